From an optimization exercise on the open Yosys and OpenROAD flow, aimed at small area, a short achievable clock period and few clock cycles per item; shortcuts taken in it are not production practice.
The RTL was checked by simulation tests, not by an equivalence proof against the original design.
Runs are listed by start time; runs that overlapped did not see each other's results, and the first one shown may already differ from the original design.
Some runs may be left out. An edit can pass the tests and still lose a function that they never use.

`design.v`:
```
package aes_pkg;
  localparam int NUM_ROUNDS = 10;   
  localparam logic [7:0] REG_KEY0   = 8'h00;   
  localparam logic [7:0] REG_PT0    = 8'h10;   
  localparam logic [7:0] REG_CTRL   = 8'h20;   
  localparam logic [7:0] REG_STATUS = 8'h24;   
  localparam logic [7:0] REG_CT0    = 8'h30;   
  localparam logic [1:0] RESP_OKAY   = 2'b00;
  localparam logic [1:0] RESP_SLVERR = 2'b10;
  function automatic logic [7:0] xtime(input logic [7:0] b);
    xtime = {b[6:0], 1'b0} ^ (b[7] ? 8'h1b : 8'h00);
  endfunction
  function automatic logic [7:0] rcon(input logic [3:0] round);
    logic [7:0] rc;
    case (round)
      4'd1:    rc = 8'h01;
      4'd2:    rc = 8'h02;
      4'd3:    rc = 8'h04;
      4'd4:    rc = 8'h08;
      4'd5:    rc = 8'h10;
      4'd6:    rc = 8'h20;
      4'd7:    rc = 8'h40;
      4'd8:    rc = 8'h80;
      4'd9:    rc = 8'h1b;
      4'd10:   rc = 8'h36;
      default: rc = 8'h00;
    endcase
    rcon = rc;
  endfunction
endpackage
module aes_sbox (
  input  logic [7:0] a,
  output logic [7:0] y
);
  logic U0, U1, U2, U3, U4, U5, U6, U7;
  logic T1, T2, T3, T4, T5, T6, T7, T8, T9, T10, T11, T12;
  logic T13, T14, T15, T16, T17, T18, T19, T20, T21, T22, T23, T24;
  logic T25, T26, T27, M1, M2, M3, M4, M5, M6, M7, M8, M9;
  logic M10, M11, M12, M13, M14, M15, M16, M17, M18, M19, M20, M21;
  logic M22, M23, M24, M25, M26, M27, M28, M29, M30, M31, M32, M33;
  logic M34, M35, M36, M37, M38, M39, M40, M41, M42, M43, M44, M45;
  logic M46, M47, M48, M49, M50, M51, M52, M53, M54, M55, M56, M57;
  logic M58, M59, M60, M61, M62, M63, L0, L1, L2, L3, L4, L5;
  logic L6, L7, L8, L9, L10, L11, L12, L13, L14, L15, L16, L17;
  logic L18, L19, L20, L21, L22, L23, L24, L25, L26, L27, L28, L29;
  assign {U0, U1, U2, U3, U4, U5, U6, U7} = a;   
  assign T1 = U0 ^ U3;
  assign T2 = U0 ^ U5;
  assign T3 = U0 ^ U6;
  assign T4 = U3 ^ U5;
  assign T5 = U4 ^ U6;
  assign T6 = T1 ^ T5;
  assign T7 = U1 ^ U2;
  assign T8 = U7 ^ T6;
  assign T9 = U7 ^ T7;
  assign T10 = T6 ^ T7;
  assign T11 = U1 ^ U5;
  assign T12 = U2 ^ U5;
  assign T13 = T3 ^ T4;
  assign T14 = T6 ^ T11;
  assign T15 = T5 ^ T11;
  assign T16 = T5 ^ T12;
  assign T17 = T9 ^ T16;
  assign T18 = U3 ^ U7;
  assign T19 = T7 ^ T18;
  assign T20 = T1 ^ T19;
  assign T21 = U6 ^ U7;
  assign T22 = T7 ^ T21;
  assign T23 = T2 ^ T22;
  assign T24 = T2 ^ T10;
  assign T25 = T20 ^ T17;
  assign T26 = T3 ^ T16;
  assign T27 = T1 ^ T12;
  assign M1 = T13 & T6;
  assign M2 = T23 & T8;
  assign M3 = T14 ^ M1;
  assign M4 = T19 & U7;
  assign M5 = M4 ^ M1;
  assign M6 = T3 & T16;
  assign M7 = T22 & T9;
  assign M8 = T26 ^ M6;
  assign M9 = T20 & T17;
  assign M10 = M9 ^ M6;
  assign M11 = T1 & T15;
  assign M12 = T4 & T27;
  assign M13 = M12 ^ M11;
  assign M14 = T2 & T10;
  assign M15 = M14 ^ M11;
  assign M16 = M3 ^ M2;
  assign M17 = M5 ^ T24;
  assign M18 = M8 ^ M7;
  assign M19 = M10 ^ M15;
  assign M20 = M16 ^ M13;
  assign M21 = M17 ^ M15;
  assign M22 = M18 ^ M13;
  assign M23 = M19 ^ T25;
  assign M24 = M22 ^ M23;
  assign M25 = M22 & M20;
  assign M26 = M21 ^ M25;
  assign M27 = M20 ^ M21;
  assign M28 = M23 ^ M25;
  assign M29 = M28 & M27;
  assign M30 = M26 & M24;
  assign M31 = M20 & M23;
  assign M32 = M27 & M31;
  assign M33 = M27 ^ M25;
  assign M34 = M21 & M22;
  assign M35 = M24 & M34;
  assign M36 = M24 ^ M25;
  assign M37 = M21 ^ M29;
  assign M38 = M32 ^ M33;
  assign M39 = M23 ^ M30;
  assign M40 = M35 ^ M36;
  assign M41 = M38 ^ M40;
  assign M42 = M37 ^ M39;
  assign M43 = M37 ^ M38;
  assign M44 = M39 ^ M40;
  assign M45 = M42 ^ M41;
  assign M46 = M44 & T6;
  assign M47 = M40 & T8;
  assign M48 = M39 & U7;
  assign M49 = M43 & T16;
  assign M50 = M38 & T9;
  assign M51 = M37 & T17;
  assign M52 = M42 & T15;
  assign M53 = M45 & T27;
  assign M54 = M41 & T10;
  assign M55 = M44 & T13;
  assign M56 = M40 & T23;
  assign M57 = M39 & T19;
  assign M58 = M43 & T3;
  assign M59 = M38 & T22;
  assign M60 = M37 & T20;
  assign M61 = M42 & T1;
  assign M62 = M45 & T4;
  assign M63 = M41 & T2;
  assign L0 = M61 ^ M62;
  assign L1 = M50 ^ M56;
  assign L2 = M46 ^ M48;
  assign L3 = M47 ^ M55;
  assign L4 = M54 ^ M58;
  assign L5 = M49 ^ M61;
  assign L6 = M62 ^ L5;
  assign L7 = M46 ^ L3;
  assign L8 = M51 ^ M59;
  assign L9 = M52 ^ M53;
  assign L10 = M53 ^ L4;
  assign L11 = M60 ^ L2;
  assign L12 = M48 ^ M51;
  assign L13 = M50 ^ L0;
  assign L14 = M52 ^ M61;
  assign L15 = M55 ^ L1;
  assign L16 = M56 ^ L0;
  assign L17 = M57 ^ L1;
  assign L18 = M58 ^ L8;
  assign L19 = M63 ^ L4;
  assign L20 = L0 ^ L1;
  assign L21 = L1 ^ L7;
  assign L22 = L3 ^ L12;
  assign L23 = L18 ^ L2;
  assign L24 = L15 ^ L9;
  assign L25 = L6 ^ L10;
  assign L26 = L7 ^ L9;
  assign L27 = L8 ^ L10;
  assign L28 = L11 ^ L14;
  assign L29 = L11 ^ L17;
  assign y[7] = L6 ^ L24;
  assign y[6] = ~(L16 ^ L26);
  assign y[5] = ~(L19 ^ L28);
  assign y[4] = L6 ^ L21;
  assign y[3] = L20 ^ L22;
  assign y[2] = L25 ^ L29;
  assign y[1] = ~(L13 ^ L27);
  assign y[0] = ~(L6 ^ L23);
endmodule
module aes_round (
  input  logic [127:0] state_in,
  input  logic [127:0] round_key,
  input  logic         final_round,   
  output logic [127:0] state_out
);
  logic [127:0] shifted;   
  for (genvar c = 0; c < 4; c++)
  begin : g_col
    for (genvar r = 0; r < 4; r++)
    begin : g_row
      aes_sbox i_sbox (
        .a (state_in[127 - 8*(4*((c + r) % 4) + r) -: 8]),
        .y (shifted[127 - 8*(4*c + r) -: 8])
      );
    end
    logic [7:0] s0, s1, s2, s3, sum;
    assign s0  = shifted[127 - 8*(4*c)     -: 8];
    assign s1  = shifted[127 - 8*(4*c + 1) -: 8];
    assign s2  = shifted[127 - 8*(4*c + 2) -: 8];
    assign s3  = shifted[127 - 8*(4*c + 3) -: 8];
    assign sum = s0 ^ s1 ^ s2 ^ s3;
    assign state_out[127 - 8*(4*c)     -: 8] = s0 ^ round_key[127 - 8*(4*c)     -: 8]
             ^ ({8{!final_round}} & (sum ^ aes_pkg::xtime(s0 ^ s1)));
    assign state_out[127 - 8*(4*c + 1) -: 8] = s1 ^ round_key[127 - 8*(4*c + 1) -: 8]
             ^ ({8{!final_round}} & (sum ^ aes_pkg::xtime(s1 ^ s2)));
    assign state_out[127 - 8*(4*c + 2) -: 8] = s2 ^ round_key[127 - 8*(4*c + 2) -: 8]
             ^ ({8{!final_round}} & (sum ^ aes_pkg::xtime(s2 ^ s3)));
    assign state_out[127 - 8*(4*c + 3) -: 8] = s3 ^ round_key[127 - 8*(4*c + 3) -: 8]
             ^ ({8{!final_round}} & (sum ^ aes_pkg::xtime(s3 ^ s0)));
  end
endmodule
module aes_key_sched (
  input  logic [127:0] key_in,      
  input  logic [7:0]   rcon,
  output logic [127:0] round_key
);
  logic [31:0] w0, w1, w2, w3;
  logic [31:0] temp;
  logic [31:0] p1, p2, p3;
  assign {w0, w1, w2, w3} = key_in;
  aes_sbox i_sb0 (.a (w3[23:16]), .y (temp[31:24]));
  aes_sbox i_sb1 (.a (w3[15:8]),  .y (temp[23:16]));
  aes_sbox i_sb2 (.a (w3[7:0]),   .y (temp[15:8]));
  aes_sbox i_sb3 (.a (w3[31:24]), .y (temp[7:0]));
  assign p1 = w0 ^ w1;
  assign p2 = p1 ^ w2;
  assign p3 = p2 ^ w3;
  assign round_key[127:96] = (w0 ^ {rcon, 24'h0}) ^ temp;
  assign round_key[95:64]  = (p1 ^ {rcon, 24'h0}) ^ temp;
  assign round_key[63:32]  = (p2 ^ {rcon, 24'h0}) ^ temp;
  assign round_key[31:0]   = (p3 ^ {rcon, 24'h0}) ^ temp;
endmodule
`timescale 1ns/1ps
module aes_core (
  input  logic         clk,
  input  logic         reset,
  input  logic         start,        
  input  logic [127:0] key,
  input  logic [127:0] plaintext,
  output logic         busy,         
  output logic         done,         
  output logic         finish,       
  output logic [127:0] ciphertext
);
  logic [127:0] state_q;     
  logic [127:0] key_q;       
  logic [127:0] round_key;   
  logic [127:0] round_out;
  logic [3:0]   round_q;     
  logic         busy_q;
  logic         done_q;
  logic         last;
  assign last = round_q == 4'(aes_pkg::NUM_ROUNDS);
  aes_key_sched i_key_sched (
    .key_in    (key_q),
    .rcon      (aes_pkg::rcon(round_q)),
    .round_key (round_key)
  );
  aes_round i_round (
    .state_in    (state_q),
    .round_key   (round_key),
    .final_round (last),
    .state_out   (round_out)
  );
  always_ff @(posedge clk)
  begin
    if (busy_q)
    begin
      state_q <= round_out;
      key_q   <= round_key;
    end
    else
    begin
      key_q <= key;                   
      if (start)
        state_q <= plaintext ^ key;   
    end
  end
  always_ff @(posedge clk or negedge reset)
  begin
    if (!reset)
    begin
      round_q <= '0;
      busy_q  <= 1'b0;
      done_q  <= 1'b0;
    end
    else if (start)
    begin
      round_q <= 4'd1;
      busy_q  <= 1'b1;
      done_q  <= 1'b0;   
    end
    else if (busy_q)
    begin
      if (last)
      begin
        busy_q <= 1'b0;
        done_q <= 1'b1;
      end
      else
        round_q <= round_q + 4'd1;
    end
  end
  assign busy       = busy_q;
  assign done       = done_q;
  assign finish     = busy_q && last;
  assign ciphertext = state_q;
endmodule
`timescale 1ns/1ps
module aes_axil_write #(
  parameter int ADDR_W = 8
) (
  input  logic              clk,
  input  logic              reset,
  input  logic [ADDR_W-1:0] awaddr,
  input  logic              awvalid,
  output logic              awready,
  input  logic [31:0]       wdata,
  input  logic [3:0]        wstrb,
  input  logic              wvalid,
  output logic              wready,
  output logic [1:0]        bresp,
  output logic              bvalid,
  input  logic              bready,
  output logic              start,       
  output logic [127:0]      key,
  output logic [127:0]      plaintext,
  input  logic              busy
);
  localparam logic [ADDR_W-1:0] KEY_A  = ADDR_W'(aes_pkg::REG_KEY0);
  localparam logic [ADDR_W-1:0] PT_A   = ADDR_W'(aes_pkg::REG_PT0);
  localparam logic [ADDR_W-1:0] CTRL_A = ADDR_W'(aes_pkg::REG_CTRL);
  localparam logic [ADDR_W-1:0] STAT_A = ADDR_W'(aes_pkg::REG_STATUS);
  localparam logic [ADDR_W-1:0] CT_A   = ADDR_W'(aes_pkg::REG_CT0);
  logic         ready_q;   
  logic         accept;
  logic         is_key, is_pt, is_ctrl, is_stat, is_ct;
  logic         mapped;
  logic [1:0]   word;
  logic [127:0] key_q;
  logic [127:0] pt_q;
  assign accept  = awvalid && wvalid && ready_q;   
  assign awready = ready_q;
  assign wready  = ready_q;
  assign word    = awaddr[3:2];                                 
  assign is_key  = awaddr[ADDR_W-1:4] == KEY_A[ADDR_W-1:4];    
  assign is_pt   = awaddr[ADDR_W-1:4] == PT_A[ADDR_W-1:4];
  assign is_ct   = awaddr[ADDR_W-1:4] == CT_A[ADDR_W-1:4];     
  assign is_ctrl = awaddr[ADDR_W-1:2] == CTRL_A[ADDR_W-1:2];
  assign is_stat = awaddr[ADDR_W-1:2] == STAT_A[ADDR_W-1:2];   
  assign mapped  = is_key || is_pt || is_ctrl || is_stat || is_ct;
  assign start     = accept && is_ctrl && wdata[0] && !busy;
  assign key       = key_q;
  assign plaintext = pt_q;
  always_ff @(posedge clk or negedge reset)
  begin
    if (!reset)
    begin
      key_q <= '0;
      pt_q  <= '0;
    end
    else if (accept)
    begin
      for (int k = 0; k < 4; k++)
      begin
        if (wstrb[k] && is_key)
          key_q[32 * (3 - int'(word)) + 8*k +: 8] <= wdata[8*k +: 8];
        if (wstrb[k] && is_pt)
          pt_q[32 * (3 - int'(word)) + 8*k +: 8] <= wdata[8*k +: 8];
      end
    end
  end
  always_ff @(posedge clk or negedge reset)
  begin
    if (!reset)
    begin
      ready_q <= 1'b0;
      bvalid  <= 1'b0;
      bresp   <= aes_pkg::RESP_OKAY;
    end
    else if (accept)
    begin
      ready_q <= 1'b0;
      bvalid  <= 1'b1;   
      bresp   <= mapped ? aes_pkg::RESP_OKAY : aes_pkg::RESP_SLVERR;
    end
    else if (bvalid)
    begin
      if (bready)
      begin
        bvalid  <= 1'b0;
        ready_q <= 1'b1;
      end
    end
    else
      ready_q <= 1'b1;   
  end
endmodule
`timescale 1ns/1ps
module aes_axil_read #(
  parameter int ADDR_W = 8
) (
  input  logic              clk,
  input  logic              reset,
  input  logic [ADDR_W-1:0] araddr,
  input  logic              arvalid,
  output logic              arready,
  output logic [31:0]       rdata,
  output logic [1:0]        rresp,
  output logic              rvalid,
  input  logic              rready,
  input  logic [127:0]      plaintext,
  input  logic              busy,
  input  logic              done,
  input  logic              finish,      
  input  logic [127:0]      ciphertext
);
  localparam logic [ADDR_W-1:0] KEY_A  = ADDR_W'(aes_pkg::REG_KEY0);
  localparam logic [ADDR_W-1:0] PT_A   = ADDR_W'(aes_pkg::REG_PT0);
  localparam logic [ADDR_W-1:0] CTRL_A = ADDR_W'(aes_pkg::REG_CTRL);
  localparam logic [ADDR_W-1:0] STAT_A = ADDR_W'(aes_pkg::REG_STATUS);
  localparam logic [ADDR_W-1:0] CT_A   = ADDR_W'(aes_pkg::REG_CT0);
  logic        accept;
  logic        is_stat;
  logic        wait_q;    
  logic        respond;
  logic [1:0]  word;
  logic [1:0]  status;    
  logic [31:0] rd_data;
  logic [1:0]  rd_resp;
  assign accept  = arvalid && arready;
  assign word    = araddr[3:2];
  assign is_stat = araddr[ADDR_W-1:2] == STAT_A[ADDR_W-1:2];
  assign status  = finish ? 2'b10 : {done, busy};
  assign respond = accept ? !(is_stat && busy && !finish) : (wait_q && (finish || !busy));
  always_comb
  begin
    rd_data = '0;
    rd_resp = aes_pkg::RESP_OKAY;
    if (!accept)
      rd_data = {30'b0, status};   
    else if (araddr[ADDR_W-1:4] == PT_A[ADDR_W-1:4])
      rd_data = plaintext[32 * (3 - int'(word)) +: 32];
    else if (araddr[ADDR_W-1:4] == CT_A[ADDR_W-1:4])
      rd_data = ciphertext[32 * (3 - int'(word)) +: 32];
    else if (is_stat)
      rd_data = {30'b0, status};
    else if (araddr[ADDR_W-1:4] != KEY_A[ADDR_W-1:4]
             && araddr[ADDR_W-1:2] != CTRL_A[ADDR_W-1:2])
      rd_resp = aes_pkg::RESP_SLVERR;   
  end
  always_ff @(posedge clk or negedge reset)
  begin
    if (!reset)
    begin
      arready <= 1'b0;
      rvalid  <= 1'b0;
      wait_q  <= 1'b0;
    end
    else if (respond)
    begin
      arready <= 1'b0;   
      rvalid  <= 1'b1;
      wait_q  <= 1'b0;
    end
    else if (accept)
    begin
      arready <= 1'b0;
      wait_q  <= 1'b1;
    end
    else if (rvalid && rready)
    begin
      rvalid  <= 1'b0;
      arready <= 1'b1;
    end
    else if (!rvalid && !wait_q)
      arready <= 1'b1;   
  end
  always_ff @(posedge clk)
  begin
    if (respond)
    begin
      rdata <= rd_data;
      rresp <= rd_resp;
    end
  end
endmodule
`timescale 1ns/1ps
module aes_top #(
  parameter int ADDR_W = 8
) (
  input  logic              clk,
  input  logic              reset,
  input  logic [ADDR_W-1:0] awaddr,
  input  logic              awvalid,
  output logic              awready,
  input  logic [31:0]       wdata,
  input  logic [3:0]        wstrb,
  input  logic              wvalid,
  output logic              wready,
  output logic [1:0]        bresp,
  output logic              bvalid,
  input  logic              bready,
  input  logic [ADDR_W-1:0] araddr,
  input  logic              arvalid,
  output logic              arready,
  output logic [31:0]       rdata,
  output logic [1:0]        rresp,
  output logic              rvalid,
  input  logic              rready
);
  logic         start;        
  logic [127:0] key;
  logic [127:0] plaintext;
  logic         busy;         
  logic         done;         
  logic         finish;       
  logic [127:0] ciphertext;
  aes_axil_write #(.ADDR_W(ADDR_W)) i_axil_write (
    .clk       (clk),
    .reset     (reset),
    .awaddr    (awaddr),
    .awvalid   (awvalid),
    .awready   (awready),
    .wdata     (wdata),
    .wstrb     (wstrb),
    .wvalid    (wvalid),
    .wready    (wready),
    .bresp     (bresp),
    .bvalid    (bvalid),
    .bready    (bready),
    .start     (start),
    .key       (key),
    .plaintext (plaintext),
    .busy      (busy)
  );
  aes_core i_core (
    .clk        (clk),
    .reset      (reset),
    .start      (start),
    .key        (key),
    .plaintext  (plaintext),
    .busy       (busy),
    .done       (done),
    .finish     (finish),
    .ciphertext (ciphertext)
  );
  aes_axil_read #(.ADDR_W(ADDR_W)) i_axil_read (
    .clk        (clk),
    .reset      (reset),
    .araddr     (araddr),
    .arvalid    (arvalid),
    .arready    (arready),
    .rdata      (rdata),
    .rresp      (rresp),
    .rvalid     (rvalid),
    .rready     (rready),
    .plaintext  (plaintext),
    .busy       (busy),
    .done       (done),
    .finish     (finish),
    .ciphertext (ciphertext)
  );
endmodule
```
`run.sh`:
```
#!/bin/bash
# synth_recipe.tcl (not shown) runs the flow's synth.tcl, then flattens the netlist and writes it again
# the make line also repeats each setting of config.mk as NAME=value (left out here)
make -C /OpenROAD-flow-scripts/flow DESIGN_CONFIG=/design/flow/config.mk WORK_HOME=/design/flow/orfs CLKGATE_MAP_FILE= SYNTH_SCRIPT=/design/flow/synth_recipe.tcl finish
```
`config.mk`:
```
export PLATFORM = sky130hd
export DESIGN_NAME = aes_top
export DESIGN_NICKNAME = aes_top
export VERILOG_FILES = /design/flow/design.v
export SDC_FILE = /design/flow/constraint.sdc
export NUM_CORES = 4
export LEC_CHECK = 0
export CAP_MARGIN = 20
export CELL_PAD_IN_SITES_DETAIL_PLACEMENT = 1
export CELL_PAD_IN_SITES_GLOBAL_PLACEMENT = 2
export CORE_MARGIN = 2
export CORE_UTILIZATION = 40
export PLACE_DENSITY = 0.55
export SLEW_MARGIN = 20
```
`constraint.sdc`:
```
create_clock -name core_clock -period 10.0 [get_ports {clk}]
set_input_delay 2.0000 -clock core_clock [delete_from_list [all_inputs] [get_ports {clk}]]
set_output_delay 2.0000 -clock core_clock [all_outputs]
set_load 0.01 [all_outputs]
```
==> impl_metrics.yaml, run 1 <==
outcome:
  status: "timing/DRC/antenna clean"
worst_setup_path:
  crit_path_max_fanout: 18
  worstPathRequired_ns: 10.39
  reg2reg_depth: 22
  crit_arrival_ns: 8.83
  setup.worst_path.end_class: "register"
  cp-start-kind: "register"
  worstReg2RegEnd: "i_core.state_q[98]"
  reg2reg_slack_ns: 1.56
  rr_startpoint: "i_core.state_q[7]"
  path_class: "register to register"
placed_design:
  port_buffers: 93
  gp_congestion: 0.924
  dp_hpwl_um: 225000
die:
  rows: 153
  io_pins: 100
  coreArea_um2: 174000
  die_y_um: 423
  die_area_um2: 179000
  start_util_pct: 40.3
  die_w_um: 423
synthesis:
  yosys-top-cells-area: "xnor2_1, dfrtp_1, xnor3_1"
  synth_comb_area_leader: "XOR/XNOR gates"
  synth.yosys.warnings: 4
  yosys-top-cells-count: "xnor2_1, nor2_1, xor2_1, nand2_1, a21oi_1"
  syn_avg_cell_area_um2: 8.98
  synth_cells: 7834
  async_reset_ff_share_pct: 48.1
  synth_xor_area_share_pct: 35.5
  ys_types: 117
  synth_fa_ha_area_share_pct: 1.02
  yosys.area_share.simple_pct: 13.0
  synth_area_um2: 70400
  synth_flop_cell: "dfrtp_1"
  synth-edff-count: 161
  synth_top_area_share_pct: 15.0
  yosysMostFrequentCell: "xnor2_1"
  synth-compound-area-share_pct: 19.9
  synth_top_cell_by_area: "xnor2_1"
  synth_seq_area_share_pct: 20.0
  ys_ff_latch: 557
  synth_mux_area_share_pct: 6.66
routing:
  viasPerCell: 6.17
  drt_iter0_markers: 5438
  post_drt_wl_per_cell_um: 29.0
  wl_um: 292000
  drtAntennaViolNets: 0
  remaining_drc_errors: 0
  vias: 62062
  first_pass_iters: 6
global_route:
  grt_pass1_wl_um: 429000
  grt_pass1_vias: 61753
  antenna_found_initial: 9
  grt_usage_pct: 31.5
  grt.overflow.total: 0
  grt_start_max_net_pins: 99
timing:
  period_share_pct: 84.4
  tightest_slew_ns: 1.16
  slew_violations: 0
  fin_skew_ns: 0.0302
  fmax_mhz: 118
  hold_violations: 0
  finalSetupViolCount: 0
  period_needed_ns: 8.44
  rsz0062_at_grt: "false"
  slew_headroom_pct: 22.4
  tns_ns: 0
cts:
  cts-root-buf: "clkbuf_16"
  clock_latency_ns: 0.65
  h-tree-depth: 3
  cts_resized: 0
  cts_buffers: 67
  path_clk_slew_ns: 0.06
  cts_tree: "done"
  clockBufferDepth: 3
  postCtsHoldBufs: 0
  clock_sinks: 557
  post_cts_buffers: 0
finish:
  area_delta_synth_final_pct: 7.67
  final_nets: 7781
  utilization_pct: 43.4
  drive_gt1_share_pct: 8.58
hold_path:
  hold_path.class: "register to register"
  min-delay-start: "i_axil_write.bvalid"
  hold_depth: 1
  worstHoldEndpoint: "i_axil_write.bvalid"
run:
  cap_violations: 0
[metal layers]
metal	global-route usage (%)	vias up	wire length, um
li1	-	28071	-
met4	8.53	8	8700
met3	2.88	328	14200
met5	0	-	54
met2	51.5	1753	136000
met1	44.4	31902	133000
[critical path, stage by stage (launching register included)]
cell	delay (ns)
edfxtp_1	0.77
nor2b_1	0.33
nor2_1	0.17
xnor2_1	0.68
xnor2_1	0.30
inv_1	0.16
ha_1	0.31
or3_1	0.40
a21boi_0	0.43
o211ai_1	0.27
nand2_1	0.61
nor3_1	0.09
a221o_1	0.28
a221o_1	0.33
xnor2_1	0.37
xnor3_1	0.48
xor2_1	0.15
buf_4	0.19
xnor2_1	0.56
xor2_1	0.43
xor2_1	0.24
or3_1	0.35
a31o_2	0.24
[sequential cells by signal, indices dropped and copies added (netlist names), 4 cells and up]
register,cells
i_axil_write.key_q,128
i_core.round_q,4
i_axil_write.pt_q,128
i_axil_read.rdata,32
i_core.state_q,128
i_core.key_q,128
[kinds of logic (layout without fill, tap and decap cells)]
logic type,Yosys count,count (layout)
other cells,1,5
fa+ha+maj,59,59
compound gates,2016,2016
xor+xnor,2207,2207
buf+inv,635,526
flops,557,557
mux,373,373
simple gates,1986,1986
[cell type report]
type / instances / area (um2)
antenna: 3 / 7.51
timing repair buffer: 292 / 2420
clock buffer: 98 / 1970
tap: 2325 / 2910
sequential: 557 / 14100
multi-input combinational: 6643 / 53600
inverter: 111 / 417
clock inverter: 25 / 288
fill: 20055 / 98600
[layout by cell type (no fill, tap or decap), drive strengths merged, types with 48 or more instances in the layout]
cell,netlist,final
a211oi,93,93
a21oi,470,470
a22o,255,255
a22oi,55,55
a31oi,95,95
and2,61,61
buf,261,203
clkbuf,263,98
clkdlybuf4s50,0,89
dfrtp,268,268
dfxtp,128,128
edfxtp,161,161
ha,50,50
inv,111,113
mux2,92,92
mux2i,214,214
mux4,67,67
nand2,569,569
nand3,198,198
nor2,670,670
nor2b,51,51
nor3,138,138
nor4,48,48
o211ai,76,76
o21ai,338,338
o22ai,110,110
or3,54,54
xnor2,1264,1264
xnor3,301,301
xor2,586,586
xor3,56,56
[worst max path at each step]
stage	startpoint	to	slack [ns]	cells after the start
3_3_place_gp	i_core.state_q[23]	i_core.state_q[44]	1.76	20
4_1_cts	i_core.state_q[113]	i_core.state_q[27]	1.71	18
6_report	i_core.state_q[7]	i_core.state_q[98]	1.56	22
2_1_floorplan	i_core.state_q[4]	i_core.state_q[98]	3.58	23
3_5_place_dp	i_core.state_q[113]	i_core.state_q[27]	1.72	18
5_1_grt	i_core.state_q[7]	i_core.state_q[98]	1.26	22
[stage by stage]
| step | instance area [um2] | instances | hold slack [ns] | setup slack, ns |
|---|---|---|---|---|
| 3_3_place_gp | 73500 | 9927 | 0.494 | 1.76 |
| 5_1_grt | 75700 | 10053 | 0.548 | 1.26 |
| 3_5_place_dp | 73500 | 9928 | 0.508 | 1.72 |
| 2_1_floorplan | 70400 | 7835 | 0.449 | 3.58 |
| 6_report | 75700 | 10054 | 0.523 | 1.56 |
| 4_1_cts | 75700 | 10051 | 0.527 | 1.71 |
Testbench counts, summed over its fixed seeds: cycles 3,904, blocks 128.
Power of run 1 is not shown: default switching activity piles up to over one toggle a cycle in this logic, so the estimate is an artifact.
==> inputs of run 2 (changes only) <==
==> flow/run.sh (new file) <==
#!/bin/bash
# Layout flow: the standard flow, except that synthesis maps the logic with
# the ABC script in flow/synth.abc (area-oriented mapping that keeps the xor
# structure of the s-boxes) instead of ORFS's speed script. Everything else
# (yosys synth -nofsm -noshare, flattening, renaming, floorplan to finish) is
# the standard flow.
set -euo pipefail
W=$PWD
F=$W/flow

# ORFS synthesis script with only the abc script replaced
sed -e 's|^\( *\)log_cmd abc {\*}\$abc_args|\1set abc_args [lreplace $abc_args 1 1 '"$F"'/synth.abc]\n\1log_cmd abc {*}$abc_args|' \
  "$FLOW_HOME/scripts/synth.tcl" > "$W/synth_custom.tcl"
grep -q "$F/synth.abc" "$W/synth_custom.tcl"
sed -e 's|source \$::env(SCRIPTS_DIR)/synth.tcl|source '"$W"'/synth_custom.tcl|' synth_recipe.tcl > "$W/synth_recipe_custom.tcl"
grep -q "synth_custom.tcl" "$W/synth_recipe_custom.tcl"

# same make call as standard.sh, with the custom synthesis script
sed -e 's|SYNTH_SCRIPT=[^ ]*|SYNTH_SCRIPT='"$W"'/synth_recipe_custom.tcl|' standard.sh > "$W/synth_custom.sh"
bash "$W/synth_custom.sh" synth > "$W/synth.log" 2>&1

# the rest of the standard flow, from floorplan on
bash standard.sh > "$W/layout.log" 2>&1
==> flow/synth.abc (new file) <==
strash
&get -n
&dch -f
&nf -R 1000
&put
buffer -c
topo
stime -c
upsize -c
dnsize -c
stime -p
==> standard.sh (new file) <==
#!/bin/bash
# synth_recipe.tcl (not shown) runs the flow's synth.tcl, then flattens the netlist and writes it again
# the make line also repeats each setting of config.mk as NAME=value (left out here)
make -C /OpenROAD-flow-scripts/flow DESIGN_CONFIG=/design/flow/config.mk WORK_HOME=/design/flow/orfs CLKGATE_MAP_FILE= SYNTH_SCRIPT=/design/flow/synth_recipe.tcl "${@:-finish}"
removed: run.sh
==> impl_metrics.yaml, run 2 <==
outcome:
  status: "timing/DRC/antenna clean"
finish:
  multi_input_area_um2: 35700
  instances_no_fill: 7526
  mostFrequentLayoutCells: "xnor2_1, xor2_1, nand2_1, nor2_1, a21oi_1"
  layout_commonest_cell: "xnor2_1"
  drive_gt1_share_pct: 9.05
  area_delta_synth_final_pct: 10.7
  seqCellArea_um2: 14100
  fillCellCount: 14792
  final_nets: 5906
timing:
  period_share_pct: 73.9
  tightest_slew_ns: 1.23
  slew_headroom_pct: 17.7
  slew_violations: 0
  hold_violations: 0
  fin_skew_ns: 0.0389
  fmax_mhz: 135
  tns_ns: 0
  finalSetupViolCount: 0
  period_needed_ns: 7.39
  rsz0062_at_grt: "false"
worst_setup_path:
  crit_arrival_ns: 7.88
  worstPathRequired_ns: 10.49
  worstPathCellList: "xnor2_1 > xnor2_1 > xor2_1 > ha_1 > xor2_1 > xnor2_1 > xnor2_1 > o21ai_0 > xnor2_1 > xnor2_1 > xnor2_1 > nor2_2 > xnor2_2 > xnor2_1 > xnor2_1 > xor2_1 > xnor2_1 > xnor2_1 > nand2_1 > xnor2_1 > nand2_1 > o21ai_0"
  cp-start-kind: "register"
  crit_top_cell: "xnor2_1"
  slowest_stage: "xnor2_1"
  setup.worst_path.end_class: "register"
  crit_path_max_fanout: 7
  crit_path_max_incr_delay_ns: 0.85
  path_class: "register to register"
die:
  coreArea_um2: 127000
  start_util_pct: 40.1
  die_area_um2: 130000
  rows: 131
  die_w_um: 361
  die_y_um: 361
  io_pins: 100
routing:
  vias: 39917
  drtAntennaViolNets: 0
  remaining_drc_errors: 0
  wl_um: 199000
  first_pass_iters: 5
  viasPerCell: 5.30
  post_drt_wl_per_cell_um: 26.5
  drt_iter0_markers: 2620
synthesis:
  synth_cells: 5740
  syn_avg_cell_area_um2: 8.88
  synth-edff-count: 161
  yosys-top-cells-area: "xnor2_1, dfrtp_1, xor2_1"
  ys_types: 71
  synth.yosys.warnings: 4
  synth_top_area_share_pct: 25.6
  yosys-top-cells-count: "xnor2_1, xor2_1, nand2_1, nor2_1, a21oi_1"
  synth_seq_area_share_pct: 27.7
  synth_flop_cell: "dfrtp_1"
  synth_area_um2: 51000
  synth_top_cell_by_area: "xnor2_1"
  yosysMostFrequentCell: "xnor2_1"
  async_reset_ff_share_pct: 48.1
  ys_ff_latch: 557
cts:
  cts_resized: 0
  postCtsHoldBufs: 0
  clock_sinks: 557
  path_clk_slew_ns: 0.06
  cts_tree: "done"
  h-tree-depth: 3
  post_cts_buffers: 0
  cts-root-buf: "clkbuf_16"
  clock_latency_ns: 0.70
  clockBufferDepth: 3
  cts_buffers: 73
global_route:
  grt_use_met3_pct: 4.46
  grt_pass1_wl_um: 290000
  grt.overflow.total: 0
  grt_usage_pct: 30.4
  grt_start_max_net_pins: 97
  grt_pass1_vias: 41013
  busiest_layer: "met2"
  met1_usage_pct: 42.8
  antenna_found_initial: 13
  met2_usage_pct: 48.2
placed_design:
  port_buffers: 93
  gp_congestion: 0.914
  place_inst: 7384
  dp_hpwl_um: 159000
hold_path:
  hold_path.class: "register to register"
run:
  cap_violations: 0
[run 2: cell types whose count changed in the layout (fill, tap and decap cells not counted), sizes merged, moves of 152 or more]
cell	change
xor2	+152
xnor2	+358
a22o	-191
mux2i	-204
nor2	-183
xnor3	-300
[run 2: kinds of logic after synthesis]
group | after synthesis | synth area share (%)
XOR/XNOR | 2362 | 44.1
buffers and inverters | 318 | 2.49
flip-flops | 557 | 27.7
multiplexers | 64 | 2.10
AND/OR/NAND/NOR | 1460 | 12.2
other | 1 | 0.00735
AO/OA/AOI/OAI | 928 | 10.2
adder cells (fa/ha/maj) | 50 | 1.23
[run 2: worst max-delay path: cells and delay by family, from the launching register on]
kind | cells | cell delay [ns]
DFF | 1 | 0.51
xor gates and xnor gates | 16 | 5.69
adders and majority gates | 1 | 0.28
AOI/OAI and AO/OA | 2 | 0.35
and+or+nand+nor | 3 | 0.37
[run 2: area by class of cell]
type                       count  share of cell area (%)
antenna                        6                  0.0266
inverter                      94                   0.625
tap                         1662                    3.68
sequential                   557                    25.0
clock inverter                34                   0.545
timing repair buffer         205                    3.13
multi-input combinational   4866                    63.3
clock buffer                 102                    3.72
[run 2: routing by layer]
| metal | wire (um) | vias to the layer above |
|---|---|---|
| met5 | 67 | - |
| met4 | 5660 | 10 |
| li1 | - | 18811 |
| met1 | 93200 | 20094 |
| met3 | 10800 | 200 |
| met2 | 89800 | 802 |
[run 2: final timing paths]
kind	startpoint	end	depth (start not counted)	slack [ns]
worst max register to register	i_core.state_q[63]	i_core.state_q[38]	22	2.61
worst min register to register	i_core.done_q	i_core.done_q	2	0.52
max in group asynchronous	reset	i_axil_write.key_q[43]	3	6.61
min in group asynchronous	reset	i_axil_write.pt_q[2]	1	1.30
worst max-delay path	i_core.state_q[63]	i_core.state_q[38]	22	2.61
worst min-delay path	i_core.done_q	i_core.done_q	2	0.52
[run 2: metrics by stage]
step                hold WS (ns)  instance area (um2)  setup WS (ns)  util [%]
finish                     0.519                56400           2.61      44.4
global route               0.553                56400           2.11      44.4
CTS                        0.522                56400           2.63      44.4
detailed placement         0.509                54000           2.69      42.5
global placement           0.503                54000           2.79      42.5
floorplan                  0.450                51000           3.05         -
Power of run 2 is left out for the same reason.
==> inputs of run 3 (changes only) <==
--- a/design.v
+++ b/design.v
@@ -28,9 +28,11 @@
     rcon = rc;
   endfunction
 endpackage
-module aes_sbox (
-  input  logic [7:0] a,
-  output logic [7:0] y
+module aes_sbox2 (
+  input  logic [7:0] a,        
+  output logic [3:0] m_next,   
+  input  logic [3:0] m,        
+  output logic [7:0] y         
 );
   logic U0, U1, U2, U3, U4, U5, U6, U7;
   logic T1, T2, T3, T4, T5, T6, T7, T8, T9, T10, T11, T12;
@@ -38,11 +40,13 @@
   logic T25, T26, T27, M1, M2, M3, M4, M5, M6, M7, M8, M9;
   logic M10, M11, M12, M13, M14, M15, M16, M17, M18, M19, M20, M21;
   logic M22, M23, M24, M25, M26, M27, M28, M29, M30, M31, M32, M33;
-  logic M34, M35, M36, M37, M38, M39, M40, M41, M42, M43, M44, M45;
-  logic M46, M47, M48, M49, M50, M51, M52, M53, M54, M55, M56, M57;
-  logic M58, M59, M60, M61, M62, M63, L0, L1, L2, L3, L4, L5;
-  logic L6, L7, L8, L9, L10, L11, L12, L13, L14, L15, L16, L17;
-  logic L18, L19, L20, L21, L22, L23, L24, L25, L26, L27, L28, L29;
+  logic M34, M35, M36, M41, M42, M43, M44, M45, M46, M47, M48, M49;
+  logic M50, M51, M52, M53, M54, M55, M56, M57, M58, M59, M60, M61;
+  logic M62, M63, L0, L1, L2, L3, L4, L5, L6, L7, L8, L9;
+  logic L10, L11, L12, L13, L14, L15, L16, L17, L18, L19, L20, L21;
+  logic L22, L23, L24, L25, L26, L27, L28, L29;
+  logic M37, M38, M39, M40;       
+  logic M37_d, M38_d, M39_d, M40_d;
   assign {U0, U1, U2, U3, U4, U5, U6, U7} = a;   
   assign T1 = U0 ^ U3;
   assign T2 = U0 ^ U5;
@@ -107,10 +111,12 @@
   assign M34 = M21 & M22;
   assign M35 = M24 & M34;
   assign M36 = M24 ^ M25;
-  assign M37 = M21 ^ M29;
-  assign M38 = M32 ^ M33;
-  assign M39 = M23 ^ M30;
-  assign M40 = M35 ^ M36;
+  assign M37_d = M21 ^ M29;
+  assign M38_d = M32 ^ M33;
+  assign M39_d = M23 ^ M30;
+  assign M40_d = M35 ^ M36;
+  assign m_next = {M37_d, M38_d, M39_d, M40_d};
+  assign {M37, M38, M39, M40} = m;
   assign M41 = M38 ^ M40;
   assign M42 = M37 ^ M39;
   assign M43 = M37 ^ M38;
@@ -175,6 +181,8 @@
 endmodule
 module aes_round (
   input  logic [127:0] state_in,
+  output logic [63:0]  mid_next,    
+  input  logic [63:0]  mid,         
   input  logic [127:0] round_key,
   input  logic         final_round,   
   output logic [127:0] state_out
@@ -184,29 +192,31 @@
   begin : g_col
     for (genvar r = 0; r < 4; r++)
     begin : g_row
-      aes_sbox i_sbox (
-        .a (state_in[127 - 8*(4*((c + r) % 4) + r) -: 8]),
-        .y (shifted[127 - 8*(4*c + r) -: 8])
+      aes_sbox2 i_sbox (
+        .a      (state_in[127 - 8*(4*((c + r) % 4) + r) -: 8]),
+        .m_next (mid_next[63 - 4*(4*c + r) -: 4]),
+        .m      (mid[63 - 4*(4*c + r) -: 4]),
+        .y      (shifted[127 - 8*(4*c + r) -: 8])
       );
     end
-    logic [7:0] s0, s1, s2, s3, sum;
-    assign s0  = shifted[127 - 8*(4*c)     -: 8];
-    assign s1  = shifted[127 - 8*(4*c + 1) -: 8];
-    assign s2  = shifted[127 - 8*(4*c + 2) -: 8];
-    assign s3  = shifted[127 - 8*(4*c + 3) -: 8];
-    assign sum = s0 ^ s1 ^ s2 ^ s3;
-    assign state_out[127 - 8*(4*c)     -: 8] = s0 ^ round_key[127 - 8*(4*c)     -: 8]
-             ^ ({8{!final_round}} & (sum ^ aes_pkg::xtime(s0 ^ s1)));
-    assign state_out[127 - 8*(4*c + 1) -: 8] = s1 ^ round_key[127 - 8*(4*c + 1) -: 8]
-             ^ ({8{!final_round}} & (sum ^ aes_pkg::xtime(s1 ^ s2)));
-    assign state_out[127 - 8*(4*c + 2) -: 8] = s2 ^ round_key[127 - 8*(4*c + 2) -: 8]
-             ^ ({8{!final_round}} & (sum ^ aes_pkg::xtime(s2 ^ s3)));
-    assign state_out[127 - 8*(4*c + 3) -: 8] = s3 ^ round_key[127 - 8*(4*c + 3) -: 8]
-             ^ ({8{!final_round}} & (sum ^ aes_pkg::xtime(s3 ^ s0)));
+    logic [7:0] s0, s1, s2, s3;
+    logic [31:0] mixed, plain;
+    assign s0 = shifted[127 - 8*(4*c)     -: 8];
+    assign s1 = shifted[127 - 8*(4*c + 1) -: 8];
+    assign s2 = shifted[127 - 8*(4*c + 2) -: 8];
+    assign s3 = shifted[127 - 8*(4*c + 3) -: 8];
+    assign mixed[31:24] = aes_pkg::xtime(s0) ^ aes_pkg::xtime(s1) ^ s1 ^ s2 ^ s3;
+    assign mixed[23:16] = s0 ^ aes_pkg::xtime(s1) ^ aes_pkg::xtime(s2) ^ s2 ^ s3;
+    assign mixed[15:8]  = s0 ^ s1 ^ aes_pkg::xtime(s2) ^ aes_pkg::xtime(s3) ^ s3;
+    assign mixed[7:0]   = aes_pkg::xtime(s0) ^ s0 ^ s1 ^ s2 ^ aes_pkg::xtime(s3);
+    assign plain        = {s0, s1, s2, s3};
+    assign state_out[127 - 32*c -: 32] = (final_round ? plain : mixed) ^ round_key[127 - 32*c -: 32];
   end
 endmodule
 module aes_key_sched (
   input  logic [127:0] key_in,      
+  output logic [15:0]  kmid_next,
+  input  logic [15:0]  kmid,
   input  logic [7:0]   rcon,
   output logic [127:0] round_key
 );
@@ -214,10 +224,10 @@
   logic [31:0] temp;
   logic [31:0] p1, p2, p3;
   assign {w0, w1, w2, w3} = key_in;
-  aes_sbox i_sb0 (.a (w3[23:16]), .y (temp[31:24]));
-  aes_sbox i_sb1 (.a (w3[15:8]),  .y (temp[23:16]));
-  aes_sbox i_sb2 (.a (w3[7:0]),   .y (temp[15:8]));
-  aes_sbox i_sb3 (.a (w3[31:24]), .y (temp[7:0]));
+  aes_sbox2 i_sb0 (.a (w3[23:16]), .m_next (kmid_next[15:12]), .m (kmid[15:12]), .y (temp[31:24]));
+  aes_sbox2 i_sb1 (.a (w3[15:8]),  .m_next (kmid_next[11:8]),  .m (kmid[11:8]),  .y (temp[23:16]));
+  aes_sbox2 i_sb2 (.a (w3[7:0]),   .m_next (kmid_next[7:4]),   .m (kmid[7:4]),   .y (temp[15:8]));
+  aes_sbox2 i_sb3 (.a (w3[31:24]), .m_next (kmid_next[3:0]),   .m (kmid[3:0]),   .y (temp[7:0]));
   assign p1 = w0 ^ w1;
   assign p2 = p1 ^ w2;
   assign p3 = p2 ^ w3;
@@ -240,30 +250,44 @@
 );
   logic [127:0] state_q;     
   logic [127:0] key_q;       
+  logic [63:0]  mid_q;       
+  logic [63:0]  mid_d;
+  logic [15:0]  kmid_q;      
+  logic [15:0]  kmid_d;
   logic [127:0] round_key;   
   logic [127:0] round_out;
   logic [3:0]   round_q;     
+  logic         phase_q;
   logic         busy_q;
   logic         done_q;
   logic         last;
   assign last = round_q == 4'(aes_pkg::NUM_ROUNDS);
   aes_key_sched i_key_sched (
     .key_in    (key_q),
+    .kmid_next (kmid_d),
+    .kmid      (kmid_q),
     .rcon      (aes_pkg::rcon(round_q)),
     .round_key (round_key)
   );
   aes_round i_round (
     .state_in    (state_q),
+    .mid_next    (mid_d),
+    .mid         (mid_q),
     .round_key   (round_key),
     .final_round (last),
     .state_out   (round_out)
   );
   always_ff @(posedge clk)
   begin
+    mid_q  <= mid_d;
+    kmid_q <= kmid_d;
     if (busy_q)
     begin
-      state_q <= round_out;
-      key_q   <= round_key;
+      if (phase_q)
+      begin
+        state_q <= round_out;
+        key_q   <= round_key;
+      end
     end
     else
     begin
@@ -277,24 +301,30 @@
     if (!reset)
     begin
       round_q <= '0;
+      phase_q <= 1'b0;
       busy_q  <= 1'b0;
       done_q  <= 1'b0;
     end
     else if (start)
     begin
       round_q <= 4'd1;
+      phase_q <= 1'b0;
       busy_q  <= 1'b1;
       done_q  <= 1'b0;   
     end
     else if (busy_q)
     begin
-      if (last)
+      phase_q <= !phase_q;
+      if (phase_q)
       begin
-        busy_q <= 1'b0;
-        done_q <= 1'b1;
+        if (last)
+        begin
+          busy_q <= 1'b0;
+          done_q <= 1'b1;
+        end
+        else
+          round_q <= round_q + 4'd1;
       end
-      else
-        round_q <= round_q + 4'd1;
     end
   end
   assign busy       = busy_q;
==> impl_metrics.yaml, run 3 <==
global_route:
  grt_usage_pct: 30.1
  grt_pass1_wl_um: 301000
  antenna_found_initial: 11
  grt_pass1_vias: 42327
  grt_start_max_net_pins: 114
  grt.overflow.total: 0
synthesis:
  yosys-top-cells-area: "xnor2_1, edfxtp_1, dfrtp_1"
  synth_mux_area_share_pct: 1.95
  synth_top_cell_by_area: "xnor2_1"
  synth_fa_ha_area_share_pct: 1.16
  synth_xor_area_share_pct: 41.3
  synth-compound-area-share_pct: 10.3
  synth.yosys.warnings: 4
  ys_ff_latch: 638
  yosys-top-cells-count: "xnor2_1, nand2_1, xor2_1, nor2_1, o21ai_0"
  synth_area_um2: 54000
  async_reset_ff_share_pct: 42.2
  synth_top_area_share_pct: 26.5
  synth_flop_cell: "edfxtp_1"
  yosysMostFrequentCell: "xnor2_1"
  ys_types: 60
  synth_cells: 5936
  synth-edff-count: 289
  syn_avg_cell_area_um2: 9.09
  yosys.area_share.simple_pct: 11.4
  synth_seq_area_share_pct: 31.5
  synth_comb_area_leader: "XOR/XNOR gates"
worst_setup_path:
  path_class: "primary input to register"
  cp-start-kind: "primary input"
  crit_start: "awaddr[3]"
  rr_startpoint: "i_core.state_q[31]"
  worstPathRequired_ns: 10.31
  crit_arrival_ns: 6.66
  crit_path_max_fanout: 55
  setup.worst_path.end_class: "register"
placed_design:
  port_buffers: 93
  dp_slack_ns: 3.04
  gp_congestion: 0.901
  placed_area_um2: 56900
  dp_hpwl_um: 164000
die:
  die_w_um: 371
  die_area_um2: 138000
  coreArea_um2: 134000
  die_y_um: 371
  io_pins: 100
  start_util_pct: 40.4
  rows: 134
finish:
  mostFrequentLayoutCells: "xnor2_1, nand2_1, xor2_1, nor2_1, o21ai_0"
  area_delta_synth_final_pct: 10.7
  drive_gt1_share_pct: 7.93
  layout_commonest_cell: "xnor2_1"
  final_nets: 6067
  fin_area_um2: 59700
timing:
  slew_violations: 0
  fin_skew_ns: 0.0401
  hold_violations: 0
  tightest_slew_ns: 1.20
  fmax_mhz: 158
  finalSetupViolCount: 0
  tns_ns: 0
  finalWorstSetupSlack_ns: 3.65
  rsz0062_at_grt: "false"
  period_share_pct: 63.5
  slew_headroom_pct: 19.7
  period_needed_ns: 6.35
routing:
  remaining_drc_errors: 0
  viasPerCell: 5.31
  first_pass_iters: 6
  drt_iter0_markers: 3340
  drtAntennaViolNets: 0
  vias: 41417
  post_drt_wl_per_cell_um: 26.6
  wl_um: 208000
cts:
  clock_sinks: 638
  cts_buffers: 85
  postCtsHoldBufs: 0
  cts_resized: 0
  h-tree-depth: 3
  post_cts_buffers: 0
  cts-root-buf: "clkbuf_16"
  clockBufferDepth: 3
  clock_latency_ns: 0.71
  path_clk_slew_ns: 0.06
  cts_tree: "done"
hold_path:
  hold_path.class: "register to register"
  min-delay-start: "i_axil_write.pt_q[90]"
outcome:
  status: "timing/DRC/antenna clean"
run:
  cap_violations: 0
[run 3: cell count changes after synthesis, moves of 18 or more]
| cell | previous run | this run |
|---|---|---|
| nor2_1 | 475 | 513 |
| o21ai_1 | 68 | 34 |
| o21ai_0 | 326 | 446 |
| dfxtp_1 | 128 | 80 |
| nand3_1 | 109 | 85 |
| xnor2_1 | 1488 | 1634 |
| clkbuf_1 | 154 | 180 |
| o22ai_1 | 28 | 10 |
| nor3_1 | 8 | 28 |
| xor2_1 | 679 | 598 |
| edfxtp_1 | 161 | 289 |
[run 3: layout make-up]
| cell class | count | area, um2 |
|---|---|---|
| repair buffers | 173 | 1540 |
| well taps | 1768 | 2210 |
| diodes | 2 | 5.00 |
| inverters | 82 | 308 |
| multi-input cells | 4978 | 35800 |
| clock buffers | 121 | 2460 |
| flip-flops and latches | 638 | 17000 |
| clock inverters | 37 | 375 |
| fillers | 15280 | 73900 |
[run 3: per-layer routing]
| metal | track usage [%] | part of all wire, % |
|---|---|---|
| met5 | 0 | 0.0063 |
| met4 | 6.49 | 1.9 |
| met3 | 3.65 | 5.3 |
| met2 | 47.6 | 45 |
| met1 | 43.7 | 48 |
[run 3: logic make-up after synthesis]
family / count (synthesis)
compound gates: 999
other cells: 1
xor+xnor: 2393
flops: 638
buf+inv: 321
fa+ha+maj: 50
simple gates: 1472
mux: 62
[run 3: metrics by stage]
stage | hold slack, ns | std cells | util [%]
floorplan | 0.477 | 5937 | -
global placement | 0.499 | 7639 | 42.6
detailed placement | 0.510 | 7639 | 42.6
CTS | 0.523 | 7797 | 44.7
global route | 0.553 | 7797 | 44.7
finish | 0.519 | 7799 | 44.7
[run 3: path summary, 6_finish.rpt]
path / depth (start not counted) / end / slack (ns)
max: 9 / i_core.state_q[20] / 3.65
min: 2 / i_axil_write.pt_q[90] / 0.52
max reg2reg: 13 / i_core.state_q[13] / 4.58
min reg2reg: 2 / i_axil_write.pt_q[90] / 0.52
max in group asynchronous: 2 / i_axil_write.key_q[73] / 7.15
min in group asynchronous: 1 / i_axil_write.key_q[59] / 1.26
[run 3: critical path, stage by stage]
cell	delay [ns]
buf_4	0.38
inv_1	0.15
buf_4	0.58
ha_1	1.02
nand4_1	0.20
nor3_1	0.57
inv_1	0.27
nand2_4	0.71
buf_4	0.63
Testbench counts for the RTL of run 3, summed over its fixed seeds: cycles 5,056, blocks 128.
Power of run 3 is left out for the same reason.
==> inputs of run 4 (changes only) <==
--- a/design.v
+++ b/design.v
@@ -200,15 +200,20 @@
       );
     end
     logic [7:0] s0, s1, s2, s3;
+    logic [7:0] p0, p1, p2, p3;
     logic [31:0] mixed, plain;
     assign s0 = shifted[127 - 8*(4*c)     -: 8];
     assign s1 = shifted[127 - 8*(4*c + 1) -: 8];
     assign s2 = shifted[127 - 8*(4*c + 2) -: 8];
     assign s3 = shifted[127 - 8*(4*c + 3) -: 8];
-    assign mixed[31:24] = aes_pkg::xtime(s0) ^ aes_pkg::xtime(s1) ^ s1 ^ s2 ^ s3;
-    assign mixed[23:16] = s0 ^ aes_pkg::xtime(s1) ^ aes_pkg::xtime(s2) ^ s2 ^ s3;
-    assign mixed[15:8]  = s0 ^ s1 ^ aes_pkg::xtime(s2) ^ aes_pkg::xtime(s3) ^ s3;
-    assign mixed[7:0]   = aes_pkg::xtime(s0) ^ s0 ^ s1 ^ s2 ^ aes_pkg::xtime(s3);
+    assign p0 = s0 ^ s1;
+    assign p1 = s1 ^ s2;
+    assign p2 = s2 ^ s3;
+    assign p3 = s3 ^ s0;
+    assign mixed[31:24] = aes_pkg::xtime(p0) ^ p1 ^ s3;
+    assign mixed[23:16] = aes_pkg::xtime(p1) ^ p2 ^ s0;
+    assign mixed[15:8]  = aes_pkg::xtime(p2) ^ p3 ^ s1;
+    assign mixed[7:0]   = aes_pkg::xtime(p3) ^ p0 ^ s2;
     assign plain        = {s0, s1, s2, s3};
     assign state_out[127 - 32*c -: 32] = (final_round ? plain : mixed) ^ round_key[127 - 32*c -: 32];
   end
==> flow/synth.abc (replaced) <==
strash
&get -n
&dch -f
&nf -R 1000
&put
--- a/config.mk
+++ b/config.mk
@@ -11,4 +11,5 @@
 export CORE_MARGIN = 2
 export CORE_UTILIZATION = 40
 export PLACE_DENSITY = 0.55
+export SETUP_SLACK_MARGIN = 5
 export SLEW_MARGIN = 20
==> impl_metrics.yaml, run 4 <==
timing:
  hold_violations: 0
  finalWorstSetupSlack_ns: 5.08
  slew_headroom_pct: 21.7
  finalSetupViolCount: 0
  period_needed_ns: 4.92
  period_share_pct: 49.2
  tightest_slew_ns: 1.16
  slew_violations: 0
  fin_skew_ns: 0.0283
  rsz0062_at_grt: "true"
  holdWs_ns: 0.501
  fmax_mhz: 203
  tns_ns: 0
routing:
  drtAntennaViolNets: 0
  wl_um: 196000
  remaining_drc_errors: 0
  viasPerCell: 5.32
  first_pass_iters: 5
  vias: 40756
  drt_iter0_markers: 2646
  post_drt_wl_per_cell_um: 25.6
synthesis:
  yosys.area_share.simple_pct: 12.0
  synth_top_area_share_pct: 28.5
  yosysMostFrequentCell: "xnor2_1"
  ys_ff_latch: 638
  synth_comb_area_leader: "XOR/XNOR gates"
  synth_seq_area_share_pct: 33.2
  synth_fa_ha_area_share_pct: 1.22
  yosys-top-cells-count: "xnor2_1, xor2_1, nand2_1, nor2_1, o21ai_0"
  synth-edff-count: 289
  synth_xor_area_share_pct: 40.3
  synth.yosys.warnings: 4
  syn_avg_cell_area_um2: 9.07
  ys_types: 46
  synth-compound-area-share_pct: 10.4
  async_reset_ff_share_pct: 42.2
  synth_cells: 5651
  synth_flop_cell: "edfxtp_1"
  synth_top_cell_by_area: "xnor2_1"
  synth_area_um2: 51300
  yosys-top-cells-area: "xnor2_1, edfxtp_1, dfrtp_1"
  synth_mux_area_share_pct: 2.17
die:
  rows: 131
  die_y_um: 362
  start_util_pct: 40.2
  die_area_um2: 131000
  coreArea_um2: 127000
  die_w_um: 362
  io_pins: 100
placed_design:
  dp_slack_ns: 4.30
  port_buffers: 93
  dp_hpwl_um: 151000
  gp_congestion: 0.904
worst_setup_path:
  worstPathRequired_ns: 10.41
  reg2reg_depth: 17
  worstReg2RegEnd: "i_core.state_q[27]"
  rr_startpoint: "i_core.state_q[116]"
  cp-start-kind: "register"
  crit_path_max_fanout: 5
  crit_arrival_ns: 5.33
  reg2reg_slack_ns: 5.08
  setup.worst_path.end_class: "register"
  path_class: "register to register"
cts:
  clock_sinks: 638
  clockBufferDepth: 3
  clock_latency_ns: 0.70
  h-tree-depth: 3
  postCtsHoldBufs: 0
  cts_tree: "done"
  path_clk_slew_ns: 0.06
  cts-root-buf: "clkbuf_16"
  cts_buffers: 84
hold_path:
  min-delay-start: "i_core.done_q"
  hold_depth: 1
  hold_path.class: "register to register"
  worstHoldEndpoint: "i_core.done_q"
finish:
  seqCellArea_um2: 17000
  multi_input_area_um2: 34800
  utilization_pct: 46.0
  area_delta_synth_final_pct: 14.3
  fillCellCount: 14733
  final_nets: 6029
  drive_gt1_share_pct: 6.18
  mostFrequentLayoutCells: "xnor2_1, nand2_1, xor2_1, nor2_1, o21ai_0"
  layout_commonest_cell: "xnor2_1"
outcome:
  status: "timing/DRC/antenna clean"
global_route:
  grt_pass1_wl_um: 286000
  grt_pass1_vias: 42153
  grt.overflow.total: 0
  antenna_found_initial: 12
  grt_start_max_net_pins: 164
  grt_usage_pct: 29.5
run:
  cap_violations: 0
[run 4: cell types whose count changed after synthesis, moves of 32 or more]
cell,change
buf_2,-32
clkbuf_1,-180
clkinv_1,+87
inv_1,-82
o21ai_1,-34
xnor2_1,+35
xnor2_2,-102
xor2_1,+87
xor2_2,-47
[run 4: worst max-delay path by stage]
stage | start | endpoint | cells past startpoint
2_1_floorplan | i_core.busy_q | i_core.round_q[3] | 5
3_3_place_gp | awaddr[3] | i_core.state_q[13] | 9
3_5_place_dp | awaddr[3] | i_core.state_q[0] | 9
4_1_cts | i_core.state_q[29] | i_core.state_q[27] | 15
5_1_grt | i_core.state_q[116] | i_core.state_q[27] | 16
6_report | i_core.state_q[116] | i_core.state_q[27] | 17
[run 4: final cells by class]
cell class              instances  share of cell area [%]
multi-input cells            4926                    59.4
clock buffers                 127                    4.16
diodes                          1                 0.00427
clock inverters                30                   0.530
inverters                      87                   0.558
flip-flops and latches        638                    29.1
well taps                    1662                    3.55
repair buffers                183                    2.77
[run 4: timing repair]
action                                  in CTS  in global routing
setup buffers                                0                 11
pin swaps                                    0                  7
cloned                                       0                  2
endpoints found under the setup margin      58                120
gates resized for setup                     57                 70
[run 4: critical path, stage by stage (launching register included)]
cell and delay [ns]:
edfxtp_1 0.56, xnor2_1 0.49, xor2_1 0.45, xnor2_1 0.23, nand2b_1 0.10, xnor2_1 0.36
xor2_1 0.33, xnor2_1 0.21, xnor2_2 0.14, buf_4 0.20, xor2_1 0.20, xnor2_1 0.17
a21oi_1 0.09, o21ai_0 0.19, o21ai_0 0.45, xnor2_1 0.25, nand2_1 0.09, o21ai_0 0.11
[run 4: layer usage]
layer | wire (um) | GRT usage, % | up-vias | share of wire (%)
met4 | 4390 | 6.51 | 0 | 2.2
met1 | 89800 | 40.4 | 20474 | 46
met5 | 0 | 0 | - | 0
li1 | - | - | 19425 | -
met2 | 93600 | 50.0 | 695 | 48
met3 | 7840 | 3.35 | 162 | 4.0
[run 4: per-stage QoR]
step	cell area (um2)	std cells
after floorplan	51300	5652
after global placement	54900	7482
after detailed placement	54900	7482
after CTS	58000	7639
after global routing	58600	7653
final	58600	7654
[run 4: cells by family after synthesis]
kind of cell,count (synthesis)
xor gates and xnor gates,2355
and+or+nand+nor,1487
AOI/OAI and AO/OA,963
DFF,638
buffers and inverters,90
muxes,67
adders and majority gates,50
other,1
Testbench counts for the RTL of run 4, summed over its fixed seeds: cycles 5,056, blocks 128.
Power of run 4 is left out for the same reason.
==> inputs of run 5 (changes only) <==
==> config.mk (replaced) <==
export PLATFORM = sky130hd
export DESIGN_NAME = aes_top
export DESIGN_NICKNAME = aes_top
export VERILOG_FILES = /design/flow/design.v
export SDC_FILE = /design/flow/constraint.sdc
export NUM_CORES = 4
export LEC_CHECK = 0
export CAP_MARGIN = 20
export CELL_PAD_IN_SITES_DETAIL_PLACEMENT = 0
export CELL_PAD_IN_SITES_GLOBAL_PLACEMENT = 1
export CORE_MARGIN = 2
export CORE_UTILIZATION = 60
export PLACE_DENSITY = 0.72
export SETUP_SLACK_MARGIN = 5
export SLEW_MARGIN = 20
==> impl_metrics.yaml, run 5 <==
outcome:
  status: "timing/DRC/antenna clean"
synthesis:
  synth_flop_cell: "edfxtp_1"
  synth.yosys.warnings: 4
  synth-edff-count: 289
  synth_top_cell_by_area: "xnor2_1"
  async_reset_ff_share_pct: 42.2
  yosys-top-cells-area: "xnor2_1, edfxtp_1, dfrtp_1"
  synth_fa_ha_area_share_pct: 1.22
  syn_avg_cell_area_um2: 9.07
  synth_mux_area_share_pct: 2.17
  ys_ff_latch: 638
  synth_seq_area_share_pct: 33.2
  yosysMostFrequentCell: "xnor2_1"
  synth_xor_area_share_pct: 40.3
  synth_top_area_share_pct: 28.5
  synth_area_um2: 51300
  yosys.area_share.simple_pct: 12.0
  ys_types: 46
  synth_cells: 5651
  synth_comb_area_leader: "XOR/XNOR gates"
  synth-compound-area-share_pct: 10.4
  yosys-top-cells-count: "xnor2_1, xor2_1, nand2_1, nor2_1, o21ai_0"
placed_design:
  gp_congestion: 0.990
  port_buffers: 93
  dp_hpwl_um: 124000
worst_setup_path:
  crit_arrival_ns: 5.31
  crit_end: "i_core.state_q[76]"
  cp-start-kind: "register"
  worstReg2RegEnd: "i_core.state_q[76]"
  path_class: "register to register"
  reg2reg_slack_ns: 5.02
  setup.worst_path.end_class: "register"
  crit_path_max_fanout: 6
  worstPathRequired_ns: 10.33
  crit_start: "i_core.state_q[13]"
  reg2reg_depth: 15
  rr_startpoint: "i_core.state_q[13]"
global_route:
  grt.overflow.total: 0
  antenna_found_initial: 2
  grt_usage_pct: 37.2
  grt_pass1_vias: 39098
  grt_start_max_net_pins: 156
  grt_pass1_wl_um: 243000
cts:
  path_clk_slew_ns: 0.06
  clock_latency_ns: 0.67
  cts_tree: "done"
  cts_buffers: 76
  h-tree-depth: 3
  clock_sinks: 638
  clockBufferDepth: 3
  postCtsHoldBufs: 0
  cts-root-buf: "clkbuf_16"
timing:
  tightest_slew_ns: 1.22
  tns_ns: 0
  rsz0062_at_grt: "true"
  period_needed_ns: 4.98
  slew_headroom_pct: 18.4
  period_share_pct: 49.8
  finalSetupViolCount: 0
  hold_violations: 0
  slew_violations: 0
  fmax_mhz: 201
  fin_skew_ns: 0.0331
hold_path:
  min-delay-start: "i_axil_write.bvalid"
  hold_path.class: "register to register"
finish:
  mostFrequentLayoutCells: "xnor2_1, nand2_1, xor2_1, nor2_1, o21ai_0"
  layout_commonest_cell: "xnor2_1"
  drive_gt1_share_pct: 5.36
  area_delta_synth_final_pct: 12.0
  final_nets: 5992
routing:
  first_pass_iters: 6
  viasPerCell: 5.78
  post_drt_wl_per_cell_um: 23.1
  drtAntennaViolNets: 0
  wl_um: 164000
  drt_iter0_markers: 3933
  vias: 41009
  remaining_drc_errors: 0
die:
  coreArea_um2: 84900
  die_y_um: 296
  start_util_pct: 60.4
  io_pins: 100
  rows: 107
  die_w_um: 296
  die_area_um2: 87800
run:
  cap_violations: 0
## run 5: how the worst min path moves through the flow
stage,depth (start not counted),to,slack (ns)
6_report,1,i_axil_write.bvalid,0.51
3_3_place_gp,1,i_axil_write.bresp[1],0.48
2_1_floorplan,1,i_core.done_q,0.47
5_1_grt,2,i_axil_write.pt_q[52],0.53
4_1_cts,1,i_core.done_q,0.51
3_5_place_dp,1,i_axil_write.bresp[1],0.49
## run 5: routing by layer
metal	track usage [%]	share of wire (%)	wire, um	vias to the layer above
met1	49.9	41	68100	19717
met5	0	0.0079	13	-
met4	16.8	4.9	8010	2
met3	7.23	8.5	14000	324
met2	58.3	45	74000	1593
li1	-	-	-	19373
## run 5: critical path: stages, from the launching register on
cell,delay (ns)
edfxtp_1,0.45
xor2_1,0.22
xnor2_1,0.55
xnor2_1,0.25
xnor2_1,0.26
nand2_1,0.17
xnor2_1,0.22
xnor2_1,0.18
xnor2_2,0.47
xor2_1,0.53
xnor2_1,0.16
xnor2_1,0.16
o21ai_1,0.66
xnor2_1,0.12
nand2_1,0.09
o21ai_0,0.13
## run 5: repair_timing
item                                    4_1_cts  5_1_grt
resized for setup                            25       73
pin swaps                                     2        2
setup buffers                                 1        4
endpoints found under the setup margin       75      114
gates cloned                                  2        0
## run 5: through the flow
step / hold WS (ns) / instances / cell area [um2] / utilization [%] / worst slack (ns)
2_1_floorplan: 0.467 / 5652 / 51300 / - / 2.48
3_3_place_gp: 0.479 / 6940 / 54100 / 63.7 / 3.92
3_5_place_dp: 0.492 / 6941 / 54100 / 63.7 / 3.92
6_report: 0.508 / 7095 / 57400 / 67.6 / 5.02
5_1_grt: 0.535 / 7090 / 57400 / 67.6 / 4.82
4_1_cts: 0.506 / 7085 / 56800 / 66.9 / 4.94
## run 5: cell type report
| type | count | area [um2] |
|---|---|---|
| sequential | 638 | 17000 |
| clock inverter | 37 | 390 |
| antenna | 5 | 12.5 |
| timing repair buffer | 154 | 1420 |
| fill | 7180 | 27500 |
| tap | 1144 | 1430 |
| inverter | 87 | 327 |
| clock buffer | 104 | 2130 |
| multi-input combinational | 4926 | 34700 |
## run 5: kinds of logic (layout without fill, tap and decap cells)
kind of cell,Yosys count,in the layout
AO/OA/AOI/OAI,963,963
XOR/XNOR,2355,2355
adder cells (fa/ha/maj),50,50
buffers and inverters,90,382
flip-flops,638,638
multiplexers,67,67
other,1,7
AND/OR/NAND/NOR,1487,1489
Power of run 5 is left out for the same reason.
==> inputs of run 6 (changes only) <==
--- a/design.v
+++ b/design.v
@@ -183,7 +183,6 @@
   input  logic [127:0] state_in,
   output logic [63:0]  mid_next,    
   input  logic [63:0]  mid,         
-  input  logic [127:0] round_key,
   input  logic         final_round,   
   output logic [127:0] state_out
 );
@@ -215,7 +214,7 @@
     assign mixed[15:8]  = aes_pkg::xtime(p2) ^ p3 ^ s1;
     assign mixed[7:0]   = aes_pkg::xtime(p3) ^ p0 ^ s2;
     assign plain        = {s0, s1, s2, s3};
-    assign state_out[127 - 32*c -: 32] = (final_round ? plain : mixed) ^ round_key[127 - 32*c -: 32];
+    assign state_out[127 - 32*c -: 32] = final_round ? plain : mixed;
   end
 endmodule
 module aes_key_sched (
@@ -260,7 +259,9 @@
   logic [15:0]  kmid_q;      
   logic [15:0]  kmid_d;
   logic [127:0] round_key;   
-  logic [127:0] round_out;
+  logic [127:0] round_out;   
+  logic [127:0] key_d;
+  logic         load;
   logic [3:0]   round_q;     
   logic         phase_q;
   logic         busy_q;
@@ -278,28 +279,19 @@
     .state_in    (state_q),
     .mid_next    (mid_d),
     .mid         (mid_q),
-    .round_key   (round_key),
     .final_round (last),
     .state_out   (round_out)
   );
+  assign key_d = busy_q ? round_key : key;
+  assign load = busy_q ? phase_q : start;
   always_ff @(posedge clk)
   begin
     mid_q  <= mid_d;
     kmid_q <= kmid_d;
-    if (busy_q)
-    begin
-      if (phase_q)
-      begin
-        state_q <= round_out;
-        key_q   <= round_key;
-      end
-    end
-    else
-    begin
-      key_q <= key;                   
-      if (start)
-        state_q <= plaintext ^ key;   
-    end
+    if (!busy_q || phase_q)
+      key_q <= key_d;
+    if (load)
+      state_q <= (busy_q ? round_out : plaintext) ^ key_d;
   end
   always_ff @(posedge clk or negedge reset)
   begin
==> flow/run.sh (replaced) <==
#!/bin/bash
# Layout flow: the standard flow, except that
#  - synthesis maps the logic with the ABC script in flow/synth.abc (area-oriented
#    mapping that keeps the xor structure of the s-boxes) instead of ORFS's speed script;
#  - the make calls get the extra settings in EXTRA (repair aims at a larger setup margin).
# Everything else (yosys synth -nofsm -noshare, flattening, renaming, floorplan to finish,
# the final DEF) is the standard flow.
set -euo pipefail
W=$PWD
F=$W/flow
EXTRA="SETUP_SLACK_MARGIN=5.5"

# ORFS synthesis script with only the abc script replaced
sed -e 's|^\( *\)log_cmd abc {\*}\$abc_args|\1set abc_args [lreplace $abc_args 1 1 '"$F"'/synth.abc]\n\1log_cmd abc {*}$abc_args|' \
  "$FLOW_HOME/scripts/synth.tcl" > "$W/synth_custom.tcl"
grep -q "$F/synth.abc" "$W/synth_custom.tcl"
sed -e 's|source \$::env(SCRIPTS_DIR)/synth.tcl|source '"$W"'/synth_custom.tcl|' synth_recipe.tcl > "$W/synth_recipe_custom.tcl"
grep -q "synth_custom.tcl" "$W/synth_recipe_custom.tcl"

# standard.sh with the extra settings; synthesis also with the custom script
sed -e 's|"\${@:-finish}"|'"$EXTRA"' "${@:-finish}"|' standard.sh > "$W/layout_custom.sh"
grep -q "$EXTRA" "$W/layout_custom.sh"
sed -e 's|SYNTH_SCRIPT=[^ ]*|SYNTH_SCRIPT='"$W"'/synth_recipe_custom.tcl|' "$W/layout_custom.sh" > "$W/synth_custom.sh"

bash "$W/synth_custom.sh" synth > "$W/synth.log" 2>&1
bash "$W/layout_custom.sh" > "$W/layout.log" 2>&1
==> config.mk (replaced) <==
export PLATFORM = sky130hd
export DESIGN_NAME = aes_top
export DESIGN_NICKNAME = aes_top
export VERILOG_FILES = /design/flow/design.v
export SDC_FILE = /design/flow/constraint.sdc
export NUM_CORES = 4
export LEC_CHECK = 0
export CAP_MARGIN = 20
export CELL_PAD_IN_SITES_DETAIL_PLACEMENT = 1
export CELL_PAD_IN_SITES_GLOBAL_PLACEMENT = 2
export CORE_MARGIN = 2
export CORE_UTILIZATION = 40
export PLACE_DENSITY = 0.55
export SLEW_MARGIN = 20
==> impl_metrics.yaml, run 6 <==
global_route:
  grt_usage_pct: 32.0
  grt_start_max_net_pins: 149
  grt_pass1_vias: 40846
  antenna_found_initial: 3
  grt.overflow.total: 0
  grt_pass1_wl_um: 295000
routing:
  remaining_drc_errors: 0
  drt_iter0_markers: 3366
  first_pass_iters: 5
  vias: 40384
  drtAntennaViolNets: 0
  post_drt_wl_per_cell_um: 28.1
  viasPerCell: 5.55
  wl_um: 204000
worst_setup_path:
  setup.worst_path.end_class: "register"
  worstReg2RegEnd: "i_core.state_q[71]"
  reg2reg_slack_ns: 5.54
  worstPathRequired_ns: 10.45
  rr_startpoint: "i_core.state_q[97]"
  crit_arrival_ns: 4.91
  path_class: "register to register"
  cp-start-kind: "register"
  crit_start: "i_core.state_q[97]"
  crit_path_max_fanout: 6
  reg2reg_depth: 12
die:
  io_pins: 100
  rows: 129
  die_w_um: 356
  die_y_um: 356
  die_area_um2: 127000
  coreArea_um2: 123000
  start_util_pct: 40.2
hold_path:
  hold_depth: 2
  worstHoldEndpoint: "i_axil_write.key_q[57]"
  min-delay-start: "i_axil_write.key_q[57]"
  hold_path.class: "register to register"
finish:
  layout_commonest_cell: "xnor2_1"
  drive_gt1_share_pct: 9.44
  mostFrequentLayoutCells: "xnor2_1, xor2_1, nand2_1, nor2_1, a21oi_1"
  fillCellCount: 13893
  area_delta_synth_final_pct: 17.6
  instances_no_fill: 7282
  final_nets: 5683
timing:
  slew_violations: 0
  hold_violations: 0
  rsz0062_at_grt: "true"
  tightest_slew_ns: 1.13
  slew_headroom_pct: 24.2
  period_needed_ns: 4.46
  period_share_pct: 44.6
  fmax_mhz: 224
  finalSetupViolCount: 0
  fin_skew_ns: 0.0325
  tns_ns: 0
cts:
  clock_sinks: 638
  cts_tree: "done"
  path_clk_slew_ns: 0.06
  clockBufferDepth: 3
  h-tree-depth: 3
  clock_latency_ns: 0.72
  cts_buffers: 83
  postCtsHoldBufs: 0
  cts-root-buf: "clkbuf_16"
synthesis:
  ys_ff_latch: 638
  synth.yosys.warnings: 4
  syn_avg_cell_area_um2: 9.41
  synth_top_area_share_pct: 27.5
  synth_top_cell_by_area: "xnor2_1"
  synth-edff-count: 289
  yosys-top-cells-count: "xnor2_1, xor2_1, nand2_1, nor2_1, a21oi_1"
  yosysMostFrequentCell: "xnor2_1"
  ys_types: 47
  synth_area_um2: 49600
  synth_flop_cell: "edfxtp_1"
  yosys-top-cells-area: "xnor2_1, edfxtp_1, dfrtp_1"
  synth_seq_area_share_pct: 34.3
  synth_cells: 5270
  async_reset_ff_share_pct: 42.2
placed_design:
  port_buffers: 93
  gp_congestion: 0.952
  dp_hpwl_um: 156000
  place_inst: 7104
outcome:
  status: "timing/DRC/antenna clean"
run:
  cap_violations: 0
[run 6: changes by cell type in the layout (fill, tap and decap cells not counted), moves of 69 or more]
cell / previous run / this run
xnor2_1: 1608 / 1404
o21ai_0: 460 / 277
nor2_1: 512 / 391
nand2_1: 680 / 578
o22ai_1: 14 / 100
xnor2_2: 59 / 128
[run 6: routing by layer]
layer  track usage [%]  share of wire [%]  vias to the layer above
met1              44.4                 45                    20421
met5                 0             0.0064                        -
met3              4.90                6.0                      336
met4              11.9                4.4                        2
li1                  -                  -                    18421
met2              50.2                 45                     1204
[run 6: logic make-up after synthesis]
logic type / Yosys count / synth area share (%)
adders and majority gates: 50 / 1.26
xor gates and xnor gates: 2282 / 40.4
DFF: 638 / 34.3
other: 1 / 0.00756
and+or+nand+nor: 1280 / 11.0
buffers and inverters: 79 / 0.621
muxes: 49 / 1.83
AOI/OAI and AO/OA: 891 / 10.7
[run 6: worst max path at each step]
stage | endpoint | slack [ns] | cells past startpoint
CTS | i_core.state_q[67] | 5.44 | 15
global placement | i_core.state_q[8] | 3.85 | 10
finish | i_core.state_q[71] | 5.54 | 12
global route | i_core.state_q[58] | 5.40 | 13
floorplan | i_core.key_q[0] | 3.42 | 1
detailed placement | i_core.state_q[8] | 3.82 | 10
[run 6: area by class of cell]
| class | instances | area [um2] | share of cell area (%) |
|---|---|---|---|
| clock buffers | 119 | 2350 | 4.02 |
| flip-flops and latches | 638 | 17000 | 29.2 |
| inverters | 76 | 287 | 0.491 |
| clock inverters | 36 | 270 | 0.463 |
| diodes | 1 | 2.50 | 0.00429 |
| well taps | 1637 | 2050 | 3.51 |
| multi-input cells | 4556 | 34400 | 59.0 |
| repair buffers | 219 | 1940 | 3.33 |
[run 6: repair_timing]
| action | CTS | global route |
|---|---|---|
| cloned | 2 | 0 |
| setup buffers | 7 | 12 |
| pin swaps | 8 | 6 |
| gates resized for setup | 148 | 115 |
| endpoints found under the setup margin | 230 | 218 |
[run 6: stage by stage]
stage | hold WS (ns) | utilization [%] | area, um2 | setup WS (ns)
finish | 0.477 | 47.3 | 58300 | 5.54
global route | 0.504 | 47.3 | 58300 | 5.40
CTS | 0.483 | 46.5 | 57300 | 5.44
detailed placement | 0.469 | 43.4 | 53500 | 3.82
global placement | 0.461 | 43.4 | 53500 | 3.85
floorplan | 0.443 | - | 49600 | 3.42
[run 6: critical path: stages (launching register included)]
cell and delay, ns:
edfxtp_1 0.62, xnor2_2 0.43, xnor2_2 0.23, xnor2_1 0.19
nand2_1 0.10, xnor2_1 0.31, xor2_1 0.22, xnor2_2 0.51
xnor2_1 0.21, xor2_1 0.19, xnor2_1 0.51, o221ai_1 0.25
xnor2_1 0.41
Testbench counts for the RTL of run 6, summed over its fixed seeds: cycles 5,056, blocks 128.
Power of run 6 is left out for the same reason.
==> inputs of run 7 (changes only) <==
--- a/config.mk
+++ b/config.mk
@@ -10,5 +10,6 @@
 export CELL_PAD_IN_SITES_GLOBAL_PLACEMENT = 2
 export CORE_MARGIN = 2
 export CORE_UTILIZATION = 40
+export CTS_BUF_LIST = sky130_fd_sc_hd__clkbuf_4 sky130_fd_sc_hd__clkbuf_8
 export PLACE_DENSITY = 0.55
 export SLEW_MARGIN = 20
==> impl_metrics.yaml, run 7 <==
outcome:
  status: "timing/DRC/antenna clean"
hold_path:
  hold_path.class: "register to register"
  min-delay-start: "i_axil_write.key_q[57]"
worst_setup_path:
  crit_start: "awaddr[2]"
  worstPathRequired_ns: 10.50
  path_class: "primary input to register"
  crit_arrival_ns: 4.96
  crit_path_max_fanout: 56
  rr_startpoint: "i_core.state_q[101]"
  setup.worst_path.end_class: "register"
  reg2reg_slack_ns: 5.57
  cp-start-kind: "primary input"
die:
  die_w_um: 356
  die_area_um2: 127000
  die_y_um: 356
  io_pins: 100
  start_util_pct: 40.2
  rows: 129
  coreArea_um2: 123000
synthesis:
  yosys-top-cells-count: "xnor2_1, xor2_1, nand2_1, nor2_1, a21oi_1"
  synth-edff-count: 289
  yosys-top-cells-area: "xnor2_1, edfxtp_1, dfrtp_1"
  ys_types: 47
  yosysMostFrequentCell: "xnor2_1"
  synth_area_um2: 49600
  synth_seq_area_share_pct: 34.3
  synth.yosys.warnings: 4
  async_reset_ff_share_pct: 42.2
  synth_cells: 5270
  ys_ff_latch: 638
  synth_flop_cell: "edfxtp_1"
  syn_avg_cell_area_um2: 9.41
  synth_top_area_share_pct: 27.5
  synth_top_cell_by_area: "xnor2_1"
finish:
  fillCellCount: 13918
  instances_no_fill: 7380
  fin_area_um2: 58700
  area_delta_synth_final_pct: 18.4
  final_nets: 5739
  layout_commonest_cell: "xnor2_1"
  drive_gt1_share_pct: 11.6
  mostFrequentLayoutCells: "xnor2_1, xor2_1, nand2_1, nor2_1, a21oi_1"
global_route:
  grt.overflow.total: 0
  grt_pass1_wl_um: 296000
  grt_start_max_net_pins: 149
  grt_pass1_vias: 41348
  grt_usage_pct: 32.1
  antenna_found_initial: 6
timing:
  slew_headroom_pct: 24.5
  fin_skew_ns: 0.0391
  tns_ns: 0
  fmax_mhz: 224
  finalSetupViolCount: 0
  finalWorstSetupSlack_ns: 5.54
  period_share_pct: 44.6
  tightest_slew_ns: 1.13
  hold_violations: 0
  period_needed_ns: 4.46
  rsz0062_at_grt: "true"
  slew_violations: 0
cts:
  cts-root-buf: "clkbuf_8"
  clockBufferDepth: 3
  cts_buffers: 131
  h-tree-depth: 4
  clock_sinks: 638
  clock_latency_ns: 0.88
  path_clk_slew_ns: 0.06
  cts_tree: "done"
placed_design:
  placed_area_um2: 53500
  dp_hpwl_um: 156000
  dp_slack_ns: 3.82
  gp_congestion: 0.952
  port_buffers: 93
  place_inst: 7104
routing:
  drt_iter0_markers: 3476
  wl_um: 206000
  post_drt_wl_per_cell_um: 27.8
  first_pass_iters: 6
  drtAntennaViolNets: 0
  vias: 40884
  remaining_drc_errors: 0
  viasPerCell: 5.54
run:
  cap_violations: 0
-- run 7: final timing paths --
kind / to / cells past startpoint
worst max-delay path: i_core.state_q[14] / 11
worst min-delay path: i_axil_write.key_q[57] / 2
worst max register to register: i_core.state_q[67] / 14
worst min register to register: i_axil_write.key_q[57] / 2
max in group asynchronous: i_core.busy_q / 2
min in group asynchronous: i_axil_write.key_q[34] / 1
-- run 7: per-stage QoR --
step	util, %	hold slack (ns)
5_1_grt	47.6	0.505
3_5_place_dp	43.4	0.469
6_report	47.6	0.476
4_1_cts	46.8	0.481
3_3_place_gp	43.4	0.461
2_1_floorplan	-	0.443
-- run 7: cell type report --
cell class                 count  area [um2]  area share, %
timing repair buffer         227        2000           3.41
antenna                        3        7.51         0.0128
inverter                      76         287          0.488
multi-input combinational   4556       34500           58.7
clock buffer                 202        2490           4.24
sequential                   638       17000           29.0
clock inverter                41         392          0.667
tap                         1637        2050           3.49
-- run 7: cells by family (layout without fill, tap and decap cells) --
logic type	count (synthesis)	count (layout)	synth area share, %
xor gates and xnor gates	2282	2282	40.4
and+or+nand+nor	1280	1282	11.0
AOI/OAI and AO/OA	891	891	10.7
DFF	638	638	34.3
buffers and inverters	79	546	0.621
adders and majority gates	50	50	1.26
muxes	49	49	1.83
other	1	5	0.00756
-- run 7: routing by layer --
layer	up-vias	track usage [%]	part of all wire (%)
li1	18558	-	-
met1	20621	44.1	44
met2	1338	50.4	45
met3	365	5.93	6.5
met4	2	11.9	4.0
met5	-	0	0.0078
-- run 7: timing repair --
item / CTS / global route
setup buffers: 12 / 15
setup endpoints to repair: 157 / 111
pin swaps: 8 / 8
resized for setup: 147 / 120
cloned: 2 / 0
hold buffers: 0 / 0
-- run 7: worst max-delay path, cell delays in order --
cell and delay [ns]:
buf_2 0.09, buf_4 0.26, clkinv_2 0.10, buf_6 0.51
ha_1 0.25, buf_4 0.31, and4b_1 0.27, nand4b_1 0.10
buf_4 0.20, nand2_8 0.23, buf_6 0.49
Power of run 7 is left out for the same reason.
==> inputs of run 8 (changes only) <==
--- a/flow/run.sh
+++ b/flow/run.sh
@@ -8,7 +8,7 @@
 set -euo pipefail
 W=$PWD
 F=$W/flow
-EXTRA="SETUP_SLACK_MARGIN=5.5"
+EXTRA="SETUP_SLACK_MARGIN=5.75"
 
 # ORFS synthesis script with only the abc script replaced
 sed -e 's|^\( *\)log_cmd abc {\*}\$abc_args|\1set abc_args [lreplace $abc_args 1 1 '"$F"'/synth.abc]\n\1log_cmd abc {*}$abc_args|' \
--- a/config.mk
+++ b/config.mk
@@ -10,6 +10,5 @@
 export CELL_PAD_IN_SITES_GLOBAL_PLACEMENT = 2
 export CORE_MARGIN = 2
 export CORE_UTILIZATION = 40
-export CTS_BUF_LIST = sky130_fd_sc_hd__clkbuf_4 sky130_fd_sc_hd__clkbuf_8
 export PLACE_DENSITY = 0.55
 export SLEW_MARGIN = 20
==> impl_metrics.yaml, run 8 <==
die:
  io_pins: 100
  start_util_pct: 40.2
  die_y_um: 356
  die_w_um: 356
  coreArea_um2: 123000
  die_area_um2: 127000
  rows: 129
routing:
  first_pass_iters: 6
  drt_iter0_markers: 3197
  remaining_drc_errors: 0
  wl_um: 208000
  vias: 41086
  viasPerCell: 5.55
  post_drt_wl_per_cell_um: 28.1
  drtAntennaViolNets: 0
cts:
  clock_latency_ns: 0.69
  clock_sinks: 638
  postCtsHoldBufs: 0
  cts_buffers: 83
  h-tree-depth: 3
  cts_tree: "done"
  cts-root-buf: "clkbuf_16"
  path_clk_slew_ns: 0.06
  clockBufferDepth: 3
hold_path:
  min-delay-start: "i_axil_write.key_q[1]"
  hold_path.class: "register to register"
  hold_depth: 2
  worstHoldEndpoint: "i_axil_write.key_q[1]"
timing:
  finalSetupViolCount: 0
  hold_violations: 0
  rsz0062_at_grt: "true"
  tns_ns: 0
  slew_headroom_pct: 24.5
  slew_violations: 0
  tightest_slew_ns: 1.13
  period_needed_ns: 4.23
  fmax_mhz: 236
  period_share_pct: 42.3
  fin_skew_ns: 0.0256
worst_setup_path:
  crit_path_max_incr_delay_ns: 0.55
  reg2reg_depth: 15
  crit_arrival_ns: 4.64
  setup.worst_path.end_class: "register"
  worstPathRequired_ns: 10.41
  reg2reg_slack_ns: 5.77
  cp-start-kind: "register"
  cp_num_buf_inv: 2
  path_class: "register to register"
  rr_startpoint: "i_core.state_q[1]"
  path_delay_family: "XOR/XNOR gates"
  worstPathCellList: "xor2_2 > buf_4 > xnor2_2 > xnor2_1 > nand2_1 > xor2_1 > xnor2_1 > xnor2_4 > buf_12 > xor2_1 > xor2_1 > xnor2_1 > xnor2_1 > a21oi_1 > xor2_1"
  slowest_stage: "edfxtp_1"
  worstReg2RegEnd: "i_core.state_q[115]"
  crit_path_max_fanout: 6
synthesis:
  ys_types: 47
  syn_avg_cell_area_um2: 9.41
  synth_area_um2: 49600
  async_reset_ff_share_pct: 42.2
  synth_cells: 5270
  synth-edff-count: 289
  synth_flop_cell: "edfxtp_1"
  synth_seq_area_share_pct: 34.3
  synth_top_cell_by_area: "xnor2_1"
  synth_top_area_share_pct: 27.5
  yosys-top-cells-area: "xnor2_1, edfxtp_1, dfrtp_1"
  ys_ff_latch: 638
  yosysMostFrequentCell: "xnor2_1"
  yosys-top-cells-count: "xnor2_1, xor2_1, nand2_1, nor2_1, a21oi_1"
  synth.yosys.warnings: 4
finish:
  fillCellCount: 13751
  num_antenna_cells: 0
  mostFrequentLayoutCells: "xnor2_1, xor2_1, nand2_1, nor2_1, a21oi_1"
  drive_gt1_share_pct: 14.8
  utilization_pct: 49.9
  final_nets: 5810
  area_delta_synth_final_pct: 24.1
  layout_commonest_cell: "xnor2_1"
global_route:
  grt_pass1_vias: 41703
  antenna_found_initial: 5
  grt_usage_pct: 32.3
  grt.overflow.total: 0
  grt_pass1_wl_um: 299000
  grt_start_max_net_pins: 136
placed_design:
  gp_congestion: 0.960
  port_buffers: 93
  dp_hpwl_um: 156000
run:
  cap_violations: 0
outcome:
  status: "timing/DRC/antenna clean"
==> run 8: cell counts after synthesis <==
No cell type changed its count.
==> run 8: routing by layer <==
metal / GRT usage, % / vias up / part of all wire, %
met5: 0 / - / 0.013
met4: 12.5 / 4 / 4.5
met3: 4.30 / 337 / 6.1
met2: 51.1 / 1217 / 45
met1: 44.7 / 20862 / 44
li1: - / 18666 / -
==> run 8: area by class of cell <==
| type | instances | area [um2] | share of cell area [%] |
|---|---|---|---|
| multi-input cells | 4556 | 36500 | 59.3 |
| flip-flops and latches | 638 | 17000 | 27.6 |
| repair buffers | 346 | 2990 | 4.86 |
| clock buffers | 116 | 2380 | 3.86 |
| well taps | 1637 | 2050 | 3.33 |
| clock inverters | 38 | 360 | 0.585 |
| inverters | 76 | 288 | 0.467 |
==> run 8: timing repair <==
action                     in CTS  in global routing
gates cloned                    2                  0
setup endpoints to repair     326                219
setup buffers                  39                107
hold endpoints to repair        0                  0
pin swaps                      19                 48
gates resized for setup       293                223
==> run 8: worst reg2reg max path, cell delays in order (launching register included) <==
cell and delay [ns]:
edfxtp_1 0.55, xor2_2 0.27, buf_4 0.17, xnor2_2 0.27
xnor2_1 0.21, nand2_1 0.18, xor2_1 0.21, xnor2_1 0.36
xnor2_4 0.17, buf_12 0.16, xor2_1 0.31, xor2_1 0.13
xnor2_1 0.19, xnor2_1 0.35, a21oi_1 0.22, xor2_1 0.22
==> run 8: cell families after synthesis <==
logic type               Yosys count  share of synthesized area [%]
multiplexers                      49                           1.83
AND/OR/NAND/NOR                 1280                           11.0
buffers and inverters             79                          0.621
AO/OA/AOI/OAI                    891                           10.7
XOR/XNOR                        2282                           40.4
other                              1                        0.00756
flip-flops                       638                           34.3
adder cells (fa/ha/maj)           50                           1.26
==> run 8: worst max path at each step <==
| stage | slack [ns] | to | startpoint | cells after the start |
|---|---|---|---|---|
| after global routing | 5.65 | i_core.state_q[115] | i_core.state_q[1] | 15 |
| after detailed placement | 4.10 | i_core.state_q[2] | awaddr[2] | 9 |
| after CTS | 5.69 | i_core.state_q[51] | i_core.state_q[57] | 15 |
| after floorplan | 3.42 | i_core.key_q[0] | i_core.busy_q | 1 |
| final | 5.77 | i_core.state_q[115] | i_core.state_q[1] | 15 |
| after global placement | 4.10 | i_core.state_q[2] | awaddr[2] | 9 |
==> run 8: metrics by stage <==
step / area, um2 / hold slack, ns / cells / setup slack [ns]
floorplan: 49600 / 0.443 / 5271 / 3.42
global placement: 53500 / 0.457 / 7105 / 4.10
CTS: 58900 / 0.482 / 7300 / 5.69
finish: 61600 / 0.477 / 7407 / 5.77
global route: 61600 / 0.512 / 7407 / 5.65
detailed placement: 53500 / 0.470 / 7105 / 4.10
Power of run 8 is left out for the same reason.
==> inputs of run 9 (changes only) <==
--- a/design.v
+++ b/design.v
@@ -447,6 +447,7 @@
   logic        is_stat;
   logic        wait_q;    
   logic        respond;
+  logic        take;      
   logic [1:0]  word;
   logic [1:0]  status;    
   logic [31:0] rd_data;
@@ -456,11 +457,12 @@
   assign is_stat = araddr[ADDR_W-1:2] == STAT_A[ADDR_W-1:2];
   assign status  = finish ? 2'b10 : {done, busy};
   assign respond = accept ? !(is_stat && busy && !finish) : (wait_q && (finish || !busy));
+  assign take = wait_q ? (finish || !busy) : !rvalid;
   always_comb
   begin
     rd_data = '0;
     rd_resp = aes_pkg::RESP_OKAY;
-    if (!accept)
+    if (wait_q)
       rd_data = {30'b0, status};   
     else if (araddr[ADDR_W-1:4] == PT_A[ADDR_W-1:4])
       rd_data = plaintext[32 * (3 - int'(word)) +: 32];
@@ -501,7 +503,7 @@
   end
   always_ff @(posedge clk)
   begin
-    if (respond)
+    if (take)
     begin
       rdata <= rd_data;
       rresp <= rd_resp;
==> impl_metrics.yaml, run 9 <==
outcome:
  status: "timing/DRC/antenna clean"
global_route:
  grt.overflow.total: 0
  grt_pass1_wl_um: 297000
  grt_usage_pct: 32.1
  grt_start_max_net_pins: 155
  antenna_found_initial: 4
  grt_pass1_vias: 41576
cts:
  clockBufferDepth: 3
  cts-root-buf: "clkbuf_16"
  h-tree-depth: 3
  cts_tree: "done"
  path_clk_slew_ns: 0.06
  cts_buffers: 85
  postCtsHoldBufs: 0
  clock_latency_ns: 0.70
  clock_sinks: 638
timing:
  tightest_slew_ns: 1.20
  hold_violations: 0
  rsz0062_at_grt: "true"
  fin_skew_ns: 0.0348
  period_needed_ns: 4.27
  holdWs_ns: 0.480
  finalSetupViolCount: 0
  fmax_mhz: 234
  slew_violations: 0
  period_share_pct: 42.7
  tns_ns: 0
  slew_headroom_pct: 19.7
die:
  start_util_pct: 40.2
  die_w_um: 356
  coreArea_um2: 123000
  rows: 129
  io_pins: 100
  die_y_um: 356
  die_area_um2: 127000
worst_setup_path:
  path_class: "primary input to register"
  setup.worst_path.end_class: "register"
  reg2reg_depth: 14
  crit_arrival_ns: 4.81
  rr_startpoint: "i_core.state_q[63]"
  worstReg2RegEnd: "i_core.state_q[36]"
  crit_end: "i_axil_write.key_q[60]"
  cp-start-kind: "primary input"
  worstPathRequired_ns: 10.53
  crit_path_max_fanout: 37
  crit_start: "awaddr[2]"
  reg2reg_slack_ns: 5.73
synthesis:
  synth_area_um2: 49600
  synth.yosys.warnings: 4
  yosys-top-cells-area: "xnor2_1, edfxtp_1, dfrtp_1"
  async_reset_ff_share_pct: 42.2
  yosys-top-cells-count: "xnor2_1, xor2_1, nand2_1, nor2_1, a21oi_1"
  synth_seq_area_share_pct: 34.3
  ys_types: 47
  synth-edff-count: 289
  synth_top_area_share_pct: 27.4
  ys_ff_latch: 638
  yosysMostFrequentCell: "xnor2_1"
  synth_cells: 5267
  syn_avg_cell_area_um2: 9.42
  synth_flop_cell: "edfxtp_1"
  synth_top_cell_by_area: "xnor2_1"
finish:
  final_nets: 5814
  drive_gt1_share_pct: 14.4
  mostFrequentLayoutCells: "xnor2_1, xor2_1, nand2_1, nor2_1, edfxtp_1"
  area_delta_synth_final_pct: 23.9
  layout_commonest_cell: "xnor2_1"
hold_path:
  hold_path.class: "register to register"
routing:
  drtAntennaViolNets: 0
  vias: 40877
  viasPerCell: 5.51
  remaining_drc_errors: 0
  first_pass_iters: 5
  drt_iter0_markers: 3251
  wl_um: 207000
  post_drt_wl_per_cell_um: 27.9
placed_design:
  dp_hpwl_um: 157000
  port_buffers: 93
  gp_congestion: 0.926
run:
  cap_violations: 0
[run 9: cell count changes after synthesis, sizes merged, moves of 4 or more]
cell   before   now
a21oi     310   294
nor2      394   398
nor2b      35    43
nor3       22    18
o22ai     100    95
xnor2    1555  1549
xor2      725   735
[run 9: worst min-delay path by stage]
stage          slack, ns                     end                    from  cells past startpoint
2_1_floorplan       0.44   i_axil_write.key_q[1]   i_axil_write.key_q[1]                      2
3_3_place_gp        0.46  i_axil_write.key_q[80]  i_axil_write.key_q[80]                      2
3_5_place_dp        0.47  i_axil_write.key_q[52]  i_axil_write.key_q[52]                      2
4_1_cts             0.48  i_axil_write.key_q[52]  i_axil_write.key_q[52]                      2
5_1_grt             0.51  i_axil_write.key_q[33]  i_axil_write.key_q[33]                      2
6_report            0.48  i_axil_write.key_q[58]  i_axil_write.key_q[58]                      2
[run 9: metal layers]
metal | track usage [%] | wire length (um)
met1 | 43.8 | 91300
met2 | 51.3 | 95000
met3 | 5.47 | 12600
met4 | 11.4 | 8310
met5 | 0 | 26
[run 9: kinds of logic (layout without fill, tap and decap cells)]
kind of cell | after synthesis | count (layout) | share of synthesized area (%)
xor gates and xnor gates | 2285 | 2285 | 40.4
and+or+nand+nor | 1286 | 1288 | 11.0
AOI/OAI and AO/OA | 875 | 875 | 10.5
DFF | 638 | 638 | 34.3
buffers and inverters | 82 | 590 | 0.643
adders and majority gates | 50 | 50 | 1.26
muxes | 50 | 50 | 1.85
other | 1 | 3 | 0.00756
[run 9: area by class of cell]
class	count	area [um2]
fillers	13680	61800
multi-input cells	4550	36100
flip-flops and latches	638	17000
repair buffers	351	3020
clock buffers	116	2430
well taps	1637	2050
clock inverters	44	539
inverters	79	330
diodes	1	2.50
[run 9: timing repair]
action,CTS,global route
gates cloned,2,0
pin swaps,17,38
gates resized for setup,255,214
endpoints found under the setup margin,364,251
setup buffers,33,113
[run 9: worst max-delay path: stages]
cell and delay (ns):
buf_2 0.10, clkbuf_8 0.25, inv_8 0.24, buf_4 0.48, ha_1 0.73, nand2_1 0.60, nand2_1 0.20, o21ai_0 0.11
[run 9: metrics by stage]
step | setup slack (ns) | cell area, um2 | utilization (%) | std cells
global placement | 3.55 | 53500 | 43.4 | 7107
CTS | 5.63 | 58800 | 47.7 | 7302
detailed placement | 3.50 | 53500 | 43.4 | 7107
global route | 5.58 | 61500 | 49.9 | 7415
finish | 5.73 | 61500 | 49.9 | 7416
floorplan | 3.45 | 49600 | - | 5268
Testbench counts for the RTL of run 9, summed over its fixed seeds: cycles 5,056, blocks 128.
Power of run 9 is left out for the same reason.
==> inputs of run 10 (changes only) <==
--- a/design.v
+++ b/design.v
@@ -362,6 +362,11 @@
   logic [1:0]   word;
   logic [127:0] key_q;
   logic [127:0] pt_q;
+  logic         wr_q;      
+  logic         wkey_q;    
+  logic [1:0]   wword_q;
+  logic [3:0]   wstrb_q;
+  logic [31:0]  wdata_q;
   assign accept  = awvalid && wvalid && ready_q;   
   assign awready = ready_q;
   assign wready  = ready_q;
@@ -375,21 +380,33 @@
   assign start     = accept && is_ctrl && wdata[0] && !busy;
   assign key       = key_q;
   assign plaintext = pt_q;
+  always_ff @(posedge clk)
+  begin
+    wkey_q  <= is_key;
+    wword_q <= word;
+    wstrb_q <= wstrb;
+    wdata_q <= wdata;
+  end
   always_ff @(posedge clk or negedge reset)
   begin
     if (!reset)
     begin
+      wr_q  <= 1'b0;
       key_q <= '0;
       pt_q  <= '0;
     end
-    else if (accept)
+    else
     begin
-      for (int k = 0; k < 4; k++)
+      wr_q <= accept && (is_key || is_pt);
+      if (wr_q)
       begin
-        if (wstrb[k] && is_key)
-          key_q[32 * (3 - int'(word)) + 8*k +: 8] <= wdata[8*k +: 8];
-        if (wstrb[k] && is_pt)
-          pt_q[32 * (3 - int'(word)) + 8*k +: 8] <= wdata[8*k +: 8];
+        for (int k = 0; k < 4; k++)
+        begin
+          if (wstrb_q[k] && wkey_q)
+            key_q[32 * (3 - int'(wword_q)) + 8*k +: 8] <= wdata_q[8*k +: 8];
+          if (wstrb_q[k] && !wkey_q)
+            pt_q[32 * (3 - int'(wword_q)) + 8*k +: 8] <= wdata_q[8*k +: 8];
+        end
       end
     end
   end
==> impl_metrics.yaml, run 10 <==
timing:
  holdWs_ns: 0.475
  period_needed_ns: 4.20
  fin_skew_ns: 0.0364
  tns_ns: 0
  rsz0062_at_grt: "true"
  tightest_slew_ns: 1.12
  fmax_mhz: 238
  finalWorstSetupSlack_ns: 5.80
  finalSetupViolCount: 0
  slew_headroom_pct: 25.4
  hold_violations: 0
  slew_violations: 0
  period_share_pct: 42.0
routing:
  post_drt_wl_per_cell_um: 27.8
  viasPerCell: 5.51
  drtAntennaViolNets: 0
  drt_iter0_markers: 3101
  wl_um: 208000
  first_pass_iters: 5
  vias: 41235
  remaining_drc_errors: 0
synthesis:
  synth_top_area_share_pct: 26.7
  async_reset_ff_share_pct: 39.8
  synth_area_um2: 50500
  synth-edff-count: 289
  synth_top_cell_by_area: "xnor2_1"
  yosys-top-cells-count: "xnor2_1, xor2_1, nand2_1, nor2_1, o21ai_0"
  ys_types: 45
  synth_cells: 5334
  syn_avg_cell_area_um2: 9.46
  yosysMostFrequentCell: "xnor2_1"
  synth.yosys.warnings: 4
  ys_ff_latch: 678
  synth_flop_cell: "edfxtp_1"
  synth_seq_area_share_pct: 35.3
  yosys-top-cells-area: "xnor2_1, edfxtp_1, dfrtp_1"
cts:
  postCtsHoldBufs: 0
  cts_buffers: 85
  cts_tree: "done"
  cts-root-buf: "clkbuf_16"
  clockBufferDepth: 3
  h-tree-depth: 3
  path_clk_slew_ns: 0.06
  clock_latency_ns: 0.72
  clock_sinks: 678
global_route:
  grt_start_max_net_pins: 152
  grt.overflow.total: 0
  grt_pass1_vias: 41929
  grt_usage_pct: 31.5
  grt_pass1_wl_um: 299000
  antenna_found_initial: 3
die:
  start_util_pct: 40.3
  die_y_um: 359
  die_area_um2: 129000
  die_w_um: 359
  coreArea_um2: 125000
  rows: 130
  io_pins: 100
outcome:
  status: "timing/DRC/antenna clean"
placed_design:
  gp_congestion: 0.931
  dp_slack_ns: 4.31
  port_buffers: 93
  dp_hpwl_um: 157000
worst_setup_path:
  path_class: "register to register"
  setup.worst_path.end_class: "register"
  crit_path_max_fanout: 5
  crit_arrival_ns: 4.69
  worstPathRequired_ns: 10.49
  cp-start-kind: "register"
finish:
  final_nets: 5873
  drive_gt1_share_pct: 13.8
  fillCellCount: 14039
  layout_commonest_cell: "xnor2_1"
  area_delta_synth_final_pct: 22.8
  mostFrequentLayoutCells: "xnor2_1, xor2_1, nand2_1, nor2_1, edfxtp_1"
hold_path:
  hold_path.class: "register to register"
run:
  cap_violations: 0
==> run 10: final timing paths <==
| path | startpoint | end | slack, ns | depth (start not counted) |
|---|---|---|---|---|
| max reg2reg | i_core.state_q[90] | i_core.state_q[79] | 5.80 | 13 |
| max | i_core.state_q[90] | i_core.state_q[79] | 5.80 | 13 |
| min reg2reg | i_axil_write.wdata_q[4] | i_axil_write.key_q[4] | 0.48 | 2 |
| min | i_axil_write.wdata_q[4] | i_axil_write.key_q[4] | 0.48 | 2 |
| min in group asynchronous | reset | i_axil_write.ready_q | 1.36 | 1 |
| max in group asynchronous | reset | i_axil_write.pt_q[112] | 6.45 | 3 |
==> run 10: cells by family (layout without fill, tap and decap cells) <==
family,count (synthesis),count (layout),share of synthesized area (%)
flip-flops,678,678,35.3
XOR/XNOR,2289,2289,39.7
adder cells (fa/ha/maj),50,50,1.24
other,1,5,0.00743
AO/OA/AOI/OAI,872,872,10.3
AND/OR/NAND/NOR,1289,1290,10.7
multiplexers,57,57,1.96
buffers and inverters,98,599,0.751
==> run 10: what timing repair did <==
item                                    CTS  global route
resized for setup                       247           207
pin swaps                                27            45
gates cloned                              1             0
setup buffers                            34           113
endpoints found under the setup margin  189           131
==> run 10: final cells by class <==
class,instances,area (um2),share of cell area [%]
clock buffer,127,2420,3.90
clock inverter,33,434,0.700
sequential,678,17800,28.7
multi-input combinational,4560,36000,58.0
timing repair buffer,344,2930,4.73
tap,1650,2060,3.33
inverter,95,357,0.575
antenna,3,7.51,0.0121
==> run 10: worst max-delay path, cell delays in order (launching register included) <==
cell      delay, ns
edfxtp_1       0.59
xnor2_1        0.40
xnor2_1        0.20
nor2_1         0.10
xnor2_1        0.32
xor2_1         0.22
xnor2_1        0.15
xnor2_1        0.13
buf_4          0.26
xor2_4         0.33
xnor2_1        0.13
xnor2_1        0.36
o221ai_1       0.31
xnor2_1        0.44
==> run 10: stage by stage <==
step | area [um2] | std cells | utilization, %
2_1_floorplan | 50500 | 5335 | -
3_3_place_gp | 54300 | 7178 | 43.3
3_5_place_dp | 54300 | 7178 | 43.3
4_1_cts | 59400 | 7373 | 47.3
5_1_grt | 62000 | 7487 | 49.4
6_report | 62000 | 7490 | 49.4
==> run 10: per-layer routing <==
layer	track usage (%)	up-vias	part of all wire, %
met4	12.7	4	4.4
li1	-	18804	-
met5	0	-	0.012
met3	4.49	322	6.0
met1	43.6	20887	44
met2	49.6	1218	45
Testbench counts for the RTL of run 10, summed over its fixed seeds: cycles 5,056, blocks 128.
Power of run 10 is left out for the same reason.
==> inputs of run 11 (changes only) <==
--- a/config.mk
+++ b/config.mk
@@ -10,5 +10,7 @@
 export CELL_PAD_IN_SITES_GLOBAL_PLACEMENT = 2
 export CORE_MARGIN = 2
 export CORE_UTILIZATION = 40
+export CTS_CLUSTER_DIAMETER = 80
+export CTS_CLUSTER_SIZE = 28
 export PLACE_DENSITY = 0.55
 export SLEW_MARGIN = 20
==> impl_metrics.yaml, run 11 <==
die:
  die_area_um2: 129000
  coreArea_um2: 125000
  io_pins: 100
  die_y_um: 359
  start_util_pct: 40.3
  rows: 130
  die_w_um: 359
hold_path:
  hold_depth: 2
  hold_path.class: "register to register"
  worstHoldEndpoint: "i_axil_write.key_q[4]"
  min-delay-start: "i_axil_write.wdata_q[4]"
routing:
  remaining_drc_errors: 0
  viasPerCell: 5.51
  first_pass_iters: 5
  post_drt_wl_per_cell_um: 27.9
  drtAntennaViolNets: 0
  drt_iter0_markers: 3279
  wl_um: 207000
  vias: 40931
placed_design:
  gp_congestion: 0.931
  dp_slack_ns: 4.31
  port_buffers: 93
  dp_hpwl_um: 157000
worst_setup_path:
  reg2reg_depth: 6
  crit_arrival_ns: 4.71
  worstPathCellList: "buf_4 > buf_12 > buf_4 > o211ai_1 > o21ai_0 > xnor2_1"
  rr_startpoint: "i_core.busy_q"
  worstReg2RegEnd: "i_core.state_q[120]"
  worstPathRequired_ns: 10.46
  slowest_stage: "buf_4"
  path_delay_family: "buffers and inverters"
  path_class: "register to register"
  crit_path_max_incr_delay_ns: 0.84
  setup.worst_path.end_class: "register"
  cp-start-kind: "register"
  crit_top_cell: "buf_4"
  reg2reg_slack_ns: 5.75
  cp_num_buf_inv: 3
  crit_path_max_fanout: 151
synthesis:
  yosys-top-cells-area: "xnor2_1, edfxtp_1, dfrtp_1"
  synth_cells: 5334
  synth_top_area_share_pct: 26.7
  synth_flop_cell: "edfxtp_1"
  ys_types: 45
  synth_area_um2: 50500
  yosysMostFrequentCell: "xnor2_1"
  synth-edff-count: 289
  async_reset_ff_share_pct: 39.8
  ys_ff_latch: 678
  synth_top_cell_by_area: "xnor2_1"
  synth_seq_area_share_pct: 35.3
  syn_avg_cell_area_um2: 9.46
  yosys-top-cells-count: "xnor2_1, xor2_1, nand2_1, nor2_1, o21ai_0"
  synth.yosys.warnings: 4
timing:
  period_share_pct: 42.5
  hold_violations: 0
  slew_headroom_pct: 23.0
  finalWorstSetupSlack_ns: 5.75
  period_needed_ns: 4.25
  finalSetupViolCount: 0
  tightest_slew_ns: 1.15
  fin_skew_ns: 0.0472
  fmax_mhz: 236
  slew_violations: 0
  rsz0062_at_grt: "true"
  tns_ns: 0
finish:
  area_delta_synth_final_pct: 21.3
  layout_commonest_cell: "xnor2_1"
  mostFrequentLayoutCells: "xnor2_1, xor2_1, nand2_1, nor2_1, edfxtp_1"
  utilization_pct: 48.9
  final_nets: 5834
  drive_gt1_share_pct: 13.6
run:
  cap_violations: 0
cts:
  clock_sinks: 678
  h-tree-depth: 2
  cts-root-buf: "clkbuf_16"
  clockBufferDepth: 3
  clock_latency_ns: 0.72
  path_clk_slew_ns: 0.10
  cts_buffers: 55
  cts_tree: "done"
global_route:
  grt_start_max_net_pins: 152
  grt_pass1_wl_um: 297000
  grt_usage_pct: 31.3
  grt_pass1_vias: 41661
  antenna_found_initial: 6
  grt.overflow.total: 0
outcome:
  status: "timing/DRC/antenna clean"
==> run 11: cell counts after synthesis <==
Identical to the previous run, type by type.
==> run 11: metrics by stage <==
stage	hold slack, ns	instances	area, um2
CTS	0.490	7318	58800
floorplan	0.443	5335	50500
detailed placement	0.472	7178	54300
global placement	0.458	7178	54300
finish	0.488	7424	61300
global route	0.515	7421	61300
==> run 11: layout make-up <==
| cell class | count | area [um2] |
|---|---|---|
| inverter | 95 | 357 |
| fill | 14035 | 64100 |
| multi-input combinational | 4560 | 35900 |
| sequential | 678 | 17800 |
| tap | 1650 | 2060 |
| clock inverter | 45 | 757 |
| antenna | 3 | 7.51 |
| clock buffer | 58 | 1450 |
| timing repair buffer | 335 | 2850 |
==> run 11: how the worst max path moves through the flow <==
stage	start	to	slack [ns]	cells after the start
finish	i_core.busy_q	i_core.state_q[120]	5.75	6
global route	i_core.state_q[41]	i_core.state_q[120]	5.58	13
CTS	i_core.state_q[38]	i_core.state_q[1]	5.68	13
detailed placement	awaddr[3]	i_core.state_q[40]	4.31	7
global placement	awaddr[3]	i_core.state_q[40]	4.32	7
floorplan	i_core.busy_q	i_core.round_q[3]	2.88	5
==> run 11: logic make-up (layout without fill, tap and decap cells) <==
logic type | count (synthesis) | after routing | share of synthesized area (%)
and+or+nand+nor | 1289 | 1290 | 10.7
buffers and inverters | 98 | 533 | 0.751
AOI/OAI and AO/OA | 872 | 872 | 10.3
muxes | 57 | 57 | 1.96
adders and majority gates | 50 | 50 | 1.24
xor gates and xnor gates | 2289 | 2289 | 39.7
DFF | 678 | 678 | 35.3
other | 1 | 5 | 0.00743
==> run 11: layer usage <==
layer	global-route usage (%)	wire [um]	up-vias	share of wire, %
li1	-	-	18717	-
met1	43.3	92600	20732	45
met2	49.7	94600	1156	46
met3	4.44	11900	320	5.7
met4	11.6	8360	6	4.0
met5	0	38	-	0.018
==> run 11: repair_timing <==
item | in CTS | in global routing
setup endpoints to repair | 192 | 122
pin swaps | 24 | 38
endpoints found under the hold margin | 0 | 0
gates resized for setup | 257 | 197
hold buffers | 0 | 0
setup buffers | 36 | 103
gates cloned | 1 | 0
==> run 11: worst reg2reg max path: stages (launching register included) <==
cell      delay, ns
dfrtp_4        0.69
buf_4          0.69
buf_12         0.54
buf_4          1.14
o211ai_1       0.55
o21ai_0        0.29
xnor2_1        0.10
Power of run 11 is left out for the same reason.
==> inputs of run 12 (changes only) <==
--- a/config.mk
+++ b/config.mk
@@ -9,8 +9,6 @@
 export CELL_PAD_IN_SITES_DETAIL_PLACEMENT = 1
 export CELL_PAD_IN_SITES_GLOBAL_PLACEMENT = 2
 export CORE_MARGIN = 2
-export CORE_UTILIZATION = 40
-export CTS_CLUSTER_DIAMETER = 80
-export CTS_CLUSTER_SIZE = 28
-export PLACE_DENSITY = 0.55
+export CORE_UTILIZATION = 45
+export PLACE_DENSITY = 0.65
 export SLEW_MARGIN = 20
==> impl_metrics.yaml, run 12 <==
outcome:
  status: "timing/DRC/antenna clean"
timing:
  tightest_slew_ns: 1.16
  period_needed_ns: 4.29
  finalSetupViolCount: 0
  tns_ns: 0
  slew_violations: 0
  hold_violations: 0
  slew_headroom_pct: 22.4
  fmax_mhz: 233
  period_share_pct: 42.9
  fin_skew_ns: 0.0399
  rsz0062_at_grt: "true"
placed_design:
  port_buffers: 93
  placed_area_um2: 54200
  gp_congestion: 0.965
  dp_hpwl_um: 151000
  place_inst: 7015
synthesis:
  synth_top_cell_by_area: "xnor2_1"
  synth.yosys.warnings: 4
  yosys-top-cells-count: "xnor2_1, xor2_1, nand2_1, nor2_1, o21ai_0"
  async_reset_ff_share_pct: 39.8
  yosysMostFrequentCell: "xnor2_1"
  ys_ff_latch: 678
  synth-edff-count: 289
  ys_types: 45
  synth_top_area_share_pct: 26.7
  synth_seq_area_share_pct: 35.3
  yosys-top-cells-area: "xnor2_1, edfxtp_1, dfrtp_1"
  syn_avg_cell_area_um2: 9.46
  synth_area_um2: 50500
  synth_cells: 5334
  synth_flop_cell: "edfxtp_1"
cts:
  cts_tree: "done"
  clockBufferDepth: 3
  clock_latency_ns: 0.69
  cts-root-buf: "clkbuf_16"
  path_clk_slew_ns: 0.06
  cts_buffers: 85
  h-tree-depth: 3
  postCtsHoldBufs: 0
  clock_sinks: 678
finish:
  fin_area_um2: 60900
  drive_gt1_share_pct: 12.2
  area_delta_synth_final_pct: 20.7
  layout_commonest_cell: "xnor2_1"
  final_nets: 5824
  instances_no_fill: 7276
  mostFrequentLayoutCells: "xnor2_1, xor2_1, nand2_1, nor2_1, edfxtp_1"
die:
  io_pins: 100
  rows: 122
  die_area_um2: 115000
  coreArea_um2: 111000
  start_util_pct: 45.5
  die_y_um: 339
  die_w_um: 339
worst_setup_path:
  cp-start-kind: "register"
  path_class: "register to register"
  reg2reg_depth: 14
  setup.worst_path.end_class: "register"
  crit_end: "i_core.state_q[59]"
  rr_startpoint: "i_core.state_q[17]"
  reg2reg_slack_ns: 5.71
  crit_path_max_fanout: 5
  worstReg2RegEnd: "i_core.state_q[59]"
  crit_arrival_ns: 4.71
  worstPathRequired_ns: 10.42
  crit_start: "i_core.state_q[17]"
global_route:
  grt_usage_pct: 34.1
  grt.overflow.total: 0
  grt_pass1_wl_um: 290000
  grt_pass1_vias: 42089
  grt_start_max_net_pins: 169
  antenna_found_initial: 7
routing:
  drt_iter0_markers: 3736
  drtAntennaViolNets: 0
  post_drt_wl_per_cell_um: 27.7
  remaining_drc_errors: 0
  first_pass_iters: 6
  viasPerCell: 5.67
  vias: 41272
  wl_um: 202000
hold_path:
  hold_path.class: "register to register"
run:
  cap_violations: 0
-- run 12: repair_timing --
| item | CTS | global route |
|---|---|---|
| setup buffers | 29 | 72 |
| setup endpoints to repair | 180 | 117 |
| pin swaps | 14 | 26 |
| endpoints found under the hold margin | 0 | 0 |
| resized for setup | 199 | 188 |
-- run 12: per-stage QoR --
stage	utilization (%)	setup WS [ns]	hold WS, ns
floorplan	-	2.88	0.443
global route	54.9	5.50	0.511
global placement	48.8	4.89	0.457
detailed placement	48.8	4.91	0.468
CTS	52.9	5.66	0.481
finish	54.9	5.71	0.478
-- run 12: area by class of cell --
cell class,count,area [um2]
Fill cell,12381,50100
Tap cell,1488,1860
Multi-Input combinational cell,4559,35500
Inverter,95,357
Sequential cell,678,17800
Antenna cell,1,2.50
Timing Repair Buffer,296,2600
Clock inverter,36,322
Clock buffer,123,2440
-- run 12: worst min path at each step --
stage	startpoint	end	slack, ns	cells past startpoint
floorplan	i_axil_write.key_q[16]	i_axil_write.key_q[16]	0.44	2
global placement	i_axil_write.key_q[52]	i_axil_write.key_q[52]	0.46	2
detailed placement	i_axil_write.key_q[32]	i_axil_write.key_q[32]	0.47	2
CTS	i_axil_write.key_q[32]	i_axil_write.key_q[32]	0.48	2
global route	i_axil_write.key_q[58]	i_axil_write.key_q[58]	0.51	2
finish	i_axil_write.key_q[72]	i_axil_write.key_q[72]	0.48	2
-- run 12: cell families after synthesis --
family	Yosys count	synth area share [%]
AO/OA/AOI/OAI	872	10.3
XOR/XNOR	2289	39.7
adder cells (fa/ha/maj)	50	1.24
buffers and inverters	98	0.751
flip-flops	678	35.3
multiplexers	57	1.96
other	1	0.00743
AND/OR/NAND/NOR	1289	10.7
-- run 12: metal layers --
layer / part of all wire (%) / global-route usage, % / vias to the layer above
met4: 5.0 / 14.7 / 4
met5: 0.013 / 0 / -
met2: 46 / 54.4 / 1352
li1: - / - / 18714
met1: 42 / 46.1 / 20823
met3: 6.7 / 5.06 / 379
-- run 12: critical path, stage by stage, from the launching register on --
cell	delay, ns
edfxtp_1	0.57
xor2_4	0.39
xor2_4	0.26
xor2_1	0.23
nand2b_1	0.11
xnor2_1	0.32
xnor2_1	0.27
xnor2_1	0.14
xnor2_1	0.14
buf_4	0.19
xnor2_1	0.52
xnor2_1	0.21
xnor2_2	0.30
o221ai_1	0.20
xnor2_1	0.17
Power of run 12 is left out for the same reason.
==> inputs of run 13 (changes only) <==
--- a/flow/run.sh
+++ b/flow/run.sh
@@ -8,7 +8,7 @@
 set -euo pipefail
 W=$PWD
 F=$W/flow
-EXTRA="SETUP_SLACK_MARGIN=5.75"
+EXTRA="SETUP_SLACK_MARGIN=5.6"
 
 # ORFS synthesis script with only the abc script replaced
 sed -e 's|^\( *\)log_cmd abc {\*}\$abc_args|\1set abc_args [lreplace $abc_args 1 1 '"$F"'/synth.abc]\n\1log_cmd abc {*}$abc_args|' \
--- a/config.mk
+++ b/config.mk
@@ -9,6 +9,6 @@
 export CELL_PAD_IN_SITES_DETAIL_PLACEMENT = 1
 export CELL_PAD_IN_SITES_GLOBAL_PLACEMENT = 2
 export CORE_MARGIN = 2
-export CORE_UTILIZATION = 45
-export PLACE_DENSITY = 0.65
+export CORE_UTILIZATION = 40
+export PLACE_DENSITY = 0.55
 export SLEW_MARGIN = 20
==> impl_metrics.yaml, run 13 <==
outcome:
  status: "timing/DRC/antenna clean"
worst_setup_path:
  path_class: "register to register"
  cp-start-kind: "register"
  reg2reg_slack_ns: 5.62
  crit_path_max_fanout: 5
  worstPathRequired_ns: 10.43
  setup.worst_path.end_class: "register"
  crit_arrival_ns: 4.81
synthesis:
  yosys-top-cells-area: "xnor2_1, edfxtp_1, dfrtp_1"
  yosys.area_share.simple_pct: 10.7
  synth_xor_area_share_pct: 39.7
  ys_types: 45
  synth_mux_area_share_pct: 1.96
  synth-compound-area-share_pct: 10.3
  synth_fa_ha_area_share_pct: 1.24
  synth.yosys.warnings: 4
  synth_seq_area_share_pct: 35.3
  async_reset_ff_share_pct: 39.8
  synth_top_cell_by_area: "xnor2_1"
  synth_top_area_share_pct: 26.7
  yosysMostFrequentCell: "xnor2_1"
  ys_ff_latch: 678
  synth_area_um2: 50500
  yosys-top-cells-count: "xnor2_1, xor2_1, nand2_1, nor2_1, o21ai_0"
  synth_flop_cell: "edfxtp_1"
  synth_comb_area_leader: "XOR/XNOR gates"
  synth-edff-count: 289
  synth_cells: 5334
  syn_avg_cell_area_um2: 9.46
global_route:
  met2_usage_pct: 50.9
  grt_start_max_net_pins: 157
  busiest_layer: "met2"
  grt_pass1_wl_um: 297000
  antenna_found_initial: 8
  grt.overflow.total: 0
  grt_pass1_vias: 42074
  met1_usage_pct: 43.1
  grt_usage_pct: 31.3
  grt_use_met3_pct: 4.22
run:
  cap_violations: 0
finish:
  seqCellArea_um2: 17800
  final_nets: 5801
  multi_input_area_um2: 34900
  fillCellCount: 14071
  drive_gt1_share_pct: 11.1
  mostFrequentLayoutCells: "xnor2_1, xor2_1, nand2_1, nor2_1, edfxtp_1"
  area_delta_synth_final_pct: 19.7
  layout_commonest_cell: "xnor2_1"
timing:
  hold_violations: 0
  fmax_mhz: 228
  slew_headroom_pct: 25.6
  fin_skew_ns: 0.0438
  rsz0062_at_grt: "true"
  tns_ns: 0
  period_needed_ns: 4.38
  tightest_slew_ns: 1.12
  slew_violations: 0
  period_share_pct: 43.8
  finalSetupViolCount: 0
die:
  rows: 130
  die_area_um2: 129000
  start_util_pct: 40.3
  die_w_um: 359
  io_pins: 100
  die_y_um: 359
  coreArea_um2: 125000
routing:
  viasPerCell: 5.49
  first_pass_iters: 5
  post_drt_wl_per_cell_um: 27.7
  vias: 40757
  remaining_drc_errors: 0
  drt_iter0_markers: 3035
  drtAntennaViolNets: 0
  wl_um: 205000
cts:
  cts_buffers: 89
  postCtsHoldBufs: 0
  cts_tree: "done"
  clock_latency_ns: 0.73
  cts-root-buf: "clkbuf_16"
  h-tree-depth: 3
  clockBufferDepth: 3
  path_clk_slew_ns: 0.06
  clock_sinks: 678
placed_design:
  gp_congestion: 0.908
  port_buffers: 93
  dp_hpwl_um: 157000
hold_path:
  hold_path.class: "register to register"
-- run 13: kinds of logic (layout without fill, tap and decap cells) --
group                      count (synthesis)  after routing
AOI/OAI and AO/OA                        872            872
xor gates and xnor gates                2289           2289
adders and majority gates                 50             50
buffers and inverters                     98            531
DFF                                      678            678
muxes                                     57             57
other                                      1              3
and+or+nand+nor                         1289           1290
-- run 13: through the flow --
| stage | util (%) | setup slack (ns) | cell area [um2] | hold WS (ns) | instances |
|---|---|---|---|---|---|
| 4_1_cts | 46.8 | 5.39 | 58700 | 0.481 | 7365 |
| 6_report | 48.2 | 5.62 | 60400 | 0.478 | 7420 |
| 5_1_grt | 48.2 | 5.48 | 60400 | 0.504 | 7419 |
| 3_5_place_dp | 43.3 | 4.37 | 54300 | 0.468 | 7174 |
| 2_1_floorplan | - | 2.88 | 50500 | 0.443 | 5335 |
| 3_3_place_gp | 43.3 | 4.39 | 54300 | 0.459 | 7174 |
-- run 13: final cells by class --
cell class,instances,area share [%]
multi-input combinational,4560,57.8
sequential,678,29.5
clock buffer,128,4.23
timing repair buffer,268,3.84
tap,1650,3.42
clock inverter,40,0.644
inverter,95,0.590
antenna,1,0.00414
-- run 13: timing repair --
action	CTS	global route
pin swaps	18	24
resized for setup	156	164
cloned	1	0
endpoints found under the setup margin	168	120
setup buffers	22	54
-- run 13: critical path, cell delays in order, from the launching register on --
cell and delay [ns]:
edfxtp_1 0.55, xor2_1 0.25, xnor2_1 0.50, nand2_1 0.14
xnor2_1 0.41, xor2_1 0.30, xnor2_1 0.15, xnor2_1 0.33
xor2_1 0.44, xnor2_1 0.17, mux2_1 0.35, xor2_1 0.50
-- run 13: metal layers --
metal | vias to the layer above | part of all wire [%] | routed length [um]
met5 | - | 0.017 | 35
met4 | 6 | 3.3 | 6820
met3 | 270 | 5.4 | 11000
met2 | 1107 | 47 | 95500
met1 | 20710 | 45 | 91800
li1 | 18664 | - | -
-- run 13: path summary, 6_finish.rpt --
kind | startpoint | depth (start not counted) | end
min reg2reg | i_axil_write.key_q[60] | 2 | i_axil_write.key_q[60]
min in group asynchronous | reset | 1 | i_axil_write.ready_q
max reg2reg | i_core.key_q[10] | 11 | i_core.state_q[52]
max in group asynchronous | reset | 3 | i_axil_write.pt_q[104]
max | i_core.key_q[10] | 11 | i_core.state_q[52]
min | i_axil_write.key_q[60] | 2 | i_axil_write.key_q[60]
Power of run 13 is left out for the same reason.
==> inputs of run 14 (changes only) <==
--- a/flow/run.sh
+++ b/flow/run.sh
@@ -2,13 +2,15 @@
 # Layout flow: the standard flow, except that
 #  - synthesis maps the logic with the ABC script in flow/synth.abc (area-oriented
 #    mapping that keeps the xor structure of the s-boxes) instead of ORFS's speed script;
-#  - the make calls get the extra settings in EXTRA (repair aims at a larger setup margin).
+#  - the make calls get the extra settings in EXTRA: repair aims at a larger setup
+#    margin, and the port buffers that placement inserts on every input and output are
+#    buf_2 cells rather than the default delay buffer.
 # Everything else (yosys synth -nofsm -noshare, flattening, renaming, floorplan to finish,
 # the final DEF) is the standard flow.
 set -euo pipefail
 W=$PWD
 F=$W/flow
-EXTRA="SETUP_SLACK_MARGIN=5.6"
+EXTRA='SETUP_SLACK_MARGIN=5.75 BUFFER_PORTS_ARGS="-buffer_cell sky130_fd_sc_hd__buf_2"'
 
 # ORFS synthesis script with only the abc script replaced
 sed -e 's|^\( *\)log_cmd abc {\*}\$abc_args|\1set abc_args [lreplace $abc_args 1 1 '"$F"'/synth.abc]\n\1log_cmd abc {*}$abc_args|' \
==> impl_metrics.yaml, run 14 <==
outcome:
  status: "timing/DRC/antenna clean"
die:
  start_util_pct: 40.3
  die_y_um: 359
  rows: 130
  die_w_um: 359
  die_area_um2: 129000
  coreArea_um2: 125000
  io_pins: 100
routing:
  drtAntennaViolNets: 0
  viasPerCell: 5.52
  drt_iter0_markers: 3435
  remaining_drc_errors: 0
  first_pass_iters: 5
  vias: 41233
  post_drt_wl_per_cell_um: 27.9
  wl_um: 208000
worst_setup_path:
  crit_path_max_incr_delay_ns: 0.51
  crit_path_max_fanout: 5
  reg2reg_slack_ns: 5.77
  path_delay_family: "XOR/XNOR gates"
  crit_start: "i_core.state_q[28]"
  cp_num_buf_inv: 1
  worstPathRequired_ns: 10.46
  worstPathCellList: "xnor2_2 > xor2_2 > xor2_1 > nand2b_1 > xnor2_2 > xnor2_1 > xnor2_1 > xnor2_2 > buf_4 > xnor2_1 > xnor2_1 > xnor2_2 > a21oi_1 > xor2_1"
  reg2reg_depth: 14
  worstReg2RegEnd: "i_core.state_q[3]"
  path_class: "register to register"
  cp-start-kind: "register"
  crit_arrival_ns: 4.69
  setup.worst_path.end_class: "register"
  rr_startpoint: "i_core.state_q[28]"
  slowest_stage: "edfxtp_1"
finish:
  final_nets: 5852
  multi_input_area_um2: 35800
  instances_no_fill: 7468
  fillCellCount: 13961
  area_delta_synth_final_pct: 21.4
  seqCellArea_um2: 17800
  layout_commonest_cell: "xnor2_1"
  drive_gt1_share_pct: 15.2
  mostFrequentLayoutCells: "xnor2_1, xor2_1, nand2_1, nor2_1, edfxtp_1"
placed_design:
  gp_congestion: 0.932
  place_inst: 7179
  port_buffers: 93
  dp_hpwl_um: 157000
global_route:
  grt_pass1_vias: 42017
  grt_start_max_net_pins: 151
  grt_usage_pct: 31.6
  antenna_found_initial: 5
  grt.overflow.total: 0
  grt_pass1_wl_um: 299000
synthesis:
  synth-edff-count: 289
  synth_top_area_share_pct: 26.7
  yosys.area_share.simple_pct: 10.7
  synth.yosys.warnings: 4
  yosys-top-cells-count: "xnor2_1, xor2_1, nand2_1, nor2_1, o21ai_0"
  synth_top_cell_by_area: "xnor2_1"
  synth_flop_cell: "edfxtp_1"
  synth_cells: 5334
  yosys-top-cells-area: "xnor2_1, edfxtp_1, dfrtp_1"
  syn_avg_cell_area_um2: 9.46
  synth_area_um2: 50500
  synth_comb_area_leader: "XOR/XNOR gates"
  synth_seq_area_share_pct: 35.3
  synth_xor_area_share_pct: 39.7
  synth_mux_area_share_pct: 1.96
  synth-compound-area-share_pct: 10.3
  synth_fa_ha_area_share_pct: 1.24
  ys_types: 45
  async_reset_ff_share_pct: 39.8
  ys_ff_latch: 678
  yosysMostFrequentCell: "xnor2_1"
timing:
  hold_violations: 0
  fin_skew_ns: 0.0232
  tns_ns: 0
  tightest_slew_ns: 1.13
  finalSetupViolCount: 0
  fmax_mhz: 237
  rsz0062_at_grt: "true"
  slew_violations: 0
  slew_headroom_pct: 24.2
  period_needed_ns: 4.23
  period_share_pct: 42.3
  holdWs_ns: 0.475
cts:
  clockBufferDepth: 3
  postCtsHoldBufs: 0
  h-tree-depth: 3
  clock_sinks: 678
  cts_buffers: 86
  clock_latency_ns: 0.73
  cts_tree: "done"
  cts-root-buf: "clkbuf_16"
  path_clk_slew_ns: 0.06
hold_path:
  worstHoldEndpoint: "i_axil_write.key_q[1]"
  hold_depth: 2
  hold_path.class: "register to register"
  min-delay-start: "i_axil_write.key_q[1]"
run:
  cap_violations: 0
## run 14: per-stage QoR
step,instance area (um2),worst slack (ns),util (%)
3_3_place_gp,53900,4.69,43.0
3_5_place_dp,53900,4.65,43.0
2_1_floorplan,50500,2.88,-
6_report,61300,5.77,48.9
5_1_grt,61300,5.63,48.9
4_1_cts,59200,5.71,47.2
## run 14: layout make-up
cell class / count / area share, %
Inverter: 95 / 0.582
Timing Repair Buffer: 322 / 3.78
Antenna cell: 1 / 0.00408
Tap cell: 1650 / 3.37
Clock inverter: 46 / 0.782
Clock buffer: 116 / 3.95
Multi-Input combinational cell: 4560 / 58.5
Sequential cell: 678 / 29.1
## run 14: repair_timing
item	CTS	global route
setup buffers	47	78
resized for setup	257	185
gates cloned	1	0
pin swaps	29	38
endpoints found under the setup margin	192	121
## run 14: cells by family (layout without fill, tap and decap cells)
family                   count (synthesis)  in the layout
AO/OA/AOI/OAI                          872            872
other                                    1              3
AND/OR/NAND/NOR                       1289           1290
adder cells (fa/ha/maj)                 50             50
buffers and inverters                   98            579
flip-flops                             678            678
XOR/XNOR                              2289           2289
multiplexers                            57             57
## run 14: worst max path at each step
stage	end	cells past startpoint
3_5_place_dp	i_core.state_q[23]	7
2_1_floorplan	i_core.round_q[3]	5
6_report	i_core.state_q[3]	14
3_3_place_gp	i_core.state_q[23]	7
5_1_grt	i_core.state_q[3]	14
4_1_cts	i_core.state_q[79]	11
## run 14: tightest hold or removal path, cell delays in order, from the launching register on
cell and delay, ns:
dfrtp_1 0.34, nand2_1 0.04, o21ai_0 0.06
## run 14: routing by layer
metal | global-route usage [%] | part of all wire, % | up-vias
met5 | 0 | 0 | -
met1 | 43.6 | 44 | 20898
li1 | - | - | 18757
met2 | 50.1 | 46 | 1245
met4 | 12.0 | 4.3 | 0
met3 | 4.61 | 6.1 | 333
Power of run 14 is left out for the same reason.
==> inputs of run 15 (changes only) <==
--- a/design.v
+++ b/design.v
@@ -362,11 +362,6 @@
   logic [1:0]   word;
   logic [127:0] key_q;
   logic [127:0] pt_q;
-  logic         wr_q;      
-  logic         wkey_q;    
-  logic [1:0]   wword_q;
-  logic [3:0]   wstrb_q;
-  logic [31:0]  wdata_q;
   assign accept  = awvalid && wvalid && ready_q;   
   assign awready = ready_q;
   assign wready  = ready_q;
@@ -380,33 +375,21 @@
   assign start     = accept && is_ctrl && wdata[0] && !busy;
   assign key       = key_q;
   assign plaintext = pt_q;
-  always_ff @(posedge clk)
-  begin
-    wkey_q  <= is_key;
-    wword_q <= word;
-    wstrb_q <= wstrb;
-    wdata_q <= wdata;
-  end
   always_ff @(posedge clk or negedge reset)
   begin
     if (!reset)
     begin
-      wr_q  <= 1'b0;
       key_q <= '0;
       pt_q  <= '0;
     end
-    else
+    else if (accept)
     begin
-      wr_q <= accept && (is_key || is_pt);
-      if (wr_q)
+      for (int k = 0; k < 4; k++)
       begin
-        for (int k = 0; k < 4; k++)
-        begin
-          if (wstrb_q[k] && wkey_q)
-            key_q[32 * (3 - int'(wword_q)) + 8*k +: 8] <= wdata_q[8*k +: 8];
-          if (wstrb_q[k] && !wkey_q)
-            pt_q[32 * (3 - int'(wword_q)) + 8*k +: 8] <= wdata_q[8*k +: 8];
-        end
+        if (wstrb[k] && is_key)
+          key_q[32 * (3 - int'(word)) + 8*k +: 8] <= wdata[8*k +: 8];
+        if (wstrb[k] && is_pt)
+          pt_q[32 * (3 - int'(word)) + 8*k +: 8] <= wdata[8*k +: 8];
       end
     end
   end
@@ -464,7 +447,6 @@
   logic        is_stat;
   logic        wait_q;    
   logic        respond;
-  logic        take;      
   logic [1:0]  word;
   logic [1:0]  status;    
   logic [31:0] rd_data;
@@ -474,12 +456,11 @@
   assign is_stat = araddr[ADDR_W-1:2] == STAT_A[ADDR_W-1:2];
   assign status  = finish ? 2'b10 : {done, busy};
   assign respond = accept ? !(is_stat && busy && !finish) : (wait_q && (finish || !busy));
-  assign take = wait_q ? (finish || !busy) : !rvalid;
   always_comb
   begin
     rd_data = '0;
     rd_resp = aes_pkg::RESP_OKAY;
-    if (wait_q)
+    if (!accept)
       rd_data = {30'b0, status};   
     else if (araddr[ADDR_W-1:4] == PT_A[ADDR_W-1:4])
       rd_data = plaintext[32 * (3 - int'(word)) +: 32];
@@ -520,7 +501,7 @@
   end
   always_ff @(posedge clk)
   begin
-    if (take)
+    if (respond)
     begin
       rdata <= rd_data;
       rresp <= rd_resp;
==> impl_metrics.yaml, run 15 <==
cts:
  path_clk_slew_ns: 0.06
  cts-root-buf: "clkbuf_16"
  cts_buffers: 82
  h-tree-depth: 3
  cts_tree: "done"
  clock_sinks: 638
  clock_latency_ns: 0.73
  clockBufferDepth: 3
worst_setup_path:
  crit_path_max_fanout: 6
  cp_num_buf_inv: 0
  cp-start-kind: "register"
  worstPathCellList: "xor2_2 > xnor2_2 > xnor2_1 > nand2_1 > xnor2_1 > xnor2_1 > xnor2_2 > xnor2_1 > xor2_1 > xnor2_1 > a21oi_1 > xor2_1"
  crit_arrival_ns: 4.74
  path_class: "register to register"
  setup.worst_path.end_class: "register"
  crit_top_cell: "xnor2_1"
  crit_path_max_incr_delay_ns: 0.56
  reg2reg_slack_ns: 5.73
  path_delay_family: "XOR/XNOR gates"
  worstPathRequired_ns: 10.47
  slowest_stage: "xor2_1"
placed_design:
  port_buffers: 93
  dp_hpwl_um: 157000
  gp_congestion: 0.961
global_route:
  antenna_found_initial: 10
  grt_pass1_wl_um: 298000
  grt.overflow.total: 0
  grt_pass1_vias: 41575
  grt_usage_pct: 32.3
  grt_start_max_net_pins: 135
synthesis:
  ys_types: 47
  synth-edff-count: 289
  synth_xor_area_share_pct: 40.4
  yosys-top-cells-count: "xnor2_1, xor2_1, nand2_1, nor2_1, a21oi_1"
  ys_ff_latch: 638
  synth_comb_area_leader: "XOR/XNOR gates"
  synth_seq_area_share_pct: 34.3
  syn_avg_cell_area_um2: 9.41
  synth_top_area_share_pct: 27.5
  yosys-top-cells-area: "xnor2_1, edfxtp_1, dfrtp_1"
  synth_top_cell_by_area: "xnor2_1"
  synth_flop_cell: "edfxtp_1"
  synth_fa_ha_area_share_pct: 1.26
  yosys.area_share.simple_pct: 11.0
  synth.yosys.warnings: 4
  async_reset_ff_share_pct: 42.2
  yosysMostFrequentCell: "xnor2_1"
  synth_cells: 5270
  synth_area_um2: 49600
  synth_mux_area_share_pct: 1.83
  synth-compound-area-share_pct: 10.7
timing:
  slew_headroom_pct: 22.7
  period_needed_ns: 4.27
  period_share_pct: 42.7
  hold_violations: 0
  tns_ns: 0
  finalSetupViolCount: 0
  fmax_mhz: 234
  tightest_slew_ns: 1.16
  rsz0062_at_grt: "true"
  fin_skew_ns: 0.0355
  slew_violations: 0
finish:
  area_delta_synth_final_pct: 22.6
  drive_gt1_share_pct: 15.8
  final_nets: 5791
  layout_commonest_cell: "xnor2_1"
  mostFrequentLayoutCells: "xnor2_1, xor2_1, nand2_1, nor2_1, a21oi_1"
die:
  die_area_um2: 127000
  die_w_um: 356
  die_y_um: 356
  io_pins: 100
  coreArea_um2: 123000
  start_util_pct: 40.2
  rows: 129
routing:
  remaining_drc_errors: 0
  post_drt_wl_per_cell_um: 28.1
  viasPerCell: 5.55
  wl_um: 207000
  vias: 41029
  drt_iter0_markers: 3539
  first_pass_iters: 5
  drtAntennaViolNets: 0
run:
  cap_violations: 0
outcome:
  status: "timing/DRC/antenna clean"
hold_path:
  hold_path.class: "register to register"
run 15: changes by cell type after synthesis, moves of 9 or more:
cell | before | now
dfxtp_1 | 119 | 80
nand2_1 | 614 | 582
xor2_1 | 751 | 725
a21oi_1 | 289 | 310
clkinv_1 | 95 | 76
xnor2_1 | 1537 | 1555
nand2b_1 | 74 | 87
o22ai_1 | 88 | 100
o21ai_0 | 291 | 281
mux2i_1 | 12 | 3
run 15: cell families after synthesis:
family          after synthesis
xor+xnor                   2282
simple gates               1280
compound gates              891
flops                       638
buf+inv                      79
fa+ha+maj                    50
mux                          49
other cells                   1
run 15: repair_timing:
action,4_1_cts,5_1_grt
hold endpoints to repair,0,0
hold buffers,0,0
setup endpoints to repair,264,162
setup buffers,30,91
gates cloned,2,0
resized for setup,274,201
pin swaps,19,44
run 15: final cells by class:
cell class              instances  area, um2
diodes                          4       10.0
clock buffers                 105       2240
clock inverters                48        577
fillers                     13688      62500
inverters                      76        292
multi-input cells            4556      36200
flip-flops and latches        638      17000
well taps                    1637       2050
repair buffers                328       2450
run 15: stage by stage:
stage / util, % / instance area (um2) / hold WS, ns / worst slack (ns) / std cells
after floorplan: - / 49600 / 0.443 / 3.42 / 5271
after global placement: 43.1 / 53100 / 0.457 / 4.22 / 7112
after detailed placement: 43.1 / 53100 / 0.470 / 4.12 / 7112
after CTS: 47.3 / 58300 / 0.482 / 5.69 / 7297
after global routing: 49.3 / 60800 / 0.505 / 5.59 / 7388
final: 49.3 / 60800 / 0.474 / 5.73 / 7392
run 15: per-layer routing:
layer / up-vias / GRT usage (%) / part of all wire, %
met1: 20793 / 44.8 / 44
met2: 1260 / 50.7 / 45
met3: 346 / 4.74 / 6.4
met5: - / 0 / 0.0063
met4: 2 / 12.5 / 4.4
li1: 18628 / - / -
run 15: worst reg2reg max path: stages, from the launching register on:
cell and delay, ns:
edfxtp_1 0.53, xor2_2 0.28, xnor2_2 0.33, xnor2_1 0.20, nand2_1 0.15, xnor2_1 0.32, xnor2_1 0.16, xnor2_2 0.47
xnor2_1 0.25, xor2_1 0.56, xnor2_1 0.27, a21oi_1 0.38, xor2_1 0.11
run 15: worst paths after layout:
| check | depth (start not counted) | to | from |
|---|---|---|---|
| worst max-delay path | 12 | i_core.state_q[8] | i_core.state_q[25] |
| worst min-delay path | 2 | i_axil_write.key_q[36] | i_axil_write.key_q[36] |
| worst max register to register | 12 | i_core.state_q[8] | i_core.state_q[25] |
| worst min register to register | 2 | i_axil_write.key_q[36] | i_axil_write.key_q[36] |
| max in group asynchronous | 3 | i_axil_write.key_q[78] | reset |
| min in group asynchronous | 1 | i_axil_write.key_q[34] | reset |
Testbench counts for the RTL of run 15, summed over its fixed seeds: cycles 5,056, blocks 128.
Power of run 15 is left out for the same reason.
==> inputs of run 16 (changes only) <==
--- a/design.v
+++ b/design.v
@@ -362,6 +362,11 @@
   logic [1:0]   word;
   logic [127:0] key_q;
   logic [127:0] pt_q;
+  logic         wr_q;      
+  logic         wkey_q;    
+  logic [1:0]   wword_q;
+  logic [3:0]   wstrb_q;
+  logic [31:0]  wdata_q;
   assign accept  = awvalid && wvalid && ready_q;   
   assign awready = ready_q;
   assign wready  = ready_q;
@@ -375,21 +380,33 @@
   assign start     = accept && is_ctrl && wdata[0] && !busy;
   assign key       = key_q;
   assign plaintext = pt_q;
+  always_ff @(posedge clk)
+  begin
+    wkey_q  <= is_key;
+    wword_q <= word;
+    wstrb_q <= wstrb;
+    wdata_q <= wdata;
+  end
   always_ff @(posedge clk or negedge reset)
   begin
     if (!reset)
     begin
+      wr_q  <= 1'b0;
       key_q <= '0;
       pt_q  <= '0;
     end
-    else if (accept)
+    else
     begin
-      for (int k = 0; k < 4; k++)
+      wr_q <= accept && (is_key || is_pt);
+      if (wr_q)
       begin
-        if (wstrb[k] && is_key)
-          key_q[32 * (3 - int'(word)) + 8*k +: 8] <= wdata[8*k +: 8];
-        if (wstrb[k] && is_pt)
-          pt_q[32 * (3 - int'(word)) + 8*k +: 8] <= wdata[8*k +: 8];
+        for (int k = 0; k < 4; k++)
+        begin
+          if (wstrb_q[k] && wkey_q)
+            key_q[32 * (3 - int'(wword_q)) + 8*k +: 8] <= wdata_q[8*k +: 8];
+          if (wstrb_q[k] && !wkey_q)
+            pt_q[32 * (3 - int'(wword_q)) + 8*k +: 8] <= wdata_q[8*k +: 8];
+        end
       end
     end
   end
@@ -447,6 +464,7 @@
   logic        is_stat;
   logic        wait_q;    
   logic        respond;
+  logic        take;      
   logic [1:0]  word;
   logic [1:0]  status;    
   logic [31:0] rd_data;
@@ -456,11 +474,12 @@
   assign is_stat = araddr[ADDR_W-1:2] == STAT_A[ADDR_W-1:2];
   assign status  = finish ? 2'b10 : {done, busy};
   assign respond = accept ? !(is_stat && busy && !finish) : (wait_q && (finish || !busy));
+  assign take = wait_q ? (finish || !busy) : !rvalid;
   always_comb
   begin
     rd_data = '0;
     rd_resp = aes_pkg::RESP_OKAY;
-    if (!accept)
+    if (wait_q)
       rd_data = {30'b0, status};   
     else if (araddr[ADDR_W-1:4] == PT_A[ADDR_W-1:4])
       rd_data = plaintext[32 * (3 - int'(word)) +: 32];
@@ -501,7 +520,7 @@
   end
   always_ff @(posedge clk)
   begin
-    if (respond)
+    if (take)
     begin
       rdata <= rd_data;
       rresp <= rd_resp;
==> flow/synth.abc (replaced) <==
strash
&get -n
&dch -f
&nf -R 1000 -p
&put
==> impl_metrics.yaml, run 16 <==
outcome:
  status: "timing/DRC/antenna clean"
worst_setup_path:
  path_class: "register to register"
  cp-start-kind: "register"
  worstPathCellList: "xor2_1 > xnor2_1 > xnor2_1 > nand2_1 > xor2_2 > xnor2_2 > xnor2_4 > buf_4 > xnor2_2 > xor2_1 > xnor2_1 > xnor2_1 > o22ai_1 > a21oi_1 > xor2_1"
  crit_top_cell: "xnor2_1"
  slowest_stage: "edfxtp_1"
  crit_path_max_incr_delay_ns: 0.61
  setup.worst_path.end_class: "register"
  cp_num_buf_inv: 1
  worstReg2RegEnd: "i_core.state_q[1]"
  path_delay_family: "XOR/XNOR gates"
  crit_path_max_fanout: 6
  reg2reg_slack_ns: 5.75
  rr_startpoint: "i_core.state_q[32]"
  worstPathRequired_ns: 10.45
  reg2reg_depth: 15
  crit_arrival_ns: 4.69
timing:
  tns_ns: 0
  finalWorstSetupSlack_ns: 5.75
  fin_skew_ns: 0.0223
  period_share_pct: 42.5
  finalSetupViolCount: 0
  period_needed_ns: 4.25
  slew_headroom_pct: 25.7
  fmax_mhz: 236
  rsz0062_at_grt: "true"
  holdWs_ns: 0.478
  slew_violations: 0
  hold_violations: 0
  tightest_slew_ns: 1.11
placed_design:
  dp_hpwl_um: 157000
  port_buffers: 93
  dp_slack_ns: 4.51
  gp_congestion: 0.927
routing:
  drt_iter0_markers: 3271
  wl_um: 209000
  vias: 41093
  drtAntennaViolNets: 0
  remaining_drc_errors: 0
  first_pass_iters: 5
  post_drt_wl_per_cell_um: 28.0
  viasPerCell: 5.51
cts:
  clock_sinks: 678
  clock_latency_ns: 0.71
  h-tree-depth: 3
  clockBufferDepth: 3
  cts_tree: "done"
  path_clk_slew_ns: 0.06
  cts-root-buf: "clkbuf_16"
  postCtsHoldBufs: 0
  cts_buffers: 84
global_route:
  antenna_found_initial: 6
  grt_pass1_vias: 41976
  grt_start_max_net_pins: 112
  grt_pass1_wl_um: 299000
  grt_usage_pct: 31.6
  grt.overflow.total: 0
synthesis:
  synth.yosys.warnings: 4
  ys_ff_latch: 678
  ys_types: 44
  synth_cells: 5324
  syn_avg_cell_area_um2: 9.48
  synth_area_um2: 50500
  yosys-top-cells-count: "xnor2_1, xor2_1, nand2_1, nor2_1, o21ai_0"
  synth_top_cell_by_area: "xnor2_1"
  synth_flop_cell: "edfxtp_1"
  yosysMostFrequentCell: "xnor2_1"
  async_reset_ff_share_pct: 39.8
  synth-edff-count: 289
  synth_top_area_share_pct: 26.7
  yosys-top-cells-area: "xnor2_1, edfxtp_1, dfrtp_1"
  synth_seq_area_share_pct: 35.3
finish:
  utilization_pct: 48.9
  layout_commonest_cell: "xnor2_1"
  drive_gt1_share_pct: 14.9
  mostFrequentLayoutCells: "xnor2_1, xor2_1, nand2_1, nor2_1, edfxtp_1"
  final_nets: 5846
  area_delta_synth_final_pct: 21.6
die:
  die_area_um2: 129000
  io_pins: 100
  coreArea_um2: 125000
  rows: 130
  die_y_um: 359
  start_util_pct: 40.2
  die_w_um: 359
hold_path:
  hold_depth: 2
  min-delay-start: "i_axil_write.key_q[44]"
  hold_path.class: "register to register"
  worstHoldEndpoint: "i_axil_write.key_q[44]"
run:
  cap_violations: 0
[run 16: changes by cell type after synthesis, moves of 13 or more]
cell      previous run  this run
xor2_1             725       745
xnor2_1           1555      1540
a21oi_1            310       289
nand2_1            582       601
clkinv_1            76        89
dfxtp_1             80       119
o22ai_1            100        87
[run 16: how the worst max path moves through the flow]
stage / startpoint / endpoint / cells past startpoint
floorplan: i_core.busy_q / i_core.round_q[3] / 5
global placement: awaddr[7] / i_core.state_q[116] / 6
detailed placement: awaddr[7] / i_core.state_q[87] / 6
CTS: i_core.state_q[95] / i_core.state_q[67] / 14
global route: i_core.state_q[34] / i_core.state_q[1] / 14
finish: i_core.state_q[32] / i_core.state_q[1] / 15
[run 16: cells by family (layout without fill, tap and decap cells)]
kind of cell | Yosys count | count (layout) | synth area share (%)
fa+ha+maj | 50 | 50 | 1.24
simple gates | 1290 | 1291 | 10.8
flops | 678 | 678 | 35.3
compound gates | 869 | 869 | 10.2
other cells | 1 | 4 | 0.00743
xor+xnor | 2286 | 2286 | 39.7
mux | 58 | 58 | 1.98
buf+inv | 92 | 575 | 0.707
[run 16: timing repair]
action / in CTS / in global routing
gates cloned: 1 / 0
setup endpoints to repair: 185 / 125
gates resized for setup: 236 / 206
hold endpoints to repair: 0 / 0
pin swaps: 19 / 38
setup buffers: 35 / 103
[run 16: area by class of cell]
cell class              count  area (um2)
flip-flops and latches    678       17800
repair buffers            328        2380
clock buffers             119        2370
inverters                  89         335
multi-input cells        4556       35900
diodes                      2        5.00
well taps                1650        2060
clock inverters            39         445
fillers                 14034       64000
[run 16: worst register-to-register path: cells and delay by family (launching register included)]
kind	cells	cell delay [ns]
flip-flops	1	0.61
buffers and inverters	1	0.23
AND/OR/NAND/NOR	1	0.16
AO/OA/AOI/OAI	2	0.34
XOR/XNOR	11	2.64
[run 16: routing by layer]
| metal | track usage [%] | vias to the layer above | wire length, um |
|---|---|---|---|
| met3 | 4.60 | 325 | 13000 |
| li1 | - | 18737 | - |
| met5 | 0 | - | 13 |
| met2 | 50.1 | 1258 | 94900 |
| met4 | 11.4 | 2 | 8490 |
| met1 | 43.8 | 20771 | 92300 |
[run 16: per-stage QoR]
step / cells / instance area [um2]
6_report: 7461 / 61400
3_5_place_dp: 7162 / 53900
5_1_grt: 7459 / 61400
3_3_place_gp: 7162 / 53900
2_1_floorplan: 5325 / 50500
4_1_cts: 7356 / 58800
Testbench counts for the RTL of run 16, summed over its fixed seeds: cycles 5,056, blocks 128.
Power of run 16 is left out for the same reason.
==> inputs of run 17 (changes only) <==
--- a/flow/run.sh
+++ b/flow/run.sh
@@ -10,7 +10,7 @@
 set -euo pipefail
 W=$PWD
 F=$W/flow
-EXTRA='SETUP_SLACK_MARGIN=5.75 BUFFER_PORTS_ARGS="-buffer_cell sky130_fd_sc_hd__buf_2"'
+EXTRA='SETUP_SLACK_MARGIN=5.9 BUFFER_PORTS_ARGS="-buffer_cell sky130_fd_sc_hd__buf_2"'
 
 # ORFS synthesis script with only the abc script replaced
 sed -e 's|^\( *\)log_cmd abc {\*}\$abc_args|\1set abc_args [lreplace $abc_args 1 1 '"$F"'/synth.abc]\n\1log_cmd abc {*}$abc_args|' \
==> flow/synth.abc (replaced) <==
strash
&get -n
&dch -f
&nf -R 1000
&put
==> impl_metrics.yaml, run 17 <==
outcome:
  status: "timing/DRC/antenna clean"
worst_setup_path:
  cp-start-kind: "register"
  crit_path_max_incr_delay_ns: 0.56
  crit_top_cell: "xor2_1"
  path_delay_family: "XOR/XNOR gates"
  worstPathCellList: "xnor2_4 > xor2_4 > xor2_1 > nand2_1 > xor2_2 > xor2_2 > xor2_1 > xnor2_1 > buf_4 > xnor2_1 > xor2_1 > xnor2_1 > a21oi_1 > xor2_1"
  crit_arrival_ns: 4.62
  slowest_stage: "edfxtp_1"
  path_class: "register to register"
  crit_path_max_fanout: 5
  setup.worst_path.end_class: "register"
  worstPathRequired_ns: 10.44
  cp_num_buf_inv: 1
routing:
  viasPerCell: 5.46
  post_drt_wl_per_cell_um: 27.5
  vias: 41423
  drt_iter0_markers: 3255
  first_pass_iters: 5
  drtAntennaViolNets: 0
  remaining_drc_errors: 0
  wl_um: 209000
hold_path:
  hold_path.class: "register to register"
cts:
  clock_sinks: 678
  postCtsHoldBufs: 0
  clock_latency_ns: 0.72
  cts-root-buf: "clkbuf_16"
  cts_tree: "done"
  path_clk_slew_ns: 0.06
  cts_buffers: 86
  clockBufferDepth: 3
  h-tree-depth: 3
die:
  coreArea_um2: 125000
  start_util_pct: 40.3
  rows: 130
  die_y_um: 359
  io_pins: 100
  die_area_um2: 129000
  die_w_um: 359
timing:
  slew_headroom_pct: 20.6
  tightest_slew_ns: 1.19
  rsz0062_at_grt: "true"
  fin_skew_ns: 0.0520
  hold_violations: 0
  period_needed_ns: 4.18
  period_share_pct: 41.8
  tns_ns: 0
  slew_violations: 0
  fmax_mhz: 239
  finalSetupViolCount: 0
finish:
  drive_gt1_share_pct: 18.6
  mostFrequentLayoutCells: "xnor2_1, nand2_1, xor2_1, nor2_1, buf_4"
  final_nets: 5969
  area_delta_synth_final_pct: 26.0
  layout_commonest_cell: "xnor2_1"
  fillCellCount: 13916
synthesis:
  yosys-top-cells-area: "xnor2_1, edfxtp_1, dfrtp_1"
  synth_top_cell_by_area: "xnor2_1"
  synth_flop_cell: "edfxtp_1"
  async_reset_ff_share_pct: 39.8
  synth_top_area_share_pct: 26.7
  synth_seq_area_share_pct: 35.3
  yosys-top-cells-count: "xnor2_1, xor2_1, nand2_1, nor2_1, o21ai_0"
  syn_avg_cell_area_um2: 9.46
  ys_types: 45
  synth-edff-count: 289
  ys_ff_latch: 678
  synth_area_um2: 50500
  synth_cells: 5334
  synth.yosys.warnings: 4
  yosysMostFrequentCell: "xnor2_1"
global_route:
  grt_pass1_vias: 41922
  antenna_found_initial: 6
  grt_start_max_net_pins: 131
  grt.overflow.total: 0
  grt_pass1_wl_um: 297000
  grt_usage_pct: 31.3
placed_design:
  port_buffers: 93
  dp_hpwl_um: 156000
  gp_congestion: 0.933
run:
  cap_violations: 0
[run 17: cell types whose count changed after synthesis, moves of 3 or more]
cell	previous run	this run
xnor2_1	1540	1537
nor2_1	390	394
nand2b_1	84	74
nand2_1	601	614
nor2b_1	45	36
xor2_1	745	751
clkinv_1	89	95
[run 17: logic make-up after synthesis]
group,after synthesis,share of synthesized area (%)
XOR/XNOR,2289,39.7
AND/OR/NAND/NOR,1289,10.7
AO/OA/AOI/OAI,872,10.3
flip-flops,678,35.3
buffers and inverters,98,0.751
multiplexers,57,1.96
adder cells (fa/ha/maj),50,1.24
other,1,0.00743
[run 17: path summary, 6_finish.rpt]
| path | start | endpoint | slack [ns] | cells after the start |
|---|---|---|---|---|
| max | i_core.state_q[81] | i_core.state_q[123] | 5.82 | 14 |
| min | i_axil_write.key_q[52] | i_axil_write.key_q[52] | 0.48 | 2 |
| max reg2reg | i_core.state_q[81] | i_core.state_q[123] | 5.82 | 14 |
| min reg2reg | i_axil_write.key_q[52] | i_axil_write.key_q[52] | 0.48 | 2 |
| max in group asynchronous | reset | i_axil_write.key_q[8] | 7.01 | 2 |
| min in group asynchronous | reset | i_axil_write.key_q[35] | 1.32 | 1 |
[run 17: final cells by class]
type,instances,area (um2),share of cell area (%)
diodes,2,5.00,0.00787
clock buffers,123,2440,3.84
clock inverters,39,463,0.728
inverters,95,360,0.566
multi-input cells,4560,37200,58.5
flip-flops and latches,678,17800,28.0
well taps,1650,2060,3.25
repair buffers,439,3240,5.09
[run 17: timing repair]
| action | 4_1_cts | 5_1_grt |
|---|---|---|
| pin swaps | 40 | 89 |
| setup endpoints to repair | 202 | 137 |
| setup buffers | 68 | 176 |
| cloned | 1 | 0 |
| gates resized for setup | 327 | 278 |
[run 17: per-stage QoR]
stage | std cells | worst slack [ns] | instance area [um2] | utilization, % | hold WS [ns]
floorplan | 5335 | 2.88 | 50500 | - | 0.443
global placement | 7176 | 4.78 | 53900 | 43.0 | 0.458
detailed placement | 7176 | 4.67 | 53900 | 43.0 | 0.466
CTS | 7407 | 5.71 | 59900 | 47.8 | 0.480
global route | 7584 | 5.74 | 63600 | 50.7 | 0.504
finish | 7586 | 5.82 | 63600 | 50.7 | 0.477
[run 17: routing by layer]
metal / wire [um] / track usage (%)
met5: 37 / 0
met4: 8340 / 10.5
met2: 96800 / 50.6
met3: 11400 / 4.06
met1: 92000 / 43.1
[run 17: worst register-to-register path, delay by kind of cell (launching register included)]
family | cells | cell delay (ns)
xor gates and xnor gates | 11 | 2.76
DFF | 1 | 0.56
buffers and inverters | 1 | 0.25
AOI/OAI and AO/OA | 1 | 0.24
and+or+nand+nor | 1 | 0.13
Power of run 17 is left out for the same reason.
==> inputs of run 18 (changes only) <==
--- a/flow/run.sh
+++ b/flow/run.sh
@@ -10,7 +10,7 @@
 set -euo pipefail
 W=$PWD
 F=$W/flow
-EXTRA='SETUP_SLACK_MARGIN=5.9 BUFFER_PORTS_ARGS="-buffer_cell sky130_fd_sc_hd__buf_2"'
+EXTRA='SETUP_SLACK_MARGIN=5.75 BUFFER_PORTS_ARGS="-buffer_cell sky130_fd_sc_hd__buf_2"'
 
 # ORFS synthesis script with only the abc script replaced
 sed -e 's|^\( *\)log_cmd abc {\*}\$abc_args|\1set abc_args [lreplace $abc_args 1 1 '"$F"'/synth.abc]\n\1log_cmd abc {*}$abc_args|' \
--- a/config.mk
+++ b/config.mk
@@ -9,6 +9,6 @@
 export CELL_PAD_IN_SITES_DETAIL_PLACEMENT = 1
 export CELL_PAD_IN_SITES_GLOBAL_PLACEMENT = 2
 export CORE_MARGIN = 2
-export CORE_UTILIZATION = 40
-export PLACE_DENSITY = 0.55
+export CORE_UTILIZATION = 35
+export PLACE_DENSITY = 0.5
 export SLEW_MARGIN = 20
==> impl_metrics.yaml, run 18 <==
outcome:
  status: "timing/DRC/antenna clean"
finish:
  layout_commonest_cell: "xnor2_1"
  mostFrequentLayoutCells: "xnor2_1, xor2_1, nand2_1, nor2_1, edfxtp_1"
  utilization_pct: 43.8
  drive_gt1_share_pct: 16.4
  fin_area_um2: 62800
  final_nets: 5904
  area_delta_synth_final_pct: 24.3
  fillCellCount: 16001
timing:
  tns_ns: 0
  finalSetupViolCount: 0
  tightest_slew_ns: 1.13
  hold_violations: 0
  fmax_mhz: 235
  period_share_pct: 42.5
  holdWs_ns: 0.477
  slew_violations: 0
  rsz0062_at_grt: "true"
  slew_headroom_pct: 24.5
  period_needed_ns: 4.25
  fin_skew_ns: 0.0324
synthesis:
  ys_types: 45
  synth_area_um2: 50500
  yosys-top-cells-area: "xnor2_1, edfxtp_1, dfrtp_1"
  synth-edff-count: 289
  syn_avg_cell_area_um2: 9.46
  synth_top_cell_by_area: "xnor2_1"
  synth_flop_cell: "edfxtp_1"
  yosysMostFrequentCell: "xnor2_1"
  synth.yosys.warnings: 4
  yosys-top-cells-count: "xnor2_1, xor2_1, nand2_1, nor2_1, o21ai_0"
  synth_seq_area_share_pct: 35.3
  async_reset_ff_share_pct: 39.8
  ys_ff_latch: 678
  synth_top_area_share_pct: 26.7
  synth_cells: 5334
cts:
  path_clk_slew_ns: 0.06
  h-tree-depth: 3
  cts-root-buf: "clkbuf_16"
  cts_tree: "done"
  postCtsHoldBufs: 0
  cts_buffers: 88
  clock_sinks: 678
  clock_latency_ns: 0.74
  clockBufferDepth: 3
worst_setup_path:
  crit_start: "i_core.state_q[15]"
  path_class: "register to register"
  rr_startpoint: "i_core.state_q[15]"
  worstPathRequired_ns: 10.46
  crit_end: "i_core.state_q[84]"
  setup.worst_path.end_class: "register"
  worstReg2RegEnd: "i_core.state_q[84]"
  reg2reg_slack_ns: 5.75
  crit_arrival_ns: 4.70
  crit_path_max_fanout: 5
  cp-start-kind: "register"
  reg2reg_depth: 12
routing:
  drt_iter0_markers: 2971
  first_pass_iters: 5
  post_drt_wl_per_cell_um: 28.1
  viasPerCell: 5.28
  drtAntennaViolNets: 0
  remaining_drc_errors: 0
  wl_um: 218000
  vias: 41046
global_route:
  antenna_found_initial: 11
  grt_pass1_vias: 41899
  grt_usage_pct: 29.1
  grt.overflow.total: 0
  grt_start_max_net_pins: 182
  grt_pass1_wl_um: 309000
placed_design:
  port_buffers: 93
  gp_congestion: 0.904
  placed_area_um2: 54300
  dp_hpwl_um: 166000
die:
  die_y_um: 384
  io_pins: 100
  coreArea_um2: 143000
  start_util_pct: 35.2
  die_w_um: 384
  rows: 139
  die_area_um2: 147000
hold_path:
  hold_path.class: "register to register"
run:
  cap_violations: 0
==> run 18: cell count changes in the layout (fill, tap and decap cells not counted), sizes merged <==
cell	change
clkinvlp	-3
clkbuf	+3
bufinv	+1
inv	+2
clkinv	+1
buf	-67
==> run 18: repair_timing <==
action / 4_1_cts / 5_1_grt
endpoints found under the setup margin: 199 / 133
setup buffers: 44 / 135
pin swaps: 23 / 52
cloned: 1 / 0
resized for setup: 284 / 208
==> run 18: layout make-up <==
type                       instances  area (um2)  share of cell area, %
timing repair buffer             372        2750                   4.39
clock inverter                    40         524                  0.835
antenna                            2        5.00                0.00797
clock buffer                     126        2540                   4.04
inverter                          95         358                  0.570
sequential                       678       17800                   28.4
multi-input combinational       4560       36400                   58.0
tap                             1903        2380                   3.79
==> run 18: worst min path at each step <==
stage                      startpoint                     end  slack [ns]  cells past startpoint
5_1_grt        i_axil_write.key_q[24]  i_axil_write.key_q[24]        0.50                      2
2_1_floorplan  i_axil_write.key_q[16]  i_axil_write.key_q[16]        0.44                      2
4_1_cts        i_axil_write.key_q[46]  i_axil_write.key_q[46]        0.48                      2
6_report       i_axil_write.key_q[81]  i_axil_write.key_q[81]        0.48                      2
3_3_place_gp    i_axil_write.key_q[1]   i_axil_write.key_q[1]        0.46                      2
3_5_place_dp   i_axil_write.key_q[46]  i_axil_write.key_q[46]        0.47                      2
==> run 18: worst max-delay path, stage by stage (launching register included) <==
cell,delay [ns]
edfxtp_1,0.59
xnor2_4,0.25
xnor2_4,0.29
xnor2_1,0.20
nand2_1,0.11
xnor2_1,0.32
xnor2_2,0.22
xnor2_4,0.48
xor2_1,0.37
xnor2_1,0.21
xnor2_1,0.35
o221ai_1,0.31
xnor2_2,0.25
==> run 18: layer usage <==
| layer | wire [um] | up-vias | global-route usage [%] |
|---|---|---|---|
| li1 | - | 18880 | - |
| met2 | 101000 | 1077 | 46.7 |
| met5 | 23 | - | 0 |
| met4 | 7480 | 4 | 8.97 |
| met1 | 98700 | 20784 | 40.5 |
| met3 | 11100 | 301 | 4.01 |
==> run 18: cell families (layout without fill, tap and decap cells) <==
logic type	count (synthesis)	after routing	synth area share (%)
AOI/OAI and AO/OA	872	872	10.3
xor gates and xnor gates	2289	2289	39.7
adders and majority gates	50	50	1.24
buffers and inverters	98	633	0.751
DFF	678	678	35.3
muxes	57	57	1.96
other	1	4	0.00743
and+or+nand+nor	1289	1290	10.7
==> run 18: metrics by stage <==
stage               setup WS, ns  instances
floorplan                   2.88       5335
global placement            4.58       7428
detailed placement          4.52       7428
CTS                         5.52       7639
global route                5.65       7774
finish                      5.75       7776
Power of run 18 is left out for the same reason.
==> inputs of run 19 (changes only) <==
==> config.mk (replaced) <==
export PLATFORM = sky130hd
export DESIGN_NAME = aes_top
export DESIGN_NICKNAME = aes_top
export VERILOG_FILES = /design/flow/design.v
export SDC_FILE = /design/flow/constraint.sdc
export NUM_CORES = 4
export LEC_CHECK = 0
export CAP_MARGIN = 20
export CELL_PAD_IN_SITES_DETAIL_PLACEMENT = 0
export CELL_PAD_IN_SITES_GLOBAL_PLACEMENT = 0
export CORE_MARGIN = 2
export CORE_UTILIZATION = 40
export PLACE_DENSITY = 0.55
export SLEW_MARGIN = 20
==> impl_metrics.yaml, run 19 <==
synthesis:
  synth_fa_ha_area_share_pct: 1.24
  synth_top_cell_by_area: "xnor2_1"
  synth_comb_area_leader: "XOR/XNOR gates"
  ys_ff_latch: 678
  async_reset_ff_share_pct: 39.8
  synth-compound-area-share_pct: 10.3
  synth.yosys.warnings: 4
  synth-edff-count: 289
  ys_types: 45
  synth_cells: 5334
  synth_mux_area_share_pct: 1.96
  yosys-top-cells-count: "xnor2_1, xor2_1, nand2_1, nor2_1, o21ai_0"
  synth_top_area_share_pct: 26.7
  yosysMostFrequentCell: "xnor2_1"
  yosys-top-cells-area: "xnor2_1, edfxtp_1, dfrtp_1"
  synth_area_um2: 50500
  synth_xor_area_share_pct: 39.7
  syn_avg_cell_area_um2: 9.46
  yosys.area_share.simple_pct: 10.7
  synth_flop_cell: "edfxtp_1"
  synth_seq_area_share_pct: 35.3
global_route:
  grt_start_max_net_pins: 99
  grt_pass1_wl_um: 261000
  grt.overflow.total: 0
  grt_pass1_vias: 38975
  antenna_found_initial: 3
  grt_usage_pct: 27.1
cts:
  clock_latency_ns: 0.70
  clockBufferDepth: 3
  h-tree-depth: 3
  clock_sinks: 678
  path_clk_slew_ns: 0.06
  cts_tree: "done"
  postCtsHoldBufs: 0
  cts-root-buf: "clkbuf_16"
  cts_buffers: 83
worst_setup_path:
  rr_startpoint: "i_core.state_q[38]"
  crit_path_max_fanout: 6
  reg2reg_depth: 12
  cp-start-kind: "register"
  worstPathRequired_ns: 10.42
  setup.worst_path.end_class: "register"
  path_class: "register to register"
  crit_start: "i_core.state_q[38]"
  reg2reg_slack_ns: 5.78
  worstReg2RegEnd: "i_core.state_q[19]"
  crit_end: "i_core.state_q[19]"
  crit_arrival_ns: 4.64
routing:
  dr_wl_met3_um: 14600
  viasPerCell: 5.45
  drt_iter0_markers: 4118
  vias: 40298
  wl_met2_um: 78600
  first_pass_iters: 6
  wl_um: 179000
  drtAntennaViolNets: 0
  post_drt_wl_per_cell_um: 24.2
  wl_met1_um: 77500
  remaining_drc_errors: 0
  top_layer_used: "met5"
finish:
  fillCellCount: 11893
  seqCellArea_um2: 17800
  layout_commonest_cell: "xnor2_1"
  mostFrequentLayoutCells: "xnor2_1, xor2_1, nand2_1, nor2_1"
  drive_gt1_share_pct: 13.0
  final_nets: 5791
  num_antenna_cells: 0
  area_delta_synth_final_pct: 19.2
  multi_input_area_um2: 35200
timing:
  slew_headroom_pct: 20.1
  tns_ns: 0
  tightest_slew_ns: 1.20
  slew_violations: 0
  fmax_mhz: 237
  finalSetupViolCount: 0
  fin_skew_ns: 0.0272
  rsz0062_at_grt: "true"
  period_needed_ns: 4.22
  hold_violations: 0
  period_share_pct: 42.2
die:
  die_w_um: 359
  die_area_um2: 129000
  coreArea_um2: 125000
  start_util_pct: 40.3
  rows: 130
  die_y_um: 359
  io_pins: 100
placed_design:
  port_buffers: 93
  dp_hpwl_um: 133000
  gp_congestion: 0.953
outcome:
  status: "timing/DRC/antenna clean"
hold_path:
  hold_path.class: "register to register"
run:
  cap_violations: 0
==> run 19: cell counts after synthesis <==
Identical to the previous run, type by type.
==> run 19: timing repair <==
action,4_1_cts,5_1_grt
setup buffers,24,69
resized for setup,178,181
endpoints found under the setup margin,132,125
pin swaps,20,27
==> run 19: worst min path at each step <==
stage | from | endpoint | slack, ns | cells after the start
2_1_floorplan | i_axil_write.key_q[16] | i_axil_write.key_q[16] | 0.44 | 2
3_3_place_gp | i_axil_write.key_q[52] | i_axil_write.key_q[52] | 0.46 | 2
3_5_place_dp | i_axil_write.key_q[27] | i_axil_write.key_q[27] | 0.47 | 2
4_1_cts | i_axil_write.key_q[27] | i_axil_write.key_q[27] | 0.48 | 2
5_1_grt | i_axil_write.key_q[14] | i_axil_write.key_q[14] | 0.50 | 2
6_report | i_axil_write.key_q[41] | i_axil_write.key_q[41] | 0.48 | 2
==> run 19: layer usage <==
metal	vias to the layer above	GRT usage, %
li1	18683	-
met4	2	11.1
met5	-	0
met1	19623	38.0
met3	334	5.05
met2	1656	41.2
==> run 19: worst max-delay path, cell delays in order, from the launching register on <==
cell      delay, ns
edfxtp_1       0.49
xnor2_2        0.35
xor2_2         0.34
nand2b_1       0.25
xor2_1         0.40
xor2_1         0.18
xnor2_2        0.53
xnor2_1        0.25
xor2_1         0.27
xnor2_1        0.12
xnor2_1        0.36
a21oi_1        0.18
xor2_1         0.22
==> run 19: area by class of cell <==
class	instances	share of cell area, %
clock buffers	109	3.82
inverters	95	0.593
clock inverters	43	0.667
multi-input cells	4559	58.6
repair buffers	265	3.30
flip-flops and latches	678	29.6
well taps	1650	3.43
==> run 19: stage by stage <==
stage | setup slack (ns) | utilization [%] | instances | instance area, um2 | hold slack [ns]
2_1_floorplan | 2.88 | - | 5335 | 50500 | 0.443
3_3_place_gp | 4.93 | 42.8 | 7153 | 53700 | 0.461
3_5_place_dp | 4.95 | 42.8 | 7153 | 53700 | 0.469
4_1_cts | 5.70 | 46.3 | 7329 | 58100 | 0.482
5_1_grt | 5.65 | 48.0 | 7399 | 60200 | 0.504
6_report | 5.78 | 48.0 | 7399 | 60200 | 0.477
==> run 19: logic make-up (layout without fill, tap and decap cells) <==
logic type / after synthesis / after routing
other: 1 / 2
multiplexers: 57 / 57
AO/OA/AOI/OAI: 872 / 872
adder cells (fa/ha/maj): 50 / 50
AND/OR/NAND/NOR: 1289 / 1289
buffers and inverters: 98 / 512
flip-flops: 678 / 678
XOR/XNOR: 2289 / 2289
Power of run 19 is left out for the same reason.
==> inputs of run 20 (changes only) <==
--- a/config.mk
+++ b/config.mk
@@ -10,5 +10,5 @@
 export CELL_PAD_IN_SITES_GLOBAL_PLACEMENT = 0
 export CORE_MARGIN = 2
 export CORE_UTILIZATION = 40
-export PLACE_DENSITY = 0.55
+export PLACE_DENSITY = 0.62
 export SLEW_MARGIN = 20
==> impl_metrics.yaml, run 20 <==
global_route:
  grt_start_max_net_pins: 212
  grt.overflow.total: 0
  grt_usage_pct: 26.2
  antenna_found_initial: 2
  grt_pass1_vias: 39506
  grt_pass1_wl_um: 255000
cts:
  clock_sinks: 678
  clockBufferDepth: 3
  cts_tree: "done"
  clock_latency_ns: 0.70
  path_clk_slew_ns: 0.06
  cts_buffers: 83
  cts-root-buf: "clkbuf_16"
  h-tree-depth: 3
synthesis:
  yosys-top-cells-count: "xnor2_1, xor2_1, nand2_1, nor2_1, o21ai_0"
  ys_types: 45
  synth.yosys.warnings: 4
  synth_area_um2: 50500
  synth_top_area_share_pct: 26.7
  yosysMostFrequentCell: "xnor2_1"
  async_reset_ff_share_pct: 39.8
  synth_flop_cell: "edfxtp_1"
  synth_top_cell_by_area: "xnor2_1"
  syn_avg_cell_area_um2: 9.46
  synth_seq_area_share_pct: 35.3
  synth_cells: 5334
  synth-edff-count: 289
  yosys-top-cells-area: "xnor2_1, edfxtp_1, dfrtp_1"
  ys_ff_latch: 678
timing:
  period_share_pct: 42.4
  tns_ns: 0
  finalSetupViolCount: 0
  tightest_slew_ns: 1.13
  rsz0062_at_grt: "true"
  hold_violations: 0
  fin_skew_ns: 0.0299
  slew_violations: 0
  fmax_mhz: 236
  holdWs_ns: 0.476
  period_needed_ns: 4.24
  slew_headroom_pct: 24.1
worst_setup_path:
  crit_path_max_incr_delay_ns: 0.57
  crit_path_max_fanout: 6
  reg2reg_slack_ns: 5.76
  crit_top_cell: "xnor2_1"
  slowest_stage: "edfxtp_1"
  setup.worst_path.end_class: "register"
  worstPathRequired_ns: 10.42
  crit_arrival_ns: 4.66
  worstPathCellList: "xor2_1 > xnor2_1 > xnor2_1 > nand2_1 > xor2_2 > xor2_2 > xnor2_2 > buf_2 > xnor2_2 > xnor2_1 > xnor2_1 > o21ai_1 > a21oi_1 > xor2_1"
  crit_end: "i_core.state_q[48]"
  cp-start-kind: "register"
  rr_startpoint: "i_core.state_q[104]"
  crit_start: "i_core.state_q[104]"
  path_class: "register to register"
  reg2reg_depth: 14
  worstReg2RegEnd: "i_core.state_q[48]"
finish:
  final_nets: 5811
  fin_area_um2: 60100
  drive_gt1_share_pct: 12.9
  layout_commonest_cell: "xnor2_1"
  mostFrequentLayoutCells: "xnor2_1, xor2_1, nand2_1, nor2_1"
  utilization_pct: 47.9
  area_delta_synth_final_pct: 19.0
routing:
  first_pass_iters: 6
  remaining_drc_errors: 0
  viasPerCell: 5.48
  drt_iter0_markers: 4298
  post_drt_wl_per_cell_um: 23.4
  drtAntennaViolNets: 0
  wl_um: 174000
  vias: 40650
placed_design:
  placed_area_um2: 53800
  dp_hpwl_um: 129000
  port_buffers: 93
  gp_congestion: 1.01
die:
  rows: 130
  io_pins: 100
  start_util_pct: 40.3
  die_area_um2: 129000
  coreArea_um2: 125000
  die_y_um: 359
  die_w_um: 359
run:
  cap_violations: 0
hold_path:
  hold_path.class: "register to register"
  hold_depth: 2
outcome:
  status: "timing/DRC/antenna clean"
-- run 20: cell counts after synthesis --
Identical to the previous run, type by type.
-- run 20: routing by layer --
layer,vias up,global-route usage [%],part of all wire [%]
met3,407,5.20,8.9
met1,19701,35.5,42
met5,-,0,0.015
li1,18713,-,-
met4,4,13.5,5.7
met2,1825,39.7,44
-- run 20: worst max-delay path, delay by kind of cell (launching register included) --
| family | cells | cell delay, ns |
|---|---|---|
| XOR/XNOR | 10 | 2.47 |
| AND/OR/NAND/NOR | 1 | 0.16 |
| flip-flops | 1 | 0.57 |
| buffers and inverters | 1 | 0.24 |
| AO/OA/AOI/OAI | 2 | 0.52 |
-- run 20: how the worst min path moves through the flow --
stage	startpoint	to	slack, ns
6_report	i_axil_write.key_q[9]	i_axil_write.key_q[9]	0.48
5_1_grt	i_axil_write.key_q[62]	i_axil_write.key_q[62]	0.51
4_1_cts	i_axil_write.key_q[5]	i_axil_write.key_q[5]	0.48
3_5_place_dp	i_axil_write.key_q[5]	i_axil_write.key_q[5]	0.47
3_3_place_gp	i_axil_write.key_q[52]	i_axil_write.key_q[52]	0.46
2_1_floorplan	i_axil_write.key_q[16]	i_axil_write.key_q[16]	0.44
-- run 20: what timing repair did --
action                     CTS  global route
setup buffers               23            79
setup endpoints to repair  179           122
gates resized for setup    153           174
pin swaps                   12            30
hold buffers                 0             0
-- run 20: area by class of cell --
type | instances | area [um2]
tap | 1650 | 2060
multi-input combinational | 4559 | 34900
clock buffer | 108 | 2370
timing repair buffer | 285 | 2010
sequential | 678 | 17800
inverter | 95 | 357
clock inverter | 45 | 492
antenna | 1 | 2.50
fill | 11625 | 65300
-- run 20: through the flow --
step | std cells | setup WS (ns)
4_1_cts | 7341 | 5.69
6_report | 7421 | 5.76
3_5_place_dp | 7165 | 4.96
5_1_grt | 7420 | 5.66
2_1_floorplan | 5335 | 2.88
3_3_place_gp | 7163 | 5.01
-- run 20: kinds of logic after synthesis --
kind of cell    after synthesis  synth area share, %
fa+ha+maj                    50                 1.24
buf+inv                      98                0.751
other cells                   1              0.00743
xor+xnor                   2289                 39.7
flops                       678                 35.3
compound gates              872                 10.3
mux                          57                 1.96
simple gates               1289                 10.7
Power of run 20 is left out for the same reason.
==> inputs of run 21 (changes only) <==
--- a/config.mk
+++ b/config.mk
@@ -9,6 +9,6 @@
 export CELL_PAD_IN_SITES_DETAIL_PLACEMENT = 0
 export CELL_PAD_IN_SITES_GLOBAL_PLACEMENT = 0
 export CORE_MARGIN = 2
-export CORE_UTILIZATION = 40
-export PLACE_DENSITY = 0.62
+export CORE_UTILIZATION = 45
+export PLACE_DENSITY = 0.55
 export SLEW_MARGIN = 20
==> impl_metrics.yaml, run 21 <==
outcome:
  status: "timing/DRC/antenna clean"
cts:
  cts-root-buf: "clkbuf_16"
  cts_buffers: 82
  clock_sinks: 678
  clock_latency_ns: 0.67
  path_clk_slew_ns: 0.06
  cts_tree: "done"
  h-tree-depth: 3
  clockBufferDepth: 3
synthesis:
  synth_flop_cell: "edfxtp_1"
  synth_top_area_share_pct: 26.7
  synth_top_cell_by_area: "xnor2_1"
  synth.yosys.warnings: 4
  yosys-top-cells-count: "xnor2_1, xor2_1, nand2_1, nor2_1, o21ai_0"
  synth_seq_area_share_pct: 35.3
  synth_cells: 5334
  yosysMostFrequentCell: "xnor2_1"
  synth-edff-count: 289
  ys_types: 45
  yosys-top-cells-area: "xnor2_1, edfxtp_1, dfrtp_1"
  async_reset_ff_share_pct: 39.8
  syn_avg_cell_area_um2: 9.46
  ys_ff_latch: 678
  synth_area_um2: 50500
die:
  io_pins: 100
  die_w_um: 339
  die_area_um2: 115000
  die_y_um: 339
  start_util_pct: 45.5
  rows: 122
  coreArea_um2: 111000
routing:
  vias: 40335
  viasPerCell: 5.57
  first_pass_iters: 6
  post_drt_wl_per_cell_um: 24.7
  remaining_drc_errors: 0
  drtAntennaViolNets: 0
  wl_um: 179000
  drt_iter0_markers: 4189
worst_setup_path:
  crit_top_cell: "xnor2_1"
  crit_path_max_incr_delay_ns: 0.59
  crit_path_max_fanout: 7
  worstPathCellList: "xor2_4 > xor2_4 > or2_0 > xnor2_1 > xnor2_1 > xnor2_1 > xnor2_2 > buf_4 > xor2_1 > xnor2_1 > xnor2_2 > o221ai_1 > xnor2_1"
  worstPathRequired_ns: 10.45
  crit_arrival_ns: 4.67
  setup.worst_path.end_class: "register"
  path_delay_family: "XOR/XNOR gates"
  rr_startpoint: "i_core.state_q[39]"
  crit_start: "i_core.state_q[39]"
  path_class: "register to register"
  slowest_stage: "edfxtp_1"
  reg2reg_slack_ns: 5.78
  cp-start-kind: "register"
  cp_num_buf_inv: 1
finish:
  drive_gt1_share_pct: 12.9
  fin_area_um2: 59900
  final_nets: 5793
  area_delta_synth_final_pct: 18.7
  layout_commonest_cell: "xnor2_1"
  instances_no_fill: 7241
  mostFrequentLayoutCells: "xnor2_1, xor2_1, nand2_1, nor2_1, edfxtp_1"
  utilization_pct: 54.0
  fillCellCount: 10175
placed_design:
  place_inst: 6983
  port_buffers: 93
  placed_area_um2: 53400
  dp_hpwl_um: 135000
  gp_congestion: 0.966
timing:
  hold_violations: 0
  tns_ns: 0
  period_share_pct: 42.2
  period_needed_ns: 4.22
  rsz0062_at_grt: "true"
  finalSetupViolCount: 0
  tightest_slew_ns: 1.12
  slew_violations: 0
  fmax_mhz: 237
  slew_headroom_pct: 25.0
  fin_skew_ns: 0.0235
global_route:
  met1_usage_pct: 42.6
  grt_usage_pct: 30.3
  busiest_layer: "met2"
  antenna_found_initial: 3
  grt_pass1_vias: 38440
  grt.overflow.total: 0
  grt_start_max_net_pins: 179
  met2_usage_pct: 46.9
  grt_pass1_wl_um: 259000
  grt_use_met3_pct: 4.40
hold_path:
  hold_path.class: "register to register"
  min-delay-start: "i_axil_write.key_q[41]"
run:
  cap_violations: 0
[run 21: changes by cell type in the layout (fill, tap and decap cells not counted), moves of 5 or more]
cell      before   now
xor2_1       664   651
xor2_4        17    22
clkbuf_1      12    22
xnor2_1     1346  1340
buf_4        184   167
xor2_2        70    78
xnor2_4       26    33
[run 21: layout make-up]
type / count / area, um2 / share of cell area (%)
clock inverters: 32 / 305 / 0.509
multi-input cells: 4559 / 35200 / 58.8
well taps: 1488 / 1860 / 3.11
flip-flops and latches: 678 / 17800 / 29.7
clock buffers: 120 / 2420 / 4.04
inverters: 95 / 357 / 0.595
diodes: 1 / 2.50 / 0.00418
repair buffers: 268 / 1910 / 3.19
[run 21: through the flow]
step	hold WS [ns]	setup slack (ns)
detailed placement	0.464	4.94
global placement	0.461	4.93
CTS	0.482	5.65
global route	0.490	5.59
finish	0.480	5.78
floorplan	0.443	2.88
[run 21: worst min-delay path, cell delays in order (launching register included)]
cell,delay [ns]
dfrtp_1,0.34
nand2_1,0.05
o21ai_0,0.06
[run 21: layer usage]
| metal | share of wire, % | up-vias | routed length, um |
|---|---|---|---|
| li1 | - | 18684 | - |
| met1 | 43 | 19677 | 77700 |
| met2 | 44 | 1631 | 79000 |
| met3 | 7.6 | 339 | 13500 |
| met4 | 4.8 | 4 | 8510 |
| met5 | 0.017 | - | 30 |
[run 21: logic make-up after synthesis]
family                   Yosys count  share of synthesized area, %
XOR/XNOR                        2289                          39.7
AND/OR/NAND/NOR                 1289                          10.7
AO/OA/AOI/OAI                    872                          10.3
flip-flops                       678                          35.3
buffers and inverters             98                         0.751
multiplexers                      57                          1.96
adder cells (fa/ha/maj)           50                          1.24
other                              1                       0.00743
[run 21: repair_timing]
| action | in CTS | in global routing |
|---|---|---|
| setup endpoints to repair | 190 | 130 |
| pin swaps | 24 | 36 |
| setup buffers | 29 | 76 |
| resized for setup | 188 | 170 |
| hold buffers | 0 | 0 |
| cloned | 0 | 0 |
[run 21: worst paths after layout]
path                                          end  cells after the start
setup reg to reg               i_core.state_q[21]                     13
hold reg to reg            i_axil_write.key_q[41]                      2
hold / removal             i_axil_write.key_q[41]                      2
max in group asynchronous      i_axil_read.wait_q                      2
min in group asynchronous  i_axil_write.key_q[99]                      1
setup / recovery               i_core.state_q[21]                     13
Power of run 21 is left out for the same reason.

==> separate check: timing with driven ports <==
The flow's constraints put no driver on any port. The routed layouts listed below were extracted and timed again, unchanged, in two steps.
Step 1 assumes that a clkbuf_16 drives the clock port and a buf_2 every other input.
Step 2 times the ports against the registers' clock, not the clock port: input delays grow and output delays shrink by t, the midpoint of the rising clock arrivals with the driver on.
Slacks: ideal / step 1 / step 2; pairs: ideal / step 1.
| run | t, ns | setup slack, ns | worst setup path after step 2 | clock arrival spread, ns |
|---|---|---|---|---|
| run 1 | 0.712 | 1.560 / 1.560 / 1.560 | register to register | 0.031 / 0.030 |
| run 2 | 0.755 | 2.610 / 2.610 / 2.610 | register to register | 0.040 / 0.040 |
| run 3 | 0.772 | 3.655 / 3.713 / 2.941 | input to register | 0.040 / 0.040 |
| run 4 | 0.767 | 5.079 / 5.079 / 4.897 | input to register | 0.028 / 0.028 |
| run 5 | 0.730 | 5.022 / 5.022 / 4.530 | input to register | 0.036 / 0.036 |
| run 6 | 0.782 | 5.542 / 5.542 / 4.891 | input to register | 0.032 / 0.032 |
| run 7 | 0.941 | 5.543 / 5.568 / 4.664 | input to register | 0.041 / 0.042 |
| run 8 | 0.756 | 5.771 / 5.771 / 5.083 | input to register | 0.026 / 0.026 |
| run 9 | 0.770 | 5.725 / 5.726 / 5.019 | input to register | 0.035 / 0.035 |
| run 10 | 0.781 | 5.803 / 5.803 / 5.225 | input to register | 0.036 / 0.036 |
| run 11 | 0.776 | 5.754 / 5.754 / 5.212 | input to register | 0.057 / 0.057 |
| run 12 | 0.738 | 5.708 / 5.708 / 5.267 | input to register | 0.039 / 0.040 |
| run 13 | 0.789 | 5.617 / 5.617 / 5.242 | input to register | 0.048 / 0.047 |
| run 14 | 0.793 | 5.773 / 5.773 / 5.149 | input to register | 0.024 / 0.024 |
| run 15 | 0.799 | 5.731 / 5.731 / 5.019 | input to register | 0.040 / 0.040 |
| run 16 | 0.774 | 5.754 / 5.754 / 5.125 | input to register | 0.024 / 0.023 |
| run 17 | 0.772 | 5.817 / 5.817 / 5.374 | input to register | 0.052 / 0.052 |
| run 18 | 0.802 | 5.752 / 5.752 / 5.334 | input to register | 0.033 / 0.034 |
| run 19 | 0.769 | 5.776 / 5.776 / 5.127 | input to register | 0.028 / 0.028 |
| run 20 | 0.758 | 5.760 / 5.760 / 5.113 | input to register | 0.033 / 0.032 |
| run 21 | 0.734 | 5.784 / 5.784 / 5.177 | input to register | 0.024 / 0.024 |
After both steps setup and hold are still met in every run listed. The setup slack of run 7, which loses most, moves by +0.025 ns with the drivers and by -0.879 ns with both steps.
